Context: an optimization exercise on an open-source flow, tuned for small area. The choices shown serve that exercise and are no tape-out recipe. Where RTL was checked, it was by simulation tests only, not by an equivalence proof against the original. Order is by start time. A run may have started before the one above it ended, and the first run may already hold edits. The series may have gaps, and a smaller design here may also do less where the tests do not look. For runs 2, 3, 9 and 12, only the layout was checked, not whether the RTL still works.

$ cat config.mk
export PLATFORM = sky130hd
export DESIGN_NAME = event_readout
export DESIGN_NICKNAME = event_readout
export VERILOG_FILES = /design/flow/design.v
export SDC_FILE = /design/flow/constraint.sdc
export NUM_CORES = 4
export LEC_CHECK = 0
export CAP_MARGIN = 20
export CORE_MARGIN = 2
export CORE_UTILIZATION = 45
export SLEW_MARGIN = 20
$ cat constraint.sdc
create_clock -name core_clock -period 6.0 [get_ports {clk_i}]
set_input_delay 1.2000 -clock core_clock [delete_from_list [all_inputs] [get_ports {clk_i}]]
set_output_delay 1.2000 -clock core_clock [all_outputs]
set_load 0.01 [all_outputs]
$ cat design.v
`timescale 1ns/1ns
package event_readout_pkg;
    typedef logic [16-1:0]         sample_t;
    typedef logic [2-1:0]        uaddr_t;
    typedef logic [2+1:0]        ram_addr_t;
    typedef logic [2-1:0]          chan_onehot_t;
    typedef logic [3-1:0]             bank_onehot_t;
    typedef logic [$clog2(2)-1:0]  chan_idx_t;
    typedef logic [$clog2(3)-1:0]     bank_idx_t;
    typedef logic [24-1:0]      holdoff_t;
    typedef enum logic [3:0] {
        DATA3   = 4'd0,
        DATA0   = 4'd1,
        DATA1   = 4'd2,
        DATA2   = 4'd3,
        HEADER3 = 4'd4,
        HEADER0 = 4'd5,
        HEADER1 = 4'd6,
        HEADER2 = 4'd7,
        PAUSE   = 4'd8
    } readout_state_t;
    typedef struct packed {
        logic      wr;
        chan_idx_t chan;
        bank_idx_t bank;
        ram_addr_t addr;
        sample_t   data;
    } sample_wr_t;
    typedef struct packed {
        ram_addr_t    addr;
        bank_onehot_t bank_en;
        chan_onehot_t chan_en;
        logic         casdomux_en;
    } ram_rd_t;
    typedef struct packed {
        logic sel_header;
        logic word_ce;
    } out_sel_t;
endpackage
`timescale 1ns/1ns
module rdholdoff_timer
(
    input  logic     clk_i,
    input  logic     rdholdoff_reset,
    input  logic     clk_ce_i,
    input  logic     load_i,
    input  logic     run_i,
    input  event_readout_pkg::holdoff_t rdholdoff_i,
    output logic     done_o
);
    localparam int HB = 24;
    logic [HB:0] count_q;
    always_ff @(posedge clk_i) begin
        if (rdholdoff_reset || !(load_i || run_i)) begin
            count_q <= '0;
        end else if (clk_ce_i) begin
            if (load_i) begin
                count_q <= {1'b0, rdholdoff_i};
            end else if (run_i) begin
                count_q <= count_q - 1'b1;
            end
        end
    end
    assign done_o = count_q[HB];
endmodule
`timescale 1ns/1ns
module event_sample_ram
(
    input  logic       clk_i,
    input  logic       rdholdoff_reset,
    input  event_readout_pkg::sample_wr_t sample_wr_i,
    input  event_readout_pkg::ram_rd_t    rd_i,
    output event_readout_pkg::sample_t    cas_data_o
);
    localparam int DEPTH = 2 ** (2 + 2);
    event_readout_pkg::sample_t bank_out [2][3];
    event_readout_pkg::sample_t cas_sel;
    event_readout_pkg::sample_t cas_q;
    for (genvar c = 0; c < 2; c++) begin : g_chan
        for (genvar b = 0; b < 3; b++) begin : g_bank
            event_readout_pkg::sample_t mem [DEPTH];
            event_readout_pkg::sample_t rd_q;
            always_ff @(posedge clk_i) begin
                if (sample_wr_i.wr && (sample_wr_i.chan == c) && (sample_wr_i.bank == b)) begin
                    mem[sample_wr_i.addr] <= sample_wr_i.data;
                end
                if (rd_i.chan_en[c] && rd_i.bank_en[b]) begin
                    rd_q <= mem[rd_i.addr];
                end
            end
            assign bank_out[c][b] = (rd_i.chan_en[c] && rd_i.bank_en[b]) ? rd_q : '0;
        end
    end
    always_comb begin
        cas_sel = '0;
        for (int c = 0; c < 2; c++) begin
            for (int b = 0; b < 3; b++) begin
                cas_sel = cas_sel | bank_out[c][b];
            end
        end
    end
    always_ff @(posedge clk_i) begin
        if (rdholdoff_reset) begin
            cas_q <= '0;
        end else if (rd_i.casdomux_en) begin
            cas_q <= cas_sel;
        end
    end
    assign cas_data_o = cas_q;
endmodule
`timescale 1ns/1ns
module header_fifo
(
    input  logic    clk_i,
    input  logic    rdholdoff_reset,
    input  logic    push_i,
    input  event_readout_pkg::sample_t word_i,
    input  logic    rd_i,
    output event_readout_pkg::sample_t word_o,
    output logic    available_o
);
    localparam int WORDS    = 4 * 4;
    localparam int PTR_BITS = $clog2(WORDS);
    localparam int CNT_BITS = $clog2(4 + 1);
    event_readout_pkg::sample_t mem [WORDS];
    logic [PTR_BITS:0]   wr_ptr_q;
    logic [PTR_BITS:0]   rd_ptr_q;
    logic [CNT_BITS-1:0] events_q;
    logic                empty;
    logic                full;
    logic                ev_pushed;
    logic                ev_popped;
    assign empty = (wr_ptr_q == rd_ptr_q);
    assign full  = (wr_ptr_q[PTR_BITS] != rd_ptr_q[PTR_BITS])
                   && (wr_ptr_q[PTR_BITS-1:0] == rd_ptr_q[PTR_BITS-1:0]);
    assign ev_pushed = push_i && (&wr_ptr_q[1:0]);
    assign ev_popped = rd_i && (&rd_ptr_q[1:0]);
    always_ff @(posedge clk_i) begin
        if (push_i) mem[wr_ptr_q[PTR_BITS-1:0]] <= word_i;
    end
    always_ff @(posedge clk_i) begin
        if (rdholdoff_reset) begin
            wr_ptr_q <= '0;
            rd_ptr_q <= '0;
            events_q <= '0;
        end else begin
            if (push_i) wr_ptr_q <= wr_ptr_q + 1'b1;
            if (rd_i) rd_ptr_q <= rd_ptr_q + 1'b1;
            if (ev_pushed && !ev_popped) events_q <= events_q + 1'b1;
            else if (ev_popped && !ev_pushed) events_q <= events_q - 1'b1;
        end
    end
    assign word_o      = mem[rd_ptr_q[PTR_BITS-1:0]];
    assign available_o = (events_q != '0);
endmodule
`timescale 1ns/1ns
module event_output_mux
(
    input  logic     clk_i,
    input  logic     rdholdoff_reset,
    input  logic     clk_ce_i,
    input  event_readout_pkg::out_sel_t sel_i,
    input  logic     valid_i,
    input  event_readout_pkg::sample_t  hdr_word_i,
    input  event_readout_pkg::sample_t  cas_data_i,
    output event_readout_pkg::sample_t  ev_data_o,
    output logic     ev_strobe_o
);
    event_readout_pkg::sample_t data_q;
    logic    strobe_q;
    logic    take;
    assign take = clk_ce_i && valid_i && sel_i.word_ce;
    always_ff @(posedge clk_i) begin
        if (rdholdoff_reset) begin
            data_q <= '0;
        end else if (take) begin
            data_q <= sel_i.sel_header ? hdr_word_i : cas_data_i;
        end
    end
    always_ff @(posedge clk_i) begin
        if (rdholdoff_reset) begin
            strobe_q <= 1'b0;
        end else begin
            strobe_q <= take;
        end
    end
    assign ev_data_o   = data_q;
    assign ev_strobe_o = strobe_q;
endmodule
`timescale 1ns/1ns
module event_readout_sm
(
    input  logic     clk_i,
    input  logic     rdholdoff_reset,
    input  logic     clk_ce_i,
    input  logic     data_available_i,
    output logic     header_rd_o,
    output event_readout_pkg::ram_rd_t  rd_o,
    output event_readout_pkg::out_sel_t sel_o,
    output logic     valid_o,
    output logic     complete_o,
    output logic     holdoff_load_o,
    output logic     holdoff_run_o,
    input  logic     holdoff_done_i
);
    localparam int NBANK = 3;
    localparam int NCHAN = 2;
    event_readout_pkg::readout_state_t state_q;
    event_readout_pkg::uaddr_t         uaddr_q;
    event_readout_pkg::bank_onehot_t   bank_q;
    event_readout_pkg::chan_onehot_t   chan_q;
    logic           valid_q;
    logic           readout_complete_q;
    logic hdr_state;
    logic data_state;
    logic start_event;
    logic group_end;
    logic last_word;
    assign hdr_state  = state_q[2] && !state_q[3];
    assign data_state = (state_q[3:2] == 2'b00);
    assign start_event = clk_ce_i && (state_q == event_readout_pkg::HEADER0) && data_available_i;
    assign group_end = clk_ce_i && (state_q == event_readout_pkg::DATA2);
    assign last_word = (state_q == event_readout_pkg::DATA2) && (&uaddr_q)
                       && bank_q[NBANK-1] && chan_q[NCHAN-1];
    always_ff @(posedge clk_i) begin
        if (rdholdoff_reset) begin
            state_q <= event_readout_pkg::HEADER0;
        end else if (clk_ce_i) begin
            case (state_q)
                event_readout_pkg::HEADER0: if (valid_q) state_q <= event_readout_pkg::HEADER1;
                event_readout_pkg::HEADER1: state_q <= event_readout_pkg::HEADER2;
                event_readout_pkg::HEADER2: state_q <= event_readout_pkg::HEADER3;
                event_readout_pkg::HEADER3: state_q <= event_readout_pkg::DATA0;
                event_readout_pkg::DATA0:   state_q <= event_readout_pkg::DATA1;
                event_readout_pkg::DATA1:   state_q <= event_readout_pkg::DATA2;
                event_readout_pkg::DATA2:   state_q <= event_readout_pkg::DATA3;
                event_readout_pkg::DATA3: begin
                    if (readout_complete_q) state_q <= event_readout_pkg::PAUSE;
                    else state_q <= event_readout_pkg::DATA0;
                end
                event_readout_pkg::PAUSE:   if (holdoff_done_i) state_q <= event_readout_pkg::HEADER0;
                default: state_q <= event_readout_pkg::HEADER0;
            endcase
        end
    end
    always_ff @(posedge clk_i) begin
        if (rdholdoff_reset) begin
            valid_q <= 1'b0;
        end else if (start_event) begin
            valid_q <= 1'b1;
        end else if (clk_ce_i && (state_q == event_readout_pkg::PAUSE)) begin
            valid_q <= 1'b0;
        end
    end
    always_ff @(posedge clk_i) begin
        if (rdholdoff_reset) begin
            uaddr_q <= '0;
            bank_q  <= '0;
            chan_q  <= '0;
        end else if (start_event) begin
            uaddr_q <= '0;
            bank_q  <= event_readout_pkg::bank_onehot_t'(1);
            chan_q  <= event_readout_pkg::chan_onehot_t'(1);
        end else if (group_end) begin
            uaddr_q <= uaddr_q + 1'b1;
            if (&uaddr_q) begin
                bank_q <= {bank_q[NBANK-2:0], bank_q[NBANK-1]};
            end
            if ((&uaddr_q) && bank_q[NBANK-1]) begin
                chan_q <= {chan_q[NCHAN-2:0], chan_q[NCHAN-1]};
            end
        end
    end
    always_ff @(posedge clk_i) begin
        if (rdholdoff_reset) begin
            readout_complete_q <= 1'b0;
        end else if (clk_ce_i) begin
            if (state_q == event_readout_pkg::HEADER0) readout_complete_q <= 1'b0;
            else if (last_word) readout_complete_q <= 1'b1;
        end
    end
    assign rd_o.addr    = {uaddr_q, state_q[1:0]};
    assign rd_o.bank_en = bank_q;
    assign rd_o.chan_en = chan_q;
    assign rd_o.casdomux_en = clk_ce_i && ((state_q == event_readout_pkg::HEADER3) || data_state);
    assign sel_o.sel_header = hdr_state;
    assign sel_o.word_ce    = (state_q != event_readout_pkg::PAUSE);
    assign header_rd_o = clk_ce_i && valid_q && hdr_state;
    assign valid_o     = valid_q;
    assign complete_o  = clk_ce_i && readout_complete_q && (state_q == event_readout_pkg::DATA3);
    assign holdoff_load_o = readout_complete_q && (state_q == event_readout_pkg::DATA3);
    assign holdoff_run_o  = (state_q == event_readout_pkg::PAUSE);
endmodule
`timescale 1ns/1ns
module event_readout_top
(
    input  logic       clk_i,
    input  logic       rdholdoff_reset,
    input  logic       clk_ce_i,
    input  event_readout_pkg::holdoff_t   rdholdoff_i,
    input  event_readout_pkg::sample_wr_t sample_wr_i,
    input  logic       hdr_push_i,
    input  event_readout_pkg::sample_t    hdr_word_i,
    output event_readout_pkg::sample_t    ev_data_o,
    output logic       ev_strobe_o,
    output logic       ev_valid_o,
    output logic       complete_o
);
    logic     data_available;
    logic     header_rd;
    event_readout_pkg::ram_rd_t  rd;
    event_readout_pkg::out_sel_t sel;
    logic     valid;
    logic     holdoff_load;
    logic     holdoff_run;
    logic     holdoff_done;
    event_readout_pkg::sample_t  hdr_word;
    event_readout_pkg::sample_t  cas_data;
    event_readout_sm u_sm (
        .clk_i            (clk_i),
        .rdholdoff_reset  (rdholdoff_reset),
        .clk_ce_i         (clk_ce_i),
        .data_available_i (data_available),
        .header_rd_o      (header_rd),
        .rd_o             (rd),
        .sel_o            (sel),
        .valid_o          (valid),
        .complete_o       (complete_o),
        .holdoff_load_o   (holdoff_load),
        .holdoff_run_o    (holdoff_run),
        .holdoff_done_i   (holdoff_done)
    );
    rdholdoff_timer u_holdoff (
        .clk_i           (clk_i),
        .rdholdoff_reset (rdholdoff_reset),
        .clk_ce_i        (clk_ce_i),
        .load_i          (holdoff_load),
        .run_i           (holdoff_run),
        .rdholdoff_i     (rdholdoff_i),
        .done_o          (holdoff_done)
    );
    event_sample_ram u_ram (
        .clk_i           (clk_i),
        .rdholdoff_reset (rdholdoff_reset),
        .sample_wr_i     (sample_wr_i),
        .rd_i            (rd),
        .cas_data_o      (cas_data)
    );
    header_fifo u_hdr (
        .clk_i           (clk_i),
        .rdholdoff_reset (rdholdoff_reset),
        .push_i          (hdr_push_i),
        .word_i          (hdr_word_i),
        .rd_i            (header_rd),
        .word_o          (hdr_word),
        .available_o     (data_available)
    );
    event_output_mux u_out (
        .clk_i           (clk_i),
        .rdholdoff_reset (rdholdoff_reset),
        .clk_ce_i        (clk_ce_i),
        .sel_i           (sel),
        .valid_i         (valid),
        .hdr_word_i      (hdr_word),
        .cas_data_i      (cas_data),
        .ev_data_o       (ev_data_o),
        .ev_strobe_o     (ev_strobe_o)
    );
    assign ev_valid_o = valid;
endmodule
`timescale 1ns/1ns
module event_readout
(
    input  logic        clk_i,
    input  logic        rdholdoff_reset,
    input  logic        clk_ce_i,
    input  logic [23:0] rdholdoff_i,
    input  logic        sample_wr_en_i,
    input  logic        sample_wr_chan_i,
    input  logic [1:0]  sample_wr_bank_i,
    input  logic [3:0]  sample_wr_addr_i,
    input  logic [15:0] sample_wr_data_i,
    input  logic        hdr_push_i,
    input  logic [15:0] hdr_word_i,
    output logic [15:0] ev_data_o,
    output logic        ev_strobe_o,
    output logic        ev_valid_o,
    output logic        complete_o
);
    event_readout_pkg::sample_wr_t sample_wr;
    assign sample_wr.wr   = sample_wr_en_i;
    assign sample_wr.chan = sample_wr_chan_i;
    assign sample_wr.bank = sample_wr_bank_i;
    assign sample_wr.addr = sample_wr_addr_i;
    assign sample_wr.data = sample_wr_data_i;
    event_readout_top u_top (
        .clk_i           (clk_i),
        .rdholdoff_reset (rdholdoff_reset),
        .clk_ce_i        (clk_ce_i),
        .rdholdoff_i     (rdholdoff_i),
        .sample_wr_i     (sample_wr),
        .hdr_push_i      (hdr_push_i),
        .hdr_word_i      (hdr_word_i),
        .ev_data_o       (ev_data_o),
        .ev_strobe_o     (ev_strobe_o),
        .ev_valid_o      (ev_valid_o),
        .complete_o      (complete_o)
    );
endmodule
$ cat run.sh
#!/bin/bash
# synth_recipe.tcl (not shown) runs the flow's synth.tcl, then flattens the netlist and writes it again
# the make line also repeats each setting of config.mk as NAME=value (left out here)
make -C /OpenROAD-flow-scripts/flow DESIGN_CONFIG=/design/flow/config.mk WORK_HOME=/design/flow/orfs CLKGATE_MAP_FILE= SYNTH_SCRIPT=/design/flow/synth_recipe.tcl finish
==> results.tsv, run 1 <==
stage	metric	value	unit
clock_tree	number of buffers created by CTS	197	
setup_path	most repeated library cell on the critical path	sky130_fd_sc_hd__clkdlybuf4s50_1	
clock_tree	post-cts resize count	0	
placement	weighted congestion reported at the end of routability-driven placement	0.7829	
setup_path	reg2reg path depth	4	
route	mean routed wirelength per cell	29.70	um
yosys	simple-gate area share of the yosys netlist	2.217	%
route	DRC viols	0	
placement	DPL Wire Length	101300	um
yosys	number of enable flip-flop cells after synthesis	1888	
placement	Port Buffers	86	
yosys	dominant synthesized flop cell	sky130_fd_sc_hd__edfxtp_1	
setup_path	buffers and inverters on the worst path	3	
yosys	count of state elements after synthesis	1974	
yosys	area share of fa/ha/maj cells after synthesis	0.1598	%
die	Initial Util	45.16	%
setup_path	number of cells on the critical path	5	
setup_path	cell class contributing the biggest share of worst-path delay	buffers and inverters	
route	final WL	177500	um
route	drt first-iter violations	4179	
yosys	synthesized-area fraction occupied by ao, oa, aoi and oai cells	2.402	%
setup_path	Reg2Reg Setup Slack	2.53	ns
yosys	synthesized cell area	75180	um2
global_route	met3 routing resource usage after global routing	3.635	%
clock_tree	Reg clk slew, reported paths	0.06	ns
sta	number of max-slew violations in the final report	0	
run	# Max-Cap Violations	0	
yosys	post-synthesis share of cell area spent on xor and xnor gates	0.1165	%
setup_path	cells traversed along the worst timing path	clkdlybuf4s50_1 -> nor2b_1 -> nand2_1 -> inv_1 -> clkdlybuf4s50_1	
yosys	Avg Cell Area, Syn	22.24	um2
die	die outline height	412.7	um
clock_tree	number of hold buffers added after cts	0	
global_route	via count of the first global-routing pass	35490	
global_route	met1 Usage GRT	30.42	%
sta	Highest Clock Rate	0.2264	GHz
route	count of antenna-violating nets left after detailed routing	0	
die	row cnt	150	
layout	share of cells above drive strength 1	26.47	%
route	detail-routed via count per cell	5.876	
setup_path	endpoint kind of the worst setup timing path	primary output	
route	vias	35120	
sta	setup tns final	0	ns
outcome	status	finished clean	
clock_tree	Clock H-tree levels	4	
global_route	initial antenna violation count	5	
sta	Tightest Pin Transition	1.103	ns
sta	worst clock skew	0.02944	ns
setup_path	Worst Setup Path Type	in2out	
global_route	leftover overflow at the end of global routing	0	
sta	share of the clock period used by the worst path	73.62	%
setup_path	largest driver fanout on the critical path	16	
die	area inside the core boundary	166500	um2
yosys	Syn Nets	3458	
yosys	post-synthesis mux area share	16.31	%
layout	net count reported at finish	3688	
sta	unrepaired setup endpoints after global routing	false	
yosys	share of flip-flops with an asynchronous set or reset after synthesis	0	%
sta	final setup violation count	0	
setup_path	worst flop-to-flop path endpoint	u_top.u_ram.g_chan[1].g_bank[1].rd_q[15]	
clock_tree	clock latency (worst-skew pair)	0.82	ns
die	overall die area	170300	um2
clock_tree	number of post-CTS setup repair buffers	0	
global_route	global-route wire length before repair	256400	um
setup_path	Critical Path RT	4.80	ns
setup_path	Worst R2R Start	u_top.u_sm.state_q[0]	
global_route	pin count of the biggest net entering global routing	133	
route	DR pass1 iterations	5	
yosys	count of different cell masters after synthesis	67	
setup_path	Worst setup SP type	input port	
global_route	Global Route Usage Sum	21.01	%
layout	fill cell count	12920	
global_route	gr busiest metal	met2	
sta	number of endpoints with negative hold slack in the final report	0	
setup_path	worst setup path startpoint	clk_ce_i	
yosys	Yosys Warn Count	6	
setup_path	Max stage delay on crit path	0.83	ns
die	count of pins on the block boundary	87	
die	overall die width	412.7	um
setup_path	Crit-path slowest cell	sky130_fd_sc_hd__clkdlybuf4s50_1	
global_route	global-route met2 utilization	33.56	%
yosys	cell count after synthesis	3381	
clock_tree	CTS root buf	sky130_fd_sc_hd__clkbuf_16	
clock_tree	clk sink count	1974	
layout	synthesis-to-finish area growth	13.62	%
hold_path	Hold Path Stages	2	
clock_tree	clock tree from TritonCTS	built	
sta	worst rel slew slack	26.45	%
yosys	main combinational cell family by area after synthesis	multiplexers	
sta	Final min period	4.417	ns
setup_path	data arrival at the endpoint of the critical path	3.22	ns
yosys	proportion of synthesized chip area in sequential cells	77.70	%
setup_path	capturing element of the worst setup path	complete_o	
hold_path	type of the most critical hold path	reg2reg	
clock_tree	maximum count of clock buffers along a single path	3	
-- placed cells by master (no fill, tap or decap), types with 38 or more instances in the layout --
| cell | instances |
|---|---|
| sky130_fd_sc_hd__a21oi_1 | 42 |
| sky130_fd_sc_hd__a22oi_1 | 52 |
| sky130_fd_sc_hd__a31oi_1 | 43 |
| sky130_fd_sc_hd__buf_4 | 130 |
| sky130_fd_sc_hd__clkbuf_1 | 52 |
| sky130_fd_sc_hd__clkbuf_16 | 199 |
| sky130_fd_sc_hd__clkdlybuf4s50_1 | 70 |
| sky130_fd_sc_hd__clkinv_1 | 46 |
| sky130_fd_sc_hd__dfxtp_1 | 81 |
| sky130_fd_sc_hd__edfxtp_1 | 1888 |
| sky130_fd_sc_hd__mux2i_1 | 72 |
| sky130_fd_sc_hd__mux4_2 | 512 |
| sky130_fd_sc_hd__nand2_1 | 43 |
| sky130_fd_sc_hd__nand3_1 | 38 |
| sky130_fd_sc_hd__nor2_1 | 93 |
| sky130_fd_sc_hd__nor2_2 | 39 |
| sky130_fd_sc_hd__o21ai_0 | 56 |
-- state kept, by name (all words and copies together), names as in the netlist, named ones only --
name,count
u_top.u_hdr.mem,256
u_top.u_out.data_q,16
u_top.u_sm.valid_q,1
u_top.u_sm.uaddr_q,2
u_top.u_hdr.events_q,3
u_top.u_sm.readout_complete_q,1
u_top.u_out.strobe_q,1
u_top.u_holdoff.count_q,25
u_top.u_ram.cas_q,16
u_top.u_ram.g_chan.g_bank.rd_q,96
u_top.u_sm.state_q,4
u_top.u_sm.bank_q,3
u_top.u_sm.chan_q,2
u_top.u_ram.g_chan.g_bank.mem,1536
u_top.u_hdr.wr_ptr_q,4
u_top.u_hdr.rd_ptr_q,4
-- cells in the mapped netlist (all sizes together) (4+ instances only) --
library cell	instances	share of area, %
or4	10	0.11
buf	62	0.39
a22oi	52	0.52
a22o	17	0.20
and2	20	0.17
mux4	512	15
clkbuf	123	0.61
edfxtp	1888	75
nor4	7	0.078
o211ai	7	0.070
nand3	38	0.25
or3	8	0.073
nor2b	13	0.11
o31ai	4	0.040
o21ai	56	0.37
dfxtp	86	2.3
o22ai	4	0.033
inv	17	0.085
nor3	13	0.087
nand4	9	0.083
nor3b	7	0.070
a32o	6	0.080
xor2	7	0.082
a21oi	43	0.29
nand2	43	0.21
ha	8	0.13
a221oi	19	0.22
mux2i	72	0.96
nor2	133	0.67
or2	7	0.058
a31oi	43	0.36
nand2b	4	0.033
and3	9	0.075
-- cells by family (layout without fill, tap and decap cells) --
group	count (synthesis)	in the layout
buffers and inverters	202	592
other	0	2
AND/OR/NAND/NOR	331	331
flip-flops	1974	1974
adder cells (fa/ha/maj)	9	9
AO/OA/AOI/OAI	270	270
multiplexers	585	585
XOR/XNOR	10	10
-- layout make-up --
| class | count | area (um2) | area share [%] |
|---|---|---|---|
| antenna | 2 | 5.005 | 0.005859 |
| clock buffer | 258 | 5271 | 6.171 |
| clock inverter | 101 | 805.8 | 0.9433 |
| inverter | 17 | 63.81 | 0.07471 |
| multi-input combinational | 1205 | 16090 | 18.83 |
| sequential | 1974 | 58430 | 68.41 |
| tap | 2204 | 2758 | 3.228 |
| timing repair buffer | 216 | 1993 | 2.333 |
-- layer usage --
metal | up-vias | wire length (um)
li1 | 14830 | -
met1 | 18830 | 76660
met2 | 1254 | 86460
met3 | 203 | 11340
met4 | 6 | 3036
met5 | - | 35
-- worst min-delay path by stage --
stage                                           start                          end
after floorplan           u_top.u_holdoff.count_q[24]  u_top.u_holdoff.count_q[24]
after global placement    u_top.u_holdoff.count_q[24]  u_top.u_holdoff.count_q[24]
after detailed placement  u_top.u_holdoff.count_q[24]  u_top.u_holdoff.count_q[24]
after CTS                 u_top.u_holdoff.count_q[24]  u_top.u_holdoff.count_q[24]
after global routing      u_top.u_holdoff.count_q[24]  u_top.u_holdoff.count_q[24]
final                     u_top.u_holdoff.count_q[24]  u_top.u_holdoff.count_q[24]
-- stage by stage --
stage	hold WS, ns	std cells	utilization, %	instance area, um2	worst slack, ns
after floorplan	0.4517	3381	-	75180	2.701
after global placement	0.4696	5611	47.58	79200	1.639
after detailed placement	0.4706	5611	47.58	79200	1.600
after CTS	0.4832	5970	51.23	85280	1.590
after global routing	0.5094	5975	51.31	85410	1.406
final	0.4868	5977	51.31	85420	1.583
-- worst reg2reg max path, cell delays in order, from the launching register on --
cell                      delay (ns)
sky130_fd_sc_hd__dfxtp_4        0.84
sky130_fd_sc_hd__buf_12         0.55
sky130_fd_sc_hd__buf_4          0.70
sky130_fd_sc_hd__mux4_2         0.60
sky130_fd_sc_hd__mux4_2         0.53
Power of run 1 is not shown: the default activity estimate is doubtful for this run.
==> run 2, diff against run 1 <==
==> design.v (replaced) <==
`timescale 1ns/1ns
module event_readout
(
    input  logic        clk_i,
    input  logic        rdholdoff_reset,
    input  logic        clk_ce_i,
    input  logic [23:0] rdholdoff_i,
    input  logic        sample_wr_en_i,
    input  logic        sample_wr_chan_i,
    input  logic [1:0]  sample_wr_bank_i,
    input  logic [3:0]  sample_wr_addr_i,
    input  logic [15:0] sample_wr_data_i,
    input  logic        hdr_push_i,
    input  logic [15:0] hdr_word_i,
    output logic [15:0] ev_data_o,
    output logic        ev_strobe_o,
    output logic        ev_valid_o,
    output logic        complete_o
);
    logic        valid_q;      
    logic        pause_q;      
    logic        strobe_q;
    logic [6:0]  p_q;          
    logic [24:0] cnt_q;        
    logic [4:0]  wp_q;         
    logic [2:0]  ep_q;         
    logic active, idle, avail, start, cap, last;
    assign active = valid_q & ~pause_q;
    assign idle   = ~valid_q & ~pause_q;
    assign avail  = (wp_q[4:2] != ep_q);
    assign start  = clk_ce_i & idle & avail;
    assign cap    = clk_ce_i & active;
    assign last   = (p_q == 7'd95);
    always_ff @(posedge clk_i) begin
        if (rdholdoff_reset) begin
            valid_q  <= 1'b0;
            pause_q  <= 1'b0;
            strobe_q <= 1'b0;
            wp_q     <= '0;
            ep_q     <= '0;
        end else begin
            strobe_q <= cap;
            if (hdr_push_i) wp_q <= wp_q + 1'b1;
            if (start) valid_q <= 1'b1;
            if (cap && last) begin
                pause_q <= 1'b1;
                ep_q    <= ep_q + 1'b1;
            end
            if (clk_ce_i && pause_q) begin
                valid_q <= 1'b0;
                if (cnt_q[24]) pause_q <= 1'b0;
            end
        end
    end
    always_ff @(posedge clk_i) begin
        if (start) p_q <= 7'd124;
        else if (cap) p_q <= p_q + 1'b1;
    end
    always_ff @(posedge clk_i) begin
        if (cap && last) cnt_q <= {1'b0, rdholdoff_i};
        else cnt_q <= cnt_q - clk_ce_i;
    end
    assign ev_valid_o  = valid_q;
    assign ev_strobe_o = strobe_q;
    assign complete_o  = cap & last;
    logic [15:0] smem [96];
    logic [15:0] hmem [16];
    logic [6:0] waddr;
    assign waddr = sample_wr_chan_i ? (7'd48 + {sample_wr_bank_i, sample_wr_addr_i})
                                    : {1'b0, sample_wr_bank_i, sample_wr_addr_i};
    always_ff @(posedge clk_i) begin
        for (int i = 0; i < 96; i++) begin
            if (sample_wr_en_i && (sample_wr_bank_i != 2'd3) && (waddr == 7'(i)))
                smem[i] <= sample_wr_data_i;
        end
        for (int i = 0; i < 16; i++) begin
            if (hdr_push_i && (wp_q[3:0] == 4'(i)))
                hmem[i] <= hdr_word_i;
        end
    end
    logic [15:0] rd_word;
    logic [15:0] data_q;
    always_comb begin
        rd_word = '0;
        for (int i = 0; i < 96; i++) begin
            if (p_q == 7'(i)) rd_word = rd_word | smem[i];
        end
        for (int i = 0; i < 16; i++) begin
            if (p_q[6:2] == 5'b11111 && p_q[1:0] == 2'(i % 4) && ep_q[1:0] == 2'(i / 4))
                rd_word = rd_word | hmem[i];
        end
    end
    always_ff @(posedge clk_i) data_q <= rd_word;
    assign ev_data_o = data_q;
endmodule
==> results.tsv, run 2 <==
stage	metric	value	unit
layout	fill cell count	12120	
setup_path	Reg2Reg Setup Slack	0.91	ns
setup_path	worst flop-to-flop path endpoint	data_q[3]	
setup_path	Crit-path slowest cell	sky130_fd_sc_hd__nand4_1	
layout	register cell area after layout	55000	um2
clock_tree	number of buffers created by CTS	192	
hold_path	Worst Hold Path EP	cnt_q[7]	
yosys	most frequent cell after synthesis	sky130_fd_sc_hd__edfxtp_1	
sta	Tightest Pin Transition	1.318	ns
setup_path	Worst R2R Start	p_q[0]	
setup_path	cells traversed along the worst timing path	inv_1 -> ha_1 -> and4b_1 -> and2_1 -> buf_4 -> a22oi_1 -> nand4_1 -> or4_1 -> or4_1	
yosys	synthesized cell area	68880	um2
sta	share of the clock period used by the worst path	84.78	%
setup_path	Worst Setup Path Type	reg2reg	
clock_tree	clk sink count	1851	
yosys	leading post-synthesis cells by instance count	1792 x sky130_fd_sc_hd__edfxtp_1, 599 x sky130_fd_sc_hd__a22oi_1, 201 x sky130_fd_sc_hd__and3_1, 201 x sky130_fd_sc_hd__nor2_1, 184 x sky130_fd_sc_hd__clkbuf_1	
yosys	count of state elements after synthesis	1851	
sta	final setup violation count	0	
route	detail-routed via count per cell	7.509	
route	vias	50080	
global_route	initial antenna violation count	57	
sta	Highest Clock Rate	0.1966	GHz
route	drt first-iter violations	11880	
clock_tree	number of hold buffers added after cts	0	
yosys	cell count after synthesis	4011	
setup_path	Worst setup SP type	register	
yosys	Syn Nets	4095	
route	DRC viols	0	
setup_path	endpoint kind of the worst setup timing path	register	
setup_path	reg2reg path depth	9	
outcome	status	finished clean	
sta	number of max-slew violations in the final report	0	
yosys	Yosys Warn Count	3	
die	overall die width	395.2	um
layout	synthesis-to-finish area growth	18.28	%
setup_path	largest driver fanout on the critical path	10	
layout	largest reg by FF count	smem	
die	overall die area	156200	um2
clock_tree	CTS root buf	sky130_fd_sc_hd__clkbuf_16	
layout	biggest regs	smem (1536), hmem (256), cnt_q (25)	
die	Initial Util	45.34	%
setup_path	most repeated library cell on the critical path	sky130_fd_sc_hd__or4_1	
setup_path	cell class contributing the biggest share of worst-path delay	simple AND/OR/NAND/NOR gates	
setup_path	buffers and inverters on the worst path	2	
yosys	number of enable flip-flop cells after synthesis	1792	
placement	Port Buffers	86	
layout	most frequent cells in the layout	1792 x sky130_fd_sc_hd__edfxtp_1, 599 x sky130_fd_sc_hd__a22oi_1, 375 x sky130_fd_sc_hd__buf_4, 196 x sky130_fd_sc_hd__and3_1, 192 x sky130_fd_sc_hd__clkbuf_16	
yosys	proportion of synthesized chip area in sequential cells	79.84	%
sta	worst clock skew	0.05722	ns
sta	unrepaired setup endpoints after global routing	false	
hold_path	type of the most critical hold path	reg2reg	
yosys	dominant synthesized flop cell	sky130_fd_sc_hd__edfxtp_1	
yosys	Avg Cell Area, Syn	17.17	um2
clock_tree	Reg clk slew, reported paths	0.06	ns
yosys	Yosys top cell by area	sky130_fd_sc_hd__edfxtp_1	
route	DR pass1 iterations	7	
clock_tree	clock latency (worst-skew pair)	0.86	ns
layout	most common cell after layout, fill and taps aside	sky130_fd_sc_hd__edfxtp_1	
clock_tree	maximum count of clock buffers along a single path	3	
layout	net count reported at finish	4537	
setup_path	Max stage delay on crit path	0.93	ns
global_route	pin count of the biggest net entering global routing	67	
yosys	count of different cell masters after synthesis	72	
layout	share of cells above drive strength 1	19.46	%
clock_tree	number of post-CTS setup repair buffers	0	
placement	DPL Wire Length	248200	um
hold_path	Hold Crit Start	cnt_q[7]	
sta	number of endpoints with negative hold slack in the final report	0	
clock_tree	clock tree from TritonCTS	built	
layout	combined area of the multi-input logic cells	13610	um2
placement	weighted congestion reported at the end of routability-driven placement	1.069	
die	row cnt	143	
setup_path	Critical Path RT	6.70	ns
yosys	share of flip-flops with an asynchronous set or reset after synthesis	0	%
global_route	Global Route Usage Sum	47.42	%
die	area inside the core boundary	151900	um2
sta	Final min period	5.087	ns
die	die outline height	395.2	um
yosys	area share of the largest cell type after synthesis	78.12	%
hold_path	Hold Path Stages	2	
yosys	top cells by area in the synthesized netlist	sky130_fd_sc_hd__edfxtp_1 78%, sky130_fd_sc_hd__a22oi_1 6.5%, sky130_fd_sc_hd__and3_1 1.8%, sky130_fd_sc_hd__dfxtp_1 1.7%, sky130_fd_sc_hd__nand4_1 1.2%	
sta	setup tns final	0	ns
global_route	global-route wire length before repair	472000	um
global_route	via count of the first global-routing pass	44720	
die	count of pins on the block boundary	87	
route	mean routed wirelength per cell	56.21	um
global_route	leftover overflow at the end of global routing	0	
setup_path	data arrival at the endpoint of the critical path	5.78	ns
clock_tree	Clock H-tree levels	4	
route	final WL	374800	um
clock_tree	post-cts resize count	0	
run	# Max-Cap Violations	0	
sta	worst rel slew slack	12.04	%
layout	flip-flop count of the largest register, all copies and words added	1536	
route	count of antenna-violating nets left after detailed routing	0	
## run 2: worst max path at each step
stage	start	endpoint	slack (ns)	depth (start not counted)
2_1_floorplan	sample_wr_bank_i[0]	smem[64][0]	2.48	7
3_3_place_gp	p_q[0]	data_q[14]	0.93	10
3_5_place_dp	sample_wr_bank_i[0]	smem[12][6]	1.12	6
4_1_cts	p_q[0]	complete_o	1.25	7
5_1_grt	p_q[0]	data_q[3]	1.07	9
6_report	p_q[0]	data_q[3]	0.91	9
## run 2: metal layers
layer,global-route usage (%),vias to the layer above,wire length [um]
met3,23.41,1353,66280
met2,63.74,5659,148600
li1,-,17570,-
met4,34.08,45,34410
met5,0,-,486
met1,59.04,25460,125100
## run 2: kinds of logic (layout without fill, tap and decap cells)
group,count (synthesis),after routing,share of synthesized area (%)
compound gates,866,866,9.794
xor+xnor,34,34,0.4323
fa+ha+maj,16,16,0.2906
buf+inv,246,845,1.519
flops,1851,1851,79.84
mux,19,19,0.2943
other cells,0,29,0
simple gates,979,979,7.833
## run 2: worst register-to-register path, delay by kind of cell, from the launching register on
| family | cells | cell delay (ns) |
|---|---|---|
| DFF | 1 | 0.39 |
| AOI/OAI and AO/OA | 1 | 0.32 |
| and+or+nand+nor | 5 | 3.35 |
| buffers and inverters | 2 | 0.44 |
| adders and majority gates | 1 | 0.48 |
## run 2: through the flow
step | util, % | area (um2) | setup WS (ns) | std cells | hold slack (ns)
3_5_place_dp | 49.45 | 75120 | 1.123 | 6284 | 0.4723
5_1_grt | 53.59 | 81400 | 1.068 | 6641 | 0.5096
2_1_floorplan | - | 68880 | 2.478 | 4011 | 0.4532
4_1_cts | 53.53 | 81310 | 1.249 | 6635 | 0.4847
6_report | 53.63 | 81470 | 0.9131 | 6669 | 0.4808
3_3_place_gp | 49.34 | 74950 | 0.9264 | 6279 | 0.4648
## run 2: final cells by class
type,count,area share (%)
clock inverters,110,1.345
repair buffers,471,4.873
clock buffers,241,6.258
diodes,29,0.08907
inverters,23,0.1060
well taps,2030,3.118
flip-flops and latches,1851,67.51
multi-input cells,1914,16.70
Power of run 2 is not shown: the default activity estimate is doubtful for this run.
==> run 3, diff against run 2 <==
--- a/design.v
+++ b/design.v
@@ -65,31 +65,123 @@
     assign complete_o  = cap & last;
     logic [15:0] smem [96];
     logic [15:0] hmem [16];
-    logic [6:0] waddr;
-    assign waddr = sample_wr_chan_i ? (7'd48 + {sample_wr_bank_i, sample_wr_addr_i})
-                                    : {1'b0, sample_wr_bank_i, sample_wr_addr_i};
-    always_ff @(posedge clk_i) begin
-        for (int i = 0; i < 96; i++) begin
-            if (sample_wr_en_i && (sample_wr_bank_i != 2'd3) && (waddr == 7'(i)))
-                smem[i] <= sample_wr_data_i;
+    logic [95:0] s_we;
+    logic [15:0] h_we;
+    er_sample_wdec u_swdec (
+        .wr_i   (sample_wr_en_i),
+        .chan_i (sample_wr_chan_i),
+        .bank_i (sample_wr_bank_i),
+        .addr_i (sample_wr_addr_i),
+        .we_o   (s_we)
+    );
+    er_hdr_wdec u_hwdec (
+        .push_i (hdr_push_i),
+        .wp_i   (wp_q[3:0]),
+        .we_o   (h_we)
+    );
+    for (genvar i = 0; i < 96; i++) begin : g_s
+        always_ff @(posedge clk_i) if (s_we[i]) smem[i] <= sample_wr_data_i;
+    end
+    for (genvar i = 0; i < 16; i++) begin : g_h
+        always_ff @(posedge clk_i) if (h_we[i]) hmem[i] <= hdr_word_i;
+    end
+    logic [111:0] rsel;
+    logic [15:0]  rd_word;
+    logic [15:0]  data_q;
+    always_ff @(posedge clk_i) data_q <= rd_word;
+    assign ev_data_o = data_q;
+    er_rdec u_rdec (
+        .p_i   (p_q),
+        .ep_i  (ep_q[1:0]),
+        .sel_o (rsel)
+    );
+    for (genvar b = 0; b < 16; b++) begin : g_rd
+        logic [111:0] col;
+        for (genvar i = 0; i < 96; i++) begin : g_cs
+            assign col[i] = smem[i][b];
         end
-        for (int i = 0; i < 16; i++) begin
-            if (hdr_push_i && (wp_q[3:0] == 4'(i)))
-                hmem[i] <= hdr_word_i;
+        for (genvar i = 0; i < 16; i++) begin : g_ch
+            assign col[96+i] = hmem[i][b];
+        end
+        er_rd_bit u_rd (.sel_i(rsel), .d_i(col), .y_o(rd_word[b]));
+    end
+endmodule
+module er_sample_wdec
+(
+    input  logic        wr_i,
+    input  logic        chan_i,
+    input  logic [1:0]  bank_i,
+    input  logic [3:0]  addr_i,
+    output logic [95:0] we_o
+);
+    for (genvar c = 0; c < 2; c++) begin : g_c
+        for (genvar b = 0; b < 3; b++) begin : g_b
+            for (genvar a = 0; a < 16; a++) begin : g_a
+                assign we_o[c*48+b*16+a] = wr_i && (chan_i == 1'(c)) && (bank_i == 2'(b))
+                                           && (addr_i == 4'(a));
+            end
         end
     end
-    logic [15:0] rd_word;
-    logic [15:0] data_q;
-    always_comb begin
-        rd_word = '0;
-        for (int i = 0; i < 96; i++) begin
-            if (p_q == 7'(i)) rd_word = rd_word | smem[i];
-        end
-        for (int i = 0; i < 16; i++) begin
-            if (p_q[6:2] == 5'b11111 && p_q[1:0] == 2'(i % 4) && ep_q[1:0] == 2'(i / 4))
-                rd_word = rd_word | hmem[i];
-        end
+endmodule
+module er_hdr_wdec
+(
+    input  logic        push_i,
+    input  logic [3:0]  wp_i,
+    output logic [15:0] we_o
+);
+    for (genvar i = 0; i < 16; i++) begin : g_i
+        assign we_o[i] = push_i && (wp_i == 4'(i));
     end
-    always_ff @(posedge clk_i) data_q <= rd_word;
-    assign ev_data_o = data_q;
 endmodule
+module er_rdec
+(
+    input  logic [6:0]   p_i,
+    input  logic [1:0]   ep_i,
+    output logic [111:0] sel_o
+);
+    for (genvar i = 0; i < 96; i++) begin : g_s
+        assign sel_o[i] = (p_i == 7'(i));
+    end
+    for (genvar i = 0; i < 16; i++) begin : g_h
+        assign sel_o[96+i] = (p_i[6:2] == 5'b11111) && (p_i[1:0] == 2'(i % 4))
+                             && (ep_i == 2'(i / 4));
+    end
+endmodule
+module er_rd_bit
+(
+    input  logic [111:0] sel_i,
+    input  logic [111:0] d_i,
+    output logic         y_o
+);
+    logic [37:0] t_n;
+    for (genvar g = 0; g < 36; g++) begin : g_3
+        er_aoi222 u_t (.a_i(sel_i[3*g+2:3*g]), .b_i(d_i[3*g+2:3*g]), .y_o(t_n[g]));
+    end
+    for (genvar g = 0; g < 2; g++) begin : g_2
+        er_aoi22 u_t (.a_i(sel_i[108+2*g+1:108+2*g]), .b_i(d_i[108+2*g+1:108+2*g]), .y_o(t_n[36+g]));
+    end
+    er_nand38 u_or (.a_i(t_n), .y_o(y_o));
+endmodule
+module er_aoi222
+(
+    input  logic [2:0] a_i,
+    input  logic [2:0] b_i,
+    output logic       y_o
+);
+    assign y_o = ~|(a_i & b_i);
+endmodule
+module er_aoi22
+(
+    input  logic [1:0] a_i,
+    input  logic [1:0] b_i,
+    output logic       y_o
+);
+    assign y_o = ~|(a_i & b_i);
+endmodule
+module er_nand38
+(
+    input  logic [37:0] a_i,
+    output logic        y_o
+);
+    assign y_o = ~&a_i;
+endmodule
--- a/config.mk
+++ b/config.mk
@@ -8,4 +8,8 @@
 export CAP_MARGIN = 20
 export CORE_MARGIN = 2
 export CORE_UTILIZATION = 45
+export CTS_CLUSTER_DIAMETER = 100
+export CTS_CLUSTER_SIZE = 22
 export SLEW_MARGIN = 20
+export SYNTH_HIERARCHICAL = 1
+export SYNTH_MINIMUM_KEEP_SIZE = 0
==> results.tsv, run 3 <==
stage	metric	value	unit
clock_tree	Reg clk slew, reported paths	0.09	ns
route	DRC viols	0	
layout	largest reg by FF count	smem	
clock_tree	post-cts resize count	0	
setup_path	endpoint kind of the worst setup timing path	primary output	
yosys	top cells by area in the synthesized netlist	sky130_fd_sc_hd__edfxtp_1 83%, sky130_fd_sc_hd__a222oi_1 8.8%, sky130_fd_sc_hd__dfxtp_1 1.8%, sky130_fd_sc_hd__nand4_1 1.4%, sky130_fd_sc_hd__nor2_1 1.3%	
die	Initial Util	45.38	%
layout	biggest regs	smem (1536), hmem (256), cnt_q (25)	
yosys	dominant synthesized flop cell	sky130_fd_sc_hd__edfxtp_1	
yosys	Yosys top cell by area	sky130_fd_sc_hd__edfxtp_1	
yosys	share of flip-flops with an asynchronous set or reset after synthesis	0	%
layout	fill cell count	11540	
sta	number of max-slew violations in the final report	0	
placement	DPL Wire Length	108000	um
layout	register cell area after layout	54990	um2
sta	final setup violation count	0	
sta	Final min period	4.890	ns
route	mean routed wirelength per cell	31.71	um
setup_path	Reg2Reg Setup Slack	1.90	ns
sta	worst rel slew slack	15.75	%
clock_tree	Clock H-tree levels	3	
layout	synthesis-to-finish area growth	11.92	%
hold_path	Hold Path Stages	1	
layout	most common cell after layout, fill and taps aside	sky130_fd_sc_hd__edfxtp_1	
setup_path	Worst R2R Start	p_q[5]	
placement	weighted congestion reported at the end of routability-driven placement	0.8800	
route	count of antenna-violating nets left after detailed routing	0	
layout	combined area of the multi-input logic cells	10130	um2
global_route	pin count of the biggest net entering global routing	97	
global_route	initial antenna violation count	4	
yosys	proportion of synthesized chip area in sequential cells	84.35	%
sta	worst clock skew	0.04107	ns
yosys	Yosys Warn Count	9	
clock_tree	number of buffers created by CTS	95	
setup_path	data arrival at the endpoint of the critical path	3.69	ns
die	overall die area	147900	um2
hold_path	Hold Crit Start	pause_q	
die	die outline height	384.6	um
global_route	global-route wire length before repair	246300	um
layout	most frequent cells in the layout	1792 x sky130_fd_sc_hd__edfxtp_1, 576 x sky130_fd_sc_hd__a222oi_1, 252 x sky130_fd_sc_hd__buf_4, 221 x sky130_fd_sc_hd__nor2_1, 147 x sky130_fd_sc_hd__nand4_1	
setup_path	Worst Setup Path Type	in2out	
route	vias	35860	
setup_path	largest driver fanout on the critical path	12	
layout	net count reported at finish	3638	
setup_path	Worst setup SP type	input port	
hold_path	Worst Hold Path EP	valid_q	
die	area inside the core boundary	143700	um2
clock_tree	clk sink count	1851	
placement	Port Buffers	86	
clock_tree	maximum count of clock buffers along a single path	3	
setup_path	worst flop-to-flop path endpoint	data_q[8]	
sta	unrepaired setup endpoints after global routing	false	
sta	share of the clock period used by the worst path	81.50	%
hold_path	type of the most critical hold path	reg2reg	
global_route	Global Route Usage Sum	23.20	%
yosys	count of state elements after synthesis	1851	
yosys	Syn Nets	3259	
outcome	status	finished clean	
global_route	leftover overflow at the end of global routing	0	
yosys	most frequent cell after synthesis	sky130_fd_sc_hd__edfxtp_1	
die	row cnt	139	
setup_path	Critical Path RT	4.80	ns
sta	Tightest Pin Transition	1.252	ns
route	DR pass1 iterations	19	
yosys	synthesized cell area	65200	um2
yosys	cell count after synthesis	3186	
route	drt first-iter violations	6632	
layout	flip-flop count of the largest register, all copies and words added	1536	
yosys	Avg Cell Area, Syn	20.46	um2
clock_tree	CTS root buf	sky130_fd_sc_hd__clkbuf_16	
clock_tree	number of hold buffers added after cts	0	
yosys	area share of the largest cell type after synthesis	82.54	%
run	# Max-Cap Violations	0	
yosys	number of enable flip-flop cells after synthesis	1792	
clock_tree	clock latency (worst-skew pair)	0.73	ns
clock_tree	number of post-CTS setup repair buffers	0	
die	count of pins on the block boundary	87	
clock_tree	clock tree from TritonCTS	built	
sta	number of endpoints with negative hold slack in the final report	0	
route	final WL	174700	um
setup_path	reg2reg path depth	6	
die	overall die width	384.6	um
route	detail-routed via count per cell	6.510	
yosys	leading post-synthesis cells by instance count	1792 x sky130_fd_sc_hd__edfxtp_1, 576 x sky130_fd_sc_hd__a222oi_1, 231 x sky130_fd_sc_hd__nor2_1	
sta	setup tns final	0	ns
yosys	count of different cell masters after synthesis	49	
sta	Highest Clock Rate	0.2045	GHz
layout	share of cells above drive strength 1	12.82	%
global_route	via count of the first global-routing pass	33810	
run 3: cell types whose count changed after synthesis, moves of 57 or more:
cell and delta:
sky130_fd_sc_hd__a22oi_1 -599, sky130_fd_sc_hd__a222oi_1 +555, sky130_fd_sc_hd__and3_1 -200, sky130_fd_sc_hd__clkbuf_1 -159, sky130_fd_sc_hd__nand3_1 -84, sky130_fd_sc_hd__a2111oi_0 -63, sky130_fd_sc_hd__a22o_1 -58, sky130_fd_sc_hd__nand2_1 -57
run 3: cell type report:
type / count / share of cell area (%)
flip-flops and latches: 1851 / 75.37
multi-input cells: 1280 / 13.88
repair buffers: 330 / 3.721
clock buffers: 128 / 3.544
well taps: 1903 / 3.263
clock inverters: 8 / 0.1783
inverters: 7 / 0.03601
diodes: 2 / 0.006859
run 3: worst max-delay path by stage:
stage | start | slack, ns | endpoint | cells past startpoint
5_1_grt | clk_ce_i | 0.98 | complete_o | 5
6_report | clk_ce_i | 1.11 | complete_o | 5
3_5_place_dp | clk_ce_i | 1.12 | complete_o | 5
4_1_cts | clk_ce_i | 1.10 | complete_o | 5
2_1_floorplan | clk_ce_i | 2.49 | complete_o | 4
3_3_place_gp | clk_ce_i | 1.12 | complete_o | 5
run 3: layer usage:
layer | wire length, um | GRT usage, %
met5 | 39 | 0
met4 | 6021 | 7.371
met1 | 72000 | 33.44
met3 | 14470 | 3.554
met2 | 82140 | 36.50
run 3: cell families after synthesis:
| logic type | after synthesis | synth area share, % |
|---|---|---|
| DFF | 1851 | 84.35 |
| AOI/OAI and AO/OA | 637 | 9.699 |
| and+or+nand+nor | 601 | 4.946 |
| buffers and inverters | 55 | 0.4107 |
| xor gates and xnor gates | 35 | 0.4702 |
| adders and majority gates | 5 | 0.09595 |
| muxes | 2 | 0.03071 |
run 3: worst max-delay path, stage by stage:
cell	delay (ns)
sky130_fd_sc_hd__clkdlybuf4s50_1	0.59
sky130_fd_sc_hd__nand3b_1	0.35
sky130_fd_sc_hd__or4_1	0.85
sky130_fd_sc_hd__inv_2	0.14
sky130_fd_sc_hd__clkdlybuf4s50_1	0.54
run 3: Yosys stat by module, one instance, submodules excluded, excerpt:
module          copies in the design  cell area, um2  cells
er_aoi22                          32           12.51      1
er_aoi222                        576           10.01      1
er_hdr_wdec                        1           117.6     23
er_nand38                         16           81.33     14
er_rdec                            1           835.8    159
er_sample_wdec                     1           663.1    137
event_readout                      1           56110   2035
run 3: through the flow:
stage | cells | util [%] | hold slack [ns] | area (um2) | worst slack [ns]
detailed placement | 5371 | 48.88 | 0.4761 | 70210 | 1.118
CTS | 5507 | 50.77 | 0.4912 | 72930 | 1.097
finish | 5509 | 50.79 | 0.4850 | 72970 | 1.110
floorplan | 3186 | - | 0.4418 | 65200 | 2.490
global placement | 5369 | 48.82 | 0.4579 | 70130 | 1.121
global route | 5507 | 50.79 | 0.5296 | 72960 | 0.9810
Power of run 3 is not shown: the default activity estimate is doubtful for this run.
==> run 4, diff against run 3 <==
--- a/design.v
+++ b/design.v
@@ -65,25 +65,33 @@
     assign complete_o  = cap & last;
     logic [15:0] smem [96];
     logic [15:0] hmem [16];
-    logic [95:0] s_we;
-    logic [15:0] h_we;
+    logic [15:0] snext [96];
+    logic [15:0] hnext [16];
+    logic [95:0] s_we, s_we_n;
+    logic [15:0] h_we, h_we_n;
     er_sample_wdec u_swdec (
         .wr_i   (sample_wr_en_i),
         .chan_i (sample_wr_chan_i),
         .bank_i (sample_wr_bank_i),
         .addr_i (sample_wr_addr_i),
-        .we_o   (s_we)
+        .we_o   (s_we),
+        .we_n_o (s_we_n)
     );
     er_hdr_wdec u_hwdec (
         .push_i (hdr_push_i),
         .wp_i   (wp_q[3:0]),
-        .we_o   (h_we)
+        .we_o   (h_we),
+        .we_n_o (h_we_n)
     );
     for (genvar i = 0; i < 96; i++) begin : g_s
-        always_ff @(posedge clk_i) if (s_we[i]) smem[i] <= sample_wr_data_i;
+        er_hold u_h (.q_i(smem[i]), .we_i(s_we[i]), .we_n_i(s_we_n[i]),
+                     .d_i(sample_wr_data_i), .y_o(snext[i]));
+        always_ff @(posedge clk_i) smem[i] <= snext[i];
     end
     for (genvar i = 0; i < 16; i++) begin : g_h
-        always_ff @(posedge clk_i) if (h_we[i]) hmem[i] <= hdr_word_i;
+        er_hold u_h (.q_i(hmem[i]), .we_i(h_we[i]), .we_n_i(h_we_n[i]),
+                     .d_i(hdr_word_i), .y_o(hnext[i]));
+        always_ff @(posedge clk_i) hmem[i] <= hnext[i];
     end
     logic [111:0] rsel;
     logic [15:0]  rd_word;
@@ -106,13 +114,24 @@
         er_rd_bit u_rd (.sel_i(rsel), .d_i(col), .y_o(rd_word[b]));
     end
 endmodule
+module er_hold
+(
+    input  logic [15:0] q_i,
+    input  logic        we_i,
+    input  logic        we_n_i,
+    input  logic [15:0] d_i,
+    output logic [15:0] y_o
+);
+    assign y_o = (q_i | {16{we_i}}) & (d_i | {16{we_n_i}});
+endmodule
 module er_sample_wdec
 (
     input  logic        wr_i,
     input  logic        chan_i,
     input  logic [1:0]  bank_i,
     input  logic [3:0]  addr_i,
-    output logic [95:0] we_o
+    output logic [95:0] we_o,
+    output logic [95:0] we_n_o
 );
     for (genvar c = 0; c < 2; c++) begin : g_c
         for (genvar b = 0; b < 3; b++) begin : g_b
@@ -122,16 +141,19 @@
             end
         end
     end
+    assign we_n_o = ~we_o;
 endmodule
 module er_hdr_wdec
 (
     input  logic        push_i,
     input  logic [3:0]  wp_i,
-    output logic [15:0] we_o
+    output logic [15:0] we_o,
+    output logic [15:0] we_n_o
 );
     for (genvar i = 0; i < 16; i++) begin : g_i
         assign we_o[i] = push_i && (wp_i == 4'(i));
     end
+    assign we_n_o = ~we_o;
 endmodule
 module er_rdec
 (
==> results.tsv, run 4 <==
stage	metric	value	unit
setup_path	buffers and inverters on the worst path	2	
yosys	cell count after synthesis	5598	
clock_tree	number of hold buffers added after cts	0	
global_route	initial antenna violation count	5	
route	DRC viols	0	
setup_path	Worst setup SP type	register	
layout	synthesis-to-finish area growth	4.108	%
sta	number of max-slew violations in the final report	0	
route	wire length on met1	100300	um
setup_path	endpoint kind of the worst setup timing path	primary output	
hold_path	type of the most critical hold path	reg2reg	
setup_path	Worst R2R Start	p_q[0]	
clock_tree	maximum count of clock buffers along a single path	3	
global_route	global-route wire length before repair	344200	um
global_route	pin count of the biggest net entering global routing	64	
sta	setup tns final	0	ns
yosys	leading post-synthesis cells by instance count	1851 x sky130_fd_sc_hd__dfxtp_1, 1120 x sky130_fd_sc_hd__o22a_1, 672 x sky130_fd_sc_hd__o22a_2	
sta	Final min period	4.750	ns
layout	flip-flop count of the largest register, all copies and words added	1536	
die	area inside the core boundary	153900	um2
clock_tree	clock latency (worst-skew pair)	0.76	ns
die	overall die width	397.5	um
setup_path	largest driver fanout on the critical path	44	
yosys	share of flip-flops with an asynchronous set or reset after synthesis	0	%
yosys	dominant synthesized flop cell	sky130_fd_sc_hd__dfxtp_1	
route	uppermost signal routing layer after detailed routing	met5	
global_route	leftover overflow at the end of global routing	0	
global_route	via count of the first global-routing pass	49220	
route	drt first-iter violations	7983	
route	mean routed wirelength per cell	31.63	um
yosys	proportion of synthesized chip area in sequential cells	53.19	%
sta	number of endpoints with negative hold slack in the final report	0	
sta	worst rel slew slack	11.87	%
route	count of antenna-violating nets left after detailed routing	0	
setup_path	worst setup path startpoint	p_q[0]	
yosys	Avg Cell Area, Syn	12.44	um2
route	vias	53070	
die	count of pins on the block boundary	87	
clock_tree	number of post-CTS setup repair buffers	0	
setup_path	Max stage delay on crit path	0.90	ns
hold_path	Hold Crit Start	smem[82][10]	
sta	unrepaired setup endpoints after global routing	false	
yosys	number of enable flip-flop cells after synthesis	0	
placement	Port Buffers	86	
route	WL met3	20680	um
yosys	count of different cell masters after synthesis	65	
die	die outline height	397.5	um
die	row cnt	144	
layout	net count reported at finish	5586	
layout	biggest regs	smem (1536), hmem (256), cnt_q (25)	
sta	final setup violation count	0	
run	# Max-Cap Violations	0	
sta	worst clock skew	0.04641	ns
setup_path	data arrival at the endpoint of the critical path	3.55	ns
outcome	status	finished clean	
global_route	Global Route Usage Sum	29.00	%
yosys	most frequent cell after synthesis	sky130_fd_sc_hd__dfxtp_1	
layout	largest reg by FF count	smem	
placement	DPL Wire Length	152000	um
route	final WL	239500	um
clock_tree	clk sink count	1851	
layout	most common cell after layout, fill and taps aside	sky130_fd_sc_hd__dfxtp_1	
placement	weighted congestion reported at the end of routability-driven placement	0.9246	
layout	share of cells above drive strength 1	21.26	%
setup_path	Crit-path slowest cell	sky130_fd_sc_hd__dfxtp_1	
yosys	Yosys Warn Count	13	
die	overall die area	158000	um2
die	Initial Util	45.28	%
sta	Tightest Pin Transition	1.315	ns
layout	Final Util	47.14	%
setup_path	Critical Path RT	4.80	ns
clock_tree	post-cts resize count	0	
layout	fill cell count	14270	
yosys	Yosys top cell by area	sky130_fd_sc_hd__dfxtp_1	
setup_path	cell class contributing the biggest share of worst-path delay	flip-flops	
layout	most frequent cells in the layout	1851 x sky130_fd_sc_hd__dfxtp_1, 1120 x sky130_fd_sc_hd__o22a_1, 672 x sky130_fd_sc_hd__o22a_2, 576 x sky130_fd_sc_hd__a222oi_1, 270 x sky130_fd_sc_hd__buf_4	
sta	Highest Clock Rate	0.2105	GHz
clock_tree	Clock H-tree levels	3	
yosys	synthesized cell area	69660	um2
route	DR pass1 iterations	8	
sta	share of the clock period used by the worst path	79.17	%
clock_tree	Reg clk slew, reported paths	0.09	ns
route	detail-routed via count per cell	7.010	
yosys	Syn Nets	5671	
clock_tree	CTS root buf	sky130_fd_sc_hd__clkbuf_16	
setup_path	cells traversed along the worst timing path	ha_1 -> nand3_1 -> or4_4 -> clkinv_4 -> clkdlybuf4s50_1	
setup_path	Worst Setup Path Type	reg2out	
clock_tree	number of buffers created by CTS	95	
yosys	area share of the largest cell type after synthesis	53.19	%
yosys	count of state elements after synthesis	1851	
yosys	top cells by area in the synthesized netlist	sky130_fd_sc_hd__dfxtp_1 53%, sky130_fd_sc_hd__o22a_1 14%, sky130_fd_sc_hd__o22a_2 9.7%, sky130_fd_sc_hd__a222oi_1 8.3%, sky130_fd_sc_hd__buf_6 3.8%	
clock_tree	clock tree from TritonCTS	built	
route	length of routed met2 wiring	107000	um
run 4: worst register-to-register path: cells and delay by family (launching register included):
family / cells / cell delay (ns)
compound gates: 1 / 0.58
flops: 1 / 0.90
simple gates: 5 / 3.01
run 4: through the flow:
| stage | cell area, um2 | worst slack (ns) | hold WS [ns] | std cells |
|---|---|---|---|---|
| after floorplan | 69660 | 2.726 | 0.4467 | 5598 |
| after global placement | 69890 | 1.332 | 0.4519 | 7456 |
| after detailed placement | 69930 | 1.316 | 0.4601 | 7458 |
| after CTS | 72490 | 1.268 | 0.4800 | 7564 |
| after global routing | 72510 | 1.090 | 0.4879 | 7566 |
| final | 72530 | 1.250 | 0.4755 | 7571 |
run 4: cell type report:
class	instances	area [um2]	area share, %
clock inverter	7	103.9	0.1432
clock buffer	99	2456	3.387
inverter	6	27.53	0.03795
tap	2044	2557	3.526
multi-input combinational	3215	27550	37.99
sequential	1851	37060	51.09
antenna	5	12.51	0.01725
timing repair buffer	344	2761	3.807
run 4: cell families after synthesis:
| logic type | synth area share [%] |
|---|---|
| flops | 53.19 |
| simple gates | 5.896 |
| buf+inv | 7.531 |
| fa+ha+maj | 0.08980 |
| compound gates | 32.81 |
| xor+xnor | 0.4526 |
| mux | 0.02874 |
run 4: layer usage:
metal	global-route usage (%)	up-vias
li1	-	22880
met1	39.51	27310
met2	44.81	2472
met3	5.414	412
met4	12.62	8
met5	0	-
run 4: per-module statistics from Yosys (local to each module, per instance), excerpt:
| module | copies in the design | cell area, um2 |
|---|---|---|
| er_hdr_wdec | 1 | 244.0 |
| er_sample_wdec | 1 | 1545 |
| er_hold | 112 | 190.2 |
| event_readout | 1 | 38270 |
| er_aoi222 | 576 | 10.01 |
| er_nand38 | 16 | 81.33 |
| er_rdec | 1 | 835.8 |
| er_aoi22 | 32 | 12.51 |
run 4: final timing paths:
kind | endpoint | slack, ns | cells past startpoint
max | complete_o | 1.25 | 5
min | smem[82][10] | 0.48 | 1
max reg2reg | data_q[8] | 1.37 | 6
min reg2reg | smem[82][10] | 0.48 | 1
Power of run 4 is not shown: the default activity estimate is doubtful for this run.
==> run 5, diff against run 4 <==
--- a/design.v
+++ b/design.v
@@ -122,7 +122,19 @@
     input  logic [15:0] d_i,
     output logic [15:0] y_o
 );
-    assign y_o = (q_i | {16{we_i}}) & (d_i | {16{we_n_i}});
+    for (genvar b = 0; b < 16; b++) begin : g_b
+        er_hold_bit u_b (.q_i(q_i[b]), .we_i(we_i), .we_n_i(we_n_i), .d_i(d_i[b]), .y_o(y_o[b]));
+    end
+endmodule
+module er_hold_bit
+(
+    input  logic q_i,
+    input  logic we_i,
+    input  logic we_n_i,
+    input  logic d_i,
+    output logic y_o
+);
+    assign y_o = (q_i | we_i) & (d_i | we_n_i);
 endmodule
 module er_sample_wdec
 (
@@ -176,12 +188,10 @@
     output logic         y_o
 );
     logic [37:0] t_n;
-    for (genvar g = 0; g < 36; g++) begin : g_3
+    for (genvar g = 0; g < 37; g++) begin : g_3
         er_aoi222 u_t (.a_i(sel_i[3*g+2:3*g]), .b_i(d_i[3*g+2:3*g]), .y_o(t_n[g]));
     end
-    for (genvar g = 0; g < 2; g++) begin : g_2
-        er_aoi22 u_t (.a_i(sel_i[108+2*g+1:108+2*g]), .b_i(d_i[108+2*g+1:108+2*g]), .y_o(t_n[36+g]));
-    end
+    er_nand2 u_t1 (.a_i(sel_i[111]), .b_i(d_i[111]), .y_o(t_n[37]));
     er_nand38 u_or (.a_i(t_n), .y_o(y_o));
 endmodule
 module er_aoi222
@@ -192,13 +202,13 @@
 );
     assign y_o = ~|(a_i & b_i);
 endmodule
-module er_aoi22
-(
-    input  logic [1:0] a_i,
-    input  logic [1:0] b_i,
-    output logic       y_o
-);
-    assign y_o = ~|(a_i & b_i);
+module er_nand2
+(
+    input  logic a_i,
+    input  logic b_i,
+    output logic y_o
+);
+    assign y_o = ~(a_i & b_i);
 endmodule
 module er_nand38
 (
--- a/config.mk
+++ b/config.mk
@@ -5,11 +5,11 @@
 export SDC_FILE = /design/flow/constraint.sdc
 export NUM_CORES = 4
 export LEC_CHECK = 0
-export CAP_MARGIN = 20
+export CAP_MARGIN = 0
 export CORE_MARGIN = 2
 export CORE_UTILIZATION = 45
 export CTS_CLUSTER_DIAMETER = 100
 export CTS_CLUSTER_SIZE = 22
-export SLEW_MARGIN = 20
+export SLEW_MARGIN = 0
 export SYNTH_HIERARCHICAL = 1
 export SYNTH_MINIMUM_KEEP_SIZE = 0
==> results.tsv, run 5 <==
stage	metric	value	unit
setup_path	cell class contributing the biggest share of worst-path delay	simple AND/OR/NAND/NOR gates	
global_route	pin count of the biggest net entering global routing	65	
die	overall die area	144900	um2
setup_path	data arrival at the endpoint of the critical path	5.31	ns
yosys	most frequent cell after synthesis	sky130_fd_sc_hd__dfxtp_1	
layout	fill cell count	12850	
yosys	Syn Nets	5222	
die	count of pins on the block boundary	87	
global_route	Global Route Usage Sum	30.36	%
global_route	leftover overflow at the end of global routing	0	
yosys	synthesized cell area	63820	um2
layout	net count reported at finish	5591	
clock_tree	clock tree from TritonCTS	built	
die	row cnt	138	
sta	Tightest Pin Transition	1.436	ns
layout	most common cell after layout, fill and taps aside	sky130_fd_sc_hd__dfxtp_1	
route	DR pass1 iterations	10	
setup_path	Worst Setup Path Type	reg2reg	
sta	setup tns final	0	ns
hold_path	type of the most critical hold path	reg2reg	
clock_tree	clock latency (worst-skew pair)	0.76	ns
layout	register cell area after layout	37060	um2
setup_path	Critical Path RT	6.51	ns
global_route	initial antenna violation count	16	
layout	synthesis-to-finish area growth	11.62	%
setup_path	buffers and inverters on the worst path	0	
layout	flip-flop count of the largest register, all copies and words added	1536	
layout	share of cells above drive strength 1	8.398	%
yosys	Yosys Warn Count	13	
sta	Highest Clock Rate	0.2081	GHz
yosys	area share of the largest cell type after synthesis	58.06	%
yosys	share of flip-flops with an asynchronous set or reset after synthesis	0	%
die	die outline height	380.6	um
run	# Max-Cap Violations	0	
yosys	count of state elements after synthesis	1851	
route	vias	52500	
sta	worst rel slew slack	3.689	%
clock_tree	number of post-CTS setup repair buffers	0	
yosys	cell count after synthesis	5149	
sta	Final min period	4.806	ns
clock_tree	clk sink count	1851	
yosys	leading post-synthesis cells by instance count	1851 x sky130_fd_sc_hd__dfxtp_1, 1792 x sky130_fd_sc_hd__o22a_1, 592 x sky130_fd_sc_hd__a222oi_1	
die	overall die width	380.6	um
layout	most frequent cells in the layout	1851 x sky130_fd_sc_hd__dfxtp_1, 1792 x sky130_fd_sc_hd__o22a_1, 592 x sky130_fd_sc_hd__a222oi_1, 282 x sky130_fd_sc_hd__buf_4, 225 x sky130_fd_sc_hd__nor2_1	
clock_tree	number of buffers created by CTS	94	
route	count of antenna-violating nets left after detailed routing	0	
clock_tree	post-cts resize count	0	
route	final WL	230400	um
yosys	count of different cell masters after synthesis	59	
route	detail-routed via count per cell	7.073	
placement	DPL Wire Length	148800	um
sta	worst clock skew	0.04654	ns
route	DRC viols	0	
clock_tree	Reg clk slew, reported paths	0.09	ns
yosys	dominant synthesized flop cell	sky130_fd_sc_hd__dfxtp_1	
route	mean routed wirelength per cell	31.04	um
die	area inside the core boundary	141200	um2
clock_tree	maximum count of clock buffers along a single path	3	
yosys	number of enable flip-flop cells after synthesis	0	
clock_tree	number of hold buffers added after cts	0	
global_route	via count of the first global-routing pass	49020	
placement	Port Buffers	86	
yosys	Yosys top cell by area	sky130_fd_sc_hd__dfxtp_1	
setup_path	cells traversed along the worst timing path	nand4bb_1 -> nor2_2 -> a222oi_1 -> nand4_1 -> nor4_1 -> nand3_1	
sta	share of the clock period used by the worst path	80.09	%
setup_path	Worst setup SP type	register	
yosys	proportion of synthesized chip area in sequential cells	58.06	%
global_route	global-route wire length before repair	333800	um
clock_tree	CTS root buf	sky130_fd_sc_hd__clkbuf_16	
setup_path	Crit-path slowest cell	sky130_fd_sc_hd__nand4bb_1	
die	Initial Util	45.19	%
sta	number of max-slew violations in the final report	0	
layout	combined area of the multi-input logic cells	26450	um2
layout	biggest regs	smem (1536), hmem (256), cnt_q (25)	
outcome	status	finished clean	
placement	weighted congestion reported at the end of routability-driven placement	0.9255	
layout	non-filler cells in the finished layout	7422	
yosys	Avg Cell Area, Syn	12.39	um2
setup_path	endpoint kind of the worst setup timing path	register	
yosys	top cells by area in the synthesized netlist	sky130_fd_sc_hd__dfxtp_1 58%, sky130_fd_sc_hd__o22a_1 25%, sky130_fd_sc_hd__a222oi_1 9.3%, sky130_fd_sc_hd__nand4_1 1.4%, sky130_fd_sc_hd__nor2_1 1.3%	
sta	final setup violation count	0	
route	drt first-iter violations	7265	
layout	largest reg by FF count	smem	
setup_path	largest driver fanout on the critical path	19	
sta	unrepaired setup endpoints after global routing	false	
placement	Inst Count DP	7312	
sta	number of endpoints with negative hold slack in the final report	0	
clock_tree	Clock H-tree levels	3	
setup_path	Max stage delay on crit path	1.09	ns
[run 5: cell types whose count changed after synthesis, sizes merged, moves of 3 or more]
cell	previous run	this run
buf	505	56
a22oi	32	0
a222oi	576	592
nand2	161	173
a21oi	6	9
nor2	246	249
xnor2	20	23
[run 5: logic make-up (layout without fill, tap and decap cells)]
logic type	after synthesis	in the layout	share of synthesized area (%)
xor+xnor	37	37	0.5078
flops	1851	1851	58.06
fa+ha+maj	5	5	0.09802
mux	2	2	0.03137
buf+inv	86	462	0.7626
other cells	0	7	0
simple gates	756	756	6.432
compound gates	2412	2412	34.11
[run 5: metal layers]
| metal | global-route usage (%) | routed length (um) |
|---|---|---|
| met5 | 0 | 88 |
| met4 | 11.76 | 9878 |
| met3 | 6.288 | 21360 |
| met2 | 47.08 | 103600 |
| met1 | 41.46 | 95440 |
[run 5: layout make-up]
type | instances | share of cell area [%]
tap | 1890 | 3.320
clock inverter | 6 | 0.1352
timing repair buffer | 352 | 3.956
sequential | 1851 | 52.02
inverter | 7 | 0.04391
clock buffer | 97 | 3.378
multi-input combinational | 3212 | 37.12
antenna | 7 | 0.02459
[run 5: modules after synthesis, one instance, submodules excluded, excerpt]
module | cells inside | copies in the design | flops+latches
er_sample_wdec | 283 | 1 | 0
er_nand2 | 1 | 16 | 0
er_hdr_wdec | 48 | 1 | 0
event_readout | 2035 | 1 | 1851
er_nand38 | 14 | 16 | 0
er_hold_bit | 1 | 1792 | 0
er_rdec | 159 | 1 | 0
er_aoi222 | 1 | 592 | 0
[run 5: worst register-to-register path, stage by stage, from the launching register on]
cell and delay, ns:
sky130_fd_sc_hd__dfxtp_1 0.85, sky130_fd_sc_hd__nand4bb_1 1.10, sky130_fd_sc_hd__nor2_2 0.45, sky130_fd_sc_hd__a222oi_1 0.63, sky130_fd_sc_hd__nand4_1 0.38, sky130_fd_sc_hd__nor4_1 0.82, sky130_fd_sc_hd__nand3_1 0.35
[run 5: worst paths after layout]
| kind | from | to | slack (ns) | depth (start not counted) |
|---|---|---|---|---|
| max | p_q[3] | data_q[3] | 1.19 | 6 |
| min | hmem[1][0] | hmem[1][0] | 0.48 | 1 |
| max reg2reg | p_q[3] | data_q[3] | 1.19 | 6 |
| min reg2reg | hmem[1][0] | hmem[1][0] | 0.48 | 1 |
[run 5: per-stage QoR]
| step | setup slack [ns] | hold slack, ns | area, um2 | utilization [%] |
|---|---|---|---|---|
| 2_1_floorplan | 2.615 | 0.4467 | 63820 | - |
| 3_3_place_gp | 1.317 | 0.4515 | 68710 | 48.65 |
| 4_1_cts | 1.289 | 0.4787 | 71220 | 50.42 |
| 3_5_place_dp | 1.295 | 0.4597 | 68710 | 48.65 |
| 6_report | 1.194 | 0.4775 | 71230 | 50.43 |
| 5_1_grt | 1.186 | 0.4861 | 71220 | 50.43 |
Power of run 5 is not shown: the default activity estimate is doubtful for this run.
==> run 6, diff against run 5 <==
--- a/config.mk
+++ b/config.mk
@@ -10,6 +10,7 @@
 export CORE_UTILIZATION = 45
 export CTS_CLUSTER_DIAMETER = 100
 export CTS_CLUSTER_SIZE = 22
+export GPL_TIMING_DRIVEN = 0
 export SLEW_MARGIN = 0
 export SYNTH_HIERARCHICAL = 1
 export SYNTH_MINIMUM_KEEP_SIZE = 0
==> results.tsv, run 6 <==
stage	metric	value	unit
setup_path	reg2reg path depth	7	
sta	Highest Clock Rate	0.1855	GHz
yosys	simple-gate area share of the yosys netlist	6.432	%
yosys	Yosys top cell by area	sky130_fd_sc_hd__dfxtp_1	
yosys	most frequent cell after synthesis	sky130_fd_sc_hd__dfxtp_1	
sta	number of max-slew violations in the final report	20	
die	area inside the core boundary	141200	um2
setup_path	Max stage delay on crit path	1.36	ns
clock_tree	Reg clk slew, reported paths	0.09	ns
die	overall die width	380.6	um
die	row cnt	138	
route	count of antenna-violating nets left after detailed routing	0	
sta	number of endpoints with negative hold slack in the final report	0	
layout	most common cell after layout, fill and taps aside	sky130_fd_sc_hd__dfxtp_1	
sta	setup tns final	0	ns
setup_path	Reg2Reg Setup Slack	0.61	ns
route	length of routed met2 wiring	101300	um
run	# Max-Cap Violations	6	
global_route	via count of the first global-routing pass	48450	
placement	Port Buffers	86	
placement	DP Worst Slack	0.8860	ns
route	vias	52050	
global_route	Global Route Usage Sum	30.13	%
yosys	number of enable flip-flop cells after synthesis	0	
setup_path	Worst R2R Start	p_q[0]	
sta	unrepaired setup endpoints after global routing	false	
setup_path	worst setup path startpoint	p_q[0]	
clock_tree	post-cts resize count	0	
sta	worst hold slack	0.4779	ns
yosys	count of state elements after synthesis	1851	
setup_path	cells traversed along the worst timing path	nand4bb_1 -> clkbuf_1 -> nor2_1 -> a222oi_1 -> nand4_1 -> nor4_1 -> nand3_1	
die	Initial Util	45.19	%
route	mean routed wirelength per cell	31.49	um
setup_path	Crit-path slowest cell	sky130_fd_sc_hd__nor4_1	
yosys	area share of fa/ha/maj cells after synthesis	0.09802	%
yosys	area share of the largest cell type after synthesis	58.06	%
global_route	initial antenna violation count	6	
hold_path	Hold Path Stages	1	
layout	synthesis-to-finish area growth	10.40	%
die	die outline height	380.6	um
clock_tree	Clock H-tree levels	3	
yosys	Syn Nets	5222	
sta	final setup violation count	0	
yosys	dominant synthesized flop cell	sky130_fd_sc_hd__dfxtp_1	
setup_path	Worst setup SP type	register	
hold_path	Hold Crit Start	smem[49][12]	
yosys	top cells by area in the synthesized netlist	sky130_fd_sc_hd__dfxtp_1 58%, sky130_fd_sc_hd__o22a_1 25%, sky130_fd_sc_hd__a222oi_1 9.3%, sky130_fd_sc_hd__nand4_1 1.4%, sky130_fd_sc_hd__nor2_1 1.3%	
yosys	post-synthesis mux area share	0.03137	%
sta	worst clock skew	0.03829	ns
yosys	Avg Cell Area, Syn	12.39	um2
route	WL met3	21620	um
die	overall die area	144900	um2
setup_path	worst flop-to-flop path endpoint	data_q[8]	
clock_tree	clk sink count	1851	
setup_path	buffers and inverters on the worst path	1	
layout	most frequent cells in the layout	1851 x sky130_fd_sc_hd__dfxtp_1, 1792 x sky130_fd_sc_hd__o22a_1, 592 x sky130_fd_sc_hd__a222oi_1, 215 x sky130_fd_sc_hd__nor2_1, 172 x sky130_fd_sc_hd__nand2_1	
setup_path	Critical Path RT	6.50	ns
setup_path	data arrival at the endpoint of the critical path	5.89	ns
setup_path	largest driver fanout on the critical path	16	
clock_tree	number of buffers created by CTS	94	
route	final WL	229200	um
yosys	main combinational cell family by area after synthesis	compound AO/OA/AOI/OAI gates	
clock_tree	clock tree from TritonCTS	built	
clock_tree	maximum count of clock buffers along a single path	3	
yosys	leading post-synthesis cells by instance count	1851 x sky130_fd_sc_hd__dfxtp_1, 1792 x sky130_fd_sc_hd__o22a_1, 592 x sky130_fd_sc_hd__a222oi_1	
yosys	count of different cell masters after synthesis	59	
yosys	post-synthesis share of cell area spent on xor and xnor gates	0.5078	%
clock_tree	number of hold buffers added after cts	0	
yosys	synthesized cell area	63820	um2
route	detail-routed via count per cell	7.152	
route	DRC viols	0	
yosys	Yosys Warn Count	13	
yosys	proportion of synthesized chip area in sequential cells	58.06	%
sta	Tightest Pin Transition	1.552	ns
yosys	share of flip-flops with an asynchronous set or reset after synthesis	0	%
route	wire length on met1	95230	um
sta	worst rel slew slack	-4.445	%
yosys	synthesized-area fraction occupied by ao, oa, aoi and oai cells	34.11	%
clock_tree	number of post-CTS setup repair buffers	0	
hold_path	type of the most critical hold path	reg2reg	
layout	biggest regs	smem (1536), hmem (256), cnt_q (25)	
placement	DPL Wire Length	148500	um
layout	flip-flop count of the largest register, all copies and words added	1536	
setup_path	Worst Setup Path Type	reg2reg	
global_route	leftover overflow at the end of global routing	0	
sta	Final min period	5.390	ns
layout	largest reg by FF count	smem	
placement	weighted congestion reported at the end of routability-driven placement	0.9024	
setup_path	cell class contributing the biggest share of worst-path delay	simple AND/OR/NAND/NOR gates	
setup_path	endpoint kind of the worst setup timing path	register	
global_route	pin count of the biggest net entering global routing	66	
sta	share of the clock period used by the worst path	89.83	%
layout	net count reported at finish	5453	
route	DR pass1 iterations	10	
route	drt first-iter violations	7621	
global_route	global-route wire length before repair	331000	um
outcome	status	finished with violations	
yosys	cell count after synthesis	5149	
sta	final worst setup slack	0.6104	ns
die	count of pins on the block boundary	87	
clock_tree	clock latency (worst-skew pair)	0.77	ns
outcome	checks that blocked a clean result	max-capacitance violations, max-slew violations	
hold_path	Worst Hold Path EP	smem[49][12]	
route	uppermost signal routing layer after detailed routing	met5	
layout	share of cells above drive strength 1	5.867	%
clock_tree	CTS root buf	sky130_fd_sc_hd__clkbuf_16	
[run 6: routing by layer]
metal  GRT usage, %  up-vias
met5              0        -
met4          12.80       10
met3          7.288      426
met2          46.25     2437
met1          40.44    26560
li1               -    22620
[run 6: modules after synthesis (local to each module, per instance), a selection]
| module | times used | area (um2) |
|---|---|---|
| er_nand2 | 16 | 3.754 |
| event_readout | 1 | 38210 |
| er_hdr_wdec | 1 | 244.0 |
| er_rdec | 1 | 835.8 |
| er_aoi222 | 592 | 10.01 |
| er_nand38 | 16 | 81.33 |
| er_hold_bit | 1792 | 8.758 |
| er_sample_wdec | 1 | 1545 |
[run 6: worst max-delay path by stage]
| stage | slack, ns | endpoint | cells past startpoint |
|---|---|---|---|
| 4_1_cts | 0.86 | data_q[3] | 7 |
| 2_1_floorplan | 2.62 | complete_o | 5 |
| 6_report | 0.61 | data_q[8] | 7 |
| 3_3_place_gp | 0.38 | smem[50][0] | 2 |
| 5_1_grt | 0.70 | data_q[1] | 7 |
| 3_5_place_dp | 0.89 | data_q[3] | 7 |
[run 6: area by class of cell]
class | instances | area [um2]
inverters | 7 | 31.28
plain buffers | 79 | 455.4
clock inverters | 4 | 53.80
repair buffers | 135 | 1579
fillers | 12870 | 70780
well taps | 1890 | 2365
diodes | 2 | 5.005
clock buffers | 98 | 2452
multi-input cells | 3212 | 26460
flip-flops and latches | 1851 | 37060
[run 6: kinds of logic (layout without fill, tap and decap cells)]
| group | Yosys count | count (layout) |
|---|---|---|
| AOI/OAI and AO/OA | 2412 | 2412 |
| and+or+nand+nor | 756 | 756 |
| other | 0 | 2 |
| xor gates and xnor gates | 37 | 37 |
| DFF | 1851 | 1851 |
| adders and majority gates | 5 | 5 |
| muxes | 2 | 2 |
| buffers and inverters | 86 | 323 |
[run 6: stage by stage]
step / cell area (um2) / util, % / cells
after global routing: 70450 / 49.88 / 7276
after CTS: 70320 / 49.79 / 7266
final: 70460 / 49.88 / 7278
after detailed placement: 67810 / 48.01 / 7164
after global placement: 67050 / 47.47 / 7125
after floorplan: 63820 / - / 5149
Power of run 6 is not shown: the default activity estimate is doubtful for this run.
==> run 7, diff against run 6 <==
--- a/config.mk
+++ b/config.mk
@@ -5,12 +5,12 @@
 export SDC_FILE = /design/flow/constraint.sdc
 export NUM_CORES = 4
 export LEC_CHECK = 0
-export CAP_MARGIN = 0
+export CAP_MARGIN = 20
 export CORE_MARGIN = 2
 export CORE_UTILIZATION = 45
 export CTS_CLUSTER_DIAMETER = 100
 export CTS_CLUSTER_SIZE = 22
 export GPL_TIMING_DRIVEN = 0
-export SLEW_MARGIN = 0
+export SLEW_MARGIN = 20
 export SYNTH_HIERARCHICAL = 1
 export SYNTH_MINIMUM_KEEP_SIZE = 0
==> results.tsv, run 7 <==
stage	metric	value	unit
yosys	most frequent cell after synthesis	sky130_fd_sc_hd__dfxtp_1	
clock_tree	clock tree from TritonCTS	built	
placement	weighted congestion reported at the end of routability-driven placement	0.9024	
setup_path	largest driver fanout on the critical path	10	
layout	largest reg by FF count	smem	
global_route	initial antenna violation count	8	
yosys	Syn Nets	5222	
sta	final worst setup slack	1.120	ns
clock_tree	clock latency (worst-skew pair)	0.76	ns
layout	synthesis-to-finish area growth	11.44	%
layout	Final Util	50.35	%
setup_path	endpoint kind of the worst setup timing path	primary output	
layout	most common cell after layout, fill and taps aside	sky130_fd_sc_hd__dfxtp_1	
setup_path	Worst R2R Start	p_q[3]	
layout	most frequent cells in the layout	1851 x sky130_fd_sc_hd__dfxtp_1, 1792 x sky130_fd_sc_hd__o22a_1, 592 x sky130_fd_sc_hd__a222oi_1, 202 x sky130_fd_sc_hd__nor2_2, 172 x sky130_fd_sc_hd__nand2_1	
die	row cnt	138	
yosys	count of different cell masters after synthesis	59	
yosys	area share of the largest cell type after synthesis	58.06	%
sta	share of the clock period used by the worst path	81.33	%
yosys	dominant synthesized flop cell	sky130_fd_sc_hd__dfxtp_1	
global_route	Global Route Usage Sum	30.23	%
clock_tree	number of buffers created by CTS	94	
layout	flip-flop count of the largest register, all copies and words added	1536	
die	die outline height	380.6	um
global_route	leftover overflow at the end of global routing	0	
run	# Max-Cap Violations	0	
clock_tree	Clock H-tree levels	3	
route	DR pass1 iterations	8	
route	count of antenna-violating nets left after detailed routing	0	
clock_tree	number of hold buffers added after cts	0	
clock_tree	Reg clk slew, reported paths	0.08	ns
route	mean routed wirelength per cell	31.47	um
sta	Highest Clock Rate	0.2049	GHz
sta	Tightest Pin Transition	1.323	ns
die	Initial Util	45.19	%
yosys	top cells by area in the synthesized netlist	sky130_fd_sc_hd__dfxtp_1 58%, sky130_fd_sc_hd__o22a_1 25%, sky130_fd_sc_hd__a222oi_1 9.3%, sky130_fd_sc_hd__nand4_1 1.4%, sky130_fd_sc_hd__nor2_1 1.3%	
sta	worst rel slew slack	10.99	%
sta	number of max-slew violations in the final report	0	
setup_path	data arrival at the endpoint of the critical path	3.68	ns
yosys	leading post-synthesis cells by instance count	1851 x sky130_fd_sc_hd__dfxtp_1, 1792 x sky130_fd_sc_hd__o22a_1, 592 x sky130_fd_sc_hd__a222oi_1	
die	area inside the core boundary	141200	um2
yosys	share of flip-flops with an asynchronous set or reset after synthesis	0	%
yosys	synthesized cell area	63820	um2
hold_path	type of the most critical hold path	reg2reg	
yosys	number of enable flip-flop cells after synthesis	0	
clock_tree	CTS root buf	sky130_fd_sc_hd__clkbuf_16	
sta	setup tns final	0	ns
sta	worst clock skew	0.04092	ns
die	overall die area	144900	um2
clock_tree	clk sink count	1851	
clock_tree	maximum count of clock buffers along a single path	3	
route	vias	52010	
die	count of pins on the block boundary	87	
global_route	pin count of the biggest net entering global routing	76	
setup_path	Worst Setup Path Type	in2out	
yosys	proportion of synthesized chip area in sequential cells	58.06	%
yosys	Avg Cell Area, Syn	12.39	um2
route	detail-routed via count per cell	7.140	
global_route	global-route wire length before repair	332600	um
setup_path	capturing element of the worst setup path	complete_o	
sta	final setup violation count	0	
outcome	status	finished clean	
clock_tree	post-cts resize count	0	
setup_path	Reg2Reg Setup Slack	1.22	ns
setup_path	worst flop-to-flop path endpoint	data_q[0]	
global_route	via count of the first global-routing pass	48450	
placement	DPL Wire Length	148800	um
yosys	count of state elements after synthesis	1851	
yosys	Yosys Warn Count	13	
layout	net count reported at finish	5457	
sta	number of endpoints with negative hold slack in the final report	0	
placement	Port Buffers	86	
yosys	Yosys top cell by area	sky130_fd_sc_hd__dfxtp_1	
sta	unrepaired setup endpoints after global routing	false	
setup_path	reg2reg path depth	7	
layout	biggest regs	smem (1536), hmem (256), cnt_q (25)	
layout	share of cells above drive strength 1	9.533	%
yosys	cell count after synthesis	5149	
setup_path	worst setup path startpoint	clk_ce_i	
die	overall die width	380.6	um
sta	Final min period	4.880	ns
route	final WL	229200	um
setup_path	Worst setup SP type	input port	
clock_tree	number of post-CTS setup repair buffers	0	
route	drt first-iter violations	8027	
placement	DP Worst Slack	1.128	ns
route	DRC viols	0	
setup_path	Critical Path RT	4.80	ns
## run 7: area by class of cell
type                    instances  area [um2]
clock buffers                  99        2466
diodes                          2       5.005
repair buffers                139        1682
well taps                    1890        2365
plain buffers                  79       461.7
multi-input cells            3212       26990
flip-flops and latches       1851       37060
fillers                     12800       70120
clock inverters                 5       58.81
inverters                       7       31.28
## run 7: per-module statistics from Yosys, one instance, submodules excluded, excerpt
module,times used,cells inside,flip-flops and latches
er_rdec,1,159,0
er_hold_bit,1792,1,0
er_hdr_wdec,1,48,0
er_nand2,16,1,0
er_sample_wdec,1,283,0
er_aoi222,592,1,0
er_nand38,16,14,0
event_readout,1,2035,1851
## run 7: kinds of logic (layout without fill, tap and decap cells)
kind of cell | after synthesis | after routing | share of synthesized area (%)
AOI/OAI and AO/OA | 2412 | 2412 | 34.11
DFF | 1851 | 1851 | 58.06
and+or+nand+nor | 756 | 756 | 6.432
buffers and inverters | 86 | 329 | 0.7626
xor gates and xnor gates | 37 | 37 | 0.5078
adders and majority gates | 5 | 5 | 0.09802
muxes | 2 | 2 | 0.03137
other | 0 | 2 | 0
## run 7: worst min-delay path by stage
| stage | cells past startpoint | to | slack, ns | from |
|---|---|---|---|---|
| after detailed placement | 1 | hmem[2][10] | 0.46 | hmem[2][10] |
| after CTS | 1 | smem[11][12] | 0.48 | smem[11][12] |
| after floorplan | 1 | hmem[0][0] | 0.45 | hmem[0][0] |
| after global placement | 1 | smem[75][3] | 0.45 | smem[75][3] |
| after global routing | 1 | smem[40][12] | 0.49 | smem[40][12] |
| final | 1 | hmem[2][12] | 0.48 | hmem[2][12] |
## run 7: worst max-delay path: stages
cell                              delay (ns)
sky130_fd_sc_hd__clkdlybuf4s50_1        0.62
sky130_fd_sc_hd__nand3b_4               0.23
sky130_fd_sc_hd__or4_4                  0.62
sky130_fd_sc_hd__buf_6                  0.17
sky130_fd_sc_hd__clkinv_4               0.05
sky130_fd_sc_hd__buf_2                  0.21
sky130_fd_sc_hd__clkdlybuf4s50_1        0.57
## run 7: per-layer routing
metal | global-route usage, % | up-vias | share of wire, %
met5 | 0 | - | 0.083
met2 | 45.80 | 2430 | 44
li1 | - | 22620 | -
met3 | 7.412 | 406 | 9.7
met1 | 40.98 | 26540 | 41
met4 | 12.90 | 12 | 4.8
## run 7: stage by stage
stage / hold WS (ns) / cell area [um2] / instances
final: 0.4763 / 71120 / 7284
after detailed placement: 0.4604 / 68520 / 7176
after CTS: 0.4804 / 71040 / 7280
after global routing: 0.4887 / 71120 / 7283
after floorplan: 0.4467 / 63820 / 5149
after global placement: 0.4520 / 67050 / 7125
Power of run 7 is not shown: the default activity estimate is doubtful for this run.
==> run 8, diff against run 7 <==
--- a/design.v
+++ b/design.v
@@ -145,15 +145,38 @@
     output logic [95:0] we_o,
     output logic [95:0] we_n_o
 );
+    logic [5:0]  hi;
+    logic [15:0] lo;
+    er_predec_bank u_hi (.wr_i(wr_i), .chan_i(chan_i), .bank_i(bank_i), .hi_o(hi));
+    er_predec4 u_lo (.a_i(addr_i), .lo_o(lo));
+    for (genvar h = 0; h < 6; h++) begin : g_h
+        for (genvar a = 0; a < 16; a++) begin : g_a
+            er_and2  u_we   (.a_i(hi[h]), .b_i(lo[a]), .y_o(we_o[h*16+a]));
+            er_nand2 u_we_n (.a_i(hi[h]), .b_i(lo[a]), .y_o(we_n_o[h*16+a]));
+        end
+    end
+endmodule
+module er_predec_bank
+(
+    input  logic       wr_i,
+    input  logic       chan_i,
+    input  logic [1:0] bank_i,
+    output logic [5:0] hi_o
+);
     for (genvar c = 0; c < 2; c++) begin : g_c
         for (genvar b = 0; b < 3; b++) begin : g_b
-            for (genvar a = 0; a < 16; a++) begin : g_a
-                assign we_o[c*48+b*16+a] = wr_i && (chan_i == 1'(c)) && (bank_i == 2'(b))
-                                           && (addr_i == 4'(a));
-            end
-        end
-    end
-    assign we_n_o = ~we_o;
+            assign hi_o[c*3+b] = wr_i && (chan_i == 1'(c)) && (bank_i == 2'(b));
+        end
+    end
+endmodule
+module er_predec4
+(
+    input  logic [3:0]  a_i,
+    output logic [15:0] lo_o
+);
+    for (genvar a = 0; a < 16; a++) begin : g_a
+        assign lo_o[a] = (a_i == 4'(a));
+    end
 endmodule
 module er_hdr_wdec
 (
@@ -162,10 +185,12 @@
     output logic [15:0] we_o,
     output logic [15:0] we_n_o
 );
+    logic [15:0] lo;
+    er_predec4 u_lo (.a_i(wp_i), .lo_o(lo));
     for (genvar i = 0; i < 16; i++) begin : g_i
-        assign we_o[i] = push_i && (wp_i == 4'(i));
-    end
-    assign we_n_o = ~we_o;
+        er_and2  u_we   (.a_i(push_i), .b_i(lo[i]), .y_o(we_o[i]));
+        er_nand2 u_we_n (.a_i(push_i), .b_i(lo[i]), .y_o(we_n_o[i]));
+    end
 endmodule
 module er_rdec
 (
@@ -173,13 +198,44 @@
     input  logic [1:0]   ep_i,
     output logic [111:0] sel_o
 );
-    for (genvar i = 0; i < 96; i++) begin : g_s
-        assign sel_o[i] = (p_i == 7'(i));
-    end
-    for (genvar i = 0; i < 16; i++) begin : g_h
-        assign sel_o[96+i] = (p_i[6:2] == 5'b11111) && (p_i[1:0] == 2'(i % 4))
-                             && (ep_i == 2'(i / 4));
-    end
+    logic [5:0]  hi;
+    logic [15:0] lo;
+    logic [3:0]  hh;
+    logic [3:0]  ej;
+    er_predec_rd u_pre (.p_i(p_i), .ep_i(ep_i), .hi_o(hi), .hh_o(hh), .ej_o(ej));
+    er_predec4 u_lo (.a_i(p_i[3:0]), .lo_o(lo));
+    for (genvar h = 0; h < 6; h++) begin : g_h
+        for (genvar a = 0; a < 16; a++) begin : g_a
+            er_and2 u_sel (.a_i(hi[h]), .b_i(lo[a]), .y_o(sel_o[h*16+a]));
+        end
+    end
+    for (genvar i = 0; i < 16; i++) begin : g_hd
+        er_and2 u_sel (.a_i(ej[i / 4]), .b_i(hh[i % 4]), .y_o(sel_o[96+i]));
+    end
+endmodule
+module er_predec_rd
+(
+    input  logic [6:0] p_i,
+    input  logic [1:0] ep_i,
+    output logic [5:0] hi_o,
+    output logic [3:0] hh_o,
+    output logic [3:0] ej_o
+);
+    for (genvar h = 0; h < 6; h++) begin : g_h
+        assign hi_o[h] = (p_i[6:4] == 3'(h));
+    end
+    for (genvar k = 0; k < 4; k++) begin : g_k
+        assign hh_o[k] = (p_i[6:2] == 5'b11111) && (p_i[1:0] == 2'(k));
+        assign ej_o[k] = (ep_i == 2'(k));
+    end
+endmodule
+module er_and2
+(
+    input  logic a_i,
+    input  logic b_i,
+    output logic y_o
+);
+    assign y_o = a_i & b_i;
 endmodule
 module er_rd_bit
 (
==> config.mk (replaced) <==
export PLATFORM = sky130hd
export DESIGN_NAME = event_readout
export DESIGN_NICKNAME = event_readout
export VERILOG_FILES = /design/flow/design.v
export SDC_FILE = /design/flow/constraint.sdc
export NUM_CORES = 4
export LEC_CHECK = 0
export CAP_MARGIN = 10
export CORE_MARGIN = 2
export CORE_UTILIZATION = 60
export CTS_CLUSTER_DIAMETER = 100
export CTS_CLUSTER_SIZE = 22
export SLEW_MARGIN = 10
export SYNTH_HIERARCHICAL = 1
export SYNTH_MINIMUM_KEEP_SIZE = 0
==> results.tsv, run 8 <==
stage	metric	value	unit
outcome	status	finished clean	
yosys	cell count after synthesis	5084	
placement	DPL Wire Length	141800	um
die	overall die width	330.8	um
yosys	simple-gate area share of the yosys netlist	7.270	%
sta	number of endpoints with negative hold slack in the final report	0	
yosys	Yosys Warn Count	13	
clock_tree	number of buffers created by CTS	94	
yosys	leading post-synthesis cells by instance count	1851 x sky130_fd_sc_hd__dfxtp_1, 1792 x sky130_fd_sc_hd__o22a_1, 592 x sky130_fd_sc_hd__a222oi_1	
clock_tree	number of hold buffers added after cts	0	
die	die outline height	330.8	um
layout	most common cell after layout, fill and taps aside	sky130_fd_sc_hd__dfxtp_1	
placement	weighted congestion reported at the end of routability-driven placement	0.9132	
layout	biggest regs	smem (1536), hmem (256), cnt_q (25)	
sta	Tightest Pin Transition	1.270	ns
route	final WL	223600	um
global_route	Global Route Usage Sum	39.30	%
die	overall die area	109400	um2
setup_path	Worst setup SP type	register	
sta	setup tns final	0	ns
yosys	count of different cell masters after synthesis	53	
clock_tree	clk sink count	1851	
layout	largest reg by FF count	smem	
global_route	leftover overflow at the end of global routing	0	
layout	share of cells above drive strength 1	4.129	%
yosys	Yosys top cell by area	sky130_fd_sc_hd__dfxtp_1	
yosys	area share of fa/ha/maj cells after synthesis	0.09763	%
global_route	pin count of the biggest net entering global routing	65	
yosys	post-synthesis share of cell area spent on xor and xnor gates	0.3827	%
route	DR pass1 iterations	10	
clock_tree	number of post-CTS setup repair buffers	0	
setup_path	data arrival at the endpoint of the critical path	3.60	ns
clock_tree	post-cts resize count	0	
setup_path	worst flop-to-flop path endpoint	data_q[9]	
sta	number of max-slew violations in the final report	0	
die	area inside the core boundary	105600	um2
setup_path	largest driver fanout on the critical path	40	
sta	worst rel slew slack	15.00	%
setup_path	capturing element of the worst setup path	complete_o	
die	count of pins on the block boundary	87	
yosys	synthesized cell area	64080	um2
setup_path	Reg2Reg Setup Slack	1.54	ns
sta	share of the clock period used by the worst path	79.93	%
setup_path	worst setup path startpoint	p_q[1]	
yosys	top cells by area in the synthesized netlist	sky130_fd_sc_hd__dfxtp_1 58%, sky130_fd_sc_hd__o22a_1 24%, sky130_fd_sc_hd__a222oi_1 9.2%, sky130_fd_sc_hd__and2_1 2.2%, sky130_fd_sc_hd__nand4_1 1.5%	
yosys	post-synthesis mux area share	0.03320	%
yosys	area share of the largest cell type after synthesis	57.83	%
setup_path	Worst Setup Path Type	reg2out	
clock_tree	CTS root buf	sky130_fd_sc_hd__clkbuf_16	
global_route	global-route wire length before repair	323000	um
clock_tree	Reg clk slew, reported paths	0.09	ns
layout	most frequent cells in the layout	1851 x sky130_fd_sc_hd__dfxtp_1, 1792 x sky130_fd_sc_hd__o22a_1, 592 x sky130_fd_sc_hd__a222oi_1, 229 x sky130_fd_sc_hd__and2_1, 179 x sky130_fd_sc_hd__nand2_1	
sta	Final min period	4.796	ns
sta	unrepaired setup endpoints after global routing	false	
die	Initial Util	60.70	%
yosys	dominant synthesized flop cell	sky130_fd_sc_hd__dfxtp_1	
layout	synthesis-to-finish area growth	8.340	%
yosys	count of state elements after synthesis	1851	
clock_tree	maximum count of clock buffers along a single path	3	
route	DRC viols	0	
yosys	number of enable flip-flop cells after synthesis	0	
layout	fill cell count	8345	
layout	register cell area after layout	37060	um2
setup_path	Critical Path RT	4.80	ns
setup_path	Worst R2R Start	p_q[1]	
global_route	initial antenna violation count	14	
hold_path	type of the most critical hold path	reg2reg	
run	# Max-Cap Violations	0	
route	detail-routed via count per cell	7.848	
clock_tree	Clock H-tree levels	3	
layout	flip-flop count of the largest register, all copies and words added	1536	
route	mean routed wirelength per cell	33.35	um
sta	Highest Clock Rate	0.2085	GHz
global_route	via count of the first global-routing pass	48130	
yosys	Syn Nets	5157	
placement	Port Buffers	86	
yosys	most frequent cell after synthesis	sky130_fd_sc_hd__dfxtp_1	
yosys	main combinational cell family by area after synthesis	compound AO/OA/AOI/OAI gates	
yosys	proportion of synthesized chip area in sequential cells	57.83	%
route	drt first-iter violations	8721	
layout	net count reported at finish	5375	
sta	final setup violation count	0	
route	count of antenna-violating nets left after detailed routing	0	
route	vias	52610	
yosys	synthesized-area fraction occupied by ao, oa, aoi and oai cells	34.05	%
clock_tree	clock tree from TritonCTS	built	
yosys	Avg Cell Area, Syn	12.60	um2
layout	combined area of the multi-input logic cells	26880	um2
die	row cnt	119	
setup_path	reg2reg path depth	6	
clock_tree	clock latency (worst-skew pair)	0.72	ns
setup_path	endpoint kind of the worst setup timing path	primary output	
yosys	share of flip-flops with an asynchronous set or reset after synthesis	0	%
sta	worst clock skew	0.02943	ns
run 8: cell count changes after synthesis, moves of 8 or more:
cell / previous run / this run
sky130_fd_sc_hd__buf_2: 38 / 1
sky130_fd_sc_hd__nor2_1: 226 / 38
sky130_fd_sc_hd__nand4bb_1: 15 / 0
sky130_fd_sc_hd__nor3_1: 25 / 5
sky130_fd_sc_hd__nor2_2: 23 / 0
sky130_fd_sc_hd__xnor2_1: 23 / 7
sky130_fd_sc_hd__and4bb_1: 4 / 15
sky130_fd_sc_hd__nand4_1: 147 / 155
sky130_fd_sc_hd__and2_1: 0 / 229
sky130_fd_sc_hd__clkbuf_1: 21 / 7
run 8: cell type report:
| class | count | share of cell area, % |
|---|---|---|
| flip-flops and latches | 1851 | 53.38 |
| well taps | 1391 | 2.507 |
| repair buffers | 144 | 1.810 |
| clock buffers | 97 | 3.497 |
| diodes | 9 | 0.03244 |
| multi-input cells | 3206 | 38.72 |
| inverters | 5 | 0.02704 |
| clock inverters | 1 | 0.02884 |
run 8: worst min path at each step:
stage	cells past startpoint	endpoint	startpoint
after floorplan	1	hmem[0][0]	hmem[0][0]
after global placement	1	hmem[0][3]	hmem[0][3]
after detailed placement	1	smem[12][13]	smem[12][13]
after CTS	1	smem[30][10]	smem[30][10]
after global routing	1	smem[32][12]	smem[32][12]
final	1	smem[40][2]	smem[40][2]
run 8: logic make-up after synthesis:
kind of cell | count (synthesis)
XOR/XNOR | 28
flip-flops | 1851
AND/OR/NAND/NOR | 753
multiplexers | 2
AO/OA/AOI/OAI | 2418
buffers and inverters | 27
adder cells (fa/ha/maj) | 5
run 8: routing by layer:
metal / global-route usage [%] / vias up / wire, um
li1: - / 22500 / -
met1: 54.38 / 26740 / 89230
met2: 59.38 / 2921 / 98010
met3: 8.229 / 434 / 24920
met4: 17.36 / 14 / 11350
met5: 0 / - / 87
run 8: worst max-delay path, cell delays in order, from the launching register on:
cell and delay [ns]:
sky130_fd_sc_hd__dfxtp_1 0.97, sky130_fd_sc_hd__ha_1 0.35, sky130_fd_sc_hd__and2_1 0.21, sky130_fd_sc_hd__nand3_1 0.12, sky130_fd_sc_hd__buf_4 0.23, sky130_fd_sc_hd__inv_1 0.08
sky130_fd_sc_hd__buf_4 0.32, sky130_fd_sc_hd__clkdlybuf4s50_1 0.61
run 8: through the flow:
| stage | area (um2) | hold WS (ns) | setup slack (ns) | cells | utilization, % |
|---|---|---|---|---|---|
| after floorplan | 64080 | 0.4467 | 2.651 | 5084 | - |
| after global placement | 66920 | 0.4518 | 1.287 | 6596 | 63.40 |
| after detailed placement | 66940 | 0.4597 | 1.318 | 6597 | 63.42 |
| after CTS | 69390 | 0.4797 | 1.228 | 6695 | 65.73 |
| after global routing | 69410 | 0.4881 | 1.051 | 6699 | 65.75 |
| final | 69420 | 0.4772 | 1.204 | 6704 | 65.76 |
run 8: modules after synthesis (local to each module, per instance), excerpt:
module          flops+latches  cell area [um2]
er_predec_bank              0            75.07
er_nand2                    0            3.754
er_predec_rd                0            123.9
er_predec4                  0            276.5
er_aoi222                   0            10.01
event_readout            1851            38240
Power of run 8 is not shown: the default activity estimate is doubtful for this run.
==> run 9, diff against run 8 <==
--- a/design.v
+++ b/design.v
@@ -151,8 +151,8 @@
     er_predec4 u_lo (.a_i(addr_i), .lo_o(lo));
     for (genvar h = 0; h < 6; h++) begin : g_h
         for (genvar a = 0; a < 16; a++) begin : g_a
-            er_and2  u_we   (.a_i(hi[h]), .b_i(lo[a]), .y_o(we_o[h*16+a]));
             er_nand2 u_we_n (.a_i(hi[h]), .b_i(lo[a]), .y_o(we_n_o[h*16+a]));
+            er_inv   u_we   (.a_i(we_n_o[h*16+a]), .y_o(we_o[h*16+a]));
         end
     end
 endmodule
@@ -188,8 +188,8 @@
     logic [15:0] lo;
     er_predec4 u_lo (.a_i(wp_i), .lo_o(lo));
     for (genvar i = 0; i < 16; i++) begin : g_i
-        er_and2  u_we   (.a_i(push_i), .b_i(lo[i]), .y_o(we_o[i]));
         er_nand2 u_we_n (.a_i(push_i), .b_i(lo[i]), .y_o(we_n_o[i]));
+        er_inv   u_we   (.a_i(we_n_o[i]), .y_o(we_o[i]));
     end
 endmodule
 module er_rdec
@@ -229,6 +229,13 @@
         assign ej_o[k] = (ep_i == 2'(k));
     end
 endmodule
+module er_inv
+(
+    input  logic a_i,
+    output logic y_o
+);
+    assign y_o = ~a_i;
+endmodule
 module er_and2
 (
     input  logic a_i,
--- a/config.mk
+++ b/config.mk
@@ -7,9 +7,9 @@
 export LEC_CHECK = 0
 export CAP_MARGIN = 10
 export CORE_MARGIN = 2
-export CORE_UTILIZATION = 60
+export CORE_UTILIZATION = 45
 export CTS_CLUSTER_DIAMETER = 100
-export CTS_CLUSTER_SIZE = 22
+export CTS_CLUSTER_SIZE = 26
 export SLEW_MARGIN = 10
 export SYNTH_HIERARCHICAL = 1
 export SYNTH_MINIMUM_KEEP_SIZE = 0
==> results.tsv, run 9 <==
stage	metric	value	unit
clock_tree	clk sink count	1851	
yosys	Yosys Warn Count	13	
yosys	count of different cell masters after synthesis	53	
global_route	initial antenna violation count	15	
layout	combined area of the multi-input logic cells	26160	um2
sta	share of the clock period used by the worst path	80.04	%
yosys	cell count after synthesis	5084	
yosys	Yosys top cell by area	sky130_fd_sc_hd__dfxtp_1	
route	DRC viols	0	
hold_path	Hold Crit Start	smem[55][11]	
setup_path	largest driver fanout on the critical path	20	
setup_path	worst flop-to-flop path endpoint	data_q[9]	
clock_tree	Reg clk slew, reported paths	0.10	ns
sta	final setup violation count	0	
clock_tree	maximum count of clock buffers along a single path	3	
route	vias	51650	
yosys	synthesized cell area	63800	um2
die	count of pins on the block boundary	87	
placement	weighted congestion reported at the end of routability-driven placement	0.8798	
layout	biggest regs	smem (1536), hmem (256), cnt_q (25)	
die	overall die width	380.5	um
setup_path	Worst setup SP type	register	
layout	largest reg by FF count	smem	
sta	Tightest Pin Transition	1.433	ns
placement	Port Buffers	86	
sta	setup tns final	0	ns
sta	worst rel slew slack	3.602	%
setup_path	Crit-path slowest cell	sky130_fd_sc_hd__nor4_1	
yosys	most frequent cell after synthesis	sky130_fd_sc_hd__dfxtp_1	
setup_path	buffers and inverters on the worst path	0	
route	mean routed wirelength per cell	31.10	um
yosys	number of enable flip-flop cells after synthesis	0	
layout	most frequent cells in the layout	1851 x sky130_fd_sc_hd__dfxtp_1, 1792 x sky130_fd_sc_hd__o22a_1, 592 x sky130_fd_sc_hd__a222oi_1, 179 x sky130_fd_sc_hd__nand2_1, 157 x sky130_fd_sc_hd__buf_4	
yosys	top cells by area in the synthesized netlist	sky130_fd_sc_hd__dfxtp_1 58%, sky130_fd_sc_hd__o22a_1 25%, sky130_fd_sc_hd__a222oi_1 9.3%, sky130_fd_sc_hd__nand4_1 1.5%, sky130_fd_sc_hd__and2_1 1.1%	
layout	net count reported at finish	5446	
setup_path	data arrival at the endpoint of the critical path	5.37	ns
clock_tree	post-cts resize count	0	
setup_path	Reg2Reg Setup Slack	1.20	ns
outcome	status	finished clean	
route	final WL	226300	um
global_route	via count of the first global-routing pass	47600	
clock_tree	number of post-CTS setup repair buffers	0	
global_route	Global Route Usage Sum	29.79	%
yosys	area share of the largest cell type after synthesis	58.08	%
sta	Final min period	4.802	ns
route	count of antenna-violating nets left after detailed routing	0	
hold_path	type of the most critical hold path	reg2reg	
setup_path	cells traversed along the worst timing path	and4bb_1 -> and2_1 -> a222oi_1 -> nand4_1 -> nor4_1 -> nand3_1	
setup_path	Worst Setup Path Type	reg2reg	
setup_path	number of cells on the critical path	6	
sta	worst clock skew	0.04638	ns
route	drt first-iter violations	7482	
setup_path	endpoint kind of the worst setup timing path	register	
setup_path	reg2reg path depth	6	
sta	Highest Clock Rate	0.2082	GHz
run	# Max-Cap Violations	0	
layout	synthesis-to-finish area growth	10.02	%
clock_tree	CTS root buf	sky130_fd_sc_hd__clkbuf_16	
route	detail-routed via count per cell	7.099	
sta	number of endpoints with negative hold slack in the final report	0	
hold_path	Worst Hold Path EP	smem[55][11]	
global_route	global-route wire length before repair	327700	um
die	area inside the core boundary	141100	um2
sta	number of max-slew violations in the final report	0	
yosys	Avg Cell Area, Syn	12.55	um2
setup_path	Worst R2R Start	p_q[3]	
yosys	share of flip-flops with an asynchronous set or reset after synthesis	0	%
yosys	count of state elements after synthesis	1851	
yosys	leading post-synthesis cells by instance count	1851 x sky130_fd_sc_hd__dfxtp_1, 1792 x sky130_fd_sc_hd__o22a_1, 592 x sky130_fd_sc_hd__a222oi_1	
layout	most common cell after layout, fill and taps aside	sky130_fd_sc_hd__dfxtp_1	
yosys	proportion of synthesized chip area in sequential cells	58.08	%
clock_tree	clock latency (worst-skew pair)	0.73	ns
layout	fill cell count	12790	
layout	share of cells above drive strength 1	5.499	%
clock_tree	clock tree from TritonCTS	built	
layout	flip-flop count of the largest register, all copies and words added	1536	
clock_tree	number of hold buffers added after cts	0	
hold_path	Hold Path Stages	1	
die	row cnt	138	
clock_tree	number of buffers created by CTS	82	
setup_path	Critical Path RT	6.56	ns
placement	DPL Wire Length	143400	um
die	overall die area	144800	um2
global_route	pin count of the biggest net entering global routing	63	
die	Initial Util	45.22	%
route	DR pass1 iterations	9	
setup_path	Max stage delay on crit path	1.30	ns
yosys	Syn Nets	5157	
yosys	dominant synthesized flop cell	sky130_fd_sc_hd__dfxtp_1	
clock_tree	Clock H-tree levels	3	
global_route	leftover overflow at the end of global routing	0	
die	die outline height	380.5	um
sta	unrepaired setup endpoints after global routing	false	
layout	register cell area after layout	37060	um2
setup_path	cell class contributing the biggest share of worst-path delay	simple AND/OR/NAND/NOR gates	
==> run 9: cell count changes after synthesis <==
cell	delta
sky130_fd_sc_hd__and2_1	-112
sky130_fd_sc_hd__inv_1	+112
==> run 9: cell type report <==
class,instances,share of cell area (%)
antenna,3,0.01070
inverter,117,0.6257
multi-input combinational,3094,37.28
tap,1890,3.369
sequential,1851,52.79
clock inverter,9,0.2157
timing repair buffer,227,2.678
clock buffer,85,3.030
==> run 9: logic make-up after synthesis <==
family	count (synthesis)	synth area share, %
flip-flops	1851	58.08
AND/OR/NAND/NOR	641	6.203
adder cells (fa/ha/maj)	5	0.09806
multiplexers	2	0.03334
AO/OA/AOI/OAI	2418	34.20
buffers and inverters	139	0.9924
XOR/XNOR	28	0.3844
==> run 9: stage by stage <==
step                std cells  utilization (%)  instance area [um2]  hold slack (ns)  worst slack, ns
finish                   7276            49.76                70190           0.4811            1.198
detailed placement       7179            48.13                67900           0.4597            1.246
global route             7273            49.75                70180           0.4928            1.052
CTS                      7273            49.75                70180           0.4835            1.217
global placement         7179            48.13                67900           0.4519            1.245
floorplan                5084                -                63800           0.4467            2.753
==> run 9: per-layer routing <==
layer  vias up  part of all wire [%]  track usage (%)
li1      22480                     -                -
met1     26370                    42            41.11
met2      2432                    46            47.22
met3       348                   8.4            3.801
met4        18                   4.2            12.06
met5         -                 0.057                0
==> run 9: worst max path at each step <==
stage | start | end
final | p_q[3] | data_q[9]
after global routing | p_q[0] | complete_o
after CTS | p_q[1] | complete_o
after detailed placement | clk_ce_i | complete_o
after global placement | clk_ce_i | complete_o
after floorplan | clk_ce_i | complete_o
==> run 9: per-module statistics from Yosys, one instance, submodules excluded, a selection <==
module,cells,area (um2),flip-flops and latches
er_nand2,1,3.754,0
er_predec_rd,18,123.9,0
er_predec_bank,6,75.07,0
er_hold_bit,1,8.758,0
er_aoi222,1,10.01,0
er_predec4,20,276.5,0
er_and2,1,6.256,0
er_nand38,14,81.33,0
er_inv,1,3.754,0
event_readout,2040,38240,1851
Power of run 9 is not shown: the default activity estimate is doubtful for this run.
==> run 10, diff against run 9 <==
--- a/design.v
+++ b/design.v
@@ -151,8 +151,8 @@
     er_predec4 u_lo (.a_i(addr_i), .lo_o(lo));
     for (genvar h = 0; h < 6; h++) begin : g_h
         for (genvar a = 0; a < 16; a++) begin : g_a
+            er_and2  u_we   (.a_i(hi[h]), .b_i(lo[a]), .y_o(we_o[h*16+a]));
             er_nand2 u_we_n (.a_i(hi[h]), .b_i(lo[a]), .y_o(we_n_o[h*16+a]));
-            er_inv   u_we   (.a_i(we_n_o[h*16+a]), .y_o(we_o[h*16+a]));
         end
     end
 endmodule
@@ -188,8 +188,8 @@
     logic [15:0] lo;
     er_predec4 u_lo (.a_i(wp_i), .lo_o(lo));
     for (genvar i = 0; i < 16; i++) begin : g_i
+        er_and2  u_we   (.a_i(push_i), .b_i(lo[i]), .y_o(we_o[i]));
         er_nand2 u_we_n (.a_i(push_i), .b_i(lo[i]), .y_o(we_n_o[i]));
-        er_inv   u_we   (.a_i(we_n_o[i]), .y_o(we_o[i]));
     end
 endmodule
 module er_rdec
@@ -229,13 +229,6 @@
         assign ej_o[k] = (ep_i == 2'(k));
     end
 endmodule
-module er_inv
-(
-    input  logic a_i,
-    output logic y_o
-);
-    assign y_o = ~a_i;
-endmodule
 module er_and2
 (
     input  logic a_i,
==> results.tsv, run 10 <==
stage	metric	value	unit
yosys	proportion of synthesized chip area in sequential cells	57.83	%
sta	final setup violation count	0	
route	final WL	231300	um
clock_tree	number of buffers created by CTS	81	
layout	flip-flop count of the largest register, all copies and words added	1536	
setup_path	Crit-path slowest cell	sky130_fd_sc_hd__dfxtp_1	
clock_tree	maximum count of clock buffers along a single path	3	
route	DR pass1 iterations	8	
yosys	Yosys top cell by area	sky130_fd_sc_hd__dfxtp_1	
route	length of routed met2 wiring	106100	um
hold_path	Hold Crit Start	smem[52][15]	
sta	unrepaired setup endpoints after global routing	false	
setup_path	cells traversed along the worst timing path	and4b_1 -> and2_1 -> a222oi_1 -> nand4_1 -> nor4_1 -> nand3_1	
clock_tree	CTS root buf	sky130_fd_sc_hd__clkbuf_16	
route	DRC viols	0	
die	die outline height	381.4	um
die	Initial Util	45.31	%
setup_path	worst flop-to-flop path endpoint	data_q[12]	
clock_tree	number of post-CTS setup repair buffers	0	
yosys	most frequent cell after synthesis	sky130_fd_sc_hd__dfxtp_1	
layout	combined area of the multi-input logic cells	26850	um2
hold_path	Hold Path Stages	1	
layout	register cell area after layout	37060	um2
setup_path	Worst R2R Start	p_q[0]	
yosys	Avg Cell Area, Syn	12.60	um2
yosys	leading post-synthesis cells by instance count	1851 x sky130_fd_sc_hd__dfxtp_1, 1792 x sky130_fd_sc_hd__o22a_1, 592 x sky130_fd_sc_hd__a222oi_1	
yosys	top cells by area in the synthesized netlist	sky130_fd_sc_hd__dfxtp_1 58%, sky130_fd_sc_hd__o22a_1 24%, sky130_fd_sc_hd__a222oi_1 9.2%, sky130_fd_sc_hd__and2_1 2.2%, sky130_fd_sc_hd__nand4_1 1.5%	
setup_path	cell class contributing the biggest share of worst-path delay	simple AND/OR/NAND/NOR gates	
yosys	count of state elements after synthesis	1851	
route	count of antenna-violating nets left after detailed routing	0	
setup_path	data arrival at the endpoint of the critical path	5.17	ns
global_route	Global Route Usage Sum	30.43	%
route	vias	51590	
clock_tree	clock latency (worst-skew pair)	0.74	ns
clock_tree	Reg clk slew, reported paths	0.10	ns
hold_path	Worst Hold Path EP	smem[52][15]	
global_route	global-route wire length before repair	333600	um
route	drt first-iter violations	7604	
layout	share of cells above drive strength 1	3.928	%
sta	number of max-slew violations in the final report	0	
sta	setup tns final	0	ns
setup_path	Worst Setup Path Type	reg2reg	
route	WL met3	18760	um
sta	number of endpoints with negative hold slack in the final report	0	
die	overall die width	381.4	um
yosys	main combinational cell family by area after synthesis	compound AO/OA/AOI/OAI gates	
route	detail-routed via count per cell	7.175	
yosys	Syn Nets	5157	
sta	Tightest Pin Transition	1.260	ns
yosys	number of enable flip-flop cells after synthesis	0	
sta	worst rel slew slack	16.02	%
yosys	dominant synthesized flop cell	sky130_fd_sc_hd__dfxtp_1	
yosys	area share of fa/ha/maj cells after synthesis	0.09763	%
outcome	status	finished clean	
route	uppermost signal routing layer after detailed routing	met5	
setup_path	Worst setup SP type	register	
sta	share of the clock period used by the worst path	77.21	%
yosys	simple-gate area share of the yosys netlist	7.270	%
setup_path	largest driver fanout on the critical path	23	
yosys	post-synthesis share of cell area spent on xor and xnor gates	0.3827	%
layout	net count reported at finish	5363	
yosys	Yosys Warn Count	13	
layout	most frequent cells in the layout	1851 x sky130_fd_sc_hd__dfxtp_1, 1792 x sky130_fd_sc_hd__o22a_1, 592 x sky130_fd_sc_hd__a222oi_1, 229 x sky130_fd_sc_hd__and2_1, 179 x sky130_fd_sc_hd__nand2_1	
yosys	post-synthesis mux area share	0.03320	%
sta	Highest Clock Rate	0.2159	GHz
global_route	pin count of the biggest net entering global routing	71	
yosys	area share of the largest cell type after synthesis	57.83	%
clock_tree	clk sink count	1851	
clock_tree	clock tree from TritonCTS	built	
yosys	count of different cell masters after synthesis	53	
placement	Port Buffers	86	
setup_path	Reg2Reg Setup Slack	1.37	ns
hold_path	type of the most critical hold path	reg2reg	
run	# Max-Cap Violations	0	
setup_path	Critical Path RT	6.53	ns
sta	Final min period	4.632	ns
layout	fill cell count	12880	
clock_tree	post-cts resize count	0	
yosys	synthesized cell area	64080	um2
setup_path	endpoint kind of the worst setup timing path	register	
global_route	initial antenna violation count	8	
yosys	share of flip-flops with an asynchronous set or reset after synthesis	0	%
die	overall die area	145400	um2
layout	largest reg by FF count	smem	
setup_path	buffers and inverters on the worst path	0	
clock_tree	Clock H-tree levels	3	
yosys	synthesized-area fraction occupied by ao, oa, aoi and oai cells	34.05	%
layout	synthesis-to-finish area growth	8.756	%
die	count of pins on the block boundary	87	
placement	weighted congestion reported at the end of routability-driven placement	0.8980	
clock_tree	number of hold buffers added after cts	0	
die	row cnt	138	
route	mean routed wirelength per cell	32.16	um
setup_path	reg2reg path depth	6	
global_route	via count of the first global-routing pass	48040	
placement	DPL Wire Length	144000	um
route	wire length on met1	96120	um
die	area inside the core boundary	141400	um2
layout	biggest regs	smem (1536), hmem (256), cnt_q (25)	
setup_path	Max stage delay on crit path	1.00	ns
yosys	cell count after synthesis	5084	
layout	most common cell after layout, fill and taps aside	sky130_fd_sc_hd__dfxtp_1	
sta	worst clock skew	0.03269	ns
global_route	leftover overflow at the end of global routing	0	
## run 10: per-layer routing
layer,vias up,track usage (%)
li1,22440,-
met1,26390,41.34
met2,2394,48.63
met3,362,4.668
met4,4,11.86
met5,-,0
## run 10: logic make-up after synthesis
| family | after synthesis |
|---|---|
| AO/OA/AOI/OAI | 2418 |
| AND/OR/NAND/NOR | 753 |
| adder cells (fa/ha/maj) | 5 |
| buffers and inverters | 27 |
| multiplexers | 2 |
| XOR/XNOR | 28 |
| flip-flops | 1851 |
## run 10: metrics by stage
stage | util (%) | setup WS (ns) | hold slack, ns | cells | area (um2)
4_1_cts | 49.27 | 1.548 | 0.4837 | 7185 | 69670
3_5_place_dp | 47.77 | 1.469 | 0.4598 | 7097 | 67550
2_1_floorplan | - | 2.651 | 0.4467 | 5084 | 64080
5_1_grt | 49.27 | 1.273 | 0.4905 | 7185 | 69670
6_report | 49.28 | 1.368 | 0.4794 | 7191 | 69690
3_3_place_gp | 47.77 | 1.261 | 0.4516 | 7097 | 67550
## run 10: area by class of cell
class	instances	area share, %
Sequential cell	1851	53.17
Tap cell	1890	3.393
Clock buffer	83	2.964
Timing Repair Buffer	145	1.813
Clock inverter	5	0.08080
Multi-Input combinational cell	3206	38.53
Inverter	5	0.02693
Antenna cell	6	0.02155
## run 10: modules after synthesis (local to each module, per instance), excerpt
module          area (um2)  times used
event_readout        38240           1
er_predec_rd         123.9           1
er_nand38            81.33          16
er_predec_bank       75.07           1
er_aoi222            10.01         592
er_nand2             3.754         128
er_hold_bit          8.758        1792
er_and2              6.256         224
er_predec4           276.5           3
## run 10: how the worst max path moves through the flow
stage | cells after the start | start | end
floorplan | 3 | sample_wr_bank_i[0] | smem[0][0]
global placement | 4 | sample_wr_addr_i[1] | smem[59][9]
detailed placement | 4 | sample_wr_addr_i[2] | smem[30][1]
CTS | 6 | p_q[0] | data_q[12]
global route | 6 | p_q[0] | data_q[5]
finish | 6 | p_q[0] | data_q[12]
Power of run 10 is not shown: the default activity estimate is doubtful for this run.
==> run 11, diff against run 10 <==
--- a/config.mk
+++ b/config.mk
@@ -7,7 +7,7 @@
 export LEC_CHECK = 0
 export CAP_MARGIN = 10
 export CORE_MARGIN = 2
-export CORE_UTILIZATION = 45
+export CORE_UTILIZATION = 60
 export CTS_CLUSTER_DIAMETER = 100
 export CTS_CLUSTER_SIZE = 26
 export SLEW_MARGIN = 10
==> results.tsv, run 11 <==
stage	metric	value	unit
outcome	status	finished with violations	
outcome	checks that blocked a clean result	max-capacitance violations	
clock_tree	Reg clk slew, reported paths	0.10	ns
clock_tree	clk sink count	1851	
yosys	Syn Nets	5157	
yosys	Yosys top cell by area	sky130_fd_sc_hd__dfxtp_1	
layout	Final Util	65.39	%
layout	most common cell after layout, fill and taps aside	sky130_fd_sc_hd__dfxtp_1	
sta	share of the clock period used by the worst path	80.22	%
yosys	synthesized-area fraction occupied by ao, oa, aoi and oai cells	34.05	%
global_route	leftover overflow at the end of global routing	0	
setup_path	Max stage delay on crit path	0.99	ns
yosys	post-synthesis mux area share	0.03320	%
sta	Highest Clock Rate	0.2078	GHz
setup_path	Critical Path RT	4.80	ns
global_route	Global Route Usage Sum	39.31	%
clock_tree	number of post-CTS setup repair buffers	0	
clock_tree	number of hold buffers added after cts	0	
route	DRC viols	0	
route	count of antenna-violating nets left after detailed routing	0	
yosys	count of different cell masters after synthesis	53	
die	row cnt	119	
clock_tree	clock tree from TritonCTS	built	
sta	unrepaired setup endpoints after global routing	false	
sta	Tightest Pin Transition	1.464	ns
yosys	cell count after synthesis	5084	
sta	number of max-slew violations in the final report	0	
setup_path	cells traversed along the worst timing path	ha_1 -> and2_1 -> nand3_1 -> buf_4 -> inv_1 -> buf_4 -> clkdlybuf4s50_1	
clock_tree	post-cts resize count	0	
die	die outline height	330.8	um
setup_path	Worst Setup Path Type	reg2out	
layout	most frequent cells in the layout	1851 x sky130_fd_sc_hd__dfxtp_1, 1792 x sky130_fd_sc_hd__o22a_1, 592 x sky130_fd_sc_hd__a222oi_1, 229 x sky130_fd_sc_hd__and2_1, 179 x sky130_fd_sc_hd__nand2_1	
yosys	most frequent cell after synthesis	sky130_fd_sc_hd__dfxtp_1	
yosys	area share of the largest cell type after synthesis	57.83	%
setup_path	largest driver fanout on the critical path	40	
yosys	number of enable flip-flop cells after synthesis	0	
setup_path	most repeated library cell on the critical path	sky130_fd_sc_hd__buf_4	
die	count of pins on the block boundary	87	
clock_tree	clock latency (worst-skew pair)	0.72	ns
clock_tree	CTS root buf	sky130_fd_sc_hd__clkbuf_16	
placement	weighted congestion reported at the end of routability-driven placement	0.9132	
route	vias	52650	
setup_path	Crit-path slowest cell	sky130_fd_sc_hd__dfxtp_1	
layout	fill cell count	8410	
setup_path	data arrival at the endpoint of the critical path	3.61	ns
yosys	count of state elements after synthesis	1851	
yosys	dominant synthesized flop cell	sky130_fd_sc_hd__dfxtp_1	
yosys	simple-gate area share of the yosys netlist	7.270	%
yosys	post-synthesis share of cell area spent on xor and xnor gates	0.3827	%
sta	setup tns final	0	ns
hold_path	type of the most critical hold path	reg2reg	
yosys	leading post-synthesis cells by instance count	1851 x sky130_fd_sc_hd__dfxtp_1, 1792 x sky130_fd_sc_hd__o22a_1, 592 x sky130_fd_sc_hd__a222oi_1	
die	overall die area	109400	um2
setup_path	endpoint kind of the worst setup timing path	primary output	
sta	final setup violation count	0	
die	Initial Util	60.70	%
run	# Max-Cap Violations	1	
route	final WL	223800	um
sta	Final min period	4.813	ns
sta	worst rel slew slack	1.472	%
yosys	Avg Cell Area, Syn	12.60	um2
route	drt first-iter violations	8648	
setup_path	worst setup path startpoint	p_q[1]	
yosys	main combinational cell family by area after synthesis	compound AO/OA/AOI/OAI gates	
layout	biggest regs	smem (1536), hmem (256), cnt_q (25)	
layout	register cell area after layout	37060	um2
global_route	via count of the first global-routing pass	47840	
layout	flip-flop count of the largest register, all copies and words added	1536	
layout	total non-filler cell area in the finished layout	69030	um2
sta	number of endpoints with negative hold slack in the final report	0	
global_route	initial antenna violation count	16	
yosys	synthesized cell area	64080	um2
placement	Port Buffers	86	
global_route	global-route wire length before repair	322500	um
layout	share of cells above drive strength 1	3.820	%
layout	largest reg by FF count	smem	
yosys	share of flip-flops with an asynchronous set or reset after synthesis	0	%
placement	cell area after placement	66940	um2
yosys	proportion of synthesized chip area in sequential cells	57.83	%
setup_path	Worst R2R Start	p_q[1]	
route	detail-routed via count per cell	7.870	
route	mean routed wirelength per cell	33.45	um
clock_tree	maximum count of clock buffers along a single path	3	
yosys	top cells by area in the synthesized netlist	sky130_fd_sc_hd__dfxtp_1 58%, sky130_fd_sc_hd__o22a_1 24%, sky130_fd_sc_hd__a222oi_1 9.2%, sky130_fd_sc_hd__and2_1 2.2%, sky130_fd_sc_hd__nand4_1 1.5%	
die	area inside the core boundary	105600	um2
hold_path	Hold Crit Start	hmem[10][12]	
yosys	area share of fa/ha/maj cells after synthesis	0.09763	%
setup_path	Worst setup SP type	register	
sta	worst clock skew	0.02725	ns
die	overall die width	330.8	um
global_route	pin count of the biggest net entering global routing	65	
layout	net count reported at finish	5362	
layout	combined area of the multi-input logic cells	26870	um2
clock_tree	Clock H-tree levels	3	
clock_tree	number of buffers created by CTS	81	
layout	synthesis-to-finish area growth	7.729	%
route	DR pass1 iterations	10	
yosys	Yosys Warn Count	13	
placement	DPL Wire Length	141800	um
## run 11: logic make-up (layout without fill, tap and decap cells)
family          after synthesis  after routing
flops                      1851           1851
compound gates             2418           2418
other cells                   0             11
mux                           2              2
buf+inv                      27            231
xor+xnor                     28             28
fa+ha+maj                     5              5
simple gates                753            753
## run 11: critical path: cells and delay by family, from the launching register on
| kind | cells | cell delay, ns |
|---|---|---|
| DFF | 1 | 0.99 |
| and+or+nand+nor | 2 | 0.33 |
| adders and majority gates | 1 | 0.35 |
| buffers and inverters | 4 | 1.22 |
## run 11: metrics by stage
step | hold slack (ns) | worst slack [ns] | std cells
final | 0.4794 | 1.187 | 6690
after global routing | 0.4911 | 1.031 | 6684
after CTS | 0.4829 | 1.216 | 6679
after detailed placement | 0.4597 | 1.318 | 6597
after global placement | 0.4518 | 1.287 | 6596
after floorplan | 0.4467 | 2.651 | 5084
## run 11: final cells by class
cell class	count	share of cell area, %
well taps	1391	2.521
multi-input cells	3206	38.93
clock buffers	81	2.936
flip-flops and latches	1851	53.68
inverters	5	0.02719
diodes	11	0.03988
clock inverters	1	0.04350
repair buffers	144	1.820
## run 11: path summary, 6_finish.rpt
kind                            slack (ns)           end  cells after the start
worst max-delay path                  1.19    complete_o                      7
worst max register to register        1.23    data_q[15]                      6
worst min register to register        0.48  hmem[10][12]                      1
worst min-delay path                  0.48  hmem[10][12]                      1
## run 11: modules after synthesis (local to each module, per instance), a selection
module / copies in the design / flops+latches
er_and2: 224 / 0
er_aoi222: 592 / 0
er_hold_bit: 1792 / 0
er_nand2: 128 / 0
er_predec4: 3 / 0
er_predec_bank: 1 / 0
er_predec_rd: 1 / 0
event_readout: 1 / 1851
## run 11: metal layers
metal  track usage [%]  vias to the layer above  routed length, um
li1                  -                    22460                  -
met1             54.43                    26820              89430
met2             59.51                     2925              98860
met3             8.217                      429              24690
met4             17.03                       18              10670
met5                 0                        -                129
Power of run 11 is not shown: the default activity estimate is doubtful for this run.
==> run 12, diff against run 11 <==
--- a/design.v
+++ b/design.v
@@ -30,7 +30,7 @@
     assign avail  = (wp_q[4:2] != ep_q);
     assign start  = clk_ce_i & idle & avail;
     assign cap    = clk_ce_i & active;
-    assign last   = (p_q == 7'd95);
+    assign last   = (p_q == 7'd111);
     always_ff @(posedge clk_i) begin
         if (rdholdoff_reset) begin
             valid_q  <= 1'b0;
@@ -54,7 +54,7 @@
     end
     always_ff @(posedge clk_i) begin
         if (start) p_q <= 7'd124;
-        else if (cap) p_q <= p_q + 1'b1;
+        else if (cap) p_q <= (p_q[5:0] == 6'b10_1111) ? 7'b1_00_0000 : p_q + 1'b1;
     end
     always_ff @(posedge clk_i) begin
         if (cap && last) cnt_q <= {1'b0, rdholdoff_i};
@@ -63,46 +63,50 @@
     assign ev_valid_o  = valid_q;
     assign ev_strobe_o = strobe_q;
     assign complete_o  = cap & last;
-    logic [15:0] smem [96];
-    logic [15:0] hmem [16];
+    logic [15:0] smem  [96];
     logic [15:0] snext [96];
+    logic [95:0] s_sel, s_sel_n;
+    logic [6:0]  s_addr;
+    logic        s_en;
+    logic [15:0] s_wdata;
+    logic [15:0] rd_word;
+    assign s_addr  = valid_q ? p_q : {sample_wr_chan_i, sample_wr_bank_i, sample_wr_addr_i};
+    assign s_en    = valid_q | sample_wr_en_i;
+    assign s_wdata = valid_q ? rd_word : sample_wr_data_i;
+    er_sample_dec u_sdec (
+        .en_i    (s_en),
+        .addr_i  (s_addr),
+        .sel_o   (s_sel),
+        .sel_n_o (s_sel_n)
+    );
+    for (genvar i = 0; i < 96; i++) begin : g_s
+        er_hold u_h (.q_i(smem[i]), .we_i(s_sel[i]), .we_n_i(s_sel_n[i]),
+                     .d_i(s_wdata), .y_o(snext[i]));
+        always_ff @(posedge clk_i) smem[i] <= snext[i];
+    end
+    logic [15:0] hmem  [16];
     logic [15:0] hnext [16];
-    logic [95:0] s_we, s_we_n;
     logic [15:0] h_we, h_we_n;
-    er_sample_wdec u_swdec (
-        .wr_i   (sample_wr_en_i),
-        .chan_i (sample_wr_chan_i),
-        .bank_i (sample_wr_bank_i),
-        .addr_i (sample_wr_addr_i),
-        .we_o   (s_we),
-        .we_n_o (s_we_n)
-    );
+    logic [15:0] h_sel;
     er_hdr_wdec u_hwdec (
         .push_i (hdr_push_i),
         .wp_i   (wp_q[3:0]),
         .we_o   (h_we),
         .we_n_o (h_we_n)
     );
-    for (genvar i = 0; i < 96; i++) begin : g_s
-        er_hold u_h (.q_i(smem[i]), .we_i(s_we[i]), .we_n_i(s_we_n[i]),
-                     .d_i(sample_wr_data_i), .y_o(snext[i]));
-        always_ff @(posedge clk_i) smem[i] <= snext[i];
-    end
     for (genvar i = 0; i < 16; i++) begin : g_h
         er_hold u_h (.q_i(hmem[i]), .we_i(h_we[i]), .we_n_i(h_we_n[i]),
                      .d_i(hdr_word_i), .y_o(hnext[i]));
         always_ff @(posedge clk_i) hmem[i] <= hnext[i];
     end
-    logic [111:0] rsel;
-    logic [15:0]  rd_word;
-    logic [15:0]  data_q;
-    always_ff @(posedge clk_i) data_q <= rd_word;
-    assign ev_data_o = data_q;
-    er_rdec u_rdec (
+    er_hdr_rdec u_hrdec (
         .p_i   (p_q),
         .ep_i  (ep_q[1:0]),
-        .sel_o (rsel)
+        .sel_o (h_sel)
     );
+    logic [111:0] rsel;
+    logic [15:0]  data_q;
+    assign rsel = {h_sel, s_sel};
     for (genvar b = 0; b < 16; b++) begin : g_rd
         logic [111:0] col;
         for (genvar i = 0; i < 96; i++) begin : g_cs
@@ -113,6 +117,8 @@
         end
         er_rd_bit u_rd (.sel_i(rsel), .d_i(col), .y_o(rd_word[b]));
     end
+    always_ff @(posedge clk_i) data_q <= rd_word;
+    assign ev_data_o = data_q;
 endmodule
 module er_hold
 (
@@ -136,39 +142,6 @@
 );
     assign y_o = (q_i | we_i) & (d_i | we_n_i);
 endmodule
-module er_sample_wdec
-(
-    input  logic        wr_i,
-    input  logic        chan_i,
-    input  logic [1:0]  bank_i,
-    input  logic [3:0]  addr_i,
-    output logic [95:0] we_o,
-    output logic [95:0] we_n_o
-);
-    logic [5:0]  hi;
-    logic [15:0] lo;
-    er_predec_bank u_hi (.wr_i(wr_i), .chan_i(chan_i), .bank_i(bank_i), .hi_o(hi));
-    er_predec4 u_lo (.a_i(addr_i), .lo_o(lo));
-    for (genvar h = 0; h < 6; h++) begin : g_h
-        for (genvar a = 0; a < 16; a++) begin : g_a
-            er_and2  u_we   (.a_i(hi[h]), .b_i(lo[a]), .y_o(we_o[h*16+a]));
-            er_nand2 u_we_n (.a_i(hi[h]), .b_i(lo[a]), .y_o(we_n_o[h*16+a]));
-        end
-    end
-endmodule
-module er_predec_bank
-(
-    input  logic       wr_i,
-    input  logic       chan_i,
-    input  logic [1:0] bank_i,
-    output logic [5:0] hi_o
-);
-    for (genvar c = 0; c < 2; c++) begin : g_c
-        for (genvar b = 0; b < 3; b++) begin : g_b
-            assign hi_o[c*3+b] = wr_i && (chan_i == 1'(c)) && (bank_i == 2'(b));
-        end
-    end
-endmodule
 module er_predec4
 (
     input  logic [3:0]  a_i,
@@ -192,38 +165,56 @@
         er_nand2 u_we_n (.a_i(push_i), .b_i(lo[i]), .y_o(we_n_o[i]));
     end
 endmodule
-module er_rdec
-(
-    input  logic [6:0]   p_i,
-    input  logic [1:0]   ep_i,
-    output logic [111:0] sel_o
+module er_sample_dec
+(
+    input  logic        en_i,
+    input  logic [6:0]  addr_i,
+    output logic [95:0] sel_o,
+    output logic [95:0] sel_n_o
 );
     logic [5:0]  hi;
     logic [15:0] lo;
-    logic [3:0]  hh;
-    logic [3:0]  ej;
-    er_predec_rd u_pre (.p_i(p_i), .ep_i(ep_i), .hi_o(hi), .hh_o(hh), .ej_o(ej));
-    er_predec4 u_lo (.a_i(p_i[3:0]), .lo_o(lo));
+    er_predec_bank u_hi (.en_i(en_i), .cb_i(addr_i[6:4]), .hi_o(hi));
+    er_predec4 u_lo (.a_i(addr_i[3:0]), .lo_o(lo));
     for (genvar h = 0; h < 6; h++) begin : g_h
         for (genvar a = 0; a < 16; a++) begin : g_a
-            er_and2 u_sel (.a_i(hi[h]), .b_i(lo[a]), .y_o(sel_o[h*16+a]));
-        end
-    end
+            er_and2  u_sel   (.a_i(hi[h]), .b_i(lo[a]), .y_o(sel_o[h*16+a]));
+            er_nand2 u_sel_n (.a_i(hi[h]), .b_i(lo[a]), .y_o(sel_n_o[h*16+a]));
+        end
+    end
+endmodule
+module er_predec_bank
+(
+    input  logic       en_i,
+    input  logic [2:0] cb_i,
+    output logic [5:0] hi_o
+);
+    for (genvar c = 0; c < 2; c++) begin : g_c
+        for (genvar b = 0; b < 3; b++) begin : g_b
+            assign hi_o[c*3+b] = en_i && (cb_i == {1'(c), 2'(b)});
+        end
+    end
+endmodule
+module er_hdr_rdec
+(
+    input  logic [6:0]  p_i,
+    input  logic [1:0]  ep_i,
+    output logic [15:0] sel_o
+);
+    logic [3:0] hh;
+    logic [3:0] ej;
+    er_predec_hdr u_pre (.p_i(p_i), .ep_i(ep_i), .hh_o(hh), .ej_o(ej));
     for (genvar i = 0; i < 16; i++) begin : g_hd
-        er_and2 u_sel (.a_i(ej[i / 4]), .b_i(hh[i % 4]), .y_o(sel_o[96+i]));
-    end
-endmodule
-module er_predec_rd
+        er_and2 u_sel (.a_i(ej[i / 4]), .b_i(hh[i % 4]), .y_o(sel_o[i]));
+    end
+endmodule
+module er_predec_hdr
 (
     input  logic [6:0] p_i,
     input  logic [1:0] ep_i,
-    output logic [5:0] hi_o,
     output logic [3:0] hh_o,
     output logic [3:0] ej_o
 );
-    for (genvar h = 0; h < 6; h++) begin : g_h
-        assign hi_o[h] = (p_i[6:4] == 3'(h));
-    end
     for (genvar k = 0; k < 4; k++) begin : g_k
         assign hh_o[k] = (p_i[6:2] == 5'b11111) && (p_i[1:0] == 2'(k));
         assign ej_o[k] = (ep_i == 2'(k));
--- a/config.mk
+++ b/config.mk
@@ -7,7 +7,7 @@
 export LEC_CHECK = 0
 export CAP_MARGIN = 10
 export CORE_MARGIN = 2
-export CORE_UTILIZATION = 60
+export CORE_UTILIZATION = 45
 export CTS_CLUSTER_DIAMETER = 100
 export CTS_CLUSTER_SIZE = 26
 export SLEW_MARGIN = 10
==> results.tsv, run 12 <==
stage	metric	value	unit
yosys	leading post-synthesis cells by instance count	1851 x sky130_fd_sc_hd__dfxtp_1, 1792 x sky130_fd_sc_hd__o22a_1, 592 x sky130_fd_sc_hd__a222oi_1	
route	vias	50330	
layout	net count reported at finish	5517	
route	DR pass1 iterations	13	
clock_tree	number of hold buffers added after cts	0	
route	final WL	201600	um
layout	most common cell after layout, fill and taps aside	sky130_fd_sc_hd__dfxtp_1	
sta	share of the clock period used by the worst path	89.86	%
setup_path	Crit-path slowest cell	sky130_fd_sc_hd__nor4_1	
hold_path	type of the most critical hold path	reg2reg	
global_route	leftover overflow at the end of global routing	0	
clock_tree	CTS root buf	sky130_fd_sc_hd__clkbuf_16	
global_route	global-route met2 utilization	43.92	%
setup_path	endpoint kind of the worst setup timing path	register	
hold_path	Hold Path Stages	1	
yosys	number of enable flip-flop cells after synthesis	0	
sta	number of max-slew violations in the final report	0	
layout	most frequent cells in the layout	1850 x sky130_fd_sc_hd__dfxtp_1, 1792 x sky130_fd_sc_hd__o22a_1, 592 x sky130_fd_sc_hd__a222oi_1, 232 x sky130_fd_sc_hd__buf_4, 186 x sky130_fd_sc_hd__nand2_1	
sta	worst clock skew	0.03968	ns
run	# Max-Cap Violations	0	
clock_tree	Reg clk slew, reported paths	0.10	ns
global_route	met3 routing resource usage after global routing	2.834	%
placement	Port Buffers	86	
yosys	cell count after synthesis	4992	
clock_tree	clock tree from TritonCTS	built	
route	detail-routed via count per cell	6.862	
clock_tree	clk sink count	1851	
yosys	Yosys top cell by area	sky130_fd_sc_hd__dfxtp_1	
setup_path	reg2reg path depth	14	
placement	DPL Wire Length	135000	um
setup_path	most repeated library cell on the critical path	sky130_fd_sc_hd__buf_4	
sta	number of endpoints with negative hold slack in the final report	0	
sta	worst rel slew slack	13.27	%
clock_tree	number of buffers created by CTS	82	
yosys	share of flip-flops with an asynchronous set or reset after synthesis	0	%
placement	weighted congestion reported at the end of routability-driven placement	0.8456	
die	overall die width	379.5	um
global_route	global-route wire length before repair	300100	um
hold_path	Worst Hold Path EP	hmem[14][3]	
global_route	Global Route Usage Sum	27.14	%
die	die outline height	379.5	um
setup_path	Max stage delay on crit path	0.60	ns
outcome	status	finished clean	
yosys	Yosys Warn Count	13	
die	area inside the core boundary	139700	um2
die	count of pins on the block boundary	87	
yosys	count of different cell masters after synthesis	51	
route	DRC viols	0	
clock_tree	Clock H-tree levels	3	
hold_path	Hold Crit Start	hmem[14][3]	
route	drt first-iter violations	6589	
die	Initial Util	45.41	%
layout	synthesis-to-finish area growth	13.48	%
clock_tree	number of post-CTS setup repair buffers	0	
sta	final setup violation count	0	
global_route	met1 Usage GRT	37.60	%
die	overall die area	144000	um2
sta	unrepaired setup endpoints after global routing	false	
yosys	most frequent cell after synthesis	sky130_fd_sc_hd__dfxtp_1	
layout	non-filler cells in the finished layout	7335	
layout	fill cell count	12390	
global_route	initial antenna violation count	3	
yosys	proportion of synthesized chip area in sequential cells	58.41	%
yosys	count of state elements after synthesis	1851	
clock_tree	maximum count of clock buffers along a single path	3	
route	mean routed wirelength per cell	27.49	um
setup_path	Worst setup SP type	input port	
yosys	top cells by area in the synthesized netlist	sky130_fd_sc_hd__dfxtp_1 58%, sky130_fd_sc_hd__o22a_1 25%, sky130_fd_sc_hd__a222oi_1 9.3%, sky130_fd_sc_hd__nand4_1 1.5%, sky130_fd_sc_hd__and2_1 1.3%	
setup_path	worst flop-to-flop path endpoint	smem[42][4]	
sta	Final min period	5.392	ns
die	row cnt	137	
yosys	Syn Nets	5065	
sta	Tightest Pin Transition	1.295	ns
layout	share of cells above drive strength 1	8.378	%
setup_path	Reg2Reg Setup Slack	0.71	ns
setup_path	largest driver fanout on the critical path	26	
setup_path	cells traversed along the worst timing path	clkdlybuf4s50_1 -> mux2_2 -> and4bb_1 -> and2_1 -> buf_4 -> a222oi_1 -> nand4_1 -> nor4_1 -> buf_4 -> nand3_1 -> mux2_4 -> buf_4 -> o22a_1	
yosys	dominant synthesized flop cell	sky130_fd_sc_hd__dfxtp_1	
setup_path	data arrival at the endpoint of the critical path	6.00	ns
setup_path	Critical Path RT	6.61	ns
sta	Highest Clock Rate	0.1855	GHz
placement	Inst Count DP	7236	
sta	setup tns final	0	ns
global_route	gr busiest metal	met2	
layout	biggest regs	smem (1536), hmem (256), cnt_q (25)	
yosys	synthesized cell area	63440	um2
route	count of antenna-violating nets left after detailed routing	0	
setup_path	Worst R2R Start	valid_q	
clock_tree	clock latency (worst-skew pair)	0.74	ns
clock_tree	post-cts resize count	0	
global_route	pin count of the biggest net entering global routing	52	
layout	largest reg by FF count	smem	
yosys	area share of the largest cell type after synthesis	58.41	%
layout	flip-flop count of the largest register, all copies and words added	1536	
setup_path	Worst Setup Path Type	in2reg	
yosys	Avg Cell Area, Syn	12.71	um2
global_route	via count of the first global-routing pass	46410	
## run 12: cell count changes after synthesis, moves of 4 or more
cell,delta
sky130_fd_sc_hd__and2_1,-100
sky130_fd_sc_hd__or3_1,+4
sky130_fd_sc_hd__xor2_1,-5
sky130_fd_sc_hd__nor4b_4,-4
sky130_fd_sc_hd__nand4_1,-6
sky130_fd_sc_hd__xnor2_1,+12
sky130_fd_sc_hd__or4_1,-4
sky130_fd_sc_hd__mux2_2,+21
sky130_fd_sc_hd__o21ai_1,+4
sky130_fd_sc_hd__nor3_1,+5
sky130_fd_sc_hd__and4bb_1,-5
sky130_fd_sc_hd__and4b_1,-5
sky130_fd_sc_hd__nand2_1,+7
## run 12: critical path, delay by kind of cell
family	cells	cell delay [ns]
AOI/OAI and AO/OA	2	0.66
buffers and inverters	4	1.25
muxes	2	0.83
and+or+nand+nor	5	2.02
## run 12: final cells by class
type                            count  area (um2)  area share [%]
Sequential cell                  1851       37060           51.47
Multi-Input combinational cell   3115       26310           36.55
Inverter                            7       26.28         0.03650
Tap cell                         1876        2347           3.260
Clock buffer                       85        2106           2.925
Antenna cell                        4       10.01         0.01390
Timing Repair Buffer              387        3984           5.533
Clock inverter                     10       152.6          0.2120
## run 12: worst max path at each step
stage / from / to / slack (ns) / cells past startpoint
2_1_floorplan: sample_wr_bank_i[1] / smem[0][0] / 0.82 / 9
3_3_place_gp: sample_wr_addr_i[1] / smem[73][12] / -0.13 / 12
3_5_place_dp: sample_wr_addr_i[1] / smem[2][4] / -0.10 / 15
4_1_cts: sample_wr_addr_i[1] / smem[4][4] / 0.67 / 15
5_1_grt: sample_wr_addr_i[1] / smem[65][4] / 0.53 / 13
6_report: sample_wr_addr_i[1] / smem[42][4] / 0.61 / 13
## run 12: per-module statistics from Yosys, one instance, submodules excluded, excerpt
| module | cell area [um2] | cells | flops+latches | times used |
|---|---|---|---|---|
| event_readout | 38530 | 2070 | 1851 | 1 |
| er_hold_bit | 8.758 | 1 | 0 | 1792 |
| er_predec4 | 276.5 | 20 | 0 | 2 |
| er_and2 | 6.256 | 1 | 0 | 128 |
| er_predec_bank | 75.07 | 6 | 0 | 1 |
| er_predec_hdr | 82.58 | 12 | 0 | 1 |
| er_aoi222 | 10.01 | 1 | 0 | 592 |
| er_nand38 | 81.33 | 14 | 0 | 16 |
| er_nand2 | 3.754 | 1 | 0 | 128 |
## run 12: metrics by stage
step	hold slack (ns)	worst slack [ns]	util, %	area, um2
after CTS	0.4832	0.6690	51.53	71990
after detailed placement	0.4597	-0.1028	49.91	69730
after global routing	0.4913	0.5344	51.53	71990
after floorplan	0.4467	0.8246	-	63440
after global placement	0.4520	-0.1292	49.91	69730
final	0.4801	0.6082	51.53	72000
## run 12: kinds of logic after synthesis
family / synth area share (%)
compound gates: 34.37
xor+xnor: 0.4832
mux: 0.4220
flops: 58.41
fa+ha+maj: 0.09861
buf+inv: 0.2761
simple gates: 5.946
## run 12: routing by layer
| layer | share of wire (%) | up-vias |
|---|---|---|
| met4 | 3.7 | 0 |
| li1 | - | 22620 |
| met3 | 5.6 | 248 |
| met1 | 44 | 25790 |
| met2 | 46 | 1671 |
| met5 | 0 | - |
Power of run 12 is not shown: the default activity estimate is doubtful for this run.
==> run 13, diff against run 12 <==
==> design.v: back to that of run 8 <==
--- a/config.mk
+++ b/config.mk
@@ -8,8 +8,8 @@
 export CAP_MARGIN = 10
 export CORE_MARGIN = 2
 export CORE_UTILIZATION = 45
-export CTS_CLUSTER_DIAMETER = 100
-export CTS_CLUSTER_SIZE = 26
+export CTS_CLUSTER_DIAMETER = 80
+export CTS_CLUSTER_SIZE = 30
 export SLEW_MARGIN = 10
 export SYNTH_HIERARCHICAL = 1
 export SYNTH_MINIMUM_KEEP_SIZE = 0
==> results.tsv, run 13 <==
stage	metric	value	unit
die	area inside the core boundary	141400	um2
sta	final setup violation count	0	
route	drt first-iter violations	7260	
sta	unrepaired setup endpoints after global routing	false	
sta	Highest Clock Rate	0.2148	GHz
route	vias	52060	
clock_tree	clk sink count	1851	
global_route	global-route wire length before repair	334400	um
setup_path	Crit-path slowest cell	sky130_fd_sc_hd__nor4_1	
placement	DPL Wire Length	144000	um
setup_path	Critical Path RT	6.57	ns
clock_tree	Reg clk slew, reported paths	0.11	ns
route	detail-routed via count per cell	7.175	
layout	flip-flop count of the largest register, all copies and words added	1536	
setup_path	worst setup path startpoint	p_q[0]	
yosys	cell count after synthesis	5084	
sta	worst clock skew	0.05164	ns
layout	synthesis-to-finish area growth	10.45	%
setup_path	buffers and inverters on the worst path	0	
yosys	number of enable flip-flop cells after synthesis	0	
sta	setup tns final	0	ns
setup_path	Worst setup SP type	register	
die	die outline height	381.4	um
layout	largest reg by FF count	smem	
setup_path	Worst R2R Start	p_q[0]	
setup_path	worst flop-to-flop path endpoint	data_q[5]	
setup_path	reg2reg path depth	6	
die	row cnt	138	
placement	Port Buffers	86	
sta	Tightest Pin Transition	1.219	ns
placement	DP Worst Slack	1.469	ns
sta	final worst setup slack	1.344	ns
yosys	count of different cell masters after synthesis	53	
setup_path	Reg2Reg Setup Slack	1.34	ns
yosys	Syn Nets	5157	
yosys	most frequent cell after synthesis	sky130_fd_sc_hd__dfxtp_1	
setup_path	endpoint kind of the worst setup timing path	register	
yosys	share of flip-flops with an asynchronous set or reset after synthesis	0	%
setup_path	number of cells on the critical path	6	
sta	worst rel slew slack	18.71	%
placement	weighted congestion reported at the end of routability-driven placement	0.8980	
yosys	Avg Cell Area, Syn	12.60	um2
outcome	status	finished clean	
clock_tree	Clock H-tree levels	3	
setup_path	data arrival at the endpoint of the critical path	5.23	ns
yosys	synthesized cell area	64080	um2
global_route	initial antenna violation count	8	
clock_tree	maximum count of clock buffers along a single path	3	
layout	share of cells above drive strength 1	5.109	%
die	overall die width	381.4	um
route	DRC viols	0	
yosys	count of state elements after synthesis	1851	
clock_tree	number of post-CTS setup repair buffers	0	
route	count of antenna-violating nets left after detailed routing	0	
clock_tree	number of buffers created by CTS	91	
sta	number of max-slew violations in the final report	0	
route	mean routed wirelength per cell	31.99	um
setup_path	capturing element of the worst setup path	data_q[5]	
setup_path	Worst Setup Path Type	reg2reg	
clock_tree	number of hold buffers added after cts	0	
die	Initial Util	45.31	%
clock_tree	CTS root buf	sky130_fd_sc_hd__clkbuf_16	
run	# Max-Cap Violations	0	
global_route	Global Route Usage Sum	30.53	%
layout	most frequent cells in the layout	1851 x sky130_fd_sc_hd__dfxtp_1, 1792 x sky130_fd_sc_hd__o22a_1, 592 x sky130_fd_sc_hd__a222oi_1, 229 x sky130_fd_sc_hd__and2_1, 179 x sky130_fd_sc_hd__nand2_1	
yosys	leading post-synthesis cells by instance count	1851 x sky130_fd_sc_hd__dfxtp_1, 1792 x sky130_fd_sc_hd__o22a_1, 592 x sky130_fd_sc_hd__a222oi_1	
yosys	top cells by area in the synthesized netlist	sky130_fd_sc_hd__dfxtp_1 58%, sky130_fd_sc_hd__o22a_1 24%, sky130_fd_sc_hd__a222oi_1 9.2%, sky130_fd_sc_hd__and2_1 2.2%, sky130_fd_sc_hd__nand4_1 1.5%	
global_route	leftover overflow at the end of global routing	0	
setup_path	largest driver fanout on the critical path	23	
sta	Final min period	4.656	ns
yosys	proportion of synthesized chip area in sequential cells	57.83	%
setup_path	Max stage delay on crit path	1.03	ns
yosys	area share of the largest cell type after synthesis	57.83	%
die	count of pins on the block boundary	87	
layout	biggest regs	smem (1536), hmem (256), cnt_q (25)	
yosys	Yosys top cell by area	sky130_fd_sc_hd__dfxtp_1	
sta	share of the clock period used by the worst path	77.60	%
yosys	dominant synthesized flop cell	sky130_fd_sc_hd__dfxtp_1	
route	final WL	232100	um
yosys	Yosys Warn Count	13	
layout	most common cell after layout, fill and taps aside	sky130_fd_sc_hd__dfxtp_1	
route	DR pass1 iterations	8	
clock_tree	clock tree from TritonCTS	built	
clock_tree	post-cts resize count	0	
setup_path	cells traversed along the worst timing path	and4b_1 -> and2_1 -> a222oi_1 -> nand4_1 -> nor4_1 -> nand3_1	
setup_path	cell class contributing the biggest share of worst-path delay	simple AND/OR/NAND/NOR gates	
hold_path	type of the most critical hold path	reg2reg	
global_route	pin count of the biggest net entering global routing	71	
die	overall die area	145400	um2
global_route	via count of the first global-routing pass	48250	
clock_tree	clock latency (worst-skew pair)	0.77	ns
layout	net count reported at finish	5373	
sta	number of endpoints with negative hold slack in the final report	0	
run 13: cell count changes in the layout (fill, tap and decap cells not counted), sizes merged, moves of 7 or more:
cell           change
and2             +100
inv               +19
buf              -226
nor3               -7
nand2              -7
o21ai             -10
xnor2             -12
clkdlybuf4s50     -16
clkinv            +25
mux2              -21
clkbuf            +12
run 13: layout make-up:
| class | instances | area, um2 |
|---|---|---|
| diodes | 3 | 7.507 |
| flip-flops and latches | 1851 | 37060 |
| fillers | 12800 | 70640 |
| multi-input cells | 3206 | 26850 |
| clock inverters | 59 | 854.6 |
| clock buffers | 97 | 2362 |
| inverters | 5 | 18.77 |
| repair buffers | 145 | 1264 |
| well taps | 1890 | 2365 |
run 13: worst min path at each step:
stage / startpoint / endpoint / slack [ns] / cells after the start
6_report: smem[80][4] / smem[80][4] / 0.48 / 1
5_1_grt: hmem[6][7] / hmem[6][7] / 0.49 / 1
2_1_floorplan: hmem[0][0] / hmem[0][0] / 0.45 / 1
3_5_place_dp: hmem[0][5] / hmem[0][5] / 0.46 / 1
3_3_place_gp: smem[60][8] / smem[60][8] / 0.45 / 1
4_1_cts: hmem[14][10] / hmem[14][10] / 0.48 / 1
run 13: per-module statistics from Yosys, one instance, submodules excluded, excerpt:
| module | flip-flops and latches | cells inside | cell area [um2] | times used |
|---|---|---|---|---|
| er_nand2 | 0 | 1 | 3.754 | 128 |
| er_nand38 | 0 | 14 | 81.33 | 16 |
| er_predec4 | 0 | 20 | 276.5 | 3 |
| er_hold_bit | 0 | 1 | 8.758 | 1792 |
| er_predec_rd | 0 | 18 | 123.9 | 1 |
| er_and2 | 0 | 1 | 6.256 | 224 |
| event_readout | 1851 | 2040 | 38240 | 1 |
| er_aoi222 | 0 | 1 | 10.01 | 592 |
| er_predec_bank | 0 | 6 | 75.07 | 1 |
run 13: worst register-to-register path: stages, from the launching register on:
cell and delay, ns:
sky130_fd_sc_hd__dfxtp_1 1.01, sky130_fd_sc_hd__and4b_1 0.52, sky130_fd_sc_hd__and2_1 0.48, sky130_fd_sc_hd__a222oi_1 0.67, sky130_fd_sc_hd__nand4_1 0.50, sky130_fd_sc_hd__nor4_1 1.03, sky130_fd_sc_hd__nand3_1 0.30
run 13: kinds of logic (layout without fill, tap and decap cells):
| group | Yosys count | in the layout | share of synthesized area, % |
|---|---|---|---|
| flip-flops | 1851 | 1851 | 57.83 |
| multiplexers | 2 | 2 | 0.03319 |
| buffers and inverters | 27 | 306 | 0.3320 |
| AO/OA/AOI/OAI | 2418 | 2418 | 34.05 |
| adder cells (fa/ha/maj) | 5 | 5 | 0.09763 |
| AND/OR/NAND/NOR | 753 | 753 | 7.270 |
| XOR/XNOR | 28 | 28 | 0.3827 |
| other | 0 | 3 | 0 |
run 13: through the flow:
step / utilization, % / std cells / hold WS [ns] / instance area, um2
final: 50.05 / 7256 / 0.4804 / 70770
after CTS: 50.04 / 7253 / 0.4823 / 70770
after floorplan: - / 5084 / 0.4467 / 64080
after global placement: 47.77 / 7097 / 0.4516 / 67550
after global routing: 50.04 / 7254 / 0.4891 / 70770
after detailed placement: 47.77 / 7097 / 0.4598 / 67550
run 13: per-layer routing:
metal	track usage, %	wire [um]	vias to the layer above
met5	0	108	-
met4	12.82	10810	10
met3	4.841	18710	397
met2	48.60	106600	2396
met1	41.19	95930	26700
li1	-	-	22560
Power of run 13 is not shown: the default activity estimate is doubtful for this run.

==> separate check: timing with driven ports <==
In the flow no input, the clock included, has a driving cell. The finished layouts below were timed again as built, in two steps. Step 1 (the two cells are an assumption about what drives the block):
set clk [get_ports {clk_i}]
set_driving_cell -lib_cell sky130_fd_sc_hd__clkbuf_16 $clk
set_driving_cell -lib_cell sky130_fd_sc_hd__buf_2 [delete_from_list [all_inputs] $clk]
Step 2 also shifts input and output timing later by t, the mid clock arrival at the registers, as if the neighbouring blocks saw the same clock. Slacks: ideal ports / drivers / drivers and shift; pairs: ideal ports / drivers.
run | t (ns) | setup WS [ns] | worst register clock-pin slew, ns | cell pins on the clock port's net
run 1 | 0.883 | 1.583 / 1.548 / 1.548 | 0.07 / 0.07 | 1
run 2 | 0.922 | 0.913 / 0.913 / 0.913 | 0.07 / 0.07 | 1
run 3 | 0.798 | 1.110 / 1.085 / 1.085 | 0.10 / 0.10 | 1
run 4 | 0.821 | 1.250 / 1.167 / 1.127 | 0.10 / 0.10 | 1
run 5 | 0.821 | 1.194 / 1.194 / 1.056 | 0.10 / 0.10 | 1
run 6 | 0.823 | 0.610 / 0.610 / 0.610 | 0.09 / 0.09 | 1
run 7 | 0.817 | 1.120 / 1.084 / 1.084 | 0.10 / 0.10 | 1
run 8 | 0.778 | 1.204 / 1.128 / 1.284 | 0.09 / 0.09 | 1
run 9 | 0.797 | 1.198 / 1.156 / 1.081 | 0.11 / 0.11 | 1
run 10 | 0.795 | 1.368 / 1.368 / 1.368 | 0.11 / 0.11 | 1
run 11 | 0.784 | 1.187 / 1.104 / 1.230 | 0.11 / 0.11 | 1
run 12 | 0.792 | 0.608 / 0.663 / -0.130 | 0.11 / 0.11 | 1
run 13 | 0.822 | 1.344 / 1.344 / 1.344 | 0.12 / 0.12 | 1
Met with ideal ports but missed after step 2: setup timing in run 12. The setup slack of run 12, which loses most, moves by +0.055 ns with the drivers and by -0.738 ns with both steps.
